Context: an optimization exercise on an open-source flow, tuned for small area, a short achievable clock period and few clock cycles. The choices shown serve that exercise and are no tape-out recipe.
Where RTL was checked, it was by simulation tests only, not by an equivalence proof against the original.
Order is by start time. A run may have started before the one above it ended, and the first run may already hold edits.
Some runs may be left out. An edit can pass the tests and still lose a function that they never use.
Only the layout flow was run in runs 2 to 5, 9 and 21; the RTL was not checked for function there.
No activity file was given, so power comes from the tool's default toggle rates.

**design.v**
```verilog
`timescale 1ns/1ns
module acc_regs (
  input  logic        clk,
  input  logic        arst_n,
  input  logic        reg_wr_en,
  input  logic [2:0]  reg_wr_addr,
  input  logic [31:0] reg_wr_data,
  input  logic [2:0]  reg_rd_addr,
  output logic [31:0] reg_rd_data,
  output logic        start,
  output logic [15:0] k_base,
  output logic [15:0] k_len,
  output logic [15:0] x_base,
  output logic [15:0] x_len,
  output logic [15:0] a_base,
  output logic [15:0] a_len,
  input  logic        job_done
);
  localparam logic [2:0] REG_K_BASE = 3'd0;
  localparam logic [2:0] REG_K_LEN  = 3'd1;
  localparam logic [2:0] REG_X_BASE = 3'd2;
  localparam logic [2:0] REG_X_LEN  = 3'd3;
  localparam logic [2:0] REG_A_BASE = 3'd4;
  localparam logic [2:0] REG_A_LEN  = 3'd5;
  localparam logic [2:0] REG_CTRL   = 3'd6;
  logic       busy;
  logic [7:0] done_cnt;
  logic       ctrl_go;
  assign ctrl_go = reg_wr_en && (reg_wr_addr == REG_CTRL) && reg_wr_data[0] && !busy;
  always_ff @(posedge clk or negedge arst_n) begin
    if (!arst_n) begin
      k_base <= '0;
      k_len  <= '0;
      x_base <= '0;
      x_len  <= '0;
      a_base <= '0;
      a_len  <= '0;
    end else if (reg_wr_en) begin
      case (reg_wr_addr)
        REG_K_BASE: k_base <= reg_wr_data[15:0];
        REG_K_LEN:  k_len  <= reg_wr_data[15:0];
        REG_X_BASE: x_base <= reg_wr_data[15:0];
        REG_X_LEN:  x_len  <= reg_wr_data[15:0];
        REG_A_BASE: a_base <= reg_wr_data[15:0];
        REG_A_LEN:  a_len  <= reg_wr_data[15:0];
        default: ;
      endcase
    end
  end
  always_ff @(posedge clk or negedge arst_n) begin
    if (!arst_n) begin
      start    <= 1'b0;
      busy     <= 1'b0;
      done_cnt <= '0;
    end else begin
      start <= ctrl_go;
      if (ctrl_go) begin
        busy <= 1'b1;
      end else if (job_done) begin
        busy     <= 1'b0;
        done_cnt <= done_cnt + 1'b1;
      end
    end
  end
  always_comb begin
    reg_rd_data = '0;
    case (reg_rd_addr)
      REG_K_BASE: reg_rd_data[15:0] = k_base;
      REG_K_LEN:  reg_rd_data[15:0] = k_len;
      REG_X_BASE: reg_rd_data[15:0] = x_base;
      REG_X_LEN:  reg_rd_data[15:0] = x_len;
      REG_A_BASE: reg_rd_data[15:0] = a_base;
      REG_A_LEN:  reg_rd_data[15:0] = a_len;
      REG_CTRL: begin
        reg_rd_data[0]    = busy;
        reg_rd_data[15:8] = done_cnt;
      end
      default: ;
    endcase
  end
endmodule
`timescale 1ns/1ns
module dma_reader (
  input  logic        clk,
  input  logic        arst_n,
  input  logic        start,
  input  logic [15:0] desc_base,
  input  logic [15:0] desc_len,
  output logic        mem_req,
  output logic [15:0] mem_addr,
  input  logic        mem_gnt,
  input  logic        mem_rvalid,
  input  logic [31:0] mem_rdata,
  output logic        s_valid,
  input  logic        s_ready,
  output logic [31:0] s_data,
  output logic        s_last
);
  localparam int FIFO_DEPTH = 4;
  localparam int FIFO_PTR_W = 2;
  localparam int CREDIT_W   = 3;
  logic [31:0]           fifo_mem [FIFO_DEPTH];
  logic [FIFO_PTR_W-1:0] wr_ptr;
  logic [FIFO_PTR_W-1:0] rd_ptr;
  logic [CREDIT_W-1:0]   fifo_cnt;
  logic [CREDIT_W-1:0]   credits;
  logic [15:0]           addr_q;
  logic [15:0]           issue_left;
  logic [15:0]           deliver_left;
  logic                  grant;
  logic                  pop;
  assign mem_req  = (issue_left != '0) && (credits != '0);
  assign mem_addr = addr_q;
  assign grant    = mem_req && mem_gnt;
  assign s_valid = (fifo_cnt != '0);
  assign s_data  = fifo_mem[rd_ptr];
  assign s_last  = (deliver_left == 16'd1);
  assign pop     = s_valid && s_ready;
  always_ff @(posedge clk) begin
    if (mem_rvalid) begin
      fifo_mem[wr_ptr] <= mem_rdata;
    end
  end
  always_ff @(posedge clk or negedge arst_n) begin
    if (!arst_n) begin
      wr_ptr       <= '0;
      rd_ptr       <= '0;
      fifo_cnt     <= '0;
      credits      <= CREDIT_W'(FIFO_DEPTH);
      addr_q       <= '0;
      issue_left   <= '0;
      deliver_left <= '0;
    end else begin
      if (start) begin
        addr_q       <= desc_base;
        issue_left   <= desc_len;
        deliver_left <= desc_len;
      end else begin
        if (grant) begin
          addr_q     <= addr_q + 1'b1;
          issue_left <= issue_left - 1'b1;
        end
        if (pop) begin
          deliver_left <= deliver_left - 1'b1;
        end
      end
      if (mem_rvalid) begin
        wr_ptr <= wr_ptr + 1'b1;
      end
      if (pop) begin
        rd_ptr <= rd_ptr + 1'b1;
      end
      fifo_cnt <= fifo_cnt + CREDIT_W'(mem_rvalid) - CREDIT_W'(pop);
      credits  <= credits - CREDIT_W'(grant) + CREDIT_W'(pop);
    end
  end
endmodule
`timescale 1ns/1ns
module mem_arbiter (
  input  logic        clk,
  input  logic        arst_n,
  input  logic [2:0]  rd_req,
  input  logic [47:0] rd_addr,
  output logic [2:0]  rd_gnt,
  output logic [2:0]  rd_rvalid,
  output logic [31:0] rd_rdata,
  output logic        mem_req,
  output logic [15:0] mem_addr,
  input  logic        mem_gnt,
  input  logic        mem_rvalid,
  input  logic [31:0] mem_rdata
);
  localparam int NUM_READERS   = 3;
  localparam int ID_FIFO_DEPTH = 12;
  localparam int ID_PTR_W      = 4;
  logic [1:0]          ptr;
  logic [1:0]          sel;
  logic                grant;
  logic [1:0]          id_mem [ID_FIFO_DEPTH];
  logic [ID_PTR_W-1:0] id_wr_ptr;
  logic [ID_PTR_W-1:0] id_rd_ptr;
  logic [1:0]          head_id;
  for (genvar i = 0; i < NUM_READERS; i++) begin : g_port
    assign rd_gnt[i]    = grant && (sel == 2'(i));
    assign rd_rvalid[i] = mem_rvalid && (head_id == 2'(i));
  end
  assign rd_rdata = mem_rdata;
  always_comb begin
    int idx;
    sel = ptr;
    for (int k = NUM_READERS - 1; k >= 0; k--) begin
      idx = (int'(ptr) + k) % NUM_READERS;
      if (rd_req[idx]) begin
        sel = 2'(idx);
      end
    end
  end
  assign mem_req  = |rd_req;
  assign mem_addr = rd_addr[16*sel +: 16];
  assign grant    = mem_req && mem_gnt;
  assign head_id  = id_mem[id_rd_ptr];
  always_ff @(posedge clk) begin
    if (grant) begin
      id_mem[id_wr_ptr] <= sel;
    end
  end
  always_ff @(posedge clk or negedge arst_n) begin
    if (!arst_n) begin
      ptr       <= '0;
      id_wr_ptr <= '0;
      id_rd_ptr <= '0;
    end else begin
      if (grant) begin
        ptr <= (sel == 2'(NUM_READERS - 1)) ? '0 : sel + 1'b1;
        id_wr_ptr <= (id_wr_ptr == ID_PTR_W'(ID_FIFO_DEPTH - 1)) ? '0 : id_wr_ptr + 1'b1;
      end
      if (mem_rvalid) begin
        id_rd_ptr <= (id_rd_ptr == ID_PTR_W'(ID_FIFO_DEPTH - 1)) ? '0 : id_rd_ptr + 1'b1;
      end
    end
  end
endmodule
`timescale 1ns/1ns
module outer_product_array (
  input  logic        clk,
  input  logic        arst_n,
  input  logic        k_valid,
  output logic        k_ready,
  input  logic [31:0] k_data,
  input  logic        k_last,
  input  logic        x_valid,
  output logic        x_ready,
  input  logic [31:0] x_data,
  input  logic        x_last,
  output logic        col_valid,
  input  logic        col_ready,
  output logic [31:0] col_data,
  output logic        col_last
);
  localparam int ROWS  = 4;
  localparam int COLS  = 4;
  localparam int COL_W = 2;
  logic [7:0]       acc [ROWS][COLS];
  logic             draining;
  logic [COL_W-1:0] col_cnt;
  logic             pair_fire;
  logic             pair_last;
  logic             col_fire;
  logic             col_end;
  assign pair_fire = k_valid && x_valid && !draining;
  assign pair_last = k_last && x_last;
  assign k_ready   = pair_fire;
  assign x_ready   = pair_fire;
  assign col_valid = draining;
  assign col_last  = (col_cnt == COL_W'(COLS - 1));
  assign col_fire  = col_valid && col_ready;
  assign col_end   = col_fire && col_last;
  always_comb begin
    for (int r = 0; r < ROWS; r++) begin
      col_data[8*r +: 8] = acc[r][col_cnt];
    end
  end
  always_ff @(posedge clk or negedge arst_n) begin
    if (!arst_n) begin
      draining <= 1'b0;
      col_cnt  <= '0;
      for (int r = 0; r < ROWS; r++) begin
        for (int c = 0; c < COLS; c++) begin
          acc[r][c] <= '0;
        end
      end
    end else begin
      if (pair_fire) begin
        for (int r = 0; r < ROWS; r++) begin
          for (int c = 0; c < COLS; c++) begin
            acc[r][c] <= acc[r][c] + x_data[8*r +: 8] * k_data[8*c +: 8];
          end
        end
        if (pair_last) begin
          draining <= 1'b1;
        end
      end
      if (col_fire) begin
        col_cnt <= col_cnt + 1'b1;
      end
      if (col_end) begin
        draining <= 1'b0;
        col_cnt  <= '0;
        for (int r = 0; r < ROWS; r++) begin
          for (int c = 0; c < COLS; c++) begin
            acc[r][c] <= '0;
          end
        end
      end
    end
  end
endmodule
`timescale 1ns/1ns
module psum_adder (
  input  logic        clk,
  input  logic        arst_n,
  input  logic        col_valid,
  output logic        col_ready,
  input  logic [31:0] col_data,
  input  logic        col_last,
  input  logic        a_valid,
  output logic        a_ready,
  input  logic [31:0] a_data,
  input  logic        a_last,
  output logic        out_valid,
  output logic [31:0] out_data,
  output logic        out_last,
  input  logic        out_credit,
  output logic        job_done
);
  localparam int ROWS         = 4;
  localparam int OUT_CREDITS  = 4;
  localparam int OUT_CREDIT_W = 3;
  logic [OUT_CREDIT_W-1:0] credits;
  logic                    has_credit;
  logic                    join_fire;
  logic [31:0]             sum;
  assign has_credit = (credits != '0);
  assign col_ready  = has_credit && a_valid;
  assign a_ready    = has_credit && col_valid;
  assign join_fire  = has_credit && col_valid && a_valid;
  always_comb begin
    for (int r = 0; r < ROWS; r++) begin
      sum[8*r +: 8] = col_data[8*r +: 8] + a_data[8*r +: 8];
    end
  end
  always_ff @(posedge clk) begin
    if (join_fire) begin
      out_data <= sum;
      out_last <= col_last && a_last;
    end
  end
  always_ff @(posedge clk or negedge arst_n) begin
    if (!arst_n) begin
      out_valid <= 1'b0;
      credits   <= OUT_CREDIT_W'(OUT_CREDITS);
    end else begin
      out_valid <= join_fire;
      credits   <= credits - OUT_CREDIT_W'(join_fire) + OUT_CREDIT_W'(out_credit);
    end
  end
  assign job_done = out_valid && out_last;
endmodule
`timescale 1ns/1ns
module acc_top (
  input  logic        clk,
  input  logic        arst_n,
  input  logic        reg_wr_en,
  input  logic [2:0]  reg_wr_addr,
  input  logic [31:0] reg_wr_data,
  input  logic [2:0]  reg_rd_addr,
  output logic [31:0] reg_rd_data,
  output logic        mem_req,
  output logic [15:0] mem_addr,
  input  logic        mem_gnt,
  input  logic        mem_rvalid,
  input  logic [31:0] mem_rdata,
  output logic        out_valid,
  output logic [31:0] out_data,
  output logic        out_last,
  input  logic        out_credit
);
  logic        start;
  logic        job_done;
  logic [15:0] k_base, k_len, x_base, x_len, a_base, a_len;
  logic [2:0]  rd_req;
  logic [47:0] rd_addr;
  logic [2:0]  rd_gnt;
  logic [2:0]  rd_rvalid;
  logic [31:0] rd_rdata;
  logic        k_valid, k_ready, k_last;
  logic [31:0] k_data;
  logic        x_valid, x_ready, x_last;
  logic [31:0] x_data;
  logic        a_valid, a_ready, a_last;
  logic [31:0] a_data;
  logic        col_valid, col_ready, col_last;
  logic [31:0] col_data;
  acc_regs u_regs (
    .clk(clk), .arst_n(arst_n),
    .reg_wr_en(reg_wr_en), .reg_wr_addr(reg_wr_addr), .reg_wr_data(reg_wr_data),
    .reg_rd_addr(reg_rd_addr), .reg_rd_data(reg_rd_data),
    .start(start),
    .k_base(k_base), .k_len(k_len), .x_base(x_base), .x_len(x_len),
    .a_base(a_base), .a_len(a_len),
    .job_done(job_done)
  );
  dma_reader u_rd_k (
    .clk(clk), .arst_n(arst_n), .start(start), .desc_base(k_base), .desc_len(k_len),
    .mem_req(rd_req[0]), .mem_addr(rd_addr[15:0]), .mem_gnt(rd_gnt[0]),
    .mem_rvalid(rd_rvalid[0]), .mem_rdata(rd_rdata),
    .s_valid(k_valid), .s_ready(k_ready), .s_data(k_data), .s_last(k_last)
  );
  dma_reader u_rd_x (
    .clk(clk), .arst_n(arst_n), .start(start), .desc_base(x_base), .desc_len(x_len),
    .mem_req(rd_req[1]), .mem_addr(rd_addr[31:16]), .mem_gnt(rd_gnt[1]),
    .mem_rvalid(rd_rvalid[1]), .mem_rdata(rd_rdata),
    .s_valid(x_valid), .s_ready(x_ready), .s_data(x_data), .s_last(x_last)
  );
  dma_reader u_rd_a (
    .clk(clk), .arst_n(arst_n), .start(start), .desc_base(a_base), .desc_len(a_len),
    .mem_req(rd_req[2]), .mem_addr(rd_addr[47:32]), .mem_gnt(rd_gnt[2]),
    .mem_rvalid(rd_rvalid[2]), .mem_rdata(rd_rdata),
    .s_valid(a_valid), .s_ready(a_ready), .s_data(a_data), .s_last(a_last)
  );
  mem_arbiter u_arb (
    .clk(clk), .arst_n(arst_n),
    .rd_req(rd_req), .rd_addr(rd_addr), .rd_gnt(rd_gnt),
    .rd_rvalid(rd_rvalid), .rd_rdata(rd_rdata),
    .mem_req(mem_req), .mem_addr(mem_addr), .mem_gnt(mem_gnt),
    .mem_rvalid(mem_rvalid), .mem_rdata(mem_rdata)
  );
  outer_product_array u_array (
    .clk(clk), .arst_n(arst_n),
    .k_valid(k_valid), .k_ready(k_ready), .k_data(k_data), .k_last(k_last),
    .x_valid(x_valid), .x_ready(x_ready), .x_data(x_data), .x_last(x_last),
    .col_valid(col_valid), .col_ready(col_ready), .col_data(col_data), .col_last(col_last)
  );
  psum_adder u_adder (
    .clk(clk), .arst_n(arst_n),
    .col_valid(col_valid), .col_ready(col_ready), .col_data(col_data), .col_last(col_last),
    .a_valid(a_valid), .a_ready(a_ready), .a_data(a_data), .a_last(a_last),
    .out_valid(out_valid), .out_data(out_data), .out_last(out_last),
    .out_credit(out_credit), .job_done(job_done)
  );
endmodule
```
**run.sh**
```bash
#!/bin/bash
# synth_recipe.tcl (not shown) runs the flow's synth.tcl, then flattens the netlist and writes it again
# the make line also repeats each setting of config.mk as NAME=value (left out here)
make -C /OpenROAD-flow-scripts/flow DESIGN_CONFIG=/design/flow/config.mk WORK_HOME=/design/flow/orfs CLKGATE_MAP_FILE= SYNTH_SCRIPT=/design/flow/synth_recipe.tcl finish
```
**config.mk**
```make
export PLATFORM = sky130hd
export DESIGN_NAME = acc_top
export DESIGN_NICKNAME = acc_top
export VERILOG_FILES = /design/flow/design.v
export SDC_FILE = /design/flow/constraint.sdc
export NUM_CORES = 4
export LEC_CHECK = 0
export CAP_MARGIN = 20
export CORE_MARGIN = 2
export CORE_UTILIZATION = 40
export SLEW_MARGIN = 20
```
**constraint.sdc**
```tcl
create_clock -name core_clock -period 6.0 [get_ports {clk}]
set_input_delay 1.2000 -clock core_clock [delete_from_list [all_inputs] [get_ports {clk}]]
set_output_delay 1.2000 -clock core_clock [all_outputs]
set_load 0.01 [all_outputs]
```
==> impl_metrics.ini, run 1 <==
[sta]
clock_skew_ns = 0.0591
achievable-frequency_ghz = 0.176
finalSetupViolations = 0
worstMarginPinSlew_ns = 1.23
fin_crit_ns = 5.68
rsz0062_at_grt = no
timing.setup.tns_ns = 0
finalHoldViolations = 0
number_of_slew_limit_violations_in_the_final_report = 0
period_share_pct = 94.7
relSlewSlack_pct = 15.8

[floorplanning]
design.core.area_um2 = 139000
die_height_um = 378
floorplan.initialDensity_pct = 40.2
fp.dieArea_um2 = 143000
die_w_um = 378
placement_rows = 137
number_of_placed_i_o_pins = 159

[placement]
place.detailed.hpwl_mm = 109
io_buffers = 126
gp_congestion = 0.867

[yosys]
synth_fa_ha_area_share_pct = 18.7
synth_compound_gate_area_share_pct = 7.56
synth_cells = 5054
number_of_enable_flip_flop_cells_after_synthesis = 441
yosys.area_share.simple_pct = 10.9
yosys.area.top_type = sky130_fd_sc_hd__edfxtp_1
synthesis.area_per_instance_um2 = 11.1
synth_area_leaders = sky130_fd_sc_hd__edfxtp_1 24%, sky130_fd_sc_hd__dfrtp_1 19%, sky130_fd_sc_hd__fa_1 11%
synth_xor_xnor_area_share_pct = 6.26
yosys.cell_count.top_type = sky130_fd_sc_hd__nand2_1
synth_area_um2 = 56000
synth_commonest_cells = 623 x sky130_fd_sc_hd__nand2_1, 606 x sky130_fd_sc_hd__inv_1, 441 x sky130_fd_sc_hd__edfxtp_1
yosysSeqAreaShare_pct = 42.7
yosys_warnings = 6
synth-seq-cells = 866
ys_dominant_reg_cell = sky130_fd_sc_hd__edfxtp_1
synth_comb_area_leader = adder cells
async_reset_ff_share_pct = 49.1
synth_top_area_share_pct = 23.7
yosysUniqueCellTypes = 84
post_synth_mux_area_share_pct = 7.75

[cells_and_area]
final_util_pct = 45.3
fin_nets = 5848
ratio_of_cells_with_drive_above_1_in_the_final_layout_pct = 11.0
area_growth_syn_to_layout_pct = 12.6

[critical_path]
timing.critical_path.fanout_max = 35
cp-end-kind = output pin
critical_path.startpoint_type = flop
r2r_setup_slack_ns = 0.41
critical_path_arrival_ns = 4.48
timing.setup.critical_path_class = flop to output pin
r2r_path_end = u_array.acc[1][7]
worstSetupStartpoint = u_arb.ptr[0]
r2r.worst_path.cells = 17
source_of_the_worst_register_to_register_timing_path = u_rd_k.rd_ptr[0]
cp.required_ns = 4.80

[global_routing]
global_route.peak_usage_layer = met2
grtUsageTotal_pct = 22.2
global_route.usage.met3_pct = 4.30
globalRouteMet2Util_pct = 34.3
via_count_of_the_first_global_routing_pass = 38779
initial_antenna_violation_count = 2
grt_first_pass_wirelength_mm = 240
grt_overflow = 0
grt_start_max_net_pins = 107
grt.met1_usage_pct = 31.7

[routing]
wl_mm = 157
avgViaCountPerCell = 5.43
route.antenna.remaining_nets = 0
detail_route.drc_violations = 0
wirelength_per_cell_um = 22.2
initialDrtViolationCount = 3136
drt_first_pass_iters = 6
num_vias = 38424

[worst_hold_path]
worst_hold_path_type = input port to asynchronous set/reset pin

[clocking]
clk_pin_slew_worst_paths_ns = 0.06
cts_tree = done
cts_hold_buffers = 0
clkSinkCount = 866
htree_levels = 3
cts_buffers = 98
cts-root-buf = sky130_fd_sc_hd__clkbuf_16
worstSkewPairLatency_ns = 0.75
cts.path.max_buffers = 3

[job]
timing.max_cap.violations = 0

[outcome]
status = no timing/DRC/antenna violations
## layer usage
metal / vias to the layer above / share of wire [%]
met3: 223 / 6.8
met1: 19628 / 45
met4: 4 / 2.7
li1: 17364 / -
met5: - / 0.017
met2: 1205 / 45
## worst max-delay path by stage
stage,slack [ns],end
after floorplan,0.37,u_array.acc[6][7]
after global placement,0.48,u_array.acc[1][7]
after detailed placement,0.45,u_array.acc[1][7]
after CTS,0.12,mem_addr[7]
after global routing,0.05,mem_addr[7]
final,0.32,mem_addr[7]
## area by class of cell
type | count | area (µm²)
antenna | 3 | 7.51
timing repair buffer | 239 | 2300
tap | 1876 | 2350
clock buffer | 130 | 2750
sequential | 866 | 23900
inverter | 609 | 2300
multi-input combinational | 3303 | 28800
clock inverter | 54 | 651
fill | 12908 | 76200
## worst max-delay path, cell delays in order, from the launching register on
cell and delay, ns:
sky130_fd_sc_hd__dfrtp_1 0.42, sky130_fd_sc_hd__inv_1 0.14, sky130_fd_sc_hd__ha_1 0.36, sky130_fd_sc_hd__or2_2 0.37, sky130_fd_sc_hd__a211oi_1 0.41, sky130_fd_sc_hd__o211ai_1 0.16
sky130_fd_sc_hd__o211a_1 0.16, sky130_fd_sc_hd__a211o_4 0.37, sky130_fd_sc_hd__inv_6 0.29, sky130_fd_sc_hd__nor2_1 0.07, sky130_fd_sc_hd__buf_4 0.21, sky130_fd_sc_hd__o2bb2ai_1 0.20
sky130_fd_sc_hd__clkdlybuf4s50_1 0.54
## through the flow
step           cell area, µm²  instances  setup WS, ns  hold WS [ns]
2_1_floorplan           56000       5069         0.365         0.440
3_5_place_dp            59600       6891         0.449         0.467
5_1_grt                 63000       7077        0.0546         0.482
6_report                63000       7080         0.320         0.468
4_1_cts                 63000       7075         0.115         0.477
3_3_place_gp            59600       6890         0.483         0.462
## logic make-up after synthesis
| logic type | Yosys count |
|---|---|
| and+or+nand+nor | 1304 |
| buffers and inverters | 900 |
| DFF | 866 |
| adders and majority gates | 655 |
| AOI/OAI and AO/OA | 632 |
| xor gates and xnor gates | 400 |
| muxes | 296 |
| other | 1 |
## layout by cell type (no fill, tap or decap), types with 65 or more instances in the layout
cell | netlist | layout
sky130_fd_sc_hd__nand2_1 | 623 | 622
sky130_fd_sc_hd__inv_1 | 606 | 604
sky130_fd_sc_hd__edfxtp_1 | 441 | 441
sky130_fd_sc_hd__dfrtp_1 | 421 | 415
sky130_fd_sc_hd__ha_1 | 356 | 355
sky130_fd_sc_hd__xnor2_1 | 312 | 312
sky130_fd_sc_hd__fa_1 | 299 | 299
sky130_fd_sc_hd__nor2_1 | 206 | 204
sky130_fd_sc_hd__mux2_2 | 135 | 135
sky130_fd_sc_hd__clkdlybuf4s50_1 | 0 | 124
sky130_fd_sc_hd__a21oi_1 | 114 | 114
sky130_fd_sc_hd__o21ai_0 | 113 | 113
sky130_fd_sc_hd__and2_1 | 123 | 110
sky130_fd_sc_hd__clkbuf_16 | 0 | 100
sky130_fd_sc_hd__buf_4 | 16 | 97
sky130_fd_sc_hd__mux4_2 | 96 | 96
sky130_fd_sc_hd__o31ai_1 | 90 | 90
sky130_fd_sc_hd__xor2_1 | 88 | 88
sky130_fd_sc_hd__nand3_1 | 87 | 87
sky130_fd_sc_hd__a31oi_1 | 84 | 84
sky130_fd_sc_hd__a22oi_1 | 65 | 65
## what timing repair did
action                                 CTS  global route
endpoints found under the hold margin    0             0
setup buffers                            0             0
setup endpoints to repair               12             6
resized for setup                        1             2
Testbench counts, summed over its fixed seeds: cycles 10,924.
Power of run 1 is not shown: default switching activity piles up to over one toggle a cycle in this logic, so the estimate is an artifact.
==> run 2, diff against run 1 <==
==> design.v (replaced) <==
`timescale 1ns/1ns
module acc_top (
  input  logic        clk,
  input  logic        arst_n,
  input  logic        reg_wr_en,
  input  logic [2:0]  reg_wr_addr,
  input  logic [31:0] reg_wr_data,
  input  logic [2:0]  reg_rd_addr,
  output logic [31:0] reg_rd_data,
  output logic        mem_req,
  output logic [15:0] mem_addr,
  input  logic        mem_gnt,
  input  logic        mem_rvalid,
  input  logic [31:0] mem_rdata,
  output logic        out_valid,
  output logic [31:0] out_data,
  output logic        out_last,
  input  logic        out_credit
);
  logic [15:0] k_base, k_len, x_base, x_len, a_base, a_len;
  logic        busy;
  logic [7:0]  done_cnt;
  logic        ctrl_go;
  logic        job_done;
  assign ctrl_go = reg_wr_en && (reg_wr_addr == 3'd6) && reg_wr_data[0] && !busy;
  always_ff @(posedge clk or negedge arst_n) begin
    if (!arst_n) begin
      k_base <= '0;
      k_len  <= '0;
      x_base <= '0;
      x_len  <= '0;
      a_base <= '0;
      a_len  <= '0;
    end else if (reg_wr_en) begin
      case (reg_wr_addr)
        3'd0: k_base <= reg_wr_data[15:0];
        3'd1: k_len  <= reg_wr_data[15:0];
        3'd2: x_base <= reg_wr_data[15:0];
        3'd3: x_len  <= reg_wr_data[15:0];
        3'd4: a_base <= reg_wr_data[15:0];
        3'd5: a_len  <= reg_wr_data[15:0];
        default: ;
      endcase
    end
  end
  always_ff @(posedge clk or negedge arst_n) begin
    if (!arst_n) begin
      busy     <= 1'b0;
      done_cnt <= '0;
    end else if (ctrl_go) begin
      busy <= 1'b1;
    end else if (job_done) begin
      busy     <= 1'b0;
      done_cnt <= done_cnt + 1'b1;
    end
  end
  always_comb begin
    reg_rd_data = '0;
    case (reg_rd_addr)
      3'd0: reg_rd_data[15:0] = k_base;
      3'd1: reg_rd_data[15:0] = k_len;
      3'd2: reg_rd_data[15:0] = x_base;
      3'd3: reg_rd_data[15:0] = x_len;
      3'd4: reg_rd_data[15:0] = a_base;
      3'd5: reg_rd_data[15:0] = a_len;
      3'd6: begin
        reg_rd_data[0]    = busy;
        reg_rd_data[15:8] = done_cnt;
      end
      default: ;
    endcase
  end
  logic [15:0] kp, xp, ap;    
  logic [15:0] pairs_left;    
  logic        iss_x;         
  logic        iss_a;         
  logic        iss_end;       
  logic [2:0]  a_req;         
  logic [2:0]  outst;         
  logic [2:0]  credits;       
  logic        grant;
  logic [15:0] addr_inc;
  assign mem_req  = busy && !iss_end && (outst <= 3'd5) && (!iss_a || (credits != 3'd0));
  assign mem_addr = iss_a ? ap : (iss_x ? xp : kp);
  assign grant    = mem_req && mem_gnt;
  assign addr_inc = mem_addr + 1'b1;
  always_ff @(posedge clk) begin
    if (ctrl_go) begin
      kp         <= k_base;
      xp         <= x_base;
      ap         <= a_base;
      pairs_left <= k_len;
      iss_x      <= 1'b0;
      iss_a      <= 1'b0;
      iss_end    <= 1'b0;
      a_req      <= '0;
    end else if (grant) begin
      if (iss_a) begin
        ap    <= addr_inc;
        a_req <= a_req + 1'b1;
        if (a_req == 3'd3) iss_end <= 1'b1;
      end else if (!iss_x) begin
        kp    <= addr_inc;
        iss_x <= 1'b1;
      end else begin
        xp         <= addr_inc;
        iss_x      <= 1'b0;
        pairs_left <= pairs_left - 1'b1;
        if (pairs_left == 16'd1) iss_a <= 1'b1;
      end
    end
  end
  always_ff @(posedge clk or negedge arst_n) begin
    if (!arst_n) begin
      outst   <= '0;
      credits <= 3'd4;
    end else begin
      outst   <= outst + 3'(grant) - 3'(mem_rvalid);
      credits <= credits - 3'(grant && iss_a) + 3'(out_credit);
    end
  end
  logic        rsp_a;       
  logic        rsp_x;       
  logic [2:0]  a_rsp;       
  logic [2:0]  a_out;       
  logic        rv_k, rv_x, rv_a;
  logic [31:0] k_reg;       
  logic [31:0] x_reg;       
  assign rsp_a = (outst <= a_req);
  assign rv_a  = mem_rvalid && rsp_a;
  assign rv_k  = mem_rvalid && !rsp_a && !rsp_x;
  assign rv_x  = mem_rvalid && !rsp_a && rsp_x;
  always_ff @(posedge clk) begin
    if (ctrl_go) begin
      rsp_x <= 1'b0;
      a_rsp <= '0;
    end else begin
      if (rv_k || rv_x) rsp_x <= !rsp_x;
      if (rv_a) a_rsp <= a_rsp + 1'b1;
    end
    if (rv_k || (rv_a && !a_rsp[0])) k_reg <= mem_rdata;
    if (rv_x || (rv_a && a_rsp[0]))  x_reg <= mem_rdata;
  end
  logic        par;
  logic        first;       
  logic        mac1, mac2;  
  logic [15:0] k_op;        
  logic [7:0]  ring_a [4][2];
  logic [7:0]  ring_b [4][2];
  always_ff @(posedge clk or negedge arst_n) begin
    if (!arst_n) begin
      mac1 <= 1'b0;
      mac2 <= 1'b0;
    end else begin
      mac1 <= rv_x;
      mac2 <= mac1;
    end
  end
  always_ff @(posedge clk) begin
    par <= ctrl_go ? 1'b0 : !par;
    if (ctrl_go) first <= 1'b1;
    else if (mac2) first <= 1'b0;
    if (rv_x || mac1) k_op <= par ? k_reg[15:0] : k_reg[31:16];
    else              k_op <= '0;
  end
  for (genvar r = 0; r < 4; r++) begin : g_row
    for (genvar j = 0; j < 2; j++) begin : g_unit
      logic [7:0] prod;
      logic [7:0] base;
      assign prod = x_reg[8*r +: 8] * k_op[8*j +: 8];
      assign base = first ? 8'd0 : ring_a[r][j];
      always_ff @(posedge clk) begin
        ring_a[r][j] <= ring_b[r][j];
        ring_b[r][j] <= base + prod;
      end
    end
  end
  logic [1:0]  oc;
  logic        in_a;
  logic        col_busy;
  logic [31:0] psum;
  assign oc       = a_out[1:0];
  assign in_a     = (oc[1] == par);
  assign col_busy = mac2 && in_a;    
  assign psum     = oc[0] ? x_reg : k_reg;
  always_comb begin
    for (int r = 0; r < 4; r++) begin
      out_data[8*r +: 8] = (in_a ? ring_a[r][oc[0]] : ring_b[r][oc[0]]) + psum[8*r +: 8];
    end
  end
  assign out_valid = busy && (a_rsp != a_out) && !col_busy;
  assign out_last  = (oc == 2'd3);
  assign job_done  = out_valid && out_last;
  always_ff @(posedge clk) begin
    if (ctrl_go) a_out <= '0;
    else if (out_valid) a_out <= a_out + 1'b1;
  end
endmodule
==> run 2 against run 1 <==
  * Still clean on timing, DRC and antenna
  * Critical path depth shrank 2
  * Global-route usage decreased by 3.0 points
  * Routed wire length shrank 60%
  * Clock-buffer cell count fell by 75
  * Synthesized area shrank 54%
  * Utilization up 1.3 points
  * Flip-flop and latch count is 466 lower
  * Worst setup slack improved by 0.14 ns
  * Die area shrank 54%
  * Largest cell class unchanged
==> impl_metrics.ini, run 2 <==
[sta]
finalSetupViolations = 0
relSlewSlack_pct = 24.0
finalHoldViolations = 0
worstMarginPinSlew_ns = 1.14
number_of_slew_limit_violations_in_the_final_report = 0
fin_crit_ns = 5.54
achievable-frequency_ghz = 0.180
rsz0062_at_grt = no
period_share_pct = 92.4
timing.setup.tns_ns = 0
clock_skew_ns = 0.0183

[critical_path]
cp-end-kind = output pin
worst_path_largest_cell_delay_ns = 0.57
critical_path_arrival_ns = 4.34
timing.setup.critical_path_class = flop to output pin
cpMaxStageDelayCell = sky130_fd_sc_hd__mux4_2
critical_path.startpoint_type = flop
cp.required_ns = 4.80
source_of_the_worst_register_to_register_timing_path = k_op[0]
worstSetupStartpoint = a_out[1]
timing.critical_path.fanout_max = 12
worstPathCellList = xor2_4, buf_4, mux4_2, ha_1, a21o_1, a21oi_1, o21ai_0, o41ai_1, xnor2_1, clkdlybuf4s50_1
r2r.worst_path.cells = 14

[routing]
detail_route.drc_violations = 0
initialDrtViolationCount = 884
wirelength_per_cell_um = 18.8
route.antenna.remaining_nets = 0
drt_first_pass_iters = 7
num_vias = 17124
wl_mm = 63.5
avgViaCountPerCell = 5.06

[cells_and_area]
multi_input_area_um2 = 14300
reg.largest.list = ring_a: 64 flops, ring_b: 64 flops
fin_nets = 2903
antenna_cells_inserted = 0
most_common_library_cell_in_the_layout_ignoring_fill_and_taps = sky130_fd_sc_hd__nand2_1
area_growth_syn_to_layout_pct = 14.7
fillerInstances = 5842
layout.area.seq_um2 = 9860
layout.cells.most_common_list = 317 x sky130_fd_sc_hd__nand2_1, 291 x sky130_fd_sc_hd__inv_1, 180 x sky130_fd_sc_hd__ha_1
ratio_of_cells_with_drive_above_1_in_the_final_layout_pct = 12.7

[clocking]
clkSinkCount = 400
clk_pin_slew_worst_paths_ns = 0.06
cts-root-buf = sky130_fd_sc_hd__clkbuf_16
cts.repair_timing.setup_buffer_count = 0
htree_levels = 2
cts_tree = done
cts.path.max_buffers = 3
cts_hold_buffers = 0
cts_buffers = 46
cts-resized-gates = 0
worstSkewPairLatency_ns = 0.59

[placement]
gp_congestion = 0.843
io_buffers = 126
place.detailed.hpwl_mm = 46.0

[yosys]
yosysSeqAreaShare_pct = 38.3
synth-seq-cells = 400
yosys_warnings = 3
ys_dominant_reg_cell = sky130_fd_sc_hd__dfxtp_1
synth_top_area_share_pct = 14.9
yosys.cell_count.top_type = sky130_fd_sc_hd__nand2_1
yosysUniqueCellTypes = 68
synth_area_leaders = sky130_fd_sc_hd__edfxtp_1 15%, sky130_fd_sc_hd__dfxtp_1 12%, sky130_fd_sc_hd__fa_1 12%
number_of_enable_flip_flop_cells_after_synthesis = 128
synthesis.area_per_instance_um2 = 10.8
synth_commonest_cells = 317 x sky130_fd_sc_hd__nand2_1, 291 x sky130_fd_sc_hd__inv_1, 180 x sky130_fd_sc_hd__ha_1
synth_cells = 2392
yosys.area.top_type = sky130_fd_sc_hd__edfxtp_1
async_reset_ff_share_pct = 28.2
synth_area_um2 = 25700

[global_routing]
grtUsageTotal_pct = 19.3
via_count_of_the_first_global_routing_pass = 17919
grt_start_max_net_pins = 74
initial_antenna_violation_count = 0
grt_first_pass_wirelength_mm = 101
grt_overflow = 0

[outcome]
status = no timing/DRC/antenna violations

[floorplanning]
placement_rows = 92
die_height_um = 258
floorplan.initialDensity_pct = 40.6
design.core.area_um2 = 63300
die_w_um = 258
number_of_placed_i_o_pins = 159
fp.dieArea_um2 = 66300

[job]
timing.max_cap.violations = 0

[worst_hold_path]
worst_hold_path_type = flop to flop
min_path_cells = 0
min_from = ring_b[2][6]
## run 2: path summary, 6_finish.rpt
path | end | slack [ns]
max in group asynchronous | x_len[2] | 4.20
setup / recovery | out_data[23] | 0.46
setup reg to reg | ring_b[2][7] | 1.34
hold reg to reg | ring_a[2][6] | 0.34
hold / removal | ring_a[2][6] | 0.34
min in group asynchronous | a_len[6] | 0.73
## run 2: final cells by class
cell class	instances	area share (%)
Inverter	293	3.73
Clock inverter	31	1.16
Multi-Input combinational cell	1593	48.6
Tap cell	846	3.59
Sequential cell	400	33.4
Timing Repair Buffer	163	5.35
Clock buffer	55	4.19
## run 2: layer usage
layer,part of all wire (%),routed length (µm),up-vias,global-route usage [%]
met2,49,31300,350,33.4
met5,0,0,-,0
met3,4.1,2620,84,2.31
met4,1.9,1180,0,4.91
li1,-,-,8018,-
met1,45,28400,8672,25.7
## run 2: through the flow
step	hold WS (ns)	setup slack [ns]	area (µm²)	utilization, %	instances
after floorplan	0.326	1.63	25800	-	2407
after global placement	0.328	0.980	27900	44.1	3294
after detailed placement	0.332	1.03	27900	44.1	3295
after CTS	0.330	0.358	29500	46.6	3381
after global routing	0.343	0.225	29500	46.6	3381
final	0.336	0.456	29500	46.6	3381
## run 2: logic make-up after synthesis
| logic type | share of synthesized area [%] |
|---|---|
| adders and majority gates | 20.4 |
| xor gates and xnor gates | 7.28 |
| DFF | 38.3 |
| muxes | 11.3 |
| AOI/OAI and AO/OA | 5.05 |
| and+or+nand+nor | 11.2 |
| other | 0.0146 |
| buffers and inverters | 6.48 |
## run 2: critical path, delay by kind of cell (launching register included)
family                     cells  cell delay [ns]
muxes                          1             0.57
AOI/OAI and AO/OA              4             0.92
adders and majority gates      1             0.28
xor gates and xnor gates       2             0.59
buffers and inverters          2             0.92
DFF                            1             0.49
Power of run 2 is not shown: the default activity estimate is doubtful for this run.
==> run 3, diff against run 2 <==
--- a/design.v
+++ b/design.v
@@ -1,2 +1,68 @@
+`timescale 1ns/1ns
+module mac8 (
+  input  logic [7:0] x,
+  input  logic [7:0] k,
+  input  logic [7:0] acc,
+  output logic [7:0] s
+);
+  logic [7:0] pp [8];
+  logic [7:0] row_a, row_b;
+  logic t1, t2, t3, t4, t5, t6, t7, t8, t9, t10, t11, t12, t13, t14, t15, t16, t17, t18, t19, t20, t21, t22, t23, t24, t25, t26, t27, t28, t29, t30, t31, t32, t33, t34, t35, t36, t37, t38, t39, t40, t41, t42, t43, t44, t45, t46, t47, t48, t49;
+  for (genvar i = 0; i < 8; i++) begin : g_pp
+    assign pp[i] = x & {8{k[i]}};
+  end
+  assign t1 = pp[0][5] ^ pp[1][4];
+  assign t2 = pp[0][5] & pp[1][4];
+  assign t3 = pp[0][6] ^ pp[1][5] ^ pp[2][4];
+  assign t4 = (pp[0][6] & pp[1][5]) | (pp[0][6] & pp[2][4]) | (pp[1][5] & pp[2][4]);
+  assign t5 = pp[3][3] ^ pp[4][2];
+  assign t6 = pp[3][3] & pp[4][2];
+  assign t7 = pp[0][7] ^ pp[1][6] ^ pp[2][5];
+  assign t8 = pp[3][4] ^ pp[4][3] ^ pp[5][2];
+  assign t9 = pp[6][1] ^ pp[7][0];
+  assign t10 = pp[0][3] ^ pp[1][2];
+  assign t11 = pp[0][3] & pp[1][2];
+  assign t12 = pp[0][4] ^ pp[1][3] ^ pp[2][2];
+  assign t13 = (pp[0][4] & pp[1][3]) | (pp[0][4] & pp[2][2]) | (pp[1][3] & pp[2][2]);
+  assign t14 = pp[3][1] ^ pp[4][0];
+  assign t15 = pp[3][1] & pp[4][0];
+  assign t16 = t1 ^ pp[2][3] ^ pp[3][2];
+  assign t17 = (t1 & pp[2][3]) | (t1 & pp[3][2]) | (pp[2][3] & pp[3][2]);
+  assign t18 = pp[4][1] ^ pp[5][0] ^ acc[5];
+  assign t19 = (pp[4][1] & pp[5][0]) | (pp[4][1] & acc[5]) | (pp[5][0] & acc[5]);
+  assign t20 = t3 ^ t5 ^ pp[5][1];
+  assign t21 = (t3 & t5) | (t3 & pp[5][1]) | (t5 & pp[5][1]);
+  assign t22 = pp[6][0] ^ acc[6] ^ t2;
+  assign t23 = (pp[6][0] & acc[6]) | (pp[6][0] & t2) | (acc[6] & t2);
+  assign t24 = t7 ^ t8 ^ t9;
+  assign t25 = acc[7] ^ t4 ^ t6;
+  assign t26 = pp[0][2] ^ pp[1][1];
+  assign t27 = pp[0][2] & pp[1][1];
+  assign t28 = t10 ^ pp[2][1] ^ pp[3][0];
+  assign t29 = (t10 & pp[2][1]) | (t10 & pp[3][0]) | (pp[2][1] & pp[3][0]);
+  assign t30 = t12 ^ t14 ^ acc[4];
+  assign t31 = (t12 & t14) | (t12 & acc[4]) | (t14 & acc[4]);
+  assign t32 = t16 ^ t18 ^ t13;
+  assign t33 = (t16 & t18) | (t16 & t13) | (t18 & t13);
+  assign t34 = t20 ^ t22 ^ t17;
+  assign t35 = (t20 & t22) | (t20 & t17) | (t22 & t17);
+  assign t36 = t24 ^ t25 ^ t21;
+  assign t37 = pp[0][1] ^ pp[1][0];
+  assign t38 = pp[0][1] & pp[1][0];
+  assign t39 = t26 ^ pp[2][0] ^ acc[2];
+  assign t40 = (t26 & pp[2][0]) | (t26 & acc[2]) | (pp[2][0] & acc[2]);
+  assign t41 = t28 ^ acc[3] ^ t27;
+  assign t42 = (t28 & acc[3]) | (t28 & t27) | (acc[3] & t27);
+  assign t43 = t30 ^ t11 ^ t29;
+  assign t44 = (t30 & t11) | (t30 & t29) | (t11 & t29);
+  assign t45 = t32 ^ t15 ^ t31;
+  assign t46 = (t32 & t15) | (t32 & t31) | (t15 & t31);
+  assign t47 = t34 ^ t19 ^ t33;
+  assign t48 = (t34 & t19) | (t34 & t33) | (t19 & t33);
+  assign t49 = t36 ^ t23 ^ t35;
+  assign row_a = {t49, t47, t45, t43, t41, t39, t37, pp[0][0]};
+  assign row_b = {t48, t46, t44, t42, t40, t38, acc[1], acc[0]};
+  assign s = row_a + row_b;
+endmodule
 `timescale 1ns/1ns
 module acc_top (
@@ -166,11 +232,11 @@
   for (genvar r = 0; r < 4; r++) begin : g_row
     for (genvar j = 0; j < 2; j++) begin : g_unit
-      logic [7:0] prod;
       logic [7:0] base;
-      assign prod = x_reg[8*r +: 8] * k_op[8*j +: 8];
+      logic [7:0] sum;
       assign base = first ? 8'd0 : ring_a[r][j];
+      mac8 u_mac (.x(x_reg[8*r +: 8]), .k(k_op[8*j +: 8]), .acc(base), .s(sum));
       always_ff @(posedge clk) begin
         ring_a[r][j] <= ring_b[r][j];
-        ring_b[r][j] <= base + prod;
+        ring_b[r][j] <= sum;
       end
     end
--- a/config.mk
+++ b/config.mk
@@ -9,3 +9,4 @@
 export CORE_MARGIN = 2
 export CORE_UTILIZATION = 40
+export SETUP_SLACK_MARGIN = 3.2
 export SLEW_MARGIN = 20
==> run 3 against run 2 <==
  * Still clean
  * Sequential share of layout area down 4.1 points
  * Synthesized cell count is 2.6% lower
  * Final cell count up 5.2%
  * Die area is 1.1% lower
  * Final area up 15%
  * Register-to-register slack better by 1.0 ns
==> impl_metrics.ini, run 3 <==
[yosys]
synth_area_um2 = 25400
synth_area_leaders = sky130_fd_sc_hd__edfxtp_1 15%, sky130_fd_sc_hd__dfxtp_1 13%, sky130_fd_sc_hd__dfrtp_1 11%
async_reset_ff_share_pct = 28.2
yosysSeqAreaShare_pct = 38.8
yosys_warnings = 5
number_of_enable_flip_flop_cells_after_synthesis = 128
yosys.area.top_type = sky130_fd_sc_hd__edfxtp_1
synth-seq-cells = 400
synth_top_area_share_pct = 15.1
synth_cells = 2330
yosysUniqueCellTypes = 72
synth_commonest_cells = 237 x sky130_fd_sc_hd__nand2_1, 181 x sky130_fd_sc_hd__inv_1, 177 x sky130_fd_sc_hd__xnor2_1
yosys.cell_count.top_type = sky130_fd_sc_hd__nand2_1
synthesis.area_per_instance_um2 = 10.9
ys_dominant_reg_cell = sky130_fd_sc_hd__dfxtp_1

[clocking]
cts-root-buf = sky130_fd_sc_hd__clkbuf_16
cts.path.max_buffers = 3
cts_tree = done
cts_buffers = 46
clkSinkCount = 400
htree_levels = 2
clk_pin_slew_worst_paths_ns = 0.06
worstSkewPairLatency_ns = 0.64
cts_hold_buffers = 0

[placement]
io_buffers = 126
place.detailed.hpwl_mm = 46.5
gp_congestion = 0.863

[job]
timing.max_cap.violations = 0

[global_routing]
grt_start_max_net_pins = 65
grt_first_pass_wirelength_mm = 115
via_count_of_the_first_global_routing_pass = 19528
grt_overflow = 0
grtUsageTotal_pct = 22.5
initial_antenna_violation_count = 2

[sta]
achievable-frequency_ghz = 0.222
fin_crit_ns = 4.50
finalSetupViolations = 0
worstMarginPinSlew_ns = 1.10
finalHoldViolations = 0
timing.setup.tns_ns = 0
clock_skew_ns = 0.0675
rsz0062_at_grt = yes
period_share_pct = 75.1
holdWs_ns = 0.343
relSlewSlack_pct = 26.1
number_of_slew_limit_violations_in_the_final_report = 0

[floorplanning]
floorplan.initialDensity_pct = 40.4
placement_rows = 92
number_of_placed_i_o_pins = 159
die_height_um = 256
fp.dieArea_um2 = 65600
design.core.area_um2 = 63000
die_w_um = 256

[worst_hold_path]
worst_hold_path_type = flop to flop
min_from = ring_b[7][6]

[routing]
route.antenna.remaining_nets = 0
avgViaCountPerCell = 5.27
wirelength_per_cell_um = 21.2
num_vias = 18746
initialDrtViolationCount = 1282
drt_first_pass_iters = 5
wl_mm = 75.2
detail_route.drc_violations = 0

[critical_path]
critical_path_arrival_ns = 3.30
cp-endpoint = out_data[23]
r2r_setup_slack_ns = 2.37
cp-end-kind = output pin
r2r.worst_path.cells = 14
cp.required_ns = 4.80
worstSetupStartpoint = a_out[1]
source_of_the_worst_register_to_register_timing_path = x_reg[10]
critical_path.startpoint_type = flop
timing.setup.critical_path_class = flop to output pin
r2r_path_end = ring_b[2][7]
timing.critical_path.fanout_max = 5

[cells_and_area]
final_util_pct = 53.7
most_common_library_cell_in_the_layout_ignoring_fill_and_taps = sky130_fd_sc_hd__nand2_1
ratio_of_cells_with_drive_above_1_in_the_final_layout_pct = 34.5
reg.largest.list = ring_a: 64 flops, ring_b: 64 flops
fillerInstances = 5335
layout.cells.most_common_list = 217 x sky130_fd_sc_hd__nand2_1, 151 x sky130_fd_sc_hd__xnor2_1, 148 x sky130_fd_sc_hd__inv_1
fin_nets = 3031
area_growth_syn_to_layout_pct = 32.9

[outcome]
status = no timing/DRC/antenna violations
==> run 3: worst min path at each step <==
stage,end,cells after the start
6_report,ring_a[7][6],0
5_1_grt,ring_a[4][1],0
4_1_cts,ring_a[1][2],0
3_5_place_dp,ring_a[3][6],0
3_3_place_gp,ring_a[3][3],0
2_1_floorplan,ring_a[2][2],0
==> run 3: logic make-up (layout without fill, tap and decap cells) <==
family                   Yosys count  count (layout)  synth area share [%]
flip-flops                       400             400                  38.8
multiplexers                     234             234                  11.8
XOR/XNOR                         225             225                  7.90
AND/OR/NAND/NOR                  652             655                  12.5
adder cells (fa/ha/maj)          283             283                  17.9
buffers and inverters            301             662                  4.91
other                              1              17                0.0147
AO/OA/AOI/OAI                    234             234                  6.18
==> run 3: routing by layer <==
| metal | wire [µm] | share of wire, % | GRT usage [%] | up-vias |
|---|---|---|---|---|
| li1 | - | - | - | 8470 |
| met1 | 31900 | 42 | 29.6 | 9592 |
| met2 | 37300 | 50 | 38.3 | 542 |
| met3 | 3710 | 4.9 | 3.05 | 142 |
| met4 | 2320 | 3.1 | 7.13 | 0 |
| met5 | 0 | 0 | 0 | - |
==> run 3: layout make-up <==
cell class / instances / area, µm² / area share [%]
multi-input combinational: 1647 / 16500 / 48.7
sequential: 400 / 9910 / 29.3
timing repair buffer: 396 / 4100 / 12.1
clock buffer: 60 / 1250 / 3.71
tap: 846 / 1060 / 3.13
inverter: 181 / 684 / 2.03
clock inverter: 25 / 307 / 0.907
antenna: 1 / 2.50 / 0.00741
==> run 3: metrics by stage <==
stage                     cells  area [µm²]  worst slack (ns)
final                      3556       33800              1.50
after global routing       3556       33800              1.41
after CTS                  3489       32400              1.48
after detailed placement   3222       28300              1.19
after global placement     3221       28200              1.24
after floorplan            2345       26600              2.15
==> run 3: worst max-delay path, stage by stage (launching register included) <==
cell                      delay [ns]
sky130_fd_sc_hd__dfxtp_4        0.37
sky130_fd_sc_hd__buf_12         0.13
sky130_fd_sc_hd__xnor2_4        0.17
sky130_fd_sc_hd__buf_12         0.15
sky130_fd_sc_hd__buf_6          0.10
sky130_fd_sc_hd__mux4_2         0.35
sky130_fd_sc_hd__ha_4           0.23
sky130_fd_sc_hd__a21o_1         0.17
sky130_fd_sc_hd__a21oi_4        0.18
sky130_fd_sc_hd__o22ai_4        0.11
sky130_fd_sc_hd__o41ai_4        0.35
sky130_fd_sc_hd__xnor2_2        0.20
sky130_fd_sc_hd__buf_2          0.19
==> run 3: timing repair <==
item,CTS,global route
setup buffers,172,64
resized for setup,539,191
setup endpoints to repair,304,197
gates cloned,10,2
pin swaps,100,147
hold endpoints to repair,0,0
Power of run 3 is not shown: the default activity estimate is doubtful for this run.
==> run 4, diff against run 3 <==
--- a/config.mk
+++ b/config.mk
@@ -6,7 +6,8 @@
 export NUM_CORES = 4
 export LEC_CHECK = 0
+export ABC_CLOCK_PERIOD_IN_PS = 3000
 export CAP_MARGIN = 20
 export CORE_MARGIN = 2
 export CORE_UTILIZATION = 40
-export SETUP_SLACK_MARGIN = 3.2
+export SETUP_SLACK_MARGIN = 2.8
 export SLEW_MARGIN = 20
==> run 4 against run 3 <==
  * Still clean
  * Synthesized area unchanged
  * Routed wire length down 1.4%
  * Global-route usage down 0.63 points
  * Via count down 1.7%
  * Flip-flop and latch count unchanged
  * Maximum frequency about the same
  * Clock skew down 0.025 ns
  * Critical endpoint is now out_data[30]
==> impl_metrics.ini, run 4 <==
[yosys]
synth_top_area_share_pct = 15.1
yosys_warnings = 5
post_synth_mux_area_share_pct = 11.8
synth_comb_area_leader = adder cells
async_reset_ff_share_pct = 28.2
number_of_enable_flip_flop_cells_after_synthesis = 128
synth_area_leaders = sky130_fd_sc_hd__edfxtp_1 15%, sky130_fd_sc_hd__dfxtp_1 13%, sky130_fd_sc_hd__dfrtp_1 11%
yosys.area.top_type = sky130_fd_sc_hd__edfxtp_1
synth_fa_ha_area_share_pct = 17.9
yosys.area_share.simple_pct = 12.5
synth_compound_gate_area_share_pct = 6.18
synthesis.area_per_instance_um2 = 10.9
ys_dominant_reg_cell = sky130_fd_sc_hd__dfxtp_1
yosysSeqAreaShare_pct = 38.8
yosys.cell_count.top_type = sky130_fd_sc_hd__nand2_1
yosysUniqueCellTypes = 72
synth_commonest_cells = 237 x sky130_fd_sc_hd__nand2_1, 181 x sky130_fd_sc_hd__inv_1, 177 x sky130_fd_sc_hd__xnor2_1
synth_area_um2 = 25400
synth-seq-cells = 400
synth_cells = 2330
synth_xor_xnor_area_share_pct = 7.90

[critical_path]
timing.setup.critical_path_class = flop to output pin
cp_num_buf_inv = 3
critical_path.startpoint_type = flop
timing.critical_path.fanout_max = 6
worstSetupStartpoint = par
r2r.worst_path.cells = 14
cp-end-kind = output pin
worstPathCellList = xor2_4, buf_12, mux4_2, ha_4, inv_2, fa_2, nor2b_2, o21ai_2, a21boi_2, o21a_1, nor2_2, xnor2_1, buf_2
cpMaxStageDelayCell = sky130_fd_sc_hd__mux4_2
path_depth = 13
critical_path_arrival_ns = 3.30
critical-path-top-delay-family = multiplexers
source_of_the_worst_register_to_register_timing_path = k_op[8]
worst_path_largest_cell_delay_ns = 0.54
cp.required_ns = 4.80

[routing]
initialDrtViolationCount = 1073
route.antenna.remaining_nets = 0
num_vias = 18427
wl_met2_mm = 34.7
met3WireLength_mm = 4.60
wl_mm = 74.1
detail_route.drc_violations = 0
drt_first_pass_iters = 7
met1Wirelength_mm = 32.8
maxUsedRoutingLayer = met4
avgViaCountPerCell = 5.19
wirelength_per_cell_um = 20.9

[sta]
worstMarginPinSlew_ns = 1.06
rsz0062_at_grt = yes
finalSetupViolations = 0
fin_crit_ns = 4.50
period_share_pct = 75.0
achievable-frequency_ghz = 0.222
timing.setup.tns_ns = 0
clock_skew_ns = 0.0429
relSlewSlack_pct = 29.0
number_of_slew_limit_violations_in_the_final_report = 0
finalHoldViolations = 0

[floorplanning]
die_w_um = 256
design.core.area_um2 = 63000
die_height_um = 256
placement_rows = 92
fp.dieArea_um2 = 65600
floorplan.initialDensity_pct = 40.4
number_of_placed_i_o_pins = 159

[clocking]
cts_hold_buffers = 0
clk_pin_slew_worst_paths_ns = 0.06
cts.path.max_buffers = 3
cts_buffers = 47
htree_levels = 2
clkSinkCount = 400
worstSkewPairLatency_ns = 0.61
cts-root-buf = sky130_fd_sc_hd__clkbuf_16
cts_tree = done

[global_routing]
grt_overflow = 0
initial_antenna_violation_count = 0
grt_first_pass_wirelength_mm = 111
grt_start_max_net_pins = 58
via_count_of_the_first_global_routing_pass = 18911
grtUsageTotal_pct = 21.8

[cells_and_area]
most_common_library_cell_in_the_layout_ignoring_fill_and_taps = sky130_fd_sc_hd__nand2_1
antenna_cells_inserted = 0
layout.cells.most_common_list = 224 x sky130_fd_sc_hd__nand2_1, 160 x sky130_fd_sc_hd__buf_4, 157 x sky130_fd_sc_hd__xnor2_1
fin_nets = 3029
ratio_of_cells_with_drive_above_1_in_the_final_layout_pct = 32.4
area_growth_syn_to_layout_pct = 31.0
reg.largest.list = ring_a: 64 flops, ring_b: 64 flops

[outcome]
status = no timing/DRC/antenna violations

[placement]
place.detailed.hpwl_mm = 45.9
io_buffers = 126
gp_congestion = 0.836

[worst_hold_path]
min_path_cells = 0
worst_hold_path_type = flop to flop
min_from = ring_b[1][7]

[job]
timing.max_cap.violations = 0
[run 4: layout make-up]
class,count,area [µm²]
Fill cell,5394,29700
Inverter,181,682
Sequential cell,400,9900
Timing Repair Buffer,395,3890
Tap cell,846,1060
Clock inverter,11,219
Multi-Input combinational cell,1645,16200
Clock buffer,75,1350
[run 4: repair_timing]
item	CTS	global route
setup endpoints to repair	162	132
pin swaps	129	132
cloned	4	2
resized for setup	465	184
setup buffers	180	51
[run 4: worst paths after layout]
| path | end | slack (ns) |
|---|---|---|
| hold / removal | ring_a[1][7] | 0.33 |
| min in group asynchronous | x_len[1] | 0.63 |
| max in group asynchronous | outst[2] | 4.00 |
| setup reg to reg | ring_b[7][7] | 2.14 |
| setup / recovery | out_data[30] | 1.50 |
| hold reg to reg | ring_a[1][7] | 0.33 |
[run 4: layer usage]
layer	up-vias	track usage [%]
met3	120	4.07
met1	9343	30.2
li1	8465	-
met4	0	6.22
met5	-	0
met2	499	35.0
[run 4: cells by family (layout without fill, tap and decap cells)]
logic type / Yosys count / count (layout)
AND/OR/NAND/NOR: 652 / 653
AO/OA/AOI/OAI: 234 / 234
multiplexers: 234 / 234
other: 1 / 16
XOR/XNOR: 225 / 225
adder cells (fa/ha/maj): 283 / 283
buffers and inverters: 301 / 662
flip-flops: 400 / 400
[run 4: worst register-to-register path, stage by stage, from the launching register on]
cell	delay [ns]
sky130_fd_sc_hd__dfxtp_4	0.45
sky130_fd_sc_hd__buf_4	0.25
sky130_fd_sc_hd__nand2_4	0.07
sky130_fd_sc_hd__fa_1	0.54
sky130_fd_sc_hd__inv_1	0.06
sky130_fd_sc_hd__fa_1	0.50
sky130_fd_sc_hd__inv_1	0.06
sky130_fd_sc_hd__fa_1	0.47
sky130_fd_sc_hd__inv_1	0.05
sky130_fd_sc_hd__fa_1	0.49
sky130_fd_sc_hd__ha_4	0.30
sky130_fd_sc_hd__nor2_1	0.05
sky130_fd_sc_hd__nor2_2	0.16
sky130_fd_sc_hd__o41ai_4	0.13
sky130_fd_sc_hd__xnor2_1	0.14
[run 4: metrics by stage]
stage	setup WS, ns	hold slack, ns	cells	util [%]	cell area, µm²
floorplan	2.15	0.326	2345	-	26200
finish	1.50	0.325	3553	52.9	33300
global route	1.33	0.333	3553	52.9	33300
global placement	0.967	0.331	3227	44.3	27900
detailed placement	0.994	0.332	3228	44.4	27900
CTS	1.51	0.321	3498	50.7	32000
Power of run 4 is not shown: the default activity estimate is doubtful for this run.
==> run 5, diff against run 4 <==
--- a/design.v
+++ b/design.v
@@ -247,5 +247,4 @@
   logic [31:0] psum;
   assign oc       = a_out[1:0];
-  assign in_a     = (oc[1] == par);
   assign col_busy = mac2 && in_a;    
   assign psum     = oc[0] ? x_reg : k_reg;
@@ -259,6 +258,13 @@
   assign job_done  = out_valid && out_last;
   always_ff @(posedge clk) begin
-    if (ctrl_go) a_out <= '0;
-    else if (out_valid) a_out <= a_out + 1'b1;
+    if (ctrl_go) begin
+      a_out <= '0;
+      in_a  <= 1'b1;
+    end else if (out_valid) begin
+      a_out <= a_out + 1'b1;
+      in_a  <= ((oc[1] ^ oc[0]) == !par);
+    end else begin
+      in_a  <= (oc[1] == !par);
+    end
   end
 endmodule
==> run 5 against run 4 <==
  * Synthesized area shrank 0.35%
  * Sequential share of layout area is 0.18 points higher
  * Non-clock buffer count is 16 lower
  * Clock-buffer cell count is 10 lower
  * Routed wire length up 0.42%
  * Die area shrank 0.35%
  * Critical path depth fell by 3
==> impl_metrics.ini, run 5 <==
[outcome]
status = no timing/DRC/antenna violations

[sta]
number_of_slew_limit_violations_in_the_final_report = 0
finalSetupViolations = 0
achievable-frequency_ghz = 0.226
timing.setup.tns_ns = 0
worstMarginPinSlew_ns = 1.13
rsz0062_at_grt = yes
holdWs_ns = 0.347
finalHoldViolations = 0
clock_skew_ns = 0.0259
period_share_pct = 73.9
relSlewSlack_pct = 24.4
fin_crit_ns = 4.43

[clocking]
cts_hold_buffers = 0
cts.path.max_buffers = 3
htree_levels = 2
worstSkewPairLatency_ns = 0.60
cts_tree = done
cts-root-buf = sky130_fd_sc_hd__clkbuf_16
cts_buffers = 47
clk_pin_slew_worst_paths_ns = 0.06
clkSinkCount = 401

[yosys]
synthesis.area_per_instance_um2 = 10.9
synth_commonest_cells = 237 x sky130_fd_sc_hd__nand2_1, 183 x sky130_fd_sc_hd__xnor2_1, 178 x sky130_fd_sc_hd__inv_1
synth_area_leaders = sky130_fd_sc_hd__edfxtp_1 15%, sky130_fd_sc_hd__dfxtp_1 13%, sky130_fd_sc_hd__dfrtp_1 11%
yosys_warnings = 5
yosys.cell_count.top_type = sky130_fd_sc_hd__nand2_1
synth_top_area_share_pct = 15.2
number_of_enable_flip_flop_cells_after_synthesis = 128
yosys.area.top_type = sky130_fd_sc_hd__edfxtp_1
synth_cells = 2329
async_reset_ff_share_pct = 28.2
ys_dominant_reg_cell = sky130_fd_sc_hd__dfxtp_1
synth-seq-cells = 401
synth_area_um2 = 25300
yosysSeqAreaShare_pct = 39.0
yosysUniqueCellTypes = 68

[placement]
placedCellCount = 3219
place.detailed.hpwl_mm = 46.7
gp_congestion = 0.822
io_buffers = 126
dpl_cell_area_um2 = 27700

[routing]
drt_first_pass_iters = 6
initialDrtViolationCount = 1113
avgViaCountPerCell = 5.23
wirelength_per_cell_um = 21.1
wl_mm = 74.5
num_vias = 18467
detail_route.drc_violations = 0
route.antenna.remaining_nets = 0

[critical_path]
cp.required_ns = 4.80
critical_path_arrival_ns = 3.23
critical_path.startpoint_type = flop
timing.critical_path.fanout_max = 6
timing.setup.critical_path_class = flop to output pin
cp-end-kind = output pin

[cells_and_area]
stdcell_area_um2 = 33200
ratio_of_cells_with_drive_above_1_in_the_final_layout_pct = 32.1
layout.cells.most_common_list = 215 x sky130_fd_sc_hd__nand2_1, 162 x sky130_fd_sc_hd__xnor2_1, 151 x sky130_fd_sc_hd__inv_1
finish.cell_count_without_fillers = 3533
most_common_library_cell_in_the_layout_ignoring_fill_and_taps = sky130_fd_sc_hd__nand2_1
reg.largest.list = ring_a: 64 flops, ring_b: 64 flops
fin_nets = 3007
antenna_cells_inserted = 0
area_growth_syn_to_layout_pct = 30.9

[floorplanning]
design.core.area_um2 = 62900
die_height_um = 256
number_of_placed_i_o_pins = 159
die_w_um = 256
placement_rows = 92
floorplan.initialDensity_pct = 40.3
fp.dieArea_um2 = 65400

[global_routing]
initial_antenna_violation_count = 1
grt_first_pass_wirelength_mm = 113
grt_start_max_net_pins = 85
via_count_of_the_first_global_routing_pass = 19507
grtUsageTotal_pct = 22.3
grt_overflow = 0

[job]
timing.max_cap.violations = 0

[worst_hold_path]
worst_hold_path_type = flop to flop
-- run 5: cell types whose count changed in the layout (fill, tap and decap cells not counted), moves of 10 or more --
cell / change
sky130_fd_sc_hd__a21o_1: +23
sky130_fd_sc_hd__clkbuf_1: -10
sky130_fd_sc_hd__nand2_2: +11
sky130_fd_sc_hd__buf_4: -14
sky130_fd_sc_hd__o21a_1: -12
-- run 5: metal layers --
metal  GRT usage, %  routed length, µm  up-vias
li1               -                  -     8436
met1           27.7              30600     9366
met2           39.1              37500      508
met3           3.46               3740      155
met4           7.93               2600        2
met5              0                 12        -
-- run 5: cell type report --
class,instances,area [µm²]
clock buffer,65,1340
clock inverter,23,264
fill,5412,29700
inverter,180,688
multi-input combinational,1639,16100
sequential,401,9920
tap,846,1060
timing repair buffer,379,3840
-- run 5: path summary, 6_finish.rpt --
path	startpoint	to	slack, ns	cells after the start
setup / recovery	a_out[0]	out_data[15]	1.57	10
hold / removal	ring_b[4][6]	ring_a[4][6]	0.35	0
setup reg to reg	x_reg[21]	ring_b[4][7]	2.35	14
hold reg to reg	ring_b[4][6]	ring_a[4][6]	0.35	0
max in group asynchronous	arst_n	a_len[12]	4.25	2
min in group asynchronous	arst_n	a_base[9]	0.65	1
-- run 5: through the flow --
step           setup WS (ns)  utilization [%]
3_5_place_dp            1.11             44.1
3_3_place_gp            1.14             44.1
5_1_grt                 1.50             52.8
4_1_cts                 1.52             50.4
6_report                1.57             52.8
2_1_floorplan           2.37                -
-- run 5: cell families after synthesis --
family	after synthesis	share of synthesized area [%]
AND/OR/NAND/NOR	648	12.6
multiplexers	228	11.3
other	1	0.0148
buffers and inverters	305	5.02
adder cells (fa/ha/maj)	283	17.9
AO/OA/AOI/OAI	241	6.49
flip-flops	401	39.0
XOR/XNOR	222	7.67
-- run 5: timing repair --
action / 4_1_cts / 5_1_grt
resized for setup: 459 / 210
cloned: 6 / 2
setup buffers: 149 / 67
pin swaps: 92 / 148
endpoints found under the setup margin: 143 / 166
-- run 5: worst max-delay path: stages, from the launching register on --
cell and delay (ns):
sky130_fd_sc_hd__dfxtp_4 0.38, sky130_fd_sc_hd__buf_12 0.13, sky130_fd_sc_hd__mux4_2 0.54, sky130_fd_sc_hd__ha_4 0.23, sky130_fd_sc_hd__a21o_1 0.17, sky130_fd_sc_hd__a21oi_2 0.13
sky130_fd_sc_hd__nand2b_1 0.14, sky130_fd_sc_hd__a21oi_2 0.07, sky130_fd_sc_hd__o41a_1 0.38, sky130_fd_sc_hd__xnor2_2 0.28, sky130_fd_sc_hd__buf_2 0.18
Power of run 5 is not shown: the default activity estimate is doubtful for this run.
==> run 6, diff against run 5 <==
--- a/design.v
+++ b/design.v
@@ -249,17 +249,26 @@
   assign col_busy = mac2 && in_a;    
   assign psum     = oc[0] ? x_reg : k_reg;
+  logic        emit;
+  logic [31:0] sum_out;
   always_comb begin
     for (int r = 0; r < 4; r++) begin
-      out_data[8*r +: 8] = (in_a ? ring_a[r][oc[0]] : ring_b[r][oc[0]]) + psum[8*r +: 8];
-    end
-  end
-  assign out_valid = busy && (a_rsp != a_out) && !col_busy;
-  assign out_last  = (oc == 2'd3);
-  assign job_done  = out_valid && out_last;
+      sum_out[8*r +: 8] = (in_a ? ring_a[r][oc[0]] : ring_b[r][oc[0]]) + psum[8*r +: 8];
+    end
+  end
+  assign emit = busy && (a_rsp != a_out) && !col_busy;
+  always_ff @(posedge clk or negedge arst_n) begin
+    if (!arst_n) out_valid <= 1'b0;
+    else         out_valid <= emit;
+  end
+  always_ff @(posedge clk) begin
+    out_data <= sum_out;
+    out_last <= (oc == 2'd3);
+  end
+  assign job_done = out_valid && out_last;
   always_ff @(posedge clk) begin
     if (ctrl_go) begin
       a_out <= '0;
       in_a  <= 1'b1;
-    end else if (out_valid) begin
+    end else if (emit) begin
       a_out <= a_out + 1'b1;
       in_a  <= ((oc[1] ^ oc[0]) == !par);
==> run 6 against run 5 <==
  * Flip-flop and latch count increased by 34
  * Die area increased by 2.4%
  * Final cell count increased by 0.20%
  * Synthesized cell count increased by 2.0%
  * Final area decreased by 1.4%
  * Register-to-register slack got worse by 0.06 ns
  * Worst setup slack improved by 0.72 ns
  * Largest cell class unchanged
  * Utilization decreased by 1.9 points
  * First-iteration DRC count decreased by 15%
  * Non-clock buffer count decreased by 54
  * Routed wire length decreased by 4.5%
  * Critical path depth increased by 4
==> impl_metrics.ini, run 6 <==
[critical_path]
r2r_setup_slack_ns = 2.29
cp-end-kind = flop
cpMaxStageDelayCell = sky130_fd_sc_hd__fa_1
critical_path_arrival_ns = 4.16
timing.critical_path.mode_cell = sky130_fd_sc_hd__fa_1
r2r.worst_path.cells = 14
worstPathCellList = buf_6, nand2_4, fa_1, inv_1, fa_1, inv_1, fa_1, inv_1, fa_1, ha_4, nor3_2, nor2_1, o41ai_2, xnor2_1
cp.required_ns = 6.45
critical_path.startpoint_type = flop
timing.critical_path.fanout_max = 4
worst_path_largest_cell_delay_ns = 0.54
timing.setup.critical_path_class = flop to flop

[outcome]
status = no timing/DRC/antenna violations

[yosys]
async_reset_ff_share_pct = 26.2
synth_area_leaders = sky130_fd_sc_hd__dfxtp_1 15%, sky130_fd_sc_hd__edfxtp_1 15%, sky130_fd_sc_hd__dfrtp_1 11%
synth_top_area_share_pct = 14.9
number_of_enable_flip_flop_cells_after_synthesis = 128
ys_dominant_reg_cell = sky130_fd_sc_hd__dfxtp_1
synth_cells = 2376
synth-seq-cells = 435
yosys_warnings = 5
yosys.area.top_type = sky130_fd_sc_hd__dfxtp_1
yosys.cell_count.top_type = sky130_fd_sc_hd__nand2_1
yosysUniqueCellTypes = 68
synth_commonest_cells = 246 x sky130_fd_sc_hd__nand2_1, 193 x sky130_fd_sc_hd__dfxtp_1, 186 x sky130_fd_sc_hd__inv_1
synth_area_um2 = 26000
yosysSeqAreaShare_pct = 40.7
synthesis.area_per_instance_um2 = 10.9

[global_routing]
grt_start_max_net_pins = 69
grt_overflow = 0
via_count_of_the_first_global_routing_pass = 19212
initial_antenna_violation_count = 1
grtUsageTotal_pct = 21.3
grt_first_pass_wirelength_mm = 110

[sta]
worstMarginPinSlew_ns = 1.07
relSlewSlack_pct = 28.4
finalHoldViolations = 0
rsz0062_at_grt = yes
finalSetupViolations = 0
timing.setup.tns_ns = 0
period_share_pct = 61.8
fin_crit_ns = 3.71
number_of_slew_limit_violations_in_the_final_report = 0
achievable-frequency_ghz = 0.270
clock_skew_ns = 0.0560

[power]
power.density_cell_area_nw_per_um2 = 589
static-leakage-power_nw = 13.9
worst_ir_drop_vdd_mv = 0.313

[floorplanning]
floorplan.initialDensity_pct = 40.4
design.core.area_um2 = 64300
number_of_placed_i_o_pins = 159
placement_rows = 93
die_w_um = 259
fp.dieArea_um2 = 67000
die_height_um = 259

[cells_and_area]
fin_nets = 3003
fillerInstances = 5522
final_util_pct = 50.8
antenna_cells_inserted = 0
layout.cells.most_common_list = 235 x sky130_fd_sc_hd__nand2_1, 178 x sky130_fd_sc_hd__xnor2_1, 178 x sky130_fd_sc_hd__dfxtp_1
layout.area.seq_um2 = 10600
reg.largest.list = ring_a: 64 flops, ring_b: 64 flops
most_common_library_cell_in_the_layout_ignoring_fill_and_taps = sky130_fd_sc_hd__nand2_1
multi_input_area_um2 = 15200
ratio_of_cells_with_drive_above_1_in_the_final_layout_pct = 24.7
area_growth_syn_to_layout_pct = 26.0

[clocking]
clk_pin_slew_worst_paths_ns = 0.06
cts_tree = done
cts-root-buf = sky130_fd_sc_hd__clkbuf_16
worstSkewPairLatency_ns = 0.64
htree_levels = 2
clkSinkCount = 435
cts_buffers = 49
cts.path.max_buffers = 3

[routing]
wl_mm = 71.1
avgViaCountPerCell = 5.15
detail_route.drc_violations = 0
route.antenna.remaining_nets = 0
drt_first_pass_iters = 5
initialDrtViolationCount = 949
wirelength_per_cell_um = 20.1
num_vias = 18234

[placement]
place.detailed.hpwl_mm = 45.4
io_buffers = 126
gp_congestion = 0.838

[job]
timing.max_cap.violations = 0

[worst_hold_path]
worst_hold_path_type = flop to flop
min_path_cells = 0
-- run 6: cell types whose count changed in the layout (fill, tap and decap cells not counted), moves of 18 or more --
cell | before | now
sky130_fd_sc_hd__a21oi_1 | 28 | 48
sky130_fd_sc_hd__inv_1 | 151 | 171
sky130_fd_sc_hd__buf_6 | 76 | 39
sky130_fd_sc_hd__buf_2 | 35 | 17
sky130_fd_sc_hd__clkdlybuf4s50_1 | 56 | 89
sky130_fd_sc_hd__nor2_1 | 90 | 108
sky130_fd_sc_hd__nand2_1 | 215 | 235
sky130_fd_sc_hd__dfxtp_1 | 145 | 178
sky130_fd_sc_hd__ha_4 | 48 | 27
sky130_fd_sc_hd__ha_1 | 100 | 121
-- run 6: cell families after synthesis --
kind of cell	Yosys count	synth area share, %
fa+ha+maj	283	17.5
mux	232	11.2
buf+inv	309	4.87
compound gates	236	5.95
simple gates	656	12.2
other cells	1	0.0144
flops	435	40.7
xor+xnor	224	7.56
-- run 6: final timing paths --
path                              start            to
setup / recovery              x_reg[12]  ring_b[3][7]
hold / removal             ring_b[2][7]  ring_a[2][7]
setup reg to reg              x_reg[12]  ring_b[3][7]
hold reg to reg            ring_b[2][7]  ring_a[2][7]
max in group asynchronous        arst_n      outst[2]
min in group asynchronous        arst_n    k_base[13]
-- run 6: power breakdown --
group,internal [mW],total (mW),switching [mW]
combinational,5.53,10.8,5.29
sequential,4.35,5.21,0.860
clock,1.95,3.25,1.30
-- run 6: through the flow --
step           hold slack [ns]  total power [mW]  setup WS (ns)  instance area [µm²]  std cells
6_report                 0.305              19.3           2.29                32700       3540
4_1_cts                  0.299              18.7           2.32                32000       3505
2_1_floorplan            0.326              11.7           2.36                26400       2391
3_3_place_gp             0.331              13.9           1.21                28200       3274
3_5_place_dp             0.334              14.1           1.21                28200       3274
5_1_grt                  0.319              20.7           2.19                32700       3540
-- run 6: final cells by class --
class                      instances  share of cell area, %
clock buffer                      62                   4.11
inverter                         186                   2.16
clock inverter                    30                   1.27
tap                              855                   3.27
timing repair buffer             325                   10.1
multi-input combinational       1647                   46.6
sequential                       435                   32.4
-- run 6: what timing repair did --
| item | CTS | global route |
|---|---|---|
| hold buffers | 0 | 0 |
| endpoints found under the setup margin | 131 | 101 |
| resized for setup | 297 | 113 |
| pin swaps | 75 | 62 |
| gates cloned | 7 | 0 |
| setup buffers | 132 | 35 |
-- run 6: per-layer routing --
metal  vias to the layer above  wire length, µm  track usage (%)
met5                         -                0                0
met4                         0             2180             6.84
met3                       136             3060             3.14
met2                       426            35700             37.7
met1                      9230            30100             26.8
li1                       8442                -                -
-- run 6: worst max-delay path: cells and delay by family (launching register included) --
family                   cells  cell delay, ns
XOR/XNOR                     1            0.15
AND/OR/NAND/NOR              3            0.38
flip-flops                   1            0.46
adder cells (fa/ha/maj)      5            2.18
buffers and inverters        4            0.30
AO/OA/AOI/OAI                1            0.09
Testbench counts for the RTL of run 6, summed over its fixed seeds: cycles 9,964.
==> run 7, diff against run 6 <==
--- a/config.mk
+++ b/config.mk
@@ -10,4 +10,3 @@
 export CORE_MARGIN = 2
 export CORE_UTILIZATION = 40
-export SETUP_SLACK_MARGIN = 2.8
 export SLEW_MARGIN = 20
==> run 7 against run 6 <==
  * Critical path depth down 7
  * Clock power down 6%
  * Sequential power up 3%
  * Worst setup slack worse by 1.3 ns
  * Utilization down 4.6 points
  * Sequential share of layout area up 3.1 points
  * Non-clock buffer count down 165
  * First-iteration DRC count down 11%
  * Routed wire length down 9.7%
  * Clock skew down 0.0078 ns
  * Largest power group unchanged
  * Power down 12%
  * Synthesized cell count unchanged
==> impl_metrics.ini, run 7 <==
[sta]
worstMarginPinSlew_ns = 1.09
achievable-frequency_ghz = 0.201
period_share_pct = 83.1
fin_crit_ns = 4.99
finalSetupViolations = 0
timing.setup.tns_ns = 0
relSlewSlack_pct = 27.3
final.setup.worst_slack_ns = 1.01
finalHoldViolations = 0
number_of_slew_limit_violations_in_the_final_report = 0
rsz0062_at_grt = no
clock_skew_ns = 0.0482

[global_routing]
global_route.usage.met3_pct = 2.60
grt.met1_usage_pct = 25.9
grt_overflow = 0
grtUsageTotal_pct = 19.6
globalRouteMet2Util_pct = 33.2
grt_start_max_net_pins = 83
via_count_of_the_first_global_routing_pass = 18235
initial_antenna_violation_count = 0
global_route.peak_usage_layer = met2
grt_first_pass_wirelength_mm = 102

[floorplanning]
design.core.area_um2 = 64300
die_height_um = 259
number_of_placed_i_o_pins = 159
die_w_um = 259
floorplan.initialDensity_pct = 40.4
fp.dieArea_um2 = 67000
placement_rows = 93

[cells_and_area]
multi_input_area_um2 = 14200
final_util_pct = 46.3
ratio_of_cells_with_drive_above_1_in_the_final_layout_pct = 11.9
area_growth_syn_to_layout_pct = 14.6
layout.area.seq_um2 = 10600
reg.largest.list = ring_a: 64 flops, ring_b: 64 flops
fillerInstances = 5891
antenna_cells_inserted = 0
layout.cells.most_common_list = 246 x sky130_fd_sc_hd__nand2_1, 190 x sky130_fd_sc_hd__dfxtp_1, 186 x sky130_fd_sc_hd__inv_1
most_common_library_cell_in_the_layout_ignoring_fill_and_taps = sky130_fd_sc_hd__nand2_1
fin_nets = 2839

[yosys]
yosysSeqAreaShare_pct = 40.7
synth_area_leaders = sky130_fd_sc_hd__dfxtp_1 15%, sky130_fd_sc_hd__edfxtp_1 15%, sky130_fd_sc_hd__dfrtp_1 11%
yosys.cell_count.top_type = sky130_fd_sc_hd__nand2_1
async_reset_ff_share_pct = 26.2
yosys_warnings = 5
synthesis.area_per_instance_um2 = 10.9
yosys.area.top_type = sky130_fd_sc_hd__dfxtp_1
ys_dominant_reg_cell = sky130_fd_sc_hd__dfxtp_1
synth_cells = 2376
synth_top_area_share_pct = 14.9
synth-seq-cells = 435
synth_area_um2 = 26000
number_of_enable_flip_flop_cells_after_synthesis = 128
synth_commonest_cells = 246 x sky130_fd_sc_hd__nand2_1, 193 x sky130_fd_sc_hd__dfxtp_1, 186 x sky130_fd_sc_hd__inv_1
yosysUniqueCellTypes = 68

[placement]
place.detailed.hpwl_mm = 45.3
io_buffers = 126
worst_slack_at_placement_ns = 1.01
gp_congestion = 0.834

[critical_path]
worst_path_largest_cell_delay_ns = 0.73
timing.critical_path.mode_cell = sky130_fd_sc_hd__clkdlybuf4s50_1
critical-path-top-delay-family = buffers and inverters
cp.required_ns = 4.80
cp-end-kind = output pin
timing.critical_path.fanout_max = 17
cp_num_buf_inv = 3
worstPathCellList = clkdlybuf4s50_1, buf_4, nor2_1, a21oi_1, o22ai_1, a31o_2, clkdlybuf4s50_1
timing.setup.critical_path_class = input port to output pin
critical_path.startpoint_type = input port
cpMaxStageDelayCell = sky130_fd_sc_hd__clkdlybuf4s50_1
critical_path_arrival_ns = 3.79

[clocking]
clkSinkCount = 435
cts_tree = done
htree_levels = 2
cts-root-buf = sky130_fd_sc_hd__clkbuf_16
cts_hold_buffers = 0
cts.repair_timing.setup_buffer_count = 0
worstSkewPairLatency_ns = 0.64
cts_buffers = 50
clk_pin_slew_worst_paths_ns = 0.06
cts-resized-gates = 0
cts.path.max_buffers = 3

[worst_hold_path]
worst_hold_path_type = flop to flop

[routing]
initialDrtViolationCount = 846
num_vias = 17283
wirelength_per_cell_um = 19.0
avgViaCountPerCell = 5.12
detail_route.drc_violations = 0
wl_mm = 64.2
route.antenna.remaining_nets = 0
drt_first_pass_iters = 8

[power]
static-leakage-power_nw = 12.6
report.power.total_mw = 17.0
worst_ir_drop_vdd_mv = 0.362
power.density_cell_area_nw_per_um2 = 572

[job]
timing.max_cap.violations = 0

[outcome]
status = no timing/DRC/antenna violations
==> run 7: cell counts after synthesis <==
Identical to the previous run, type by type.
==> run 7: final timing paths <==
check	end	cells after the start	slack [ns]	start
worst max-delay path	reg_rd_data[8]	7	1.01	reg_rd_addr[0]
worst min-delay path	ring_a[2][7]	0	0.31	ring_b[2][7]
worst max register to register	ring_b[0][7]	11	1.65	k_op[1]
worst min register to register	ring_a[2][7]	0	0.31	ring_b[2][7]
max in group asynchronous	k_base[1]	2	4.06	arst_n
min in group asynchronous	k_base[6]	1	0.66	arst_n
==> run 7: where the power goes <==
| part | internal (mW) | switching, mW | leakage [nW] | total, mW |
|---|---|---|---|---|
| Combinational | 4.23 | 4.35 | 7.63 | 8.59 |
| Sequential | 4.34 | 1.02 | 4.18 | 5.36 |
| Clock | 1.75 | 1.32 | 0.817 | 3.07 |
==> run 7: area by class of cell <==
cell class | count | area share, %
clock buffers | 69 | 4.73
clock inverters | 24 | 0.883
multi-input cells | 1647 | 47.8
inverters | 186 | 2.35
flip-flops and latches | 435 | 35.5
well taps | 855 | 3.59
repair buffers | 160 | 5.11
==> run 7: cell families after synthesis <==
| kind of cell | Yosys count | synth area share [%] |
|---|---|---|
| AND/OR/NAND/NOR | 656 | 12.2 |
| adder cells (fa/ha/maj) | 283 | 17.5 |
| multiplexers | 232 | 11.2 |
| AO/OA/AOI/OAI | 236 | 5.95 |
| XOR/XNOR | 224 | 7.56 |
| other | 1 | 0.0144 |
| flip-flops | 435 | 40.7 |
| buffers and inverters | 309 | 4.87 |
==> run 7: stage by stage <==
stage                     cell area [µm²]  hold slack [ns]  instances
after global placement              28100            0.332       3281
after detailed placement            28100            0.334       3282
final                               29800            0.311       3376
after floorplan                     26000            0.326       2391
after global routing                29800            0.319       3376
after CTS                           29700            0.307       3375
==> run 7: per-layer routing <==
metal  share of wire (%)  up-vias
met5                   0        -
met4                 2.9        0
met3                 3.9      117
met2                  48      334
met1                  45     8711
li1                    -     8121
==> run 8, diff against run 7 <==
--- a/design.v
+++ b/design.v
@@ -1,66 +1,75 @@
 `timescale 1ns/1ns
-module mac8 (
+module mac8b (
   input  logic [7:0] x,
-  input  logic [7:0] k,
+  input  logic [3:0] one,
+  input  logic [3:0] two,
+  input  logic [3:0] neg,
   input  logic [7:0] acc,
   output logic [7:0] s
 );
-  logic [7:0] pp [8];
+  logic [7:0] pp0;
+  logic [5:0] pp1;
+  logic [3:0] pp2;
+  logic [1:0] pp3;
   logic [7:0] row_a, row_b;
-  logic t1, t2, t3, t4, t5, t6, t7, t8, t9, t10, t11, t12, t13, t14, t15, t16, t17, t18, t19, t20, t21, t22, t23, t24, t25, t26, t27, t28, t29, t30, t31, t32, t33, t34, t35, t36, t37, t38, t39, t40, t41, t42, t43, t44, t45, t46, t47, t48, t49;
-  for (genvar i = 0; i < 8; i++) begin : g_pp
-    assign pp[i] = x & {8{k[i]}};
-  end
-  assign t1 = pp[0][5] ^ pp[1][4];
-  assign t2 = pp[0][5] & pp[1][4];
-  assign t3 = pp[0][6] ^ pp[1][5] ^ pp[2][4];
-  assign t4 = (pp[0][6] & pp[1][5]) | (pp[0][6] & pp[2][4]) | (pp[1][5] & pp[2][4]);
-  assign t5 = pp[3][3] ^ pp[4][2];
-  assign t6 = pp[3][3] & pp[4][2];
-  assign t7 = pp[0][7] ^ pp[1][6] ^ pp[2][5];
-  assign t8 = pp[3][4] ^ pp[4][3] ^ pp[5][2];
-  assign t9 = pp[6][1] ^ pp[7][0];
-  assign t10 = pp[0][3] ^ pp[1][2];
-  assign t11 = pp[0][3] & pp[1][2];
-  assign t12 = pp[0][4] ^ pp[1][3] ^ pp[2][2];
-  assign t13 = (pp[0][4] & pp[1][3]) | (pp[0][4] & pp[2][2]) | (pp[1][3] & pp[2][2]);
-  assign t14 = pp[3][1] ^ pp[4][0];
-  assign t15 = pp[3][1] & pp[4][0];
-  assign t16 = t1 ^ pp[2][3] ^ pp[3][2];
-  assign t17 = (t1 & pp[2][3]) | (t1 & pp[3][2]) | (pp[2][3] & pp[3][2]);
-  assign t18 = pp[4][1] ^ pp[5][0] ^ acc[5];
-  assign t19 = (pp[4][1] & pp[5][0]) | (pp[4][1] & acc[5]) | (pp[5][0] & acc[5]);
-  assign t20 = t3 ^ t5 ^ pp[5][1];
-  assign t21 = (t3 & t5) | (t3 & pp[5][1]) | (t5 & pp[5][1]);
-  assign t22 = pp[6][0] ^ acc[6] ^ t2;
-  assign t23 = (pp[6][0] & acc[6]) | (pp[6][0] & t2) | (acc[6] & t2);
-  assign t24 = t7 ^ t8 ^ t9;
-  assign t25 = acc[7] ^ t4 ^ t6;
-  assign t26 = pp[0][2] ^ pp[1][1];
-  assign t27 = pp[0][2] & pp[1][1];
-  assign t28 = t10 ^ pp[2][1] ^ pp[3][0];
-  assign t29 = (t10 & pp[2][1]) | (t10 & pp[3][0]) | (pp[2][1] & pp[3][0]);
-  assign t30 = t12 ^ t14 ^ acc[4];
-  assign t31 = (t12 & t14) | (t12 & acc[4]) | (t14 & acc[4]);
-  assign t32 = t16 ^ t18 ^ t13;
-  assign t33 = (t16 & t18) | (t16 & t13) | (t18 & t13);
-  assign t34 = t20 ^ t22 ^ t17;
-  assign t35 = (t20 & t22) | (t20 & t17) | (t22 & t17);
-  assign t36 = t24 ^ t25 ^ t21;
-  assign t37 = pp[0][1] ^ pp[1][0];
-  assign t38 = pp[0][1] & pp[1][0];
-  assign t39 = t26 ^ pp[2][0] ^ acc[2];
-  assign t40 = (t26 & pp[2][0]) | (t26 & acc[2]) | (pp[2][0] & acc[2]);
-  assign t41 = t28 ^ acc[3] ^ t27;
-  assign t42 = (t28 & acc[3]) | (t28 & t27) | (acc[3] & t27);
-  assign t43 = t30 ^ t11 ^ t29;
-  assign t44 = (t30 & t11) | (t30 & t29) | (t11 & t29);
-  assign t45 = t32 ^ t15 ^ t31;
-  assign t46 = (t32 & t15) | (t32 & t31) | (t15 & t31);
-  assign t47 = t34 ^ t19 ^ t33;
-  assign t48 = (t34 & t19) | (t34 & t33) | (t19 & t33);
-  assign t49 = t36 ^ t23 ^ t35;
-  assign row_a = {t49, t47, t45, t43, t41, t39, t37, pp[0][0]};
-  assign row_b = {t48, t46, t44, t42, t40, t38, acc[1], acc[0]};
+  logic t1, t2, t3, t4, t5, t6, t7, t8, t9, t10, t11, t12, t13, t14, t15, t16, t17, t18, t19, t20, t21, t22, t23, t24, t25, t26, t27, t28, t29, t30, t31, t32, t33, t34, t35, t36;
+  assign pp0[0] = ((one[0] & x[0]) | (two[0] & 1'b0)) ^ neg[0];
+  assign pp0[1] = ((one[0] & x[1]) | (two[0] & x[0])) ^ neg[0];
+  assign pp0[2] = ((one[0] & x[2]) | (two[0] & x[1])) ^ neg[0];
+  assign pp0[3] = ((one[0] & x[3]) | (two[0] & x[2])) ^ neg[0];
+  assign pp0[4] = ((one[0] & x[4]) | (two[0] & x[3])) ^ neg[0];
+  assign pp0[5] = ((one[0] & x[5]) | (two[0] & x[4])) ^ neg[0];
+  assign pp0[6] = ((one[0] & x[6]) | (two[0] & x[5])) ^ neg[0];
+  assign pp0[7] = ((one[0] & x[7]) | (two[0] & x[6])) ^ neg[0];
+  assign pp1[0] = ((one[1] & x[0]) | (two[1] & 1'b0)) ^ neg[1];
+  assign pp1[1] = ((one[1] & x[1]) | (two[1] & x[0])) ^ neg[1];
+  assign pp1[2] = ((one[1] & x[2]) | (two[1] & x[1])) ^ neg[1];
+  assign pp1[3] = ((one[1] & x[3]) | (two[1] & x[2])) ^ neg[1];
+  assign pp1[4] = ((one[1] & x[4]) | (two[1] & x[3])) ^ neg[1];
+  assign pp1[5] = ((one[1] & x[5]) | (two[1] & x[4])) ^ neg[1];
+  assign pp2[0] = ((one[2] & x[0]) | (two[2] & 1'b0)) ^ neg[2];
+  assign pp2[1] = ((one[2] & x[1]) | (two[2] & x[0])) ^ neg[2];
+  assign pp2[2] = ((one[2] & x[2]) | (two[2] & x[1])) ^ neg[2];
+  assign pp2[3] = ((one[2] & x[3]) | (two[2] & x[2])) ^ neg[2];
+  assign pp3[0] = ((one[3] & x[0]) | (two[3] & 1'b0)) ^ neg[3];
+  assign pp3[1] = ((one[3] & x[1]) | (two[3] & x[0])) ^ neg[3];
+  assign t1 = pp0[4] ^ pp1[2];
+  assign t2 = pp0[4] & pp1[2];
+  assign t3 = pp0[5] ^ pp1[3];
+  assign t4 = pp0[5] & pp1[3];
+  assign t5 = pp0[6] ^ pp1[4] ^ pp2[2];
+  assign t6 = (pp0[6] & pp1[4]) | (pp0[6] & pp2[2]) | (pp1[4] & pp2[2]);
+  assign t7 = pp3[0] ^ neg[3];
+  assign t8 = pp3[0] & neg[3];
+  assign t9 = pp0[7] ^ pp1[5] ^ pp2[3];
+  assign t10 = pp3[1] ^ acc[7];
+  assign t11 = pp0[2] ^ pp1[0];
+  assign t12 = pp0[2] & pp1[0];
+  assign t13 = pp0[3] ^ pp1[1];
+  assign t14 = pp0[3] & pp1[1];
+  assign t15 = t1 ^ pp2[0] ^ neg[2];
+  assign t16 = (t1 & pp2[0]) | (t1 & neg[2]) | (pp2[0] & neg[2]);
+  assign t17 = t3 ^ pp2[1] ^ acc[5];
+  assign t18 = (t3 & pp2[1]) | (t3 & acc[5]) | (pp2[1] & acc[5]);
+  assign t19 = t5 ^ t7 ^ acc[6];
+  assign t20 = (t5 & t7) | (t5 & acc[6]) | (t7 & acc[6]);
+  assign t21 = t9 ^ t10 ^ t6;
+  assign t22 = pp0[0] ^ neg[0];
+  assign t23 = pp0[0] & neg[0];
+  assign t24 = pp0[1] ^ acc[1];
+  assign t25 = pp0[1] & acc[1];
+  assign t26 = t11 ^ neg[1] ^ acc[2];
+  assign t27 = (t11 & neg[1]) | (t11 & acc[2]) | (neg[1] & acc[2]);
+  assign t28 = t13 ^ acc[3] ^ t12;
+  assign t29 = (t13 & acc[3]) | (t13 & t12) | (acc[3] & t12);
+  assign t30 = t15 ^ acc[4] ^ t14;
+  assign t31 = (t15 & acc[4]) | (t15 & t14) | (acc[4] & t14);
+  assign t32 = t17 ^ t2 ^ t16;
+  assign t33 = (t17 & t2) | (t17 & t16) | (t2 & t16);
+  assign t34 = t19 ^ t4 ^ t18;
+  assign t35 = (t19 & t4) | (t19 & t18) | (t4 & t18);
+  assign t36 = t21 ^ t8 ^ t20;
+  assign row_a = {t36, t34, t32, t30, t28, t26, t24, t22};
+  assign row_b = {t35, t33, t31, t29, t27, t25, t23, acc[0]};
   assign s = row_a + row_b;
 endmodule
@@ -211,5 +220,6 @@
   logic        first;       
   logic        mac1, mac2;  
-  logic [15:0] k_op;        
+  logic [15:0] k_sel;       
+  logic [23:0] k_op;        
   logic [7:0]  ring_a [4][2];
   logic [7:0]  ring_b [4][2];
@@ -227,7 +237,18 @@
     if (ctrl_go) first <= 1'b1;
     else if (mac2) first <= 1'b0;
-    if (rv_x || mac1) k_op <= par ? k_reg[15:0] : k_reg[31:16];
-    else              k_op <= '0;
-  end
+    k_op <= {booth(k_sel[15:8]), booth(k_sel[7:0])};
+  end
+  assign k_sel = !(rv_x || mac1) ? 16'd0 : (par ? k_reg[15:0] : k_reg[31:16]);
+  function automatic logic [11:0] booth(input logic [7:0] k);
+    logic [8:0] e;
+    logic [3:0] one, two, neg;
+    e = {k, 1'b0};
+    for (int i = 0; i < 4; i++) begin
+      one[i] = e[2*i+1] ^ e[2*i];
+      two[i] = (e[2*i+2] & !e[2*i+1] & !e[2*i]) | (!e[2*i+2] & e[2*i+1] & e[2*i]);
+      neg[i] = e[2*i+2];
+    end
+    booth = {neg, two, one};
+  endfunction
   for (genvar r = 0; r < 4; r++) begin : g_row
     for (genvar j = 0; j < 2; j++) begin : g_unit
@@ -235,5 +256,9 @@
       logic [7:0] sum;
       assign base = first ? 8'd0 : ring_a[r][j];
-      mac8 u_mac (.x(x_reg[8*r +: 8]), .k(k_op[8*j +: 8]), .acc(base), .s(sum));
+      mac8b u_mac (
+        .x(x_reg[8*r +: 8]),
+        .one(k_op[12*j +: 4]), .two(k_op[12*j+4 +: 4]), .neg(k_op[12*j+8 +: 4]),
+        .acc(base), .s(sum)
+      );
       always_ff @(posedge clk) begin
         ring_a[r][j] <= ring_b[r][j];
--- a/config.mk
+++ b/config.mk
@@ -10,3 +10,4 @@
 export CORE_MARGIN = 2
 export CORE_UTILIZATION = 40
+export SETUP_SLACK_MARGIN = 2.8
 export SLEW_MARGIN = 20
==> run 8 against run 7 <==
  * Still clean
  * Clock-buffer cell count shrank 1
  * Final cell count is 4.1% higher
  * Synthesized area down 0.21%
  * Final area up 9.0%
  * Global-route usage is 2.7 points higher
  * Critical path depth rose by 1
  * Flip-flop and latch count increased by 8
  * Clock skew is essentially flat
  * Routed wire length increased by 17%
  * Utilization is 4.3 points higher
  * Synthesized cell count fell by 0.42%
  * Maximum frequency increased by 39%
  * Critical endpoint is now reg_rd_data[2]
  * Highest routed layer unchanged
==> impl_metrics.ini, run 8 <==
[outcome]
status = no timing/DRC/antenna violations

[sta]
finalHoldViolations = 0
achievable-frequency_ghz = 0.278
clock_skew_ns = 0.0483
finalSetupViolations = 0
timing.setup.tns_ns = 0
worstMarginPinSlew_ns = 1.14
fin_crit_ns = 3.59
period_share_pct = 59.9
rsz0062_at_grt = yes
relSlewSlack_pct = 24.1
number_of_slew_limit_violations_in_the_final_report = 0

[routing]
num_vias = 19162
wl_mm = 75.3
avgViaCountPerCell = 5.45
route.antenna.remaining_nets = 0
wirelength_per_cell_um = 21.4
drt_first_pass_iters = 5
initialDrtViolationCount = 1519
detail_route.drc_violations = 0

[yosys]
number_of_enable_flip_flop_cells_after_synthesis = 128
ys_dominant_reg_cell = sky130_fd_sc_hd__dfxtp_1
synth_commonest_cells = 231 x sky130_fd_sc_hd__xnor2_1, 201 x sky130_fd_sc_hd__dfxtp_1, 157 x sky130_fd_sc_hd__nor2_1
synth_area_um2 = 25900
yosysUniqueCellTypes = 77
yosys.area.top_type = sky130_fd_sc_hd__dfxtp_1
async_reset_ff_share_pct = 25.7
synth_cells = 2366
synth_top_area_share_pct = 15.5
synth_area_leaders = sky130_fd_sc_hd__dfxtp_1 16%, sky130_fd_sc_hd__edfxtp_1 15%, sky130_fd_sc_hd__dfrtp_1 11%
yosys.cell_count.top_type = sky130_fd_sc_hd__xnor2_1
yosysSeqAreaShare_pct = 41.4
synthesis.area_per_instance_um2 = 11.0
yosys_warnings = 3
synth-seq-cells = 443

[global_routing]
grt_start_max_net_pins = 87
grtUsageTotal_pct = 22.3
grt_overflow = 0
grt_first_pass_wirelength_mm = 115
initial_antenna_violation_count = 1
via_count_of_the_first_global_routing_pass = 19736

[cells_and_area]
final_util_pct = 50.5
most_common_library_cell_in_the_layout_ignoring_fill_and_taps = sky130_fd_sc_hd__xnor2_1
fin_nets = 2910
ratio_of_cells_with_drive_above_1_in_the_final_layout_pct = 25.8
area_growth_syn_to_layout_pct = 25.2
reg.largest.list = ring_a: 64 flops, ring_b: 64 flops
layout.cells.most_common_list = 221 x sky130_fd_sc_hd__xnor2_1, 186 x sky130_fd_sc_hd__dfxtp_1, 156 x sky130_fd_sc_hd__buf_4

[critical_path]
cp.required_ns = 4.80
cp_num_buf_inv = 5
critical-path-top-delay-family = buffers and inverters
r2r_setup_slack_ns = 2.58
critical_path.startpoint_type = input port
cp-end-kind = output pin
timing.critical_path.mode_cell = sky130_fd_sc_hd__buf_6
worst_path_largest_cell_delay_ns = 0.22
critical_path_arrival_ns = 2.39
worstPathCellList = buf_12, clkinvlp_4, nor2_4, buf_6, buf_6, a22oi_2, o22ai_2, buf_2
timing.setup.critical_path_class = input port to output pin
cpMaxStageDelayCell = sky130_fd_sc_hd__clkinvlp_4
timing.critical_path.fanout_max = 4

[clocking]
cts_tree = done
cts-root-buf = sky130_fd_sc_hd__clkbuf_16
clk_pin_slew_worst_paths_ns = 0.06
cts_hold_buffers = 0
cts_buffers = 51
cts.path.max_buffers = 3
clkSinkCount = 443
htree_levels = 2
worstSkewPairLatency_ns = 0.63

[worst_hold_path]
worst_hold_path_type = flop to flop

[placement]
place.detailed.hpwl_mm = 48.3
gp_congestion = 0.871
io_buffers = 126

[floorplanning]
die_w_um = 259
design.core.area_um2 = 64200
number_of_placed_i_o_pins = 159
fp.dieArea_um2 = 66800
floorplan.initialDensity_pct = 40.3
placement_rows = 93
die_height_um = 259

[job]
timing.max_cap.violations = 0
run 8: final cells by class:
type / count / area [µm²]
Sequential cell: 443 / 10800
Clock inverter: 28 / 348
Antenna cell: 1 / 2.50
Multi-Input combinational cell: 1664 / 15100
Timing Repair Buffer: 337 / 3270
Tap cell: 855 / 1070
Inverter: 118 / 473
Fill cell: 5652 / 31800
Clock buffer: 68 / 1430
run 8: metal layers:
metal  up-vias  share of wire (%)  global-route usage, %
met5         -                  0                      0
met4         0                3.7                   8.32
met3       165                6.8                   4.51
met2       653                 46                   35.6
met1      9584                 44                   30.0
li1       8760                  -                      -
run 8: cell families (layout without fill, tap and decap cells):
logic type | count (synthesis) | after routing | share of synthesized area, %
simple gates | 486 | 486 | 9.07
flops | 443 | 443 | 41.4
compound gates | 410 | 410 | 11.0
xor+xnor | 304 | 304 | 10.3
buf+inv | 274 | 551 | 4.34
mux | 229 | 229 | 11.0
fa+ha+maj | 219 | 219 | 12.8
other cells | 1 | 17 | 0.0145
run 8: worst paths after layout:
kind | startpoint | to | cells after the start
worst min register to register | ring_b[5][4] | ring_a[5][4] | 0
min in group asynchronous | arst_n | a_base[10] | 1
max in group asynchronous | arst_n | mac1 | 2
worst max-delay path | reg_rd_addr[0] | reg_rd_data[2] | 8
worst min-delay path | ring_b[5][4] | ring_a[5][4] | 0
worst max register to register | x_reg[28] | ring_b[7][7] | 12
run 8: metrics by stage:
step | setup WS [ns] | instances | instance area (µm²) | hold WS (ns)
finish | 2.41 | 3514 | 32400 | 0.333
global route | 2.42 | 3513 | 32400 | 0.339
CTS | 2.45 | 3499 | 31900 | 0.326
detailed placement | 1.16 | 3246 | 28100 | 0.335
global placement | 1.15 | 3244 | 28100 | 0.332
floorplan | 2.74 | 2381 | 26400 | 0.326
run 8: repair_timing:
item,in CTS,in global routing
resized for setup,256,95
setup buffers,153,13
setup endpoints to repair,76,84
gates cloned,4,0
pin swaps,71,45
Testbench counts for the RTL of run 8, summed over its fixed seeds: cycles 9,964.
Power of run 8 is not shown: the default activity estimate is doubtful for this run.
==> run 9, diff against run 8 <==
--- a/design.v
+++ b/design.v
@@ -274,26 +274,17 @@
   assign col_busy = mac2 && in_a;    
   assign psum     = oc[0] ? x_reg : k_reg;
-  logic        emit;
-  logic [31:0] sum_out;
   always_comb begin
     for (int r = 0; r < 4; r++) begin
-      sum_out[8*r +: 8] = (in_a ? ring_a[r][oc[0]] : ring_b[r][oc[0]]) + psum[8*r +: 8];
-    end
-  end
-  assign emit = busy && (a_rsp != a_out) && !col_busy;
-  always_ff @(posedge clk or negedge arst_n) begin
-    if (!arst_n) out_valid <= 1'b0;
-    else         out_valid <= emit;
-  end
-  always_ff @(posedge clk) begin
-    out_data <= sum_out;
-    out_last <= (oc == 2'd3);
-  end
-  assign job_done = out_valid && out_last;
+      out_data[8*r +: 8] = (in_a ? ring_a[r][oc[0]] : ring_b[r][oc[0]]) + psum[8*r +: 8];
+    end
+  end
+  assign out_valid = busy && (a_rsp != a_out) && !col_busy;
+  assign out_last  = (oc == 2'd3);
+  assign job_done  = out_valid && out_last;
   always_ff @(posedge clk) begin
     if (ctrl_go) begin
       a_out <= '0;
       in_a  <= 1'b1;
-    end else if (emit) begin
+    end else if (out_valid) begin
       a_out <= a_out + 1'b1;
       in_a  <= ((oc[1] ^ oc[0]) == !par);
==> run 9 against run 8 <==
  * Maximum frequency down 18%
  * Global-route usage up 0.49 points
  * Critical path depth up 3
  * Clock-buffer cell count down 8
  * Via count down 3.2%
  * Final cell count down 2.2%
  * Final area about the same
  * Utilization up 1.9 points
  * Routed wire length down 1.6%
  * Clock skew down 0.0058 ns
  * Worst setup slack worse by 0.81 ns
  * Die area down 3.2%
  * Critical path type is now flop to output pin
  * Critical endpoint is now out_data[7]
  * Highest routed layer is now met5
==> impl_metrics.ini, run 9 <==
[outcome]
status = no timing/DRC/antenna violations

[critical_path]
r2r_path_end = ring_b[5][7]
timing.setup.critical_path_class = flop to output pin
path_depth = 11
cp-endpoint = out_data[7]
cpMaxStageDelayCell = sky130_fd_sc_hd__mux4_2
cp.required_ns = 4.80
timing.critical_path.fanout_max = 5
critical_path_arrival_ns = 3.21
cp_num_buf_inv = 3
critical_path.startpoint_type = flop
r2r.worst_path.cells = 14
worstSetupStartpoint = a_out[0]
cp-end-kind = output pin
source_of_the_worst_register_to_register_timing_path = x_reg[17]
critical-path-top-delay-family = compound AO/OA/AOI/OAI gates
worstPathCellList = buf_12, buf_16, mux4_2, ha_4, a21o_1, a21oi_2, nand2b_4, a21boi_2, o41a_1, xnor2_2, buf_2
worst_path_largest_cell_delay_ns = 0.53
r2r_setup_slack_ns = 2.30

[cells_and_area]
layout.cells.most_common_list = 221 x sky130_fd_sc_hd__xnor2_1, 149 x sky130_fd_sc_hd__dfxtp_1, 143 x sky130_fd_sc_hd__buf_4
reg.largest.list = ring_a: 64 flops, ring_b: 64 flops
finish.cell_count_without_fillers = 3436
antenna_cells_inserted = 0
fillerInstances = 5316
fin_nets = 2854
most_common_library_cell_in_the_layout_ignoring_fill_and_taps = sky130_fd_sc_hd__xnor2_1
area_growth_syn_to_layout_pct = 29.4
stdcell_area_um2 = 32400
ratio_of_cells_with_drive_above_1_in_the_final_layout_pct = 32.9

[yosys]
ys_dominant_reg_cell = sky130_fd_sc_hd__dfxtp_1
number_of_enable_flip_flop_cells_after_synthesis = 128
yosysSeqAreaShare_pct = 40.0
synth_area_um2 = 25100
synth_commonest_cells = 241 x sky130_fd_sc_hd__xnor2_1, 168 x sky130_fd_sc_hd__dfxtp_1, 146 x sky130_fd_sc_hd__mux2_2
yosys.area.top_type = sky130_fd_sc_hd__edfxtp_1
yosys_warnings = 3
synth_top_area_share_pct = 15.3
async_reset_ff_share_pct = 27.6
synth_cells = 2307
yosysUniqueCellTypes = 70
synth-seq-cells = 409
yosys.cell_count.top_type = sky130_fd_sc_hd__xnor2_1
synthesis.area_per_instance_um2 = 10.9
synth_area_leaders = sky130_fd_sc_hd__edfxtp_1 15%, sky130_fd_sc_hd__dfxtp_1 13%, sky130_fd_sc_hd__dfrtp_1 11%

[sta]
clock_skew_ns = 0.0425
period_share_pct = 73.4
timing.setup.tns_ns = 0
finalSetupViolations = 0
rsz0062_at_grt = yes
relSlewSlack_pct = 30.5
number_of_slew_limit_violations_in_the_final_report = 0
worstMarginPinSlew_ns = 1.04
finalHoldViolations = 0
fin_crit_ns = 4.41
achievable-frequency_ghz = 0.227

[routing]
detail_route.drc_violations = 0
wl_mm = 74.1
drt_first_pass_iters = 5
initialDrtViolationCount = 1282
wirelength_per_cell_um = 21.6
route.antenna.remaining_nets = 0
avgViaCountPerCell = 5.40
num_vias = 18540

[floorplanning]
design.core.area_um2 = 61800
number_of_placed_i_o_pins = 159
floorplan.initialDensity_pct = 40.5
placement_rows = 91
fp.dieArea_um2 = 64700
die_w_um = 254
die_height_um = 254

[clocking]
worstSkewPairLatency_ns = 0.63
cts_hold_buffers = 0
cts_tree = done
cts-root-buf = sky130_fd_sc_hd__clkbuf_16
cts.path.max_buffers = 3
htree_levels = 2
cts_buffers = 48
clk_pin_slew_worst_paths_ns = 0.06
clkSinkCount = 409

[placement]
placedCellCount = 3171
io_buffers = 126
dpl_cell_area_um2 = 27400
place.detailed.hpwl_mm = 47.6
gp_congestion = 0.813

[global_routing]
grt_start_max_net_pins = 77
grt_overflow = 0
initial_antenna_violation_count = 5
grtUsageTotal_pct = 22.8
grt_first_pass_wirelength_mm = 113
via_count_of_the_first_global_routing_pass = 19084

[job]
timing.max_cap.violations = 0

[worst_hold_path]
worst_hold_path_type = flop to flop
run 9: cell type report:
cell class	count	area (µm²)	area share [%]
Multi-Input combinational cell	1640	15700	48.5
Tap cell	837	1050	3.23
Inverter	118	468	1.44
Clock inverter	30	400	1.23
Sequential cell	409	10100	31.1
Clock buffer	60	1330	4.11
Timing Repair Buffer	342	3370	10.4
run 9: how the worst min path moves through the flow:
| stage | startpoint | cells after the start | slack (ns) | endpoint |
|---|---|---|---|---|
| 6_report | ring_b[6][6] | 0 | 0.33 | ring_a[6][6] |
| 5_1_grt | ring_b[6][6] | 0 | 0.34 | ring_a[6][6] |
| 4_1_cts | ring_b[6][6] | 0 | 0.32 | ring_a[6][6] |
| 3_5_place_dp | ring_b[2][1] | 0 | 0.33 | ring_a[2][1] |
| 3_3_place_gp | ring_b[2][2] | 0 | 0.33 | ring_a[2][2] |
| 2_1_floorplan | ring_b[1][0] | 0 | 0.33 | ring_a[1][0] |
run 9: metrics by stage:
stage | util, % | hold slack, ns | setup WS [ns]
6_report | 52.4 | 0.326 | 1.59
5_1_grt | 52.4 | 0.337 | 1.48
4_1_cts | 50.2 | 0.317 | 1.53
3_5_place_dp | 44.4 | 0.334 | 1.33
3_3_place_gp | 44.3 | 0.329 | 1.32
2_1_floorplan | - | 0.326 | 2.35
run 9: cell families after synthesis:
family | share of synthesized area, %
flops | 40.0
mux | 11.8
simple gates | 8.76
other cells | 0.0150
xor+xnor | 10.8
fa+ha+maj | 13.3
buf+inv | 4.46
compound gates | 10.9
run 9: timing repair:
action / in CTS / in global routing
endpoints found under the hold margin: 0 / 0
pin swaps: 84 / 135
setup buffers: 105 / 58
resized for setup: 454 / 188
endpoints found under the setup margin: 175 / 114
cloned: 9 / 1
run 9: layer usage:
metal / vias up / wire [µm] / GRT usage (%)
met4: 10 / 2250 / 7.70
met1: 9372 / 30900 / 28.4
met3: 144 / 3490 / 3.62
met2: 450 / 37400 / 40.0
li1: 8564 / - / -
met5: - / 50 / 0
Power of run 9 is not shown: the default activity estimate is doubtful for this run.
==> run 10, diff against run 9 <==
--- a/design.v
+++ b/design.v
@@ -274,17 +274,26 @@
   assign col_busy = mac2 && in_a;    
   assign psum     = oc[0] ? x_reg : k_reg;
+  logic        emit;
+  logic [31:0] sum_out;
   always_comb begin
     for (int r = 0; r < 4; r++) begin
-      out_data[8*r +: 8] = (in_a ? ring_a[r][oc[0]] : ring_b[r][oc[0]]) + psum[8*r +: 8];
-    end
-  end
-  assign out_valid = busy && (a_rsp != a_out) && !col_busy;
-  assign out_last  = (oc == 2'd3);
-  assign job_done  = out_valid && out_last;
+      sum_out[8*r +: 8] = (in_a ? ring_a[r][oc[0]] : ring_b[r][oc[0]]) + psum[8*r +: 8];
+    end
+  end
+  assign emit = busy && (a_rsp != a_out) && !col_busy;
+  always_ff @(posedge clk or negedge arst_n) begin
+    if (!arst_n) out_valid <= 1'b0;
+    else         out_valid <= emit;
+  end
+  always_ff @(posedge clk) begin
+    out_data <= sum_out;
+    out_last <= (oc == 2'd3);
+  end
+  assign job_done = out_valid && out_last;
   always_ff @(posedge clk) begin
     if (ctrl_go) begin
       a_out <= '0;
       in_a  <= 1'b1;
-    end else if (out_valid) begin
+    end else if (emit) begin
       a_out <= a_out + 1'b1;
       in_a  <= ((oc[1] ^ oc[0]) == !par);
--- a/config.mk
+++ b/config.mk
@@ -9,5 +9,5 @@
 export CAP_MARGIN = 20
 export CORE_MARGIN = 2
-export CORE_UTILIZATION = 40
+export CORE_UTILIZATION = 60
 export SETUP_SLACK_MARGIN = 2.8
 export SLEW_MARGIN = 20
==> run 10 against run 9 <==
  * Routed wire length grew 0.38%
  * Worst setup slack gained 0.85 ns
  * Utilization grew 22 points
  * Final area shrank 1.5%
  * Critical path type is now input port to output pin
  * Maximum frequency grew 24%
==> impl_metrics.ini, run 10 <==
[outcome]
status = no timing/DRC/antenna violations

[routing]
wirelength_per_cell_um = 22.9
avgViaCountPerCell = 5.98
num_vias = 19419
detail_route.drc_violations = 0
drt_first_pass_iters = 5
wl_mm = 74.4
initialDrtViolationCount = 1598
route.antenna.remaining_nets = 0

[global_routing]
via_count_of_the_first_global_routing_pass = 19528
grt_start_max_net_pins = 87
grt_overflow = 0
grtUsageTotal_pct = 33.4
grt_first_pass_wirelength_mm = 113
initial_antenna_violation_count = 3

[cells_and_area]
ratio_of_cells_with_drive_above_1_in_the_final_layout_pct = 25.9
area_growth_syn_to_layout_pct = 23.3
layout.cells.most_common_list = 223 x sky130_fd_sc_hd__xnor2_1, 181 x sky130_fd_sc_hd__dfxtp_1, 168 x sky130_fd_sc_hd__buf_4
reg.largest.list = ring_a: 64 flops, ring_b: 64 flops
finish.cell_count_without_fillers = 3250
layout.area.seq_um2 = 10800
fin_nets = 2919
multi_input_area_um2 = 15000
fillerInstances = 2961
final_util_pct = 74.5
most_common_library_cell_in_the_layout_ignoring_fill_and_taps = sky130_fd_sc_hd__xnor2_1

[sta]
relSlewSlack_pct = 25.5
timing.setup.tns_ns = 0
finalSetupViolations = 0
period_share_pct = 59.3
finalHoldViolations = 0
worstMarginPinSlew_ns = 1.11
number_of_slew_limit_violations_in_the_final_report = 0
rsz0062_at_grt = yes
fin_crit_ns = 3.56
achievable-frequency_ghz = 0.281
final.setup.worst_slack_ns = 2.44
clock_skew_ns = 0.0235

[clocking]
cts-root-buf = sky130_fd_sc_hd__clkbuf_16
worstSkewPairLatency_ns = 0.61
clkSinkCount = 443
cts.path.max_buffers = 3
cts_hold_buffers = 0
cts_buffers = 48
htree_levels = 2
clk_pin_slew_worst_paths_ns = 0.06
cts_tree = done

[placement]
worst_slack_at_placement_ns = 1.20
placedCellCount = 2966
place.detailed.hpwl_mm = 46.7
io_buffers = 126
gp_congestion = 0.880

[floorplanning]
die_w_um = 212
floorplan.initialDensity_pct = 60.4
number_of_placed_i_o_pins = 159
design.core.area_um2 = 42900
fp.dieArea_um2 = 44900
die_height_um = 212
placement_rows = 76

[critical_path]
cp.required_ns = 4.80
worstPathCellList = buf_8, buf_12, mux4_2, mux2_4, buf_6
critical_path_arrival_ns = 2.36
worst_path_largest_cell_delay_ns = 0.51
critical_path.startpoint_type = input port
r2r.worst_path.cells = 12
cpMaxStageDelayCell = sky130_fd_sc_hd__mux4_2
cp_num_buf_inv = 3
critical-path-top-delay-family = multiplexers
r2r_path_end = ring_b[6][7]
timing.setup.critical_path_class = input port to output pin
timing.critical_path.fanout_max = 8
cp-end-kind = output pin
r2r_setup_slack_ns = 2.52
source_of_the_worst_register_to_register_timing_path = x_reg[29]

[worst_hold_path]
min_from = ring_b[7][3]
min_path_cells = 0
worst_hold_path_type = flop to flop
min_to = ring_a[7][3]

[yosys]
synth_commonest_cells = 231 x sky130_fd_sc_hd__xnor2_1, 201 x sky130_fd_sc_hd__dfxtp_1, 157 x sky130_fd_sc_hd__nor2_1
yosys.cell_count.top_type = sky130_fd_sc_hd__xnor2_1
number_of_enable_flip_flop_cells_after_synthesis = 128
async_reset_ff_share_pct = 25.7
synth_area_leaders = sky130_fd_sc_hd__dfxtp_1 16%, sky130_fd_sc_hd__edfxtp_1 15%, sky130_fd_sc_hd__dfrtp_1 11%
synthesis.area_per_instance_um2 = 11.0
ys_dominant_reg_cell = sky130_fd_sc_hd__dfxtp_1
synth-seq-cells = 443
synth_cells = 2366
yosys.area.top_type = sky130_fd_sc_hd__dfxtp_1
yosysUniqueCellTypes = 77
yosys_warnings = 3
synth_area_um2 = 25900
synth_top_area_share_pct = 15.5
yosysSeqAreaShare_pct = 41.4

[job]
timing.max_cap.violations = 0
==> run 10: cell count changes in the layout (fill, tap and decap cells not counted), moves of 15 or more <==
cell / before / now
sky130_fd_sc_hd__buf_2: 38 / 18
sky130_fd_sc_hd__buf_4: 143 / 168
sky130_fd_sc_hd__buf_6: 50 / 32
sky130_fd_sc_hd__clkdlybuf4s50_1: 53 / 89
sky130_fd_sc_hd__dfxtp_1: 149 / 181
sky130_fd_sc_hd__ha_1: 106 / 127
sky130_fd_sc_hd__ha_4: 33 / 11
sky130_fd_sc_hd__inv_1: 95 / 110
sky130_fd_sc_hd__inv_2: 21 / 4
sky130_fd_sc_hd__nor2_1: 115 / 149
sky130_fd_sc_hd__nor2_2: 19 / 4
==> run 10: how the worst max path moves through the flow <==
stage / from / to / slack, ns / cells past startpoint
2_1_floorplan: reg_rd_addr[1] / reg_rd_data[0] / 2.74 / 5
3_3_place_gp: reg_rd_addr[1] / reg_rd_data[11] / 1.20 / 7
3_5_place_dp: reg_rd_addr[1] / reg_rd_data[11] / 1.20 / 7
4_1_cts: reg_rd_addr[0] / reg_rd_data[13] / 2.46 / 5
5_1_grt: x_reg[29] / ring_b[6][7] / 2.37 / 12
6_report: reg_rd_addr[0] / reg_rd_data[13] / 2.44 / 5
==> run 10: final cells by class <==
type,instances,share of cell area [%]
diodes,2,0.0157
repair buffers,349,10.4
well taps,585,2.29
inverters,118,1.43
flip-flops and latches,443,33.8
multi-input cells,1664,47.1
clock buffers,65,4.19
clock inverters,24,0.854
==> run 10: per-layer routing <==
metal | part of all wire [%] | track usage (%) | vias to the layer above
met5 | 0.017 | 0 | -
met4 | 2.8 | 10.8 | 2
met3 | 9.9 | 9.75 | 142
met2 | 44 | 50.1 | 804
met1 | 43 | 46.6 | 9713
li1 | - | - | 8758
==> run 10: through the flow <==
stage          instance area [µm²]  hold WS [ns]
2_1_floorplan                26400         0.326
3_3_place_gp                 27700         0.329
3_5_place_dp                 27700         0.338
4_1_cts                      31200         0.333
5_1_grt                      31900         0.345
6_report                     31900         0.345
==> run 10: worst reg2reg max path, cell delays in order (launching register included) <==
cell	delay (ns)
sky130_fd_sc_hd__edfxtp_1	0.53
sky130_fd_sc_hd__a22oi_2	0.23
sky130_fd_sc_hd__xor2_1	0.25
sky130_fd_sc_hd__fa_1	0.46
sky130_fd_sc_hd__fa_1	0.50
sky130_fd_sc_hd__inv_1	0.05
sky130_fd_sc_hd__fa_2	0.35
sky130_fd_sc_hd__xnor2_2	0.14
sky130_fd_sc_hd__xnor2_1	0.13
sky130_fd_sc_hd__xnor2_1	0.20
sky130_fd_sc_hd__xnor2_1	0.16
sky130_fd_sc_hd__xnor2_1	0.12
sky130_fd_sc_hd__xnor2_1	0.26
==> run 10: logic make-up (layout without fill, tap and decap cells) <==
logic type	after synthesis	after routing	share of synthesized area, %
muxes	229	229	11.0
xor gates and xnor gates	304	304	10.3
AOI/OAI and AO/OA	410	410	11.0
buffers and inverters	274	556	4.34
DFF	443	443	41.4
other	1	18	0.0145
and+or+nand+nor	486	486	9.07
adders and majority gates	219	219	12.8
==> run 10: repair_timing <==
item	in CTS	in global routing
endpoints found under the setup margin	70	81
cloned	6	0
gates resized for setup	249	89
pin swaps	68	55
setup buffers	153	33
Testbench counts for the RTL of run 10, summed over its fixed seeds: cycles 9,964.
Power of run 10 is not shown: the default activity estimate is doubtful for this run.
==> run 11, diff against run 10 <==
--- a/config.mk
+++ b/config.mk
@@ -9,5 +9,7 @@
 export CAP_MARGIN = 20
 export CORE_MARGIN = 2
-export CORE_UTILIZATION = 60
+export CORE_UTILIZATION = 40
+export CTS_BUF_LIST = sky130_fd_sc_hd__clkbuf_8
+export CTS_CLUSTER_SIZE = 30
 export SETUP_SLACK_MARGIN = 2.8
 export SLEW_MARGIN = 20
==> run 11 against run 10 <==
  * Synthesized cell count is the same
  * Register-to-register slack gained 0.03 ns
  * Global-route usage shrank 11 points
  * Clock skew grew 0.017 ns
  * Worst setup slack gained 0.013 ns
  * Maximum frequency grew 0.37%
  * Critical path type unchanged
  * Critical endpoint is now reg_rd_data[2]
  * Largest cell class unchanged
==> impl_metrics.ini, run 11 <==
[outcome]
status = no timing/DRC/antenna violations

[floorplanning]
die_height_um = 259
floorplan.initialDensity_pct = 40.3
die_w_um = 259
design.core.area_um2 = 64200
placement_rows = 93
number_of_placed_i_o_pins = 159
fp.dieArea_um2 = 66800

[sta]
timing.setup.tns_ns = 0
number_of_slew_limit_violations_in_the_final_report = 0
finalHoldViolations = 0
worstMarginPinSlew_ns = 1.11
finalSetupViolations = 0
final.setup.worst_slack_ns = 2.46
clock_skew_ns = 0.0410
fin_crit_ns = 3.54
achievable-frequency_ghz = 0.282
period_share_pct = 59.0
rsz0062_at_grt = yes
relSlewSlack_pct = 25.7

[yosys]
async_reset_ff_share_pct = 25.7
yosys.area.top_type = sky130_fd_sc_hd__dfxtp_1
synth_top_area_share_pct = 15.5
yosys.cell_count.top_type = sky130_fd_sc_hd__xnor2_1
synth_commonest_cells = 231 x sky130_fd_sc_hd__xnor2_1, 201 x sky130_fd_sc_hd__dfxtp_1, 157 x sky130_fd_sc_hd__nor2_1
yosysUniqueCellTypes = 77
synth_cells = 2366
synth_area_um2 = 25900
ys_dominant_reg_cell = sky130_fd_sc_hd__dfxtp_1
number_of_enable_flip_flop_cells_after_synthesis = 128
yosysSeqAreaShare_pct = 41.4
synth-seq-cells = 443
yosys_warnings = 3
synth_area_leaders = sky130_fd_sc_hd__dfxtp_1 16%, sky130_fd_sc_hd__edfxtp_1 15%, sky130_fd_sc_hd__dfrtp_1 11%
synthesis.area_per_instance_um2 = 11.0

[clocking]
worstSkewPairLatency_ns = 0.70
cts.path.max_buffers = 3
htree_levels = 3
clkSinkCount = 443
cts_buffers = 78
cts_tree = done
cts-root-buf = sky130_fd_sc_hd__clkbuf_8
cts_hold_buffers = 0
clk_pin_slew_worst_paths_ns = 0.06

[critical_path]
timing.setup.critical_path_class = input port to output pin
worstPathCellList = buf_12, clkinvlp_4, nor2_4, buf_6, buf_6, a22oi_2, o22ai_2, buf_2
critical_path_arrival_ns = 2.34
cp-end-kind = output pin
critical_path.startpoint_type = input port
r2r_setup_slack_ns = 2.55
cpMaxStageDelayCell = sky130_fd_sc_hd__o22ai_2
timing.critical_path.fanout_max = 4
r2r_path_end = ring_b[7][7]
worst_path_largest_cell_delay_ns = 0.22
r2r.worst_path.cells = 12
source_of_the_worst_register_to_register_timing_path = x_reg[28]
cp.required_ns = 4.80
timing.critical_path.mode_cell = sky130_fd_sc_hd__buf_6

[placement]
gp_congestion = 0.871
place.detailed.hpwl_mm = 48.3
placedCellCount = 3246
worst_slack_at_placement_ns = 1.16
io_buffers = 126

[cells_and_area]
layout.cells.most_common_list = 222 x sky130_fd_sc_hd__xnor2_1, 186 x sky130_fd_sc_hd__dfxtp_1, 150 x sky130_fd_sc_hd__nor2_1
finish.cell_count_without_fillers = 3570
final_util_pct = 50.6
most_common_library_cell_in_the_layout_ignoring_fill_and_taps = sky130_fd_sc_hd__xnor2_1
area_growth_syn_to_layout_pct = 25.5
reg.largest.list = ring_a: 64 flops, ring_b: 64 flops
multi_input_area_um2 = 15200
fin_nets = 2947
layout.area.seq_um2 = 10800
ratio_of_cells_with_drive_above_1_in_the_final_layout_pct = 26.9
fillerInstances = 5706

[global_routing]
grtUsageTotal_pct = 22.4
via_count_of_the_first_global_routing_pass = 19992
grt_start_max_net_pins = 87
grt_overflow = 0
initial_antenna_violation_count = 1
grt_first_pass_wirelength_mm = 116

[job]
timing.max_cap.violations = 0

[routing]
route.antenna.remaining_nets = 0
num_vias = 19474
wirelength_per_cell_um = 21.3
detail_route.drc_violations = 0
wl_mm = 76.1
avgViaCountPerCell = 5.45
initialDrtViolationCount = 1641
drt_first_pass_iters = 7

[worst_hold_path]
min_to = ring_a[5][6]
min_path_cells = 0
worst_hold_path_type = flop to flop
min_from = ring_b[5][6]
-- run 11: changes by cell type in the layout (fill, tap and decap cells not counted), moves of 9 or more --
cell | previous run | this run
sky130_fd_sc_hd__buf_4 | 168 | 142
sky130_fd_sc_hd__buf_6 | 32 | 48
sky130_fd_sc_hd__clkbuf_1 | 11 | 0
sky130_fd_sc_hd__clkbuf_16 | 50 | 0
sky130_fd_sc_hd__clkbuf_8 | 3 | 89
sky130_fd_sc_hd__dlymetal6s2s_1 | 0 | 10
sky130_fd_sc_hd__inv_1 | 110 | 137
sky130_fd_sc_hd__mux2i_1 | 58 | 49
sky130_fd_sc_hd__xor2_1 | 61 | 70
sky130_fd_sc_hd__xor2_2 | 11 | 2
-- run 11: worst max-delay path, delay by kind of cell --
family                 cells  cell delay (ns)
buffers and inverters      5             0.70
AND/OR/NAND/NOR            1             0.16
AO/OA/AOI/OAI              2             0.29
-- run 11: cell families after synthesis --
logic type                 count (synthesis)  share of synthesized area [%]
and+or+nand+nor                          486                           9.07
DFF                                      443                           41.4
AOI/OAI and AO/OA                        410                           11.0
xor gates and xnor gates                 304                           10.3
buffers and inverters                    274                           4.34
muxes                                    229                           11.0
adders and majority gates                219                           12.8
other                                      1                         0.0145
-- run 11: how the worst max path moves through the flow --
stage                         startpoint         endpoint  depth (start not counted)
after floorplan           reg_rd_addr[1]   reg_rd_data[0]                          5
after global placement    reg_rd_addr[2]   reg_rd_data[6]                          5
after detailed placement  reg_rd_addr[2]   reg_rd_data[6]                          5
after CTS                 reg_rd_addr[0]   reg_rd_data[6]                          8
after global routing      reg_rd_addr[0]  reg_rd_data[13]                          5
final                     reg_rd_addr[0]   reg_rd_data[2]                          8
-- run 11: layout make-up --
type	instances	share of cell area [%]
antenna	2	0.0154
clock buffer	89	3.77
clock inverter	52	1.12
inverter	118	1.46
multi-input combinational	1665	46.6
sequential	443	33.1
tap	855	3.29
timing repair buffer	346	10.6
-- run 11: what timing repair did --
item | in CTS | in global routing
setup endpoints to repair | 75 | 90
setup buffers | 152 | 24
cloned | 3 | 1
gates resized for setup | 252 | 130
pin swaps | 74 | 60
-- run 11: stage by stage --
step | area [µm²] | hold WS, ns
2_1_floorplan | 26400 | 0.326
3_3_place_gp | 28100 | 0.332
3_5_place_dp | 28100 | 0.335
4_1_cts | 31700 | 0.341
5_1_grt | 32500 | 0.343
6_report | 32500 | 0.344
-- run 11: per-layer routing --
layer	global-route usage [%]	wire length, µm	vias to the layer above
met1	30.5	33600	9745
met5	0	0	-
met2	36.0	35200	715
met4	7.98	2320	0
li1	-	-	8848
met3	3.63	5040	166
Power of run 11 is not shown: the default activity estimate is doubtful for this run.
==> run 12, diff against run 11 <==
--- a/config.mk
+++ b/config.mk
@@ -9,7 +9,5 @@
 export CAP_MARGIN = 20
 export CORE_MARGIN = 2
-export CORE_UTILIZATION = 40
-export CTS_BUF_LIST = sky130_fd_sc_hd__clkbuf_8
-export CTS_CLUSTER_SIZE = 30
-export SETUP_SLACK_MARGIN = 2.8
+export CORE_UTILIZATION = 60
+export SETUP_SLACK_MARGIN = 2.5
 export SLEW_MARGIN = 20
==> run 12 against run 11 <==
  * Still clean
  * Die area decreased by 33%
  * Routed wire length decreased by 5.8%
  * Utilization increased by 22 points
  * Worst hold slack improved by 0.00075 ns
  * Global-route usage increased by 9.4 points
  * Flip-flop and latch count unchanged
  * Clock skew decreased by 0.021 ns
  * First-iteration DRC count increased by 7.4%
  * Maximum frequency decreased by 1.4%
  * Synthesized cell count unchanged
  * Sequential share of layout area increased by 1.5 points
  * Critical path type unchanged
  * Critical endpoint is now reg_rd_data[10]
==> impl_metrics.ini, run 12 <==
[critical_path]
timing.critical_path.fanout_max = 4
critical_path_arrival_ns = 2.39
timing.critical_path.mode_cell = sky130_fd_sc_hd__buf_6
cp.required_ns = 4.80
worst_path_largest_cell_delay_ns = 0.21
cp-end-kind = output pin
worstPathCellList = buf_12, clkinvlp_4, nor2_4, buf_6, buf_6, buf_4, a21oi_2, o221ai_2, buf_2
cpMaxStageDelayCell = sky130_fd_sc_hd__nor2_4
critical_path.startpoint_type = input port
r2r_setup_slack_ns = 2.52
cp_num_buf_inv = 6
critical-path-top-delay-family = buffers and inverters
timing.setup.critical_path_class = input port to output pin

[clocking]
htree_levels = 2
clk_pin_slew_worst_paths_ns = 0.05
clkSinkCount = 443
cts.path.max_buffers = 3
worstSkewPairLatency_ns = 0.59
cts-root-buf = sky130_fd_sc_hd__clkbuf_16
cts_tree = done
cts_buffers = 47

[yosys]
yosysSeqAreaShare_pct = 41.4
synth_top_area_share_pct = 15.5
synth_cells = 2366
synth_area_leaders = sky130_fd_sc_hd__dfxtp_1 16%, sky130_fd_sc_hd__edfxtp_1 15%, sky130_fd_sc_hd__dfrtp_1 11%
ys_dominant_reg_cell = sky130_fd_sc_hd__dfxtp_1
synth-seq-cells = 443
yosys_warnings = 3
yosysUniqueCellTypes = 77
yosys.cell_count.top_type = sky130_fd_sc_hd__xnor2_1
synthesis.area_per_instance_um2 = 11.0
number_of_enable_flip_flop_cells_after_synthesis = 128
async_reset_ff_share_pct = 25.7
yosys.area.top_type = sky130_fd_sc_hd__dfxtp_1
synth_commonest_cells = 231 x sky130_fd_sc_hd__xnor2_1, 201 x sky130_fd_sc_hd__dfxtp_1, 157 x sky130_fd_sc_hd__nor2_1
synth_area_um2 = 25900

[floorplanning]
number_of_placed_i_o_pins = 159
die_w_um = 212
floorplan.initialDensity_pct = 60.4
die_height_um = 212
design.core.area_um2 = 42900
fp.dieArea_um2 = 44900
placement_rows = 76

[cells_and_area]
stdcell_area_um2 = 31100
most_common_library_cell_in_the_layout_ignoring_fill_and_taps = sky130_fd_sc_hd__xnor2_1
fin_nets = 2860
ratio_of_cells_with_drive_above_1_in_the_final_layout_pct = 21.9
layout.cells.most_common_list = 229 x sky130_fd_sc_hd__xnor2_1, 185 x sky130_fd_sc_hd__dfxtp_1, 146 x sky130_fd_sc_hd__nor2_1, 146 x sky130_fd_sc_hd__nand2_1, 138 x sky130_fd_sc_hd__mux2_2
reg.largest.list = ring_a: 64 flops, ring_b: 64 flops
area_growth_syn_to_layout_pct = 20.1
fillerInstances = 3057

[placement]
io_buffers = 126
gp_congestion = 0.893
place.detailed.hpwl_mm = 45.2
dpl_cell_area_um2 = 27600
worst_slack_at_placement_ns = 1.03

[routing]
initialDrtViolationCount = 1762
detail_route.drc_violations = 0
route.antenna.remaining_nets = 0
wirelength_per_cell_um = 22.5
wl_mm = 71.7
drt_first_pass_iters = 7
num_vias = 19020
avgViaCountPerCell = 5.96

[job]
timing.max_cap.violations = 0

[global_routing]
grt_overflow = 0
via_count_of_the_first_global_routing_pass = 18667
grt_first_pass_wirelength_mm = 108
initial_antenna_violation_count = 1
grt_start_max_net_pins = 74
grtUsageTotal_pct = 31.7

[sta]
achievable-frequency_ghz = 0.278
timing.setup.tns_ns = 0
relSlewSlack_pct = 28.0
clock_skew_ns = 0.0202
fin_crit_ns = 3.59
finalHoldViolations = 0
finalSetupViolations = 0
worstMarginPinSlew_ns = 1.08
number_of_slew_limit_violations_in_the_final_report = 0
rsz0062_at_grt = yes
period_share_pct = 59.9
final.setup.worst_slack_ns = 2.41

[worst_hold_path]
worst_hold_path_type = flop to flop

[outcome]
status = no timing/DRC/antenna violations
[run 12: path summary, 6_finish.rpt]
kind                       cells after the start      startpoint         endpoint
max                                            9  reg_rd_addr[0]  reg_rd_data[10]
min                                            0    ring_b[4][0]     ring_a[4][0]
max reg2reg                                   11         k_op[6]     ring_b[4][7]
min reg2reg                                    0    ring_b[4][0]     ring_a[4][0]
max in group asynchronous                      2          arst_n         outst[0]
min in group asynchronous                      1          arst_n         a_len[9]
[run 12: per-layer routing]
layer  global-route usage, %  vias to the layer above  share of wire, %
met5                       0                        -                 0
met4                    9.59                        0               1.9
met3                    6.14                      100               8.8
met2                    45.4                      782                43
met1                    48.6                     9489                46
li1                        -                     8649                 -
[run 12: cells by family (layout without fill, tap and decap cells)]
kind of cell | count (synthesis) | after routing | synth area share [%]
mux | 229 | 229 | 11.0
other cells | 1 | 18 | 0.0145
simple gates | 486 | 486 | 9.07
fa+ha+maj | 219 | 219 | 12.8
flops | 443 | 443 | 41.4
xor+xnor | 304 | 304 | 10.3
buf+inv | 274 | 497 | 4.34
compound gates | 410 | 410 | 11.0
[run 12: cell type report]
class | count | area (µm²) | share of cell area (%)
flip-flops and latches | 443 | 10800 | 34.6
well taps | 585 | 732 | 2.35
diodes | 2 | 5.00 | 0.0161
clock inverters | 19 | 181 | 0.583
clock buffers | 69 | 1340 | 4.31
multi-input cells | 1664 | 14800 | 47.5
inverters | 118 | 473 | 1.52
repair buffers | 291 | 2830 | 9.10
[run 12: worst register-to-register path, stage by stage, from the launching register on]
cell and delay, ns:
sky130_fd_sc_hd__dfxtp_2 0.57, sky130_fd_sc_hd__a22oi_2 0.17, sky130_fd_sc_hd__xor2_2 0.17, sky130_fd_sc_hd__fa_1 0.48, sky130_fd_sc_hd__fa_1 0.54, sky130_fd_sc_hd__inv_1 0.06, sky130_fd_sc_hd__fa_2 0.56, sky130_fd_sc_hd__ha_1 0.25
sky130_fd_sc_hd__nor2_1 0.07, sky130_fd_sc_hd__nor2_1 0.21, sky130_fd_sc_hd__o41ai_4 0.14, sky130_fd_sc_hd__xnor2_1 0.14
[run 12: timing repair]
item,4_1_cts,5_1_grt
endpoints found under the setup margin,48,37
setup buffers,82,43
hold buffers,0,0
gates cloned,3,0
gates resized for setup,190,111
pin swaps,26,77
[run 12: stage by stage]
stage	util, %	hold WS (ns)	std cells
finish	72.6	0.345	3191
global route	72.6	0.342	3190
CTS	70.5	0.346	3146
detailed placement	64.4	0.332	2973
global placement	64.4	0.330	2973
floorplan	-	0.326	2381
Power of run 12 is not shown: the default activity estimate is doubtful for this run.
==> run 13, diff against run 12 <==
==> flow/run.sh (new file) <==
#!/bin/bash
# The standard layout, with the port buffers made from the smallest buffer
# cell instead of the default pick; repair still resizes them where needed.
set -o pipefail
export BUFFER_PORTS_ARGS="-buffer_cell sky130_fd_sc_hd__buf_1"
bash standard.sh 2>&1 | tee standard.log
==> standard.sh (new file) <==
#!/bin/bash
# synth_recipe.tcl (not shown) runs the flow's synth.tcl, then flattens the netlist and writes it again
# the make line also repeats each setting of config.mk as NAME=value (left out here)
make -C /OpenROAD-flow-scripts/flow DESIGN_CONFIG=/design/flow/config.mk WORK_HOME=/design/flow/orfs CLKGATE_MAP_FILE= SYNTH_SCRIPT=/design/flow/synth_recipe.tcl "${@:-finish}"
--- a/config.mk
+++ b/config.mk
@@ -10,4 +10,4 @@
 export CORE_MARGIN = 2
 export CORE_UTILIZATION = 60
-export SETUP_SLACK_MARGIN = 2.5
+export SETUP_SLACK_MARGIN = 2.8
 export SLEW_MARGIN = 20
removed: run.sh
==> run 13 against run 12 <==
  * Still clean on timing, DRC and antenna
  * Critical path depth shrank 4
  * Utilization down 0.11 points
  * Routed wire length grew 2.3%
  * Non-clock buffer count grew 19
  * Critical path type unchanged
==> impl_metrics.ini, run 13 <==
[cells_and_area]
most_common_library_cell_in_the_layout_ignoring_fill_and_taps = sky130_fd_sc_hd__xnor2_1
layout.cells.most_common_list = 221 x sky130_fd_sc_hd__xnor2_1, 181 x sky130_fd_sc_hd__dfxtp_1, 147 x sky130_fd_sc_hd__nor2_1
final_util_pct = 72.5
ratio_of_cells_with_drive_above_1_in_the_final_layout_pct = 24.8
fin_nets = 2882
area_growth_syn_to_layout_pct = 20.0
reg.largest.list = ring_a: 64 flops, ring_b: 64 flops
fillerInstances = 3112
stdcell_area_um2 = 31100

[sta]
worstMarginPinSlew_ns = 1.07
finalHoldViolations = 0
achievable-frequency_ghz = 0.283
clock_skew_ns = 0.0296
number_of_slew_limit_violations_in_the_final_report = 0
relSlewSlack_pct = 28.4
fin_crit_ns = 3.53
holdWs_ns = 0.341
period_share_pct = 58.8
finalSetupViolations = 0
timing.setup.tns_ns = 0
rsz0062_at_grt = yes

[global_routing]
grtUsageTotal_pct = 33.0
grt_overflow = 0
grt_start_max_net_pins = 67
initial_antenna_violation_count = 1
grt_first_pass_wirelength_mm = 111
via_count_of_the_first_global_routing_pass = 19038

[yosys]
synth_cells = 2366
synth_fa_ha_area_share_pct = 12.8
synth_xor_xnor_area_share_pct = 10.3
post_synth_mux_area_share_pct = 11.0
synth_comb_area_leader = adder cells
synth_top_area_share_pct = 15.5
yosysSeqAreaShare_pct = 41.4
yosysUniqueCellTypes = 77
synth_area_leaders = sky130_fd_sc_hd__dfxtp_1 16%, sky130_fd_sc_hd__edfxtp_1 15%, sky130_fd_sc_hd__dfrtp_1 11%
async_reset_ff_share_pct = 25.7
yosys.area.top_type = sky130_fd_sc_hd__dfxtp_1
yosys.cell_count.top_type = sky130_fd_sc_hd__xnor2_1
synth-seq-cells = 443
yosys_warnings = 3
yosys.area_share.simple_pct = 9.07
number_of_enable_flip_flop_cells_after_synthesis = 128
ys_dominant_reg_cell = sky130_fd_sc_hd__dfxtp_1
synthesis.area_per_instance_um2 = 11.0
synth_commonest_cells = 231 x sky130_fd_sc_hd__xnor2_1, 201 x sky130_fd_sc_hd__dfxtp_1, 157 x sky130_fd_sc_hd__nor2_1
synth_area_um2 = 25900
synth_compound_gate_area_share_pct = 11.0

[floorplanning]
die_height_um = 212
floorplan.initialDensity_pct = 60.4
number_of_placed_i_o_pins = 159
design.core.area_um2 = 42900
die_w_um = 212
fp.dieArea_um2 = 44900
placement_rows = 76

[routing]
detail_route.drc_violations = 0
route.antenna.remaining_nets = 0
num_vias = 19144
initialDrtViolationCount = 1538
wl_mm = 73.4
avgViaCountPerCell = 5.95
drt_first_pass_iters = 5
wirelength_per_cell_um = 22.8

[critical_path]
timing.critical_path.fanout_max = 5
r2r.worst_path.cells = 12
worstPathCellList = buf_12, buf_12, mux4_2, mux2_4, buf_6
worst_path_largest_cell_delay_ns = 0.50
cp-end-kind = output pin
timing.setup.critical_path_class = input port to output pin
timing.critical_path.mode_cell = sky130_fd_sc_hd__buf_12
cpMaxStageDelayCell = sky130_fd_sc_hd__mux4_2
critical_path.startpoint_type = input port
critical_path_arrival_ns = 2.33
cp.required_ns = 4.80

[placement]
dpl_cell_area_um2 = 27000
gp_congestion = 0.884
place.detailed.hpwl_mm = 46.7
io_buffers = 126

[clocking]
cts_buffers = 50
clk_pin_slew_worst_paths_ns = 0.06
cts-root-buf = sky130_fd_sc_hd__clkbuf_16
cts_tree = done
htree_levels = 2
clkSinkCount = 443
worstSkewPairLatency_ns = 0.61
cts.path.max_buffers = 3

[worst_hold_path]
worst_hold_path_type = flop to flop
min_path_cells = 0

[job]
timing.max_cap.violations = 0

[outcome]
status = no timing/DRC/antenna violations
[run 13: cell counts after synthesis]
No cell type changed its count.
[run 13: final cells by class]
type	count	area (µm²)	area share (%)
Multi-Input combinational cell	1664	15000	48.3
Sequential cell	443	10800	34.7
Timing Repair Buffer	310	2410	7.74
Clock buffer	70	1470	4.73
Tap cell	585	732	2.35
Inverter	118	462	1.49
Clock inverter	24	208	0.668
Antenna cell	2	5.00	0.0161
[run 13: final timing paths]
check	endpoint	startpoint	slack [ns]
worst max register to register	ring_b[7][7]	x_reg[25]	2.48
worst min-delay path	ring_a[0][3]	ring_b[0][3]	0.34
min in group asynchronous	a_len[9]	arst_n	0.65
max in group asynchronous	k_base[7]	arst_n	4.04
worst max-delay path	reg_rd_data[13]	reg_rd_addr[0]	2.47
worst min register to register	ring_a[0][3]	ring_b[0][3]	0.34
[run 13: metal layers]
metal / GRT usage [%] / wire (µm) / up-vias
met1: 48.1 / 33000 / 9564
met4: 9.66 / 1580 / 0
met5: 0 / 0 / -
met2: 50.7 / 33000 / 734
met3: 5.61 / 5840 / 123
li1: - / - / 8723
[run 13: repair_timing]
action | 4_1_cts | 5_1_grt
pin swaps | 68 | 67
endpoints found under the setup margin | 64 | 78
hold buffers | 0 | 0
resized for setup | 151 | 88
cloned | 6 | 0
setup buffers | 122 | 23
[run 13: through the flow]
stage / setup slack [ns] / instances
floorplan: 2.74 / 2381
global placement: 1.67 / 2968
detailed placement: 1.68 / 2969
CTS: 2.46 / 3191
global route: 2.37 / 3215
finish: 2.47 / 3216
[run 13: kinds of logic after synthesis]
| group | Yosys count |
|---|---|
| fa+ha+maj | 219 |
| buf+inv | 274 |
| flops | 443 |
| simple gates | 486 |
| other cells | 1 |
| xor+xnor | 304 |
| compound gates | 410 |
| mux | 229 |
[run 13: critical path: cells and delay by family]
kind | cells | cell delay (ns)
muxes | 2 | 0.79
buffers and inverters | 3 | 0.34
Power of run 13 is not shown: the default activity estimate is doubtful for this run.
==> run 14, diff against run 13 <==
--- a/config.mk
+++ b/config.mk
@@ -9,5 +9,5 @@
 export CAP_MARGIN = 20
 export CORE_MARGIN = 2
-export CORE_UTILIZATION = 60
-export SETUP_SLACK_MARGIN = 2.8
+export CORE_UTILIZATION = 65
+export SETUP_SLACK_MARGIN = 2.5
 export SLEW_MARGIN = 20
==> run 14 against run 13 <==
  * Still clean on timing, DRC and antenna
  * First-iteration DRC count up 14%
  * Worst setup slack worse by 0.11 ns
  * Synthesized cell count unchanged
  * Via count up 0.21%
  * Sequential share of layout area up 1.1 points
==> impl_metrics.ini, run 14 <==
[outcome]
status = no timing/DRC/antenna violations

[yosys]
yosys.area.top_type = sky130_fd_sc_hd__dfxtp_1
synth-seq-cells = 443
async_reset_ff_share_pct = 25.7
yosysUniqueCellTypes = 77
synth_cells = 2366
synth_top_area_share_pct = 15.5
synthesis.area_per_instance_um2 = 11.0
yosys_warnings = 3
synth_area_leaders = sky130_fd_sc_hd__dfxtp_1 16%, sky130_fd_sc_hd__edfxtp_1 15%, sky130_fd_sc_hd__dfrtp_1 11%
synth_area_um2 = 25900
ys_dominant_reg_cell = sky130_fd_sc_hd__dfxtp_1
synth_commonest_cells = 231 x sky130_fd_sc_hd__xnor2_1, 201 x sky130_fd_sc_hd__dfxtp_1, 157 x sky130_fd_sc_hd__nor2_1
yosys.cell_count.top_type = sky130_fd_sc_hd__xnor2_1
yosysSeqAreaShare_pct = 41.4
number_of_enable_flip_flop_cells_after_synthesis = 128

[sta]
fin_crit_ns = 3.64
rsz0062_at_grt = yes
period_share_pct = 60.6
number_of_slew_limit_violations_in_the_final_report = 0
finalSetupViolations = 0
timing.setup.tns_ns = 0
relSlewSlack_pct = 29.1
worstMarginPinSlew_ns = 1.06
finalHoldViolations = 0
clock_skew_ns = 0.0231
achievable-frequency_ghz = 0.275

[critical_path]
critical_path.startpoint_type = input port
timing.setup.critical_path_class = input port to output pin
worst_path_largest_cell_delay_ns = 0.39
cpMaxStageDelayCell = sky130_fd_sc_hd__a221oi_1
cp-end-kind = output pin
r2r_setup_slack_ns = 2.54
source_of_the_worst_register_to_register_timing_path = x_reg[26]
worstPathCellList = buf_1, buf_6, buf_12, nor2b_4, a221oi_1, o32ai_2, clkbuf_2
r2r_path_end = ring_b[7][7]
timing.critical_path.fanout_max = 5
critical_path_arrival_ns = 2.44
cp.required_ns = 4.80
r2r.worst_path.cells = 12

[cells_and_area]
ratio_of_cells_with_drive_above_1_in_the_final_layout_pct = 20.9
most_common_library_cell_in_the_layout_ignoring_fill_and_taps = sky130_fd_sc_hd__xnor2_1
layout.cells.most_common_list = 227 x sky130_fd_sc_hd__xnor2_1, 183 x sky130_fd_sc_hd__dfxtp_1, 149 x sky130_fd_sc_hd__nor2_1
fin_nets = 2835
area_growth_syn_to_layout_pct = 16.4
reg.largest.list = ring_a: 64 flops, ring_b: 64 flops

[routing]
initialDrtViolationCount = 1756
num_vias = 19184
drt_first_pass_iters = 6
avgViaCountPerCell = 6.17
wirelength_per_cell_um = 22.9
route.antenna.remaining_nets = 0
wl_mm = 71.3
detail_route.drc_violations = 0

[floorplanning]
design.core.area_um2 = 39500
die_w_um = 204
die_height_um = 204
fp.dieArea_um2 = 41500
number_of_placed_i_o_pins = 159
floorplan.initialDensity_pct = 65.5
placement_rows = 73

[worst_hold_path]
min_to = ring_a[0][6]
worst_hold_path_type = flop to flop
min_path_cells = 0
min_from = ring_b[0][6]

[clocking]
worstSkewPairLatency_ns = 0.61
cts_buffers = 48
cts_hold_buffers = 0
cts_tree = done
cts.path.max_buffers = 3
cts-root-buf = sky130_fd_sc_hd__clkbuf_16
clk_pin_slew_worst_paths_ns = 0.06
clkSinkCount = 443
htree_levels = 2

[placement]
gp_congestion = 0.887
place.detailed.hpwl_mm = 44.8
io_buffers = 126

[global_routing]
grt_start_max_net_pins = 74
grt_first_pass_wirelength_mm = 108
initial_antenna_violation_count = 4
grt_overflow = 0
grtUsageTotal_pct = 33.9
via_count_of_the_first_global_routing_pass = 18836

[job]
timing.max_cap.violations = 0
[run 14: critical path, delay by kind of cell]
| family | cells | cell delay, ns |
|---|---|---|
| compound gates | 2 | 0.57 |
| simple gates | 1 | 0.14 |
| buf+inv | 4 | 0.51 |
[run 14: cell families (layout without fill, tap and decap cells)]
group                      after synthesis  after routing  synth area share (%)
muxes                                  229            229                  11.0
buffers and inverters                  274            473                  4.34
xor gates and xnor gates               304            304                  10.3
AOI/OAI and AO/OA                      410            410                  11.0
DFF                                    443            443                  41.4
other                                    1             19                0.0145
and+or+nand+nor                        486            486                  9.07
adders and majority gates              219            219                  12.8
[run 14: final cells by class]
cell class                 count  area [µm²]
timing repair buffer         265        1970
tap                          525         657
sequential                   443       10800
clock inverter                26         233
inverter                     118         477
fill                        2661        9400
clock buffer                  64        1380
antenna                        3        7.51
multi-input combinational   1664       14700
[run 14: per-layer routing]
layer | GRT usage [%] | wire length [µm]
met5 | 0 | 13
met4 | 12.1 | 2110
met3 | 8.49 | 7520
met2 | 49.2 | 31100
met1 | 49.5 | 30500
[run 14: how the worst max path moves through the flow]
| stage | from | endpoint | slack (ns) | depth (start not counted) |
|---|---|---|---|---|
| after floorplan | k_op[0] | ring_b[6][7] | 2.42 | 14 |
| after global placement | reg_rd_addr[1] | reg_rd_data[7] | 1.89 | 8 |
| after detailed placement | k_op[1] | ring_b[4][7] | 1.81 | 9 |
| after CTS | reg_rd_addr[1] | reg_rd_data[0] | 2.39 | 7 |
| after global routing | reg_rd_addr[2] | reg_rd_data[4] | 2.39 | 7 |
| final | reg_rd_addr[2] | reg_rd_data[4] | 2.36 | 7 |
[run 14: stage by stage]
step                utilization (%)  hold slack (ns)  cells  setup slack [ns]  area [µm²]
floorplan                         -            0.326   2381              2.42       26000
global placement               67.5            0.329   2908              1.89       26700
detailed placement             67.6            0.335   2909              1.81       26700
CTS                            74.3            0.335   3066              2.39       29400
global route                   76.2            0.348   3107              2.39       30100
finish                         76.2            0.336   3108              2.36       30100
[run 14: repair_timing]
action	in CTS	in global routing
endpoints found under the hold margin	0	0
gates resized for setup	114	81
pin swaps	18	68
setup buffers	63	37
gates cloned	4	1
setup endpoints to repair	48	31
Power of run 14 is not shown: the default activity estimate is doubtful for this run.
==> run 15, diff against run 14 <==
--- a/config.mk
+++ b/config.mk
@@ -10,4 +10,4 @@
 export CORE_MARGIN = 2
 export CORE_UTILIZATION = 65
-export SETUP_SLACK_MARGIN = 2.5
+export SETUP_SLACK_MARGIN = 2.2
 export SLEW_MARGIN = 20
==> run 15 against run 14 <==
  * Critical path depth rose by 2
  * Die area is the same
  * Still clean on timing, DRC and antenna
  * First-iteration DRC count is 2.7% lower
  * Flip-flop and latch count stayed put
  * Largest cell class unchanged
  * Synthesized area unchanged
  * Routed wire length decreased by 6.0%
  * Worst setup slack worse by 0.14 ns
  * Critical endpoint is now reg_rd_data[11]
==> impl_metrics.ini, run 15 <==
[outcome]
status = no timing/DRC/antenna violations

[yosys]
yosys.area.top_type = sky130_fd_sc_hd__dfxtp_1
number_of_enable_flip_flop_cells_after_synthesis = 128
synth_cells = 2366
ys_dominant_reg_cell = sky130_fd_sc_hd__dfxtp_1
yosysSeqAreaShare_pct = 41.4
synth_commonest_cells = 231 x sky130_fd_sc_hd__xnor2_1, 201 x sky130_fd_sc_hd__dfxtp_1, 157 x sky130_fd_sc_hd__nor2_1
yosysUniqueCellTypes = 77
synth_area_leaders = sky130_fd_sc_hd__dfxtp_1 16%, sky130_fd_sc_hd__edfxtp_1 15%, sky130_fd_sc_hd__dfrtp_1 11%
async_reset_ff_share_pct = 25.7
synthesis.area_per_instance_um2 = 11.0
synth-seq-cells = 443
synth_area_um2 = 25900
synth_top_area_share_pct = 15.5
yosys_warnings = 3
yosys.cell_count.top_type = sky130_fd_sc_hd__xnor2_1

[clocking]
clk_pin_slew_worst_paths_ns = 0.06
clkSinkCount = 443
cts.path.max_buffers = 3
cts_tree = done
htree_levels = 2
cts_buffers = 47
worstSkewPairLatency_ns = 0.60
cts-root-buf = sky130_fd_sc_hd__clkbuf_16

[floorplanning]
fp.dieArea_um2 = 41500
die_w_um = 204
number_of_placed_i_o_pins = 159
design.core.area_um2 = 39500
die_height_um = 204
placement_rows = 73
floorplan.initialDensity_pct = 65.5

[critical_path]
cp-end-kind = output pin
timing.critical_path.mode_cell = sky130_fd_sc_hd__clkbuf_2
worstSetupStartpoint = reg_rd_addr[0]
cp_num_buf_inv = 5
source_of_the_worst_register_to_register_timing_path = x_reg[26]
critical_path_arrival_ns = 2.58
critical_path.startpoint_type = input port
timing.setup.critical_path_class = input port to output pin
timing.critical_path.fanout_max = 12
cpMaxStageDelayCell = sky130_fd_sc_hd__a22o_1
cp.required_ns = 4.80
r2r_setup_slack_ns = 2.35
critical-path-top-delay-family = buffers and inverters
r2r.worst_path.cells = 12
worstPathCellList = clkbuf_2, buf_12, clkinvlp_4, nor2_1, buf_6, a22o_1, a22oi_1, o21ai_1, clkbuf_2
worst_path_largest_cell_delay_ns = 0.23
path_depth = 9

[sta]
number_of_slew_limit_violations_in_the_final_report = 0
holdWs_ns = 0.339
worstMarginPinSlew_ns = 1.12
rsz0062_at_grt = yes
clock_skew_ns = 0.0234
achievable-frequency_ghz = 0.265
period_share_pct = 63.0
fin_crit_ns = 3.78
relSlewSlack_pct = 25.5
finalSetupViolations = 0
timing.setup.tns_ns = 0
finalHoldViolations = 0

[placement]
gp_congestion = 0.865
io_buffers = 126
place.detailed.hpwl_mm = 44.8

[cells_and_area]
layout.cells.most_common_list = 230 x sky130_fd_sc_hd__xnor2_1, 185 x sky130_fd_sc_hd__dfxtp_1, 153 x sky130_fd_sc_hd__nor2_1
most_common_library_cell_in_the_layout_ignoring_fill_and_taps = sky130_fd_sc_hd__xnor2_1
ratio_of_cells_with_drive_above_1_in_the_final_layout_pct = 16.0
area_growth_syn_to_layout_pct = 12.3
reg.largest.list = ring_a: 64 flops, ring_b: 64 flops
fin_nets = 2784
fillerInstances = 2860

[routing]
drt_first_pass_iters = 6
num_vias = 18515
route.antenna.remaining_nets = 0
avgViaCountPerCell = 6.06
wirelength_per_cell_um = 21.9
detail_route.drc_violations = 0
wl_mm = 67.0
initialDrtViolationCount = 1709

[global_routing]
grt_first_pass_wirelength_mm = 104
initial_antenna_violation_count = 1
grt_start_max_net_pins = 66
grtUsageTotal_pct = 32.5
grt_overflow = 0
via_count_of_the_first_global_routing_pass = 18102

[worst_hold_path]
min_from = ring_b[1][2]
min_path_cells = 0
worst_hold_path_type = flop to flop

[job]
timing.max_cap.violations = 0
==> run 15: cells by family after synthesis <==
group	Yosys count	synth area share, %
AO/OA/AOI/OAI	410	11.0
XOR/XNOR	304	10.3
adder cells (fa/ha/maj)	219	12.8
buffers and inverters	274	4.34
flip-flops	443	41.4
multiplexers	229	11.0
other	1	0.0145
AND/OR/NAND/NOR	486	9.07
==> run 15: worst reg2reg max path: cells and delay by family (launching register included) <==
family | cells | cell delay [ns]
adders and majority gates | 3 | 1.47
xor gates and xnor gates | 7 | 1.19
DFF | 1 | 0.54
AOI/OAI and AO/OA | 1 | 0.26
buffers and inverters | 1 | 0.06
==> run 15: path summary, 6_finish.rpt <==
| path | endpoint |
|---|---|
| max in group asynchronous | credits[0] |
| min in group asynchronous | a_base[9] |
| min | ring_a[1][2] |
| max reg2reg | ring_b[6][7] |
| max | reg_rd_data[11] |
| min reg2reg | ring_a[1][2] |
==> run 15: per-stage QoR <==
step,cell area (µm²),util (%),cells,setup slack [ns]
floorplan,26000,-,2381,2.33
global placement,26700,67.6,2911,1.59
detailed placement,26800,67.7,2913,1.54
CTS,28600,72.4,3009,2.11
global route,29100,73.5,3054,2.15
finish,29100,73.5,3054,2.22
==> run 15: cell type report <==
type | count | area [µm²] | share of cell area, %
inverters | 118 | 463 | 1.59
clock inverters | 12 | 150 | 0.516
flip-flops and latches | 443 | 10800 | 37.0
well taps | 525 | 657 | 2.26
repair buffers | 215 | 1270 | 4.36
diodes | 1 | 2.50 | 0.00860
multi-input cells | 1664 | 14200 | 49.0
clock buffers | 76 | 1540 | 5.30
==> run 15: per-layer routing <==
metal | vias up | share of wire [%] | track usage (%)
met3 | 101 | 9.7 | 7.69
met5 | - | 0 | 0
met4 | 0 | 1.9 | 7.79
met1 | 9131 | 45 | 48.9
met2 | 782 | 43 | 47.2
li1 | 8501 | - | -
==> run 15: repair_timing <==
item | 4_1_cts | 5_1_grt
pin swaps | 1 | 3
resized for setup | 27 | 30
endpoints found under the setup margin | 34 | 19
hold buffers | 0 | 0
setup buffers | 8 | 43
cloned | 0 | 1
Power of run 15 is not shown: the default activity estimate is doubtful for this run.
==> run 16, diff against run 15 <==
--- a/config.mk
+++ b/config.mk
@@ -9,5 +9,6 @@
 export CAP_MARGIN = 20
 export CORE_MARGIN = 2
-export CORE_UTILIZATION = 65
-export SETUP_SLACK_MARGIN = 2.2
+export CORE_UTILIZATION = 60
+export SETUP_SLACK_MARGIN = 2.8
 export SLEW_MARGIN = 20
+export TNS_END_PERCENT = 0
==> run 16 against run 15 <==
  * Still clean
  * Synthesized area unchanged
  * Worst setup slack improved by 0.17 ns
  * Utilization decreased by 4.6 points
  * Worst hold slack better by 0.0050 ns
  * Die area grew 8.2%
  * Critical path depth decreased by 3
  * Via count up 1.1%
  * First-iteration DRC count fell by 6.2%
  * Routed wire length up 5.2%
  * Maximum frequency up 4.6%
  * Largest cell class unchanged
==> impl_metrics.ini, run 16 <==
[critical_path]
critical-path-top-delay-family = buffers and inverters
worstPathCellList = buf_8, bufbuf_16, nor2_1, a21oi_1, o221ai_1, buf_2
r2r_path_end = ring_b[3][7]
timing.setup.critical_path_class = input port to output pin
r2r.worst_path.cells = 13
timing.critical_path.fanout_max = 15
cp-end-kind = output pin
critical_path.startpoint_type = input port
worst_path_largest_cell_delay_ns = 0.29
cp.required_ns = 4.80
critical_path_arrival_ns = 2.41
r2r_setup_slack_ns = 2.43
cp_num_buf_inv = 3
cpMaxStageDelayCell = sky130_fd_sc_hd__bufbuf_16
source_of_the_worst_register_to_register_timing_path = x_reg[13]

[cells_and_area]
most_common_library_cell_in_the_layout_ignoring_fill_and_taps = sky130_fd_sc_hd__xnor2_1
stdcell_area_um2 = 29600
fin_nets = 2802
area_growth_syn_to_layout_pct = 14.1
ratio_of_cells_with_drive_above_1_in_the_final_layout_pct = 17.9
final_util_pct = 68.9
reg.largest.list = ring_a: 64 flops, ring_b: 64 flops
layout.cells.most_common_list = 229 x sky130_fd_sc_hd__xnor2_1, 183 x sky130_fd_sc_hd__dfxtp_1, 152 x sky130_fd_sc_hd__nor2_1

[yosys]
ys_dominant_reg_cell = sky130_fd_sc_hd__dfxtp_1
synth_area_leaders = sky130_fd_sc_hd__dfxtp_1 16%, sky130_fd_sc_hd__edfxtp_1 15%, sky130_fd_sc_hd__dfrtp_1 11%
synth_top_area_share_pct = 15.5
synth_cells = 2366
synth_area_um2 = 25900
yosys.cell_count.top_type = sky130_fd_sc_hd__xnor2_1
synthesis.area_per_instance_um2 = 11.0
yosys.area.top_type = sky130_fd_sc_hd__dfxtp_1
synth-seq-cells = 443
async_reset_ff_share_pct = 25.7
number_of_enable_flip_flop_cells_after_synthesis = 128
yosysSeqAreaShare_pct = 41.4
synth_commonest_cells = 231 x sky130_fd_sc_hd__xnor2_1, 201 x sky130_fd_sc_hd__dfxtp_1, 157 x sky130_fd_sc_hd__nor2_1
yosys_warnings = 3
yosysUniqueCellTypes = 77

[sta]
number_of_slew_limit_violations_in_the_final_report = 0
worstMarginPinSlew_ns = 1.13
finalSetupViolations = 0
finalHoldViolations = 0
fin_crit_ns = 3.61
achievable-frequency_ghz = 0.277
timing.setup.tns_ns = 0
rsz0062_at_grt = yes
relSlewSlack_pct = 24.4
clock_skew_ns = 0.0333
period_share_pct = 60.2

[floorplanning]
placement_rows = 76
die_height_um = 212
floorplan.initialDensity_pct = 60.4
fp.dieArea_um2 = 44900
die_w_um = 212
number_of_placed_i_o_pins = 159
design.core.area_um2 = 42900

[clocking]
clk_pin_slew_worst_paths_ns = 0.06
clkSinkCount = 443
cts.path.max_buffers = 3
worstSkewPairLatency_ns = 0.60
cts_hold_buffers = 0
htree_levels = 2
cts-root-buf = sky130_fd_sc_hd__clkbuf_16
cts_buffers = 48
cts_tree = done

[worst_hold_path]
min_to = ring_a[7][3]
worst_hold_path_type = flop to flop
min_from = ring_b[7][3]
min_path_cells = 0

[global_routing]
globalRouteMet2Util_pct = 47.7
global_route.usage.met3_pct = 6.48
grtUsageTotal_pct = 31.9
grt_overflow = 0
via_count_of_the_first_global_routing_pass = 18650
initial_antenna_violation_count = 0
global_route.peak_usage_layer = met2
grt.met1_usage_pct = 47.5
grt_first_pass_wirelength_mm = 108
grt_start_max_net_pins = 76

[routing]
drt_first_pass_iters = 5
num_vias = 18712
avgViaCountPerCell = 5.97
route.antenna.remaining_nets = 0
initialDrtViolationCount = 1603
detail_route.drc_violations = 0
wl_mm = 70.5
wirelength_per_cell_um = 22.5

[placement]
place.detailed.hpwl_mm = 46.4
dpl_cell_area_um2 = 26900
gp_congestion = 0.866
io_buffers = 126

[outcome]
status = no timing/DRC/antenna violations

[job]
timing.max_cap.violations = 0
run 16: worst max-delay path by stage:
stage,from,to,slack [ns],depth (start not counted)
final,reg_rd_addr[0],reg_rd_data[10],2.39,6
after global routing,x_reg[13],ring_b[3][7],2.31,13
after CTS,reg_rd_addr[1],reg_rd_data[5],2.44,6
after detailed placement,reg_rd_addr[1],reg_rd_data[11],1.82,7
after global placement,reg_rd_addr[1],reg_rd_data[12],1.83,6
after floorplan,x_reg[8],ring_b[2][7],2.72,14
run 16: worst register-to-register path, stage by stage (launching register included):
cell                       delay, ns
sky130_fd_sc_hd__edfxtp_1       0.54
sky130_fd_sc_hd__buf_4          0.21
sky130_fd_sc_hd__a22oi_2        0.20
sky130_fd_sc_hd__xor2_1         0.21
sky130_fd_sc_hd__fa_1           0.48
sky130_fd_sc_hd__fa_1           0.50
sky130_fd_sc_hd__inv_1          0.05
sky130_fd_sc_hd__fa_2           0.33
sky130_fd_sc_hd__xor2_1         0.16
sky130_fd_sc_hd__xnor2_1        0.20
sky130_fd_sc_hd__xnor2_1        0.18
sky130_fd_sc_hd__xnor2_1        0.16
sky130_fd_sc_hd__xnor2_1        0.17
sky130_fd_sc_hd__xnor2_1        0.09
run 16: metal layers:
metal / share of wire (%) / vias to the layer above / wire (µm)
li1: - / 8544 / -
met1: 46 / 9385 / 32800
met2: 44 / 688 / 30700
met3: 8.1 / 95 / 5750
met4: 1.8 / 0 / 1240
met5: 0 / - / 0
run 16: repair_timing:
action                                  in CTS  in global routing
gates resized for setup                     81                 13
setup buffers                               46                 24
endpoints found under the setup margin      69                107
pin swaps                                    6                  4
gates cloned                                 5                  0
run 16: kinds of logic (layout without fill, tap and decap cells):
family          count (synthesis)  after routing  synth area share, %
xor+xnor                      304            304                 10.3
buf+inv                       274            440                 4.34
mux                           229            229                 11.0
flops                         443            443                 41.4
fa+ha+maj                     219            219                 12.8
simple gates                  486            486                 9.07
compound gates                410            410                 11.0
other cells                     1             17               0.0145
run 16: final cells by class:
class / count / area [µm²]
clock buffer: 73 / 1430
timing repair buffer: 232 / 1630
sequential: 443 / 10800
clock inverter: 17 / 115
fill: 3268 / 13300
multi-input combinational: 1664 / 14400
antenna: 1 / 2.50
tap: 585 / 732
inverter: 118 / 473
run 16: per-stage QoR:
stage | setup WS, ns | hold WS, ns | instances
2_1_floorplan | 2.72 | 0.326 | 2381
3_3_place_gp | 1.83 | 0.331 | 2966
3_5_place_dp | 1.82 | 0.335 | 2966
4_1_cts | 2.44 | 0.342 | 3107
5_1_grt | 2.31 | 0.345 | 3132
6_report | 2.39 | 0.344 | 3133
Power of run 16 is not shown: the default activity estimate is doubtful for this run.
==> run 17, diff against run 16 <==
--- a/config.mk
+++ b/config.mk
@@ -9,6 +9,8 @@
 export CAP_MARGIN = 20
 export CORE_MARGIN = 2
-export CORE_UTILIZATION = 60
-export SETUP_SLACK_MARGIN = 2.8
+export CORE_UTILIZATION = 65
+export CTS_CLUSTER_DIAMETER = 120
+export CTS_CLUSTER_SIZE = 22
+export SETUP_SLACK_MARGIN = 2.6
 export SLEW_MARGIN = 20
 export TNS_END_PERCENT = 0
==> run 17 against run 16 <==
  * Global-route usage about the same
  * Largest cell class unchanged
  * Flip-flop and latch count unchanged
  * Worst setup slack better by 0.0075 ns
  * Die area down 7.6%
  * Final area down 2.5%
  * Critical path depth down 1
  * Final cell count down 2.8%
  * Sequential share of layout area up 0.95 points
  * Clock skew down 0.0067 ns
==> impl_metrics.ini, run 17 <==
[yosys]
synth_commonest_cells = 231 x sky130_fd_sc_hd__xnor2_1, 201 x sky130_fd_sc_hd__dfxtp_1, 157 x sky130_fd_sc_hd__nor2_1
async_reset_ff_share_pct = 25.7
yosysUniqueCellTypes = 77
synthesis.area_per_instance_um2 = 11.0
synth_top_area_share_pct = 15.5
ys_dominant_reg_cell = sky130_fd_sc_hd__dfxtp_1
synth_cells = 2366
yosys_warnings = 3
yosysSeqAreaShare_pct = 41.4
synth_area_um2 = 25900
yosys.area.top_type = sky130_fd_sc_hd__dfxtp_1
yosys.cell_count.top_type = sky130_fd_sc_hd__xnor2_1
synth_area_leaders = sky130_fd_sc_hd__dfxtp_1 16%, sky130_fd_sc_hd__edfxtp_1 15%, sky130_fd_sc_hd__dfrtp_1 11%
synth-seq-cells = 443
number_of_enable_flip_flop_cells_after_synthesis = 128

[routing]
wl_mm = 67.3
route.antenna.remaining_nets = 0
wirelength_per_cell_um = 22.1
met3WireLength_mm = 6.84
detail_route.drc_violations = 0
num_vias = 18630
met1Wirelength_mm = 30.1
initialDrtViolationCount = 1833
drt_first_pass_iters = 5
wl_met2_mm = 28.8
maxUsedRoutingLayer = met5
avgViaCountPerCell = 6.12

[sta]
clock_skew_ns = 0.0266
timing.setup.tns_ns = 0
finalSetupViolations = 0
period_share_pct = 60.1
rsz0062_at_grt = yes
fin_crit_ns = 3.60
finalHoldViolations = 0
worstMarginPinSlew_ns = 1.07
relSlewSlack_pct = 28.6
final.setup.worst_slack_ns = 2.40
achievable-frequency_ghz = 0.277
number_of_slew_limit_violations_in_the_final_report = 0

[placement]
gp_congestion = 0.919
worst_slack_at_placement_ns = 1.66
place.detailed.hpwl_mm = 44.4
placedCellCount = 2905
io_buffers = 126

[cells_and_area]
finish.cell_count_without_fillers = 3045
fin_nets = 2796
fillerInstances = 2824
layout.area.seq_um2 = 10800
reg.largest.list = ring_a: 64 flops, ring_b: 64 flops
multi_input_area_um2 = 14500
final_util_pct = 72.9
layout.cells.most_common_list = 225 x sky130_fd_sc_hd__xnor2_1, 181 x sky130_fd_sc_hd__dfxtp_1, 151 x sky130_fd_sc_hd__nor2_1
area_growth_syn_to_layout_pct = 11.3
ratio_of_cells_with_drive_above_1_in_the_final_layout_pct = 17.2
most_common_library_cell_in_the_layout_ignoring_fill_and_taps = sky130_fd_sc_hd__xnor2_1

[worst_hold_path]
worst_hold_path_type = flop to flop
min_from = ring_b[6][4]
min_path_cells = 0
min_to = ring_a[6][4]

[critical_path]
cp.required_ns = 4.80
cpMaxStageDelayCell = sky130_fd_sc_hd__a221o_1
cp-end-kind = output pin
worst_path_largest_cell_delay_ns = 0.37
r2r.worst_path.cells = 9
critical_path.startpoint_type = input port
worstPathCellList = buf_6, buf_12, mux2_2, a221o_1, buf_1
source_of_the_worst_register_to_register_timing_path = x_reg[2]
r2r_setup_slack_ns = 2.47
critical_path_arrival_ns = 2.40
r2r_path_end = ring_b[0][7]
timing.setup.critical_path_class = input port to output pin
timing.critical_path.fanout_max = 14

[floorplanning]
placement_rows = 73
die_height_um = 204
fp.dieArea_um2 = 41500
floorplan.initialDensity_pct = 65.5
design.core.area_um2 = 39500
number_of_placed_i_o_pins = 159
die_w_um = 204

[global_routing]
grtUsageTotal_pct = 31.9
initial_antenna_violation_count = 3
grt_overflow = 0
via_count_of_the_first_global_routing_pass = 17840
grt_start_max_net_pins = 59
grt_first_pass_wirelength_mm = 102

[clocking]
clk_pin_slew_worst_paths_ns = 0.10
cts_hold_buffers = 0
cts.path.max_buffers = 3
cts_buffers = 24
clkSinkCount = 443
htree_levels = 1
cts_tree = done
cts-root-buf = sky130_fd_sc_hd__clkbuf_16
worstSkewPairLatency_ns = 0.58

[job]
timing.max_cap.violations = 0

[outcome]
status = no timing/DRC/antenna violations
==> run 17: layout make-up <==
| class | instances | share of cell area, % |
|---|---|---|
| sequential | 443 | 37.4 |
| inverter | 118 | 1.64 |
| antenna | 2 | 0.0174 |
| clock inverter | 1 | 0.0694 |
| timing repair buffer | 250 | 6.02 |
| clock buffer | 42 | 2.39 |
| tap | 525 | 2.28 |
| multi-input combinational | 1664 | 50.2 |
==> run 17: worst max path at each step <==
stage,startpoint,end,slack (ns),depth (start not counted)
after floorplan,x_reg[9],ring_b[3][7],2.52,14
after global placement,reg_rd_addr[1],reg_rd_data[11],1.66,6
after detailed placement,reg_rd_addr[1],reg_rd_data[11],1.66,6
after CTS,reg_rd_addr[0],reg_rd_data[13],2.41,5
after global routing,x_reg[20],ring_b[4][7],2.32,12
final,reg_rd_addr[2],reg_rd_data[1],2.40,5
==> run 17: cells by family after synthesis <==
| kind of cell | share of synthesized area, % |
|---|---|
| buffers and inverters | 4.34 |
| muxes | 11.0 |
| DFF | 41.4 |
| other | 0.0145 |
| adders and majority gates | 12.8 |
| and+or+nand+nor | 9.07 |
| AOI/OAI and AO/OA | 11.0 |
| xor gates and xnor gates | 10.3 |
==> run 17: timing repair <==
action / in CTS / in global routing
setup buffers: 40 / 51
cloned: 3 / 1
pin swaps: 4 / 43
resized for setup: 74 / 56
setup endpoints to repair: 55 / 51
==> run 17: routing by layer <==
metal  vias up  track usage [%]
met1      9190             48.6
met4         2             7.59
li1       8506                -
met5         -                0
met3       114             6.98
met2       818             46.5
==> run 17: worst max-delay path, delay by kind of cell <==
family          cells  cell delay [ns]
buf+inv             3             0.48
compound gates      1             0.37
mux                 1             0.34
==> run 17: through the flow <==
stage               hold slack (ns)  area (µm²)
floorplan                     0.326       26000
global placement              0.329       26700
detailed placement            0.332       26700
CTS                           0.349       28100
global route                  0.359       28800
finish                        0.344       28800
Power of run 17 is not shown: the default activity estimate is doubtful for this run.
==> run 18, diff against run 17 <==
--- a/config.mk
+++ b/config.mk
@@ -10,6 +10,6 @@
 export CORE_MARGIN = 2
 export CORE_UTILIZATION = 65
-export CTS_CLUSTER_DIAMETER = 120
-export CTS_CLUSTER_SIZE = 22
+export CTS_CLUSTER_DIAMETER = 150
+export CTS_CLUSTER_SIZE = 28
 export SETUP_SLACK_MARGIN = 2.6
 export SLEW_MARGIN = 20
==> run 18 against run 17 <==
  * Still clean on timing, DRC and antenna
  * Final area down 0.89%
  * Non-clock buffer count is 9 lower
  * Synthesized area stayed put
  * Routed wire length down 0.82%
  * Synthesized cell count unchanged
  * Register-to-register slack is essentially flat
  * Clock skew is 0.0058 ns lower
  * Die area stayed put
  * First-iteration DRC count rose by 0.82%
  * Via count down 0.69%
  * Critical endpoint is now reg_rd_data[6]
  * Largest cell class unchanged
  * Highest routed layer is now met4
==> impl_metrics.ini, run 18 <==
[outcome]
status = no timing/DRC/antenna violations

[critical_path]
timing.critical_path.mode_cell = sky130_fd_sc_hd__buf_12
cp.required_ns = 4.80
worstPathCellList = clkbuf_16, buf_12, buf_12, mux2_2, a22oi_1, o22ai_1, buf_1
critical-path-top-delay-family = buffers and inverters
timing.setup.critical_path_class = input port to output pin
cpMaxStageDelayCell = sky130_fd_sc_hd__mux2_2
timing.critical_path.fanout_max = 8
source_of_the_worst_register_to_register_timing_path = k_op[4]
worst_path_largest_cell_delay_ns = 0.32
cp_num_buf_inv = 4
critical_path.startpoint_type = input port
cp-end-kind = output pin
critical_path_arrival_ns = 2.43
worstSetupStartpoint = reg_rd_addr[0]

[routing]
drt_first_pass_iters = 6
detail_route.drc_violations = 0
route.antenna.remaining_nets = 0
wirelength_per_cell_um = 22.1
avgViaCountPerCell = 6.11
wl_mm = 66.8
initialDrtViolationCount = 1848
num_vias = 18502

[global_routing]
global_route.usage.met3_pct = 6.92
grt_start_max_net_pins = 59
global_route.peak_usage_layer = met1
grt.met1_usage_pct = 48.6
globalRouteMet2Util_pct = 46.5
grt_first_pass_wirelength_mm = 102
grt_overflow = 0
via_count_of_the_first_global_routing_pass = 17844
grtUsageTotal_pct = 31.9
initial_antenna_violation_count = 3

[clocking]
cts.path.max_buffers = 3
clk_pin_slew_worst_paths_ns = 0.12
cts_hold_buffers = 0
clkSinkCount = 443
cts_tree = done
htree_levels = 1
cts_buffers = 19
cts-root-buf = sky130_fd_sc_hd__clkbuf_16
worstSkewPairLatency_ns = 0.55

[yosys]
synth-seq-cells = 443
synth_cells = 2366
yosys.area.top_type = sky130_fd_sc_hd__dfxtp_1
synth_area_leaders = sky130_fd_sc_hd__dfxtp_1 16%, sky130_fd_sc_hd__edfxtp_1 15%, sky130_fd_sc_hd__dfrtp_1 11%
synth_commonest_cells = 231 x sky130_fd_sc_hd__xnor2_1, 201 x sky130_fd_sc_hd__dfxtp_1, 157 x sky130_fd_sc_hd__nor2_1
yosysSeqAreaShare_pct = 41.4
ys_dominant_reg_cell = sky130_fd_sc_hd__dfxtp_1
synth_xor_xnor_area_share_pct = 10.3
synth_top_area_share_pct = 15.5
yosys.cell_count.top_type = sky130_fd_sc_hd__xnor2_1
yosys.area_share.simple_pct = 9.07
synth_fa_ha_area_share_pct = 12.8
synth_area_um2 = 25900
post_synth_mux_area_share_pct = 11.0
yosys_warnings = 3
synth_comb_area_leader = adder cells
async_reset_ff_share_pct = 25.7
yosysUniqueCellTypes = 77
synthesis.area_per_instance_um2 = 11.0
synth_compound_gate_area_share_pct = 11.0
number_of_enable_flip_flop_cells_after_synthesis = 128

[sta]
relSlewSlack_pct = 25.6
period_share_pct = 60.5
fin_crit_ns = 3.63
finalSetupViolations = 0
timing.setup.tns_ns = 0
number_of_slew_limit_violations_in_the_final_report = 0
worstMarginPinSlew_ns = 1.11
rsz0062_at_grt = yes
clock_skew_ns = 0.0209
finalHoldViolations = 0
holdWs_ns = 0.348
achievable-frequency_ghz = 0.276

[cells_and_area]
ratio_of_cells_with_drive_above_1_in_the_final_layout_pct = 16.4
reg.largest.list = ring_a: 64 flops, ring_b: 64 flops
area_growth_syn_to_layout_pct = 10.3
layout.cells.most_common_list = 226 x sky130_fd_sc_hd__xnor2_1, 181 x sky130_fd_sc_hd__dfxtp_1, 152 x sky130_fd_sc_hd__nor2_1
fin_nets = 2782
fillerInstances = 2858
most_common_library_cell_in_the_layout_ignoring_fill_and_taps = sky130_fd_sc_hd__xnor2_1

[floorplanning]
placement_rows = 73
design.core.area_um2 = 39500
number_of_placed_i_o_pins = 159
fp.dieArea_um2 = 41500
die_height_um = 204
die_w_um = 204
floorplan.initialDensity_pct = 65.5

[placement]
io_buffers = 126
gp_congestion = 0.919
place.detailed.hpwl_mm = 44.4

[worst_hold_path]
min_from = ring_b[4][3]
worst_hold_path_type = flop to flop

[job]
timing.max_cap.violations = 0
run 18: cell counts after synthesis:
No cell type changed its count.
run 18: metrics by stage:
stage / instance area, µm² / util [%] / std cells / setup WS [ns]
floorplan: 26000 / - / 2381 / 2.52
global placement: 26700 / 67.5 / 2903 / 1.66
detailed placement: 26700 / 67.6 / 2905 / 1.66
CTS: 28000 / 70.7 / 2982 / 2.42
global route: 28600 / 72.2 / 3026 / 2.35
finish: 28600 / 72.3 / 3027 / 2.37
run 18: what timing repair did:
action                                  CTS  global route
endpoints found under the setup margin   57            52
pin swaps                                 2            46
resized for setup                        77            47
hold endpoints to repair                  0             0
setup buffers                            42            41
cloned                                    2             1
run 18: worst paths after layout:
path | endpoint | slack [ns] | cells past startpoint
max in group asynchronous | outst[1] | 3.96 | 2
min in group asynchronous | a_len[10] | 0.74 | 1
max reg2reg | ring_b[0][7] | 2.48 | 10
min reg2reg | ring_a[4][3] | 0.35 | 0
min | ring_a[4][3] | 0.35 | 0
max | reg_rd_data[6] | 2.37 | 7
run 18: kinds of logic (layout without fill, tap and decap cells):
logic type      count (synthesis)  after routing
compound gates                410            410
mux                           229            229
buf+inv                       274            392
other cells                     1             19
flops                         443            443
fa+ha+maj                     219            219
xor+xnor                      304            304
simple gates                  486            486
run 18: final cells by class:
cell class / instances / area [µm²] / share of cell area (%)
multi-input cells: 1664 / 14500 / 50.6
flip-flops and latches: 443 / 10800 / 37.7
repair buffers: 241 / 1670 / 5.85
well taps: 525 / 657 / 2.30
clock buffers: 32 / 524 / 1.83
inverters: 118 / 473 / 1.66
diodes: 3 / 7.51 / 0.0263
clock inverters: 1 / 6.26 / 0.0219
run 18: layer usage:
layer  vias up  wire length [µm]
li1       8487                 -
met2       785             28800
met5         -                 0
met4         0              1400
met3        99              6640
met1      9131             29900
Power of run 18 is not shown: the default activity estimate is doubtful for this run.
==> run 19, diff against run 18 <==
--- a/config.mk
+++ b/config.mk
@@ -10,7 +10,7 @@
 export CORE_MARGIN = 2
 export CORE_UTILIZATION = 65
-export CTS_CLUSTER_DIAMETER = 150
-export CTS_CLUSTER_SIZE = 28
-export SETUP_SLACK_MARGIN = 2.6
+export CTS_CLUSTER_DIAMETER = 120
+export CTS_CLUSTER_SIZE = 22
+export SETUP_SLACK_MARGIN = 3.0
 export SLEW_MARGIN = 20
 export TNS_END_PERCENT = 0
==> run 19 against run 18 <==
  * Final cell count barely moved
  * Via count increased by 0.44%
  * Routed wire length grew 2.4%
  * Maximum frequency increased by 2.0%
  * Register-to-register slack gained 0.05 ns
  * Sequential share of layout area down 0.18 points
  * Synthesized cell count unchanged
  * Critical endpoint is now reg_rd_data[5]
  * Final area grew 0.42%
  * Flip-flop and latch count stayed put
  * Clock skew grew 0.012 ns
  * Non-clock buffer count decreased by 10
==> impl_metrics.ini, run 19 <==
[clocking]
clk_pin_slew_worst_paths_ns = 0.09
htree_levels = 1
cts-root-buf = sky130_fd_sc_hd__clkbuf_16
worstSkewPairLatency_ns = 0.60
cts_tree = done
cts_hold_buffers = 0
cts.path.max_buffers = 3
cts_buffers = 24
clkSinkCount = 443

[yosys]
synthesis.area_per_instance_um2 = 11.0
yosysUniqueCellTypes = 77
async_reset_ff_share_pct = 25.7
synth-seq-cells = 443
yosys_warnings = 3
synth_top_area_share_pct = 15.5
synth_commonest_cells = 231 x sky130_fd_sc_hd__xnor2_1, 201 x sky130_fd_sc_hd__dfxtp_1, 157 x sky130_fd_sc_hd__nor2_1
yosys.area.top_type = sky130_fd_sc_hd__dfxtp_1
number_of_enable_flip_flop_cells_after_synthesis = 128
yosysSeqAreaShare_pct = 41.4
synth_area_um2 = 25900
yosys.cell_count.top_type = sky130_fd_sc_hd__xnor2_1
synth_cells = 2366
synth_area_leaders = sky130_fd_sc_hd__dfxtp_1 16%, sky130_fd_sc_hd__edfxtp_1 15%, sky130_fd_sc_hd__dfrtp_1 11%
ys_dominant_reg_cell = sky130_fd_sc_hd__dfxtp_1

[sta]
rsz0062_at_grt = yes
worstMarginPinSlew_ns = 1.15
timing.setup.tns_ns = 0
finalHoldViolations = 0
fin_crit_ns = 3.56
achievable-frequency_ghz = 0.281
period_share_pct = 59.3
number_of_slew_limit_violations_in_the_final_report = 0
finalSetupViolations = 0
clock_skew_ns = 0.0329
holdWs_ns = 0.353
relSlewSlack_pct = 23.2

[routing]
initialDrtViolationCount = 1650
avgViaCountPerCell = 6.14
drt_first_pass_iters = 6
wirelength_per_cell_um = 22.6
detail_route.drc_violations = 0
wl_mm = 68.4
route.antenna.remaining_nets = 0
num_vias = 18584

[floorplanning]
placement_rows = 73
fp.dieArea_um2 = 41500
die_w_um = 204
die_height_um = 204
number_of_placed_i_o_pins = 159
floorplan.initialDensity_pct = 65.5
design.core.area_um2 = 39500

[worst_hold_path]
worst_hold_path_type = flop to flop
min_path_cells = 0

[global_routing]
grt_overflow = 0
grt_start_max_net_pins = 69
grt_first_pass_wirelength_mm = 106
initial_antenna_violation_count = 5
via_count_of_the_first_global_routing_pass = 18444
grtUsageTotal_pct = 33.2

[critical_path]
worst_path_largest_cell_delay_ns = 0.19
cpMaxStageDelayCell = sky130_fd_sc_hd__a221o_1
timing.critical_path.mode_cell = sky130_fd_sc_hd__buf_12
timing.critical_path.fanout_max = 7
worstPathCellList = buf_12, buf_12, buf_12, nor2_4, nand2_1, a21oi_1, a221o_1, buf_2
cp.required_ns = 4.80
cp-end-kind = output pin
critical_path_arrival_ns = 2.36
critical_path.startpoint_type = input port
timing.setup.critical_path_class = input port to output pin
r2r.worst_path.cells = 14

[placement]
placedCellCount = 2907
place.detailed.hpwl_mm = 46.2
io_buffers = 126
gp_congestion = 0.929

[cells_and_area]
layout.cells.most_common_list = 229 x sky130_fd_sc_hd__xnor2_1, 184 x sky130_fd_sc_hd__dfxtp_1, 151 x sky130_fd_sc_hd__nor2_1
fin_nets = 2777
ratio_of_cells_with_drive_above_1_in_the_final_layout_pct = 17.0
reg.largest.list = ring_a: 64 flops, ring_b: 64 flops
area_growth_syn_to_layout_pct = 10.7
most_common_library_cell_in_the_layout_ignoring_fill_and_taps = sky130_fd_sc_hd__xnor2_1
finish.cell_count_without_fillers = 3029

[outcome]
status = no timing/DRC/antenna violations

[job]
timing.max_cap.violations = 0
-- run 19: cell counts after synthesis --
No cell type changed its count.
-- run 19: critical path: cells and delay by family --
family / cells / cell delay, ns
AOI/OAI and AO/OA: 2 / 0.32
buffers and inverters: 4 / 0.55
and+or+nand+nor: 2 / 0.27
-- run 19: cell families (layout without fill, tap and decap cells) --
logic type	after synthesis	in the layout	share of synthesized area [%]
AOI/OAI and AO/OA	410	410	11.0
buffers and inverters	274	393	4.34
xor gates and xnor gates	304	304	10.3
adders and majority gates	219	219	12.8
DFF	443	443	41.4
muxes	229	229	11.0
and+or+nand+nor	486	486	9.07
other	1	20	0.0145
-- run 19: final cells by class --
cell class                 count  area (µm²)
inverter                     118         454
antenna                        4        10.0
clock inverter                 2        36.3
clock buffer                  42         668
multi-input combinational   1664       14600
fill                        2873       10900
tap                          525         657
sequential                   443       10800
timing repair buffer         231        1540
-- run 19: final timing paths --
path,startpoint,to,slack (ns)
hold / removal,ring_b[0][0],ring_a[0][0],0.35
min in group asynchronous,arst_n,x_len[10],0.78
setup / recovery,reg_rd_addr[1],reg_rd_data[5],2.44
max in group asynchronous,arst_n,a_len[6],4.01
hold reg to reg,ring_b[0][0],ring_a[0][0],0.35
setup reg to reg,x_reg[26],ring_b[6][7],2.53
-- run 19: per-layer routing --
layer / vias up / share of wire, % / GRT usage (%)
met3: 122 / 10 / 7.88
li1: 8467 / - / -
met4: 4 / 2.4 / 8.73
met5: - / 0.039 / 0
met1: 9171 / 44 / 49.6
met2: 820 / 43 / 48.4
-- run 19: what timing repair did --
item / CTS / global route
resized for setup: 82 / 35
cloned: 3 / 0
setup buffers: 37 / 33
pin swaps: 5 / 19
endpoints found under the setup margin: 124 / 117
-- run 19: per-stage QoR --
step	setup WS (ns)	utilization (%)	instance area (µm²)
after floorplan	2.76	-	26300
after global placement	1.58	67.9	26800
after detailed placement	1.56	67.9	26800
after CTS	2.45	71.3	28200
after global routing	2.41	72.5	28700
final	2.44	72.6	28700
Power of run 19 is not shown: the default activity estimate is doubtful for this run.
==> run 20, diff against run 19 <==
--- a/config.mk
+++ b/config.mk
@@ -9,5 +9,5 @@
 export CAP_MARGIN = 20
 export CORE_MARGIN = 2
-export CORE_UTILIZATION = 65
+export CORE_UTILIZATION = 72
 export CTS_CLUSTER_DIAMETER = 120
 export CTS_CLUSTER_SIZE = 22
==> run 20 against run 19 <==
  * Maximum frequency shrank 1.1%
  * Clock-buffer cell count shrank 1
  * Global-route usage grew 3.6 points
  * Synthesized cell count is the same
  * Highest routed layer is now met4
==> impl_metrics.ini, run 20 <==
[critical_path]
r2r_setup_slack_ns = 2.47
cp-end-kind = output pin
cpMaxStageDelayCell = sky130_fd_sc_hd__mux4_2
cp_num_buf_inv = 3
cp.required_ns = 4.80
critical_path_arrival_ns = 2.40
critical_path.startpoint_type = input port
timing.setup.critical_path_class = input port to output pin
r2r_path_end = ring_b[7][7]
timing.critical_path.fanout_max = 8
worstPathCellList = buf_2, buf_12, mux4_2, nor2_2, a21oi_2, buf_1
source_of_the_worst_register_to_register_timing_path = k_op[21]
worst_path_largest_cell_delay_ns = 0.51
r2r.worst_path.cells = 10
worstSetupStartpoint = reg_rd_addr[2]
critical-path-top-delay-family = multiplexers

[yosys]
yosys.cell_count.top_type = sky130_fd_sc_hd__xnor2_1
synth-seq-cells = 443
yosysSeqAreaShare_pct = 41.4
synth_cells = 2366
post_synth_mux_area_share_pct = 11.0
synth_comb_area_leader = adder cells
synth_commonest_cells = 231 x sky130_fd_sc_hd__xnor2_1, 201 x sky130_fd_sc_hd__dfxtp_1, 157 x sky130_fd_sc_hd__nor2_1
synth_xor_xnor_area_share_pct = 10.3
ys_dominant_reg_cell = sky130_fd_sc_hd__dfxtp_1
synth_area_leaders = sky130_fd_sc_hd__dfxtp_1 16%, sky130_fd_sc_hd__edfxtp_1 15%, sky130_fd_sc_hd__dfrtp_1 11%
async_reset_ff_share_pct = 25.7
synth_area_um2 = 25900
synth_fa_ha_area_share_pct = 12.8
yosys.area_share.simple_pct = 9.07
synthesis.area_per_instance_um2 = 11.0
yosys_warnings = 3
synth_top_area_share_pct = 15.5
synth_compound_gate_area_share_pct = 11.0
yosys.area.top_type = sky130_fd_sc_hd__dfxtp_1
number_of_enable_flip_flop_cells_after_synthesis = 128
yosysUniqueCellTypes = 77

[sta]
achievable-frequency_ghz = 0.278
number_of_slew_limit_violations_in_the_final_report = 0
worstMarginPinSlew_ns = 1.09
rsz0062_at_grt = yes
period_share_pct = 60.0
relSlewSlack_pct = 27.2
fin_crit_ns = 3.60
clock_skew_ns = 0.0264
timing.setup.tns_ns = 0
finalHoldViolations = 0
finalSetupViolations = 0

[placement]
place.detailed.hpwl_mm = 46.7
gp_congestion = 0.905
placedCellCount = 2849
io_buffers = 126

[routing]
num_vias = 19309
drt_first_pass_iters = 8
wirelength_per_cell_um = 23.8
detail_route.drc_violations = 0
initialDrtViolationCount = 1846
wl_mm = 70.6
route.antenna.remaining_nets = 0
avgViaCountPerCell = 6.50

[cells_and_area]
layout.cells.most_common_list = 226 x sky130_fd_sc_hd__xnor2_1, 183 x sky130_fd_sc_hd__dfxtp_1, 151 x sky130_fd_sc_hd__nor2_1
ratio_of_cells_with_drive_above_1_in_the_final_layout_pct = 16.8
area_growth_syn_to_layout_pct = 10.6
finish.cell_count_without_fillers = 2969
most_common_library_cell_in_the_layout_ignoring_fill_and_taps = sky130_fd_sc_hd__xnor2_1
fin_nets = 2782
final_util_pct = 80.7
reg.largest.list = ring_a: 64 flops, ring_b: 64 flops
layout.area.seq_um2 = 10800
fillerInstances = 2217
multi_input_area_um2 = 14500

[worst_hold_path]
min_to = ring_a[6][5]
min_from = ring_b[6][5]
worst_hold_path_type = flop to flop
min_path_cells = 0

[floorplanning]
number_of_placed_i_o_pins = 159
floorplan.initialDensity_pct = 73.0
placement_rows = 69
design.core.area_um2 = 35500
fp.dieArea_um2 = 37500
die_height_um = 194
die_w_um = 194

[clocking]
cts_hold_buffers = 0
clkSinkCount = 443
cts_buffers = 24
cts.path.max_buffers = 3
cts-root-buf = sky130_fd_sc_hd__clkbuf_16
htree_levels = 1
cts_tree = done
clk_pin_slew_worst_paths_ns = 0.10
worstSkewPairLatency_ns = 0.59

[global_routing]
grt_start_max_net_pins = 79
grt_overflow = 0
via_count_of_the_first_global_routing_pass = 19705
grt_first_pass_wirelength_mm = 108
grtUsageTotal_pct = 36.7
initial_antenna_violation_count = 4

[outcome]
status = no timing/DRC/antenna violations

[job]
timing.max_cap.violations = 0
-- run 20: cell counts after synthesis --
No cell type changed its count.
-- run 20: worst max path at each step --
stage,slack (ns),endpoint,cells after the start
floorplan,2.76,reg_rd_data[0],5
global placement,1.56,reg_rd_data[11],6
detailed placement,1.49,reg_rd_data[11],6
CTS,2.44,reg_rd_data[13],5
global route,2.36,reg_rd_data[7],7
finish,2.40,reg_rd_data[8],6
-- run 20: kinds of logic after synthesis --
family                     Yosys count
DFF                                443
and+or+nand+nor                    486
adders and majority gates          219
xor gates and xnor gates           304
AOI/OAI and AO/OA                  410
buffers and inverters              274
other                                1
muxes                              229
-- run 20: area by class of cell --
| type | count | area share [%] |
|---|---|---|
| multi-input cells | 1664 | 50.5 |
| flip-flops and latches | 443 | 37.6 |
| repair buffers | 236 | 5.66 |
| clock buffers | 41 | 2.32 |
| well taps | 461 | 2.01 |
| inverters | 118 | 1.65 |
| clock inverters | 2 | 0.175 |
| diodes | 4 | 0.0349 |
-- run 20: through the flow --
step,area [µm²],setup WS [ns],hold WS [ns]
final,28600,2.40,0.335
after floorplan,26300,2.76,0.326
after global routing,28600,2.36,0.329
after CTS,28100,2.44,0.341
after detailed placement,26800,1.49,0.337
after global placement,26800,1.56,0.328
-- run 20: worst reg2reg max path: cells and delay by family, from the launching register on --
kind / cells / cell delay (ns)
fa+ha+maj: 4 / 1.72
buf+inv: 3 / 0.53
compound gates: 1 / 0.42
xor+xnor: 2 / 0.40
flops: 1 / 0.35
-- run 20: routing by layer --
| layer | vias up | part of all wire, % | track usage (%) |
|---|---|---|---|
| li1 | 8474 | - | - |
| met1 | 9587 | 40 | 50.3 |
| met2 | 1061 | 46 | 58.2 |
| met4 | 0 | 3.5 | 13.7 |
| met5 | - | 0 | 0 |
| met3 | 187 | 11 | 7.67 |
-- run 20: repair_timing --
action,4_1_cts,5_1_grt
gates resized for setup,63,34
cloned,4,0
pin swaps,2,15
endpoints found under the setup margin,137,204
setup buffers,30,38
Power of run 20 is not shown: the default activity estimate is doubtful for this run.
==> run 21, diff against run 20 <==
--- a/design.v
+++ b/design.v
@@ -150,16 +150,27 @@
   logic        iss_x;         
   logic        iss_a;         
-  logic        iss_end;       
   logic [2:0]  a_req;         
+  logic        started;       
+  logic        spec_ok;       
+  logic        drain;         
   logic [2:0]  outst;         
   logic [2:0]  credits;       
   logic        grant;
   logic [15:0] addr_inc;
-  assign mem_req  = busy && !iss_end && (outst <= 3'd5) && (!iss_a || (credits != 3'd0));
+  logic        desc_wr;
+  logic        restart;       
+  logic        spec_go;       
+  logic [2:0]  tag_rd;        
+  logic [7:0]  tag_a;         
+  assign desc_wr = reg_wr_en && (reg_wr_addr <= 3'd5);
+  assign restart = ctrl_go && !spec_ok;
+  assign mem_req  = busy && !drain && (outst <= 3'd5) &&
+                    (!iss_a || (started && (credits != 3'd0)));
   assign mem_addr = iss_a ? ap : (iss_x ? xp : kp);
   assign grant    = mem_req && mem_gnt;
   assign addr_inc = mem_addr + 1'b1;
+  assign spec_go  = grant && iss_a && (a_req == 3'd3);
   always_ff @(posedge clk) begin
-    if (ctrl_go) begin
+    if (restart || spec_go) begin
       kp         <= k_base;
       xp         <= x_base;
@@ -168,5 +179,4 @@
       iss_x      <= 1'b0;
       iss_a      <= 1'b0;
-      iss_end    <= 1'b0;
       a_req      <= '0;
     end else if (grant) begin
@@ -174,5 +184,4 @@
         ap    <= addr_inc;
         a_req <= a_req + 1'b1;
-        if (a_req == 3'd3) iss_end <= 1'b1;
       end else if (!iss_x) begin
         kp    <= addr_inc;
@@ -185,4 +194,5 @@
       end
     end
+    if (grant) tag_a[tag_rd + outst] <= iss_a;
   end
   always_ff @(posedge clk or negedge arst_n) begin
@@ -190,7 +200,17 @@
       outst   <= '0;
       credits <= 3'd4;
+      tag_rd  <= '0;
+      started <= 1'b0;
+      spec_ok <= 1'b0;
+      drain   <= 1'b0;
     end else begin
       outst   <= outst + 3'(grant) - 3'(mem_rvalid);
       credits <= credits - 3'(grant && iss_a) + 3'(out_credit);
+      if (mem_rvalid) tag_rd <= tag_rd + 1'b1;
+      if (ctrl_go)      started <= 1'b1;
+      else if (spec_go) started <= 1'b0;
+      if (spec_go)                  spec_ok <= !desc_wr;
+      else if (desc_wr || ctrl_go)  spec_ok <= 1'b0;
+      if (restart || drain) drain <= (outst - 3'(mem_rvalid) != 3'd0);
     end
   end
@@ -202,16 +222,13 @@
   logic [31:0] k_reg;       
   logic [31:0] x_reg;       
-  assign rsp_a = (outst <= a_req);
-  assign rv_a  = mem_rvalid && rsp_a;
-  assign rv_k  = mem_rvalid && !rsp_a && !rsp_x;
-  assign rv_x  = mem_rvalid && !rsp_a && rsp_x;
+  assign rsp_a = tag_a[tag_rd];
+  assign rv_a  = mem_rvalid && !drain && rsp_a;
+  assign rv_k  = mem_rvalid && !drain && !rsp_a && !rsp_x;
+  assign rv_x  = mem_rvalid && !drain && !rsp_a && rsp_x;
   always_ff @(posedge clk) begin
-    if (ctrl_go) begin
-      rsp_x <= 1'b0;
-      a_rsp <= '0;
-    end else begin
-      if (rv_k || rv_x) rsp_x <= !rsp_x;
-      if (rv_a) a_rsp <= a_rsp + 1'b1;
-    end
+    if (restart) rsp_x <= 1'b0;
+    else if (rv_k || rv_x) rsp_x <= !rsp_x;
+    if (ctrl_go) a_rsp <= '0;
+    else if (rv_a) a_rsp <= a_rsp + 1'b1;
     if (rv_k || (rv_a && !a_rsp[0])) k_reg <= mem_rdata;
     if (rv_x || (rv_a && a_rsp[0]))  x_reg <= mem_rdata;
@@ -224,18 +241,24 @@
   logic [7:0]  ring_a [4][2];
   logic [7:0]  ring_b [4][2];
+  logic        first_n, mac1_n, mac2_n;
+  logic        zero_base;   
+  assign mac1_n  = rv_x && !restart;
+  assign mac2_n  = mac1 && !restart;
+  assign first_n = (restart || (rv_a && (a_rsp == 3'd3))) ? 1'b1 : (mac2 ? 1'b0 : first);
   always_ff @(posedge clk or negedge arst_n) begin
     if (!arst_n) begin
-      mac1 <= 1'b0;
-      mac2 <= 1'b0;
+      mac1      <= 1'b0;
+      mac2      <= 1'b0;
+      zero_base <= 1'b0;
     end else begin
-      mac1 <= rv_x;
-      mac2 <= mac1;
+      mac1      <= mac1_n;
+      mac2      <= mac2_n;
+      zero_base <= first_n && (mac1_n || mac2_n);
     end
   end
   always_ff @(posedge clk) begin
-    par <= ctrl_go ? 1'b0 : !par;
-    if (ctrl_go) first <= 1'b1;
-    else if (mac2) first <= 1'b0;
-    k_op <= {booth(k_sel[15:8]), booth(k_sel[7:0])};
+    par   <= !par;
+    first <= first_n;
+    k_op  <= {booth(k_sel[15:8]), booth(k_sel[7:0])};
   end
   assign k_sel = !(rv_x || mac1) ? 16'd0 : (par ? k_reg[15:0] : k_reg[31:16]);
@@ -255,5 +278,5 @@
       logic [7:0] base;
       logic [7:0] sum;
-      assign base = first ? 8'd0 : ring_a[r][j];
+      assign base = zero_base ? 8'd0 : ring_a[r][j];
       mac8b u_mac (
         .x(x_reg[8*r +: 8]),
@@ -291,14 +314,10 @@
   end
   assign job_done = out_valid && out_last;
+  logic [1:0] oc_n;
+  assign oc_n = ctrl_go ? 2'd0 : (emit ? oc + 2'd1 : oc);
   always_ff @(posedge clk) begin
-    if (ctrl_go) begin
-      a_out <= '0;
-      in_a  <= 1'b1;
-    end else if (emit) begin
-      a_out <= a_out + 1'b1;
-      in_a  <= ((oc[1] ^ oc[0]) == !par);
-    end else begin
-      in_a  <= (oc[1] == !par);
-    end
+    if (ctrl_go) a_out <= '0;
+    else if (emit) a_out <= a_out + 1'b1;
+    in_a <= (oc_n[1] == !par);
   end
 endmodule
--- a/config.mk
+++ b/config.mk
@@ -9,8 +9,8 @@
 export CAP_MARGIN = 20
 export CORE_MARGIN = 2
-export CORE_UTILIZATION = 72
+export CORE_UTILIZATION = 65
 export CTS_CLUSTER_DIAMETER = 120
 export CTS_CLUSTER_SIZE = 22
-export SETUP_SLACK_MARGIN = 3.0
+export SETUP_SLACK_MARGIN = 2.6
 export SLEW_MARGIN = 20
 export TNS_END_PERCENT = 0
==> run 21 against run 20 <==
  * Still clean on timing, DRC and antenna
  * Routed wire length shrank 0.24%
  * Final area grew 4.1%
  * Utilization shrank 7.5 points
  * Clock-buffer cell count shrank 2
  * Non-clock buffer count grew 34
  * Via count is essentially flat
  * First-iteration DRC count shrank 20%
  * Critical endpoint is now reg_rd_data[4]
==> impl_metrics.ini, run 21 <==
[sta]
rsz0062_at_grt = yes
finalSetupViolations = 0
worstMarginPinSlew_ns = 1.18
clock_skew_ns = 0.0300
achievable-frequency_ghz = 0.281
fin_crit_ns = 3.56
timing.setup.tns_ns = 0
number_of_slew_limit_violations_in_the_final_report = 0
relSlewSlack_pct = 20.9
finalHoldViolations = 0
period_share_pct = 59.3

[global_routing]
grt_overflow = 0
via_count_of_the_first_global_routing_pass = 20250
initial_antenna_violation_count = 4
grt_start_max_net_pins = 72
grtUsageTotal_pct = 32.7
grt_first_pass_wirelength_mm = 110

[critical_path]
critical_path.startpoint_type = input port
timing.critical_path.fanout_max = 8
cp.required_ns = 4.80
worst_path_largest_cell_delay_ns = 0.19
critical_path_arrival_ns = 2.36
r2r.worst_path.cells = 12
cp-end-kind = output pin
timing.setup.critical_path_class = input port to output pin
worstPathCellList = buf_4, buf_12, buf_12, buf_4, mux2i_1, nor2_1, a21oi_1, a21oi_1, buf_2
cp_num_buf_inv = 5
cpMaxStageDelayCell = sky130_fd_sc_hd__mux2i_1
path_depth = 9
critical-path-top-delay-family = buffers and inverters

[clocking]
clk_pin_slew_worst_paths_ns = 0.09
cts.path.max_buffers = 3
clkSinkCount = 457
worstSkewPairLatency_ns = 0.60
cts-root-buf = sky130_fd_sc_hd__clkbuf_16
cts_tree = done
cts_buffers = 24
cts_hold_buffers = 0
htree_levels = 1

[cells_and_area]
layout.cells.most_common_list = 220 x sky130_fd_sc_hd__xnor2_1, 211 x sky130_fd_sc_hd__nor2_1, 182 x sky130_fd_sc_hd__dfxtp_1
area_growth_syn_to_layout_pct = 11.3
ratio_of_cells_with_drive_above_1_in_the_final_layout_pct = 18.0
reg.largest.list = ring_a: 64 flops, ring_b: 64 flops
most_common_library_cell_in_the_layout_ignoring_fill_and_taps = sky130_fd_sc_hd__xnor2_1
final_util_pct = 73.2
fin_nets = 2897
stdcell_area_um2 = 29800

[yosys]
async_reset_ff_share_pct = 26.5
yosys.cell_count.top_type = sky130_fd_sc_hd__xnor2_1
ys_dominant_reg_cell = sky130_fd_sc_hd__dfxtp_1
synth_area_um2 = 26800
yosysUniqueCellTypes = 76
synth_top_area_share_pct = 15.2
yosys.area.top_type = sky130_fd_sc_hd__edfxtp_1
synth-seq-cells = 457
synth_commonest_cells = 223 x sky130_fd_sc_hd__xnor2_1, 216 x sky130_fd_sc_hd__nor2_1, 200 x sky130_fd_sc_hd__dfxtp_1
number_of_enable_flip_flop_cells_after_synthesis = 136
yosys_warnings = 3
synth_cells = 2448
synth_area_leaders = sky130_fd_sc_hd__edfxtp_1 15%, sky130_fd_sc_hd__dfxtp_1 15%, sky130_fd_sc_hd__dfrtp_1 11%
synthesis.area_per_instance_um2 = 10.9
yosysSeqAreaShare_pct = 41.5

[placement]
io_buffers = 126
gp_congestion = 0.866
place.detailed.hpwl_mm = 46.7
dpl_cell_area_um2 = 27600

[floorplanning]
number_of_placed_i_o_pins = 159
floorplan.initialDensity_pct = 65.8
placement_rows = 74
die_height_um = 207
die_w_um = 207
fp.dieArea_um2 = 42900
design.core.area_um2 = 40700

[job]
timing.max_cap.violations = 0

[routing]
drt_first_pass_iters = 6
detail_route.drc_violations = 0
avgViaCountPerCell = 6.13
wirelength_per_cell_um = 22.4
route.antenna.remaining_nets = 0
wl_mm = 70.4
initialDrtViolationCount = 1479
num_vias = 19295

[worst_hold_path]
worst_hold_path_type = flop to flop
min_path_cells = 0

[outcome]
status = no timing/DRC/antenna violations
run 21: repair_timing:
item,4_1_cts,5_1_grt
setup buffers,95,8
endpoints found under the setup margin,55,47
cloned,2,0
pin swaps,61,19
gates resized for setup,133,10
run 21: cell families after synthesis:
group / count (synthesis) / synth area share (%)
adders and majority gates: 224 / 12.7
buffers and inverters: 282 / 4.49
muxes: 236 / 11.3
and+or+nand+nor: 554 / 9.74
AOI/OAI and AO/OA: 385 / 9.90
other: 1 / 0.0140
DFF: 457 / 41.5
xor gates and xnor gates: 309 / 10.4
run 21: stage by stage:
stage | instances | setup slack (ns) | hold slack [ns]
global route | 3144 | 2.34 | 0.353
floorplan | 2463 | 2.42 | 0.326
CTS | 3134 | 2.48 | 0.333
global placement | 2996 | 1.58 | 0.329
finish | 3146 | 2.44 | 0.335
detailed placement | 2996 | 1.52 | 0.335
run 21: layer usage:
layer	up-vias	wire length [µm]	track usage (%)	share of wire, %
li1	8760	-	-	-
met1	9568	26200	39.4	37
met2	750	36100	58.1	51
met3	213	4520	4.59	6.4
met4	4	3550	14.8	5.0
met5	-	32	0	0.045
run 21: path summary, 6_finish.rpt:
path / startpoint / endpoint / slack [ns]
max in group asynchronous: arst_n / done_cnt[2] / 4.27
min in group asynchronous: arst_n / credits[0] / 0.61
max reg2reg: x_reg[2] / ring_b[0][7] / 2.44
max: reg_rd_addr[1] / reg_rd_data[4] / 2.44
min reg2reg: ring_b[2][6] / ring_a[2][6] / 0.33
min: ring_b[2][6] / ring_a[2][6] / 0.33
run 21: final cells by class:
class	count	area [µm²]
diodes	2	5.00
clock buffers	39	657
clock inverters	2	37.5
fillers	2945	10900
inverters	120	468
multi-input cells	1724	15000
flip-flops and latches	457	11200
well taps	532	666
repair buffers	270	1840
run 21: worst reg2reg max path, stage by stage (launching register included):
cell and delay (ns):
sky130_fd_sc_hd__edfxtp_1 0.54, sky130_fd_sc_hd__a22oi_2 0.23, sky130_fd_sc_hd__xor2_1 0.24, sky130_fd_sc_hd__fa_1 0.44
sky130_fd_sc_hd__fa_1 0.49, sky130_fd_sc_hd__inv_1 0.05, sky130_fd_sc_hd__fa_2 0.34, sky130_fd_sc_hd__xor2_1 0.18
sky130_fd_sc_hd__xnor2_1 0.13, sky130_fd_sc_hd__xnor2_1 0.14, sky130_fd_sc_hd__xnor2_1 0.22, sky130_fd_sc_hd__xnor3_1 0.29
sky130_fd_sc_hd__xnor2_1 0.16
Power of run 21 is not shown: the default activity estimate is doubtful for this run.
==> run 22, diff against run 21 <==
--- a/design.v
+++ b/design.v
@@ -251,12 +251,13 @@
       mac2      <= 1'b0;
       zero_base <= 1'b0;
+      par       <= 1'b0;
     end else begin
       mac1      <= mac1_n;
       mac2      <= mac2_n;
       zero_base <= first_n && (mac1_n || mac2_n);
+      par       <= !par;
     end
   end
   always_ff @(posedge clk) begin
-    par   <= !par;
     first <= first_n;
     k_op  <= {booth(k_sel[15:8]), booth(k_sel[7:0])};
--- a/config.mk
+++ b/config.mk
@@ -12,5 +12,5 @@
 export CTS_CLUSTER_DIAMETER = 120
 export CTS_CLUSTER_SIZE = 22
-export SETUP_SLACK_MARGIN = 2.6
+export SETUP_SLACK_MARGIN = 3.0
 export SLEW_MARGIN = 20
 export TNS_END_PERCENT = 0
==> run 22 against run 21 <==
  * Non-clock buffer count down 14
  * Global-route usage down 0.80 points
  * Routed wire length down 3.8%
  * Final area is 0.57% lower
  * Clock skew fell by 0.011 ns
  * Critical path type is now flop to flop
  * Highest routed layer unchanged
==> impl_metrics.ini, run 22 <==
[outcome]
status = no timing/DRC/antenna violations

[critical_path]
worst_path_largest_cell_delay_ns = 0.53
timing.critical_path.fanout_max = 5
path_depth = 10
cp-end-kind = flop
worstPathCellList = buf_4, a22oi_2, xor2_1, fa_1, fa_1, inv_1, fa_1, ha_4, o41ai_4, xnor3_1
cp.required_ns = 6.48
timing.critical_path.mode_cell = sky130_fd_sc_hd__fa_1
critical_path.startpoint_type = flop
cp_num_buf_inv = 2
r2r.worst_path.cells = 10
critical-path-top-delay-family = adder cells
timing.setup.critical_path_class = flop to flop
critical_path_arrival_ns = 3.99
cpMaxStageDelayCell = sky130_fd_sc_hd__edfxtp_1

[cells_and_area]
ratio_of_cells_with_drive_above_1_in_the_final_layout_pct = 16.8
area_growth_syn_to_layout_pct = 10.7
fillerInstances = 2969
multi_input_area_um2 = 14900
layout.cells.most_common_list = 224 x sky130_fd_sc_hd__xnor2_1, 213 x sky130_fd_sc_hd__nor2_1, 183 x sky130_fd_sc_hd__dfxtp_1
layout.area.seq_um2 = 11200
reg.largest.list = ring_a: 64 flops, ring_b: 64 flops
fin_nets = 2881
most_common_library_cell_in_the_layout_ignoring_fill_and_taps = sky130_fd_sc_hd__xnor2_1

[yosys]
synth_area_leaders = sky130_fd_sc_hd__edfxtp_1 15%, sky130_fd_sc_hd__dfxtp_1 15%, sky130_fd_sc_hd__dfrtp_1 11%
yosysSeqAreaShare_pct = 41.5
yosysUniqueCellTypes = 77
yosys.cell_count.top_type = sky130_fd_sc_hd__xnor2_1
ys_dominant_reg_cell = sky130_fd_sc_hd__dfxtp_1
synth_cells = 2446
yosys_warnings = 3
synth_top_area_share_pct = 15.2
synth_area_um2 = 26800
yosys.area.top_type = sky130_fd_sc_hd__edfxtp_1
synth-seq-cells = 457
synthesis.area_per_instance_um2 = 10.9
synth_commonest_cells = 231 x sky130_fd_sc_hd__xnor2_1, 217 x sky130_fd_sc_hd__nor2_1, 199 x sky130_fd_sc_hd__dfxtp_1
async_reset_ff_share_pct = 26.7
number_of_enable_flip_flop_cells_after_synthesis = 136

[clocking]
clkSinkCount = 457
cts.path.max_buffers = 3
cts_buffers = 24
htree_levels = 1
cts-root-buf = sky130_fd_sc_hd__clkbuf_16
clk_pin_slew_worst_paths_ns = 0.10
cts_tree = done
cts_hold_buffers = 0
worstSkewPairLatency_ns = 0.59

[worst_hold_path]
min_path_cells = 0
worst_hold_path_type = flop to flop

[job]
timing.max_cap.violations = 0

[routing]
drt_first_pass_iters = 7
num_vias = 18987
detail_route.drc_violations = 0
wl_mm = 67.7
avgViaCountPerCell = 6.06
initialDrtViolationCount = 1286
wirelength_per_cell_um = 21.6
route.antenna.remaining_nets = 0

[sta]
finalSetupViolations = 0
worstMarginPinSlew_ns = 1.12
clock_skew_ns = 0.0188
timing.setup.tns_ns = 0
period_share_pct = 58.4
finalHoldViolations = 0
achievable-frequency_ghz = 0.286
fin_crit_ns = 3.50
number_of_slew_limit_violations_in_the_final_report = 0
rsz0062_at_grt = yes
relSlewSlack_pct = 25.1

[placement]
io_buffers = 126
gp_congestion = 0.851
place.detailed.hpwl_mm = 44.6

[global_routing]
via_count_of_the_first_global_routing_pass = 19340
grtUsageTotal_pct = 31.9
grt_start_max_net_pins = 62
initial_antenna_violation_count = 3
grt_first_pass_wirelength_mm = 105
grt_overflow = 0

[floorplanning]
number_of_placed_i_o_pins = 159
design.core.area_um2 = 40700
placement_rows = 74
fp.dieArea_um2 = 42800
die_w_um = 207
die_height_um = 207
floorplan.initialDensity_pct = 65.7
-- run 22: changes by cell type after synthesis, sizes merged, moves of 5 or more --
cell and delta:
a21oi +21, inv +9, nand2 -10, o21a +5, o21ai -12, xnor2 +9
-- run 22: kinds of logic after synthesis --
group	count (synthesis)	share of synthesized area (%)
xor+xnor	314	10.5
buf+inv	292	4.61
mux	240	11.7
simple gates	533	9.38
fa+ha+maj	224	12.7
flops	457	41.5
other cells	1	0.0140
compound gates	385	9.62
-- run 22: layer usage --
layer / routed length, µm / GRT usage [%]
met5: 15 / 0
met4: 3060 / 12.9
met3: 3390 / 3.88
met2: 34500 / 57.3
met1: 26800 / 39.0
-- run 22: path summary, 6_finish.rpt --
| path | slack (ns) | startpoint | endpoint |
|---|---|---|---|
| min | 0.35 | ring_b[4][0] | ring_a[4][0] |
| max reg2reg | 2.50 | x_reg[21] | ring_b[5][7] |
| min in group asynchronous | 0.65 | arst_n | a_len[12] |
| min reg2reg | 0.35 | ring_b[4][0] | ring_a[4][0] |
| max | 2.50 | x_reg[21] | ring_b[5][7] |
| max in group asynchronous | 4.07 | arst_n | zero_base |
-- run 22: worst reg2reg max path: stages, from the launching register on --
cell	delay (ns)
sky130_fd_sc_hd__edfxtp_1	0.53
sky130_fd_sc_hd__buf_4	0.21
sky130_fd_sc_hd__a22oi_2	0.15
sky130_fd_sc_hd__xor2_1	0.18
sky130_fd_sc_hd__fa_1	0.45
sky130_fd_sc_hd__fa_1	0.49
sky130_fd_sc_hd__inv_1	0.05
sky130_fd_sc_hd__fa_1	0.49
sky130_fd_sc_hd__ha_4	0.21
sky130_fd_sc_hd__o41ai_4	0.37
sky130_fd_sc_hd__xnor3_1	0.27
-- run 22: metrics by stage --
step | cell area, µm² | hold WS [ns] | instances | worst slack [ns] | utilization, %
global placement | 27600 | 0.329 | 2988 | 1.68 | 67.8
detailed placement | 27600 | 0.335 | 2989 | 1.71 | 67.9
CTS | 29300 | 0.352 | 3113 | 2.52 | 72.0
finish | 29600 | 0.351 | 3131 | 2.50 | 72.8
global route | 29600 | 0.359 | 3128 | 2.37 | 72.8
floorplan | 27200 | 0.326 | 2461 | 2.66 | -
-- run 22: area by class of cell --
type,instances,area share (%)
clock inverter,2,0.0802
tap,532,2.25
antenna,3,0.0253
clock buffer,39,2.22
inverter,130,1.73
timing repair buffer,256,5.76
multi-input combinational,1712,50.3
sequential,457,37.7
-- run 22: repair_timing --
action                                  in CTS  in global routing
gates cloned                                 2                  0
setup buffers                               81                 13
gates resized for setup                     83                 23
pin swaps                                   20                 18
endpoints found under the setup margin     187                223
Testbench counts for the RTL of run 22, summed over its fixed seeds: cycles 8,860.
Power of run 22 is not shown: the default activity estimate is doubtful for this run.
==> run 23, diff against run 22 <==
--- a/config.mk
+++ b/config.mk
@@ -9,5 +9,5 @@
 export CAP_MARGIN = 20
 export CORE_MARGIN = 2
-export CORE_UTILIZATION = 65
+export CORE_UTILIZATION = 58
 export CTS_CLUSTER_DIAMETER = 120
 export CTS_CLUSTER_SIZE = 22
==> run 23 against run 22 <==
  * Still clean on timing, DRC and antenna
  * Clock skew about the same
  * Critical path depth unchanged
  * Non-clock buffer count shrank 7
  * Largest cell class unchanged
==> impl_metrics.ini, run 23 <==
[outcome]
status = no timing/DRC/antenna violations

[yosys]
ys_dominant_reg_cell = sky130_fd_sc_hd__dfxtp_1
yosys.cell_count.top_type = sky130_fd_sc_hd__xnor2_1
synth-seq-cells = 457
synth_cells = 2446
number_of_enable_flip_flop_cells_after_synthesis = 136
synthesis.area_per_instance_um2 = 10.9
synth_top_area_share_pct = 15.2
yosysUniqueCellTypes = 77
yosys.area.top_type = sky130_fd_sc_hd__edfxtp_1
synth_area_um2 = 26800
yosys_warnings = 3
synth_area_leaders = sky130_fd_sc_hd__edfxtp_1 15%, sky130_fd_sc_hd__dfxtp_1 15%, sky130_fd_sc_hd__dfrtp_1 11%
synth_commonest_cells = 231 x sky130_fd_sc_hd__xnor2_1, 217 x sky130_fd_sc_hd__nor2_1, 199 x sky130_fd_sc_hd__dfxtp_1
yosysSeqAreaShare_pct = 41.5
async_reset_ff_share_pct = 26.7

[clocking]
htree_levels = 1
cts_buffers = 24
clkSinkCount = 457
clk_pin_slew_worst_paths_ns = 0.10
cts_hold_buffers = 0
worstSkewPairLatency_ns = 0.59
cts_tree = done
cts.path.max_buffers = 3
cts-root-buf = sky130_fd_sc_hd__clkbuf_16

[floorplanning]
floorplan.initialDensity_pct = 58.9
placement_rows = 78
die_height_um = 219
fp.dieArea_um2 = 47900
design.core.area_um2 = 45500
die_w_um = 219
number_of_placed_i_o_pins = 159

[routing]
initialDrtViolationCount = 1241
route.antenna.remaining_nets = 0
wl_mm = 68.8
wirelength_per_cell_um = 21.5
drt_first_pass_iters = 8
detail_route.drc_violations = 0
num_vias = 18815
avgViaCountPerCell = 5.89

[critical_path]
timing.setup.critical_path_class = flop to flop
critical_path.startpoint_type = flop
r2r.worst_path.cells = 10
timing.critical_path.fanout_max = 8
cp-end-kind = flop
cp.required_ns = 6.48
source_of_the_worst_register_to_register_timing_path = x_reg[28]
r2r_path_end = ring_b[7][7]
critical_path_arrival_ns = 3.99
r2r_setup_slack_ns = 2.49

[global_routing]
grt_first_pass_wirelength_mm = 107
grtUsageTotal_pct = 29.0
via_count_of_the_first_global_routing_pass = 19487
grt_start_max_net_pins = 65
grt_overflow = 0
initial_antenna_violation_count = 5

[sta]
worstMarginPinSlew_ns = 1.12
period_share_pct = 58.5
relSlewSlack_pct = 25.6
fin_crit_ns = 3.51
finalHoldViolations = 0
finalSetupViolations = 0
number_of_slew_limit_violations_in_the_final_report = 0
timing.setup.tns_ns = 0
final.setup.worst_slack_ns = 2.49
achievable-frequency_ghz = 0.285
clock_skew_ns = 0.0192
rsz0062_at_grt = yes

[worst_hold_path]
worst_hold_path_type = flop to flop
min_to = ring_a[1][5]
min_path_cells = 0
min_from = ring_b[1][5]

[cells_and_area]
fin_nets = 2874
reg.largest.list = ring_a: 64 flops, ring_b: 64 flops
ratio_of_cells_with_drive_above_1_in_the_final_layout_pct = 16.1
area_growth_syn_to_layout_pct = 10.4
layout.cells.most_common_list = 226 x sky130_fd_sc_hd__xnor2_1, 215 x sky130_fd_sc_hd__nor2_1, 182 x sky130_fd_sc_hd__dfxtp_1
most_common_library_cell_in_the_layout_ignoring_fill_and_taps = sky130_fd_sc_hd__xnor2_1
stdcell_area_um2 = 29600

[placement]
place.detailed.hpwl_mm = 45.4
io_buffers = 126
dpl_cell_area_um2 = 27800
worst_slack_at_placement_ns = 1.57
gp_congestion = 0.852

[job]
timing.max_cap.violations = 0
## run 23: metal layers
layer / share of wire (%) / global-route usage [%] / up-vias / routed length [µm]
li1: - / - / 8707 / -
met1: 40 / 35.5 / 9413 / 27600
met2: 51 / 52.3 / 547 / 35000
met3: 5.4 / 4.12 / 144 / 3690
met4: 3.7 / 10.2 / 4 / 2520
met5: 0.033 / 0 / - / 23
## run 23: cell families (layout without fill, tap and decap cells)
kind of cell               Yosys count  count (layout)  share of synthesized area, %
AOI/OAI and AO/OA                  385             385                          9.62
xor gates and xnor gates           314             314                          10.5
adders and majority gates          224             224                          12.7
buffers and inverters              292             421                          4.61
DFF                                457             457                          41.5
muxes                              240             240                          11.7
other                                1              20                        0.0140
and+or+nand+nor                    533             533                          9.38
## run 23: layout make-up
| cell class | count | area [µm²] |
|---|---|---|
| Clock buffer | 40 | 661 |
| Antenna cell | 4 | 10.0 |
| Multi-Input combinational cell | 1712 | 14800 |
| Sequential cell | 457 | 11200 |
| Inverter | 130 | 505 |
| Clock inverter | 2 | 23.8 |
| Tap cell | 600 | 751 |
| Fill cell | 3629 | 15900 |
| Timing Repair Buffer | 249 | 1640 |
## run 23: worst max path at each step
stage | endpoint | start | slack, ns | cells past startpoint
3_3_place_gp | reg_rd_data[13] | reg_rd_addr[1] | 1.61 | 7
6_report | ring_b[7][7] | x_reg[28] | 2.49 | 10
4_1_cts | reg_rd_data[9] | reg_rd_addr[0] | 2.51 | 6
5_1_grt | ring_b[0][7] | x_reg[4] | 2.37 | 12
2_1_floorplan | ring_b[6][7] | x_reg[25] | 2.66 | 14
3_5_place_dp | reg_rd_data[13] | reg_rd_addr[1] | 1.57 | 7
## run 23: what timing repair did
item                                    CTS  global route
setup buffers                            72            11
pin swaps                                19            14
endpoints found under the setup margin  151           176
resized for setup                        62            14
gates cloned                              2             0
## run 23: critical path, stage by stage (launching register included)
cell and delay, ns:
sky130_fd_sc_hd__edfxtp_1 0.37, sky130_fd_sc_hd__buf_4 0.18, sky130_fd_sc_hd__a22oi_1 0.27, sky130_fd_sc_hd__xnor2_2 0.16
sky130_fd_sc_hd__fa_1 0.46, sky130_fd_sc_hd__fa_1 0.51, sky130_fd_sc_hd__inv_1 0.06, sky130_fd_sc_hd__fa_1 0.49
sky130_fd_sc_hd__ha_2 0.24, sky130_fd_sc_hd__o41ai_4 0.39, sky130_fd_sc_hd__xnor3_1 0.26
## run 23: through the flow
| step | hold WS (ns) | instances | util (%) |
|---|---|---|---|
| floorplan | 0.326 | 2461 | - |
| global placement | 0.331 | 3061 | 61.1 |
| detailed placement | 0.334 | 3063 | 61.2 |
| CTS | 0.353 | 3179 | 64.6 |
| global route | 0.352 | 3190 | 65.0 |
| finish | 0.347 | 3194 | 65.0 |
Power of run 23 is not shown: the default activity estimate is doubtful for this run.
==> run 24, diff against run 23 <==
--- a/design.v
+++ b/design.v
@@ -161,6 +161,6 @@
   logic        restart;       
   logic        spec_go;       
-  logic [2:0]  tag_rd;        
-  logic [7:0]  tag_a;         
+  logic [2:0]  spec_out;      
+  logic [2:0]  job_out;       
   assign desc_wr = reg_wr_en && (reg_wr_addr <= 3'd5);
   assign restart = ctrl_go && !spec_ok;
@@ -194,5 +194,4 @@
       end
     end
-    if (grant) tag_a[tag_rd + outst] <= iss_a;
   end
   always_ff @(posedge clk or negedge arst_n) begin
@@ -200,5 +199,5 @@
       outst   <= '0;
       credits <= 3'd4;
-      tag_rd  <= '0;
+      spec_out <= '0;
       started <= 1'b0;
       spec_ok <= 1'b0;
@@ -207,5 +206,6 @@
       outst   <= outst + 3'(grant) - 3'(mem_rvalid);
       credits <= credits - 3'(grant && iss_a) + 3'(out_credit);
-      if (mem_rvalid) tag_rd <= tag_rd + 1'b1;
+      if (ctrl_go) spec_out <= '0;
+      else spec_out <= spec_out + 3'(grant && !started) - 3'(mem_rvalid && (job_out == 3'd0));
       if (ctrl_go)      started <= 1'b1;
       else if (spec_go) started <= 1'b0;
@@ -222,5 +222,6 @@
   logic [31:0] k_reg;       
   logic [31:0] x_reg;       
-  assign rsp_a = tag_a[tag_rd];
+  assign job_out = outst - spec_out;
+  assign rsp_a   = (job_out != 3'd0) && (job_out <= (started ? a_req : 3'd4));
   assign rv_a  = mem_rvalid && !drain && rsp_a;
   assign rv_k  = mem_rvalid && !drain && !rsp_a && !rsp_x;
--- a/config.mk
+++ b/config.mk
@@ -9,5 +9,5 @@
 export CAP_MARGIN = 20
 export CORE_MARGIN = 2
-export CORE_UTILIZATION = 58
+export CORE_UTILIZATION = 65
 export CTS_CLUSTER_DIAMETER = 120
 export CTS_CLUSTER_SIZE = 22
==> run 24 against run 23 <==
  * Still clean on timing, DRC and antenna
  * Register-to-register slack worse by 0.14 ns
  * Via count down 2.1%
  * Die area fell by 12%
  * Utilization up 7.2 points
  * First-iteration DRC count grew 23%
  * Worst setup slack got worse by 0.14 ns
  * Flip-flop and latch count down 8
  * Clock-buffer cell count is the same
  * Maximum frequency decreased by 3.9%
  * Synthesized area fell by 1.9%
  * Largest cell class unchanged
==> impl_metrics.ini, run 24 <==
[routing]
initialDrtViolationCount = 1524
wirelength_per_cell_um = 21.7
drt_first_pass_iters = 7
avgViaCountPerCell = 6.06
num_vias = 18418
wl_mm = 65.8
detail_route.drc_violations = 0
route.antenna.remaining_nets = 0

[critical_path]
cpMaxStageDelayCell = sky130_fd_sc_hd__edfxtp_1
worst_path_largest_cell_delay_ns = 0.55
critical_path.startpoint_type = flop
critical_path_arrival_ns = 4.11
timing.critical_path.mode_cell = sky130_fd_sc_hd__fa_1
timing.critical_path.fanout_max = 4
timing.setup.critical_path_class = flop to flop
cp.required_ns = 6.46
cp-end-kind = flop
worstPathCellList = a22oi_2, xor2_1, fa_1, fa_1, inv_1, fa_1, ha_1, nor2_1, nor2_1, o41a_1, xnor3_1

[clocking]
worstSkewPairLatency_ns = 0.57
clkSinkCount = 449
cts_tree = done
cts.path.max_buffers = 3
cts-root-buf = sky130_fd_sc_hd__clkbuf_16
clk_pin_slew_worst_paths_ns = 0.09
cts_buffers = 24
htree_levels = 1

[yosys]
synth_area_um2 = 26300
ys_dominant_reg_cell = sky130_fd_sc_hd__dfxtp_1
async_reset_ff_share_pct = 27.2
yosys.cell_count.top_type = sky130_fd_sc_hd__xnor2_1
yosysSeqAreaShare_pct = 41.4
synthesis.area_per_instance_um2 = 11.0
synth_cells = 2389
number_of_enable_flip_flop_cells_after_synthesis = 128
synth_top_area_share_pct = 15.2
synth-seq-cells = 449
synth_commonest_cells = 221 x sky130_fd_sc_hd__xnor2_1, 214 x sky130_fd_sc_hd__nor2_1, 199 x sky130_fd_sc_hd__dfxtp_1
synth_area_leaders = sky130_fd_sc_hd__dfxtp_1 15%, sky130_fd_sc_hd__edfxtp_1 15%, sky130_fd_sc_hd__dfrtp_1 12%
yosys.area.top_type = sky130_fd_sc_hd__dfxtp_1
yosysUniqueCellTypes = 79
yosys_warnings = 3

[floorplanning]
die_w_um = 205
die_height_um = 205
floorplan.initialDensity_pct = 66.0
number_of_placed_i_o_pins = 159
fp.dieArea_um2 = 42100
design.core.area_um2 = 39800
placement_rows = 73

[outcome]
status = no timing/DRC/antenna violations

[cells_and_area]
ratio_of_cells_with_drive_above_1_in_the_final_layout_pct = 15.4
final_util_pct = 72.2
reg.largest.list = ring_a: 64 flops, ring_b: 64 flops
layout.cells.most_common_list = 221 x sky130_fd_sc_hd__xnor2_1, 211 x sky130_fd_sc_hd__nor2_1, 180 x sky130_fd_sc_hd__dfxtp_1
fin_nets = 2798
layout.area.seq_um2 = 10900
fillerInstances = 2897
area_growth_syn_to_layout_pct = 9.46
most_common_library_cell_in_the_layout_ignoring_fill_and_taps = sky130_fd_sc_hd__xnor2_1
multi_input_area_um2 = 14700
finish.cell_count_without_fillers = 3038

[global_routing]
grt_first_pass_wirelength_mm = 103
grt_overflow = 0
via_count_of_the_first_global_routing_pass = 18570
grt_start_max_net_pins = 61
initial_antenna_violation_count = 6
grtUsageTotal_pct = 31.8

[sta]
period_share_pct = 60.8
finalHoldViolations = 0
final.setup.worst_slack_ns = 2.35
rsz0062_at_grt = yes
clock_skew_ns = 0.0218
fin_crit_ns = 3.65
relSlewSlack_pct = 33.6
achievable-frequency_ghz = 0.274
timing.setup.tns_ns = 0
number_of_slew_limit_violations_in_the_final_report = 0
worstMarginPinSlew_ns = 0.995
finalSetupViolations = 0

[placement]
io_buffers = 126
placedCellCount = 2926
worst_slack_at_placement_ns = 1.79
place.detailed.hpwl_mm = 45.9
gp_congestion = 0.896

[job]
timing.max_cap.violations = 0

[worst_hold_path]
worst_hold_path_type = flop to flop
## run 24: final timing paths
path | from | endpoint | slack, ns | cells after the start
max | x_reg[19] | ring_b[5][7] | 2.35 | 11
min | ring_b[6][3] | ring_a[6][3] | 0.35 | 0
max reg2reg | x_reg[19] | ring_b[5][7] | 2.35 | 11
min reg2reg | ring_b[6][3] | ring_a[6][3] | 0.35 | 0
max in group asynchronous | arst_n | zero_base | 4.04 | 2
min in group asynchronous | arst_n | a_len[13] | 0.74 | 1
## run 24: area by class of cell
cell class / instances / share of cell area, %
Antenna cell: 2 / 0.0174
Timing Repair Buffer: 225 / 4.98
Clock inverter: 1 / 0.0565
Clock buffer: 40 / 2.37
Tap cell: 525 / 2.28
Multi-Input combinational cell: 1718 / 51.2
Inverter: 78 / 1.02
Sequential cell: 449 / 38.0
## run 24: repair_timing
item	4_1_cts	5_1_grt
setup endpoints to repair	236	250
hold buffers	0	0
pin swaps	10	12
cloned	3	0
setup buffers	60	5
resized for setup	72	12
## run 24: metrics by stage
stage | cell area [µm²] | hold slack, ns
global placement | 27100 | 0.328
finish | 28800 | 0.351
CTS | 28600 | 0.352
global route | 28800 | 0.356
floorplan | 26600 | 0.326
detailed placement | 27100 | 0.335
## run 24: kinds of logic (layout without fill, tap and decap cells)
group / after synthesis / count (layout) / share of synthesized area, %
other: 1 / 18 / 0.0143
buffers and inverters: 239 / 344 / 3.84
XOR/XNOR: 301 / 301 / 10.3
AND/OR/NAND/NOR: 555 / 557 / 10.1
multiplexers: 228 / 228 / 10.9
flip-flops: 449 / 449 / 41.4
AO/OA/AOI/OAI: 390 / 390 / 10.4
adder cells (fa/ha/maj): 226 / 226 / 13.0
## run 24: worst max-delay path, delay by kind of cell, from the launching register on
kind | cells | cell delay, ns
adders and majority gates | 4 | 1.78
and+or+nand+nor | 2 | 0.16
buffers and inverters | 1 | 0.05
xor gates and xnor gates | 2 | 0.61
AOI/OAI and AO/OA | 2 | 0.40
DFF | 1 | 0.55
## run 24: metal layers
metal / share of wire, % / track usage [%]
met5: 0.084 / 0
met1: 40 / 41.0
met2: 49 / 54.7
met3: 6.5 / 4.45
met4: 3.8 / 12.0
Testbench counts for the RTL of run 24, summed over its fixed seeds: cycles 8,860.
Power of run 24 is not shown: default switching activity piles up to over one toggle a cycle in this logic, so the estimate is an artifact.
==> run 25, diff against run 24 <==
--- a/config.mk
+++ b/config.mk
@@ -9,8 +9,8 @@
 export CAP_MARGIN = 20
 export CORE_MARGIN = 2
-export CORE_UTILIZATION = 65
+export CORE_UTILIZATION = 62
 export CTS_CLUSTER_DIAMETER = 120
 export CTS_CLUSTER_SIZE = 22
-export SETUP_SLACK_MARGIN = 3.0
+export SETUP_SLACK_MARGIN = 3.3
 export SLEW_MARGIN = 20
 export TNS_END_PERCENT = 0
==> run 25 against run 24 <==
  * First-iteration DRC count down 12%
  * Clock skew decreased by 0.00082 ns
  * Global-route usage down 1.6 points
  * Flip-flop and latch count did not move
  * Critical path depth is the same
  * Synthesized area stayed put
  * Worst setup slack gained 0.0098 ns
  * Synthesized cell count stayed put
  * Via count fell by 0.45%
  * Register-to-register slack about the same
  * Maximum frequency is 0.27% higher
  * Die area increased by 4.7%
  * Critical endpoint unchanged
==> impl_metrics.ini, run 25 <==
[yosys]
synth-seq-cells = 449
yosys.area.top_type = sky130_fd_sc_hd__dfxtp_1
synth_top_area_share_pct = 15.2
synth_commonest_cells = 221 x sky130_fd_sc_hd__xnor2_1, 214 x sky130_fd_sc_hd__nor2_1, 199 x sky130_fd_sc_hd__dfxtp_1
ys_dominant_reg_cell = sky130_fd_sc_hd__dfxtp_1
yosysUniqueCellTypes = 79
number_of_enable_flip_flop_cells_after_synthesis = 128
synth_area_leaders = sky130_fd_sc_hd__dfxtp_1 15%, sky130_fd_sc_hd__edfxtp_1 15%, sky130_fd_sc_hd__dfrtp_1 12%
synth_area_um2 = 26300
yosys_warnings = 3
async_reset_ff_share_pct = 27.2
yosysSeqAreaShare_pct = 41.4
synth_cells = 2389
yosys.cell_count.top_type = sky130_fd_sc_hd__xnor2_1
synthesis.area_per_instance_um2 = 11.0

[sta]
holdWs_ns = 0.349
rsz0062_at_grt = yes
fin_crit_ns = 3.64
clock_skew_ns = 0.0210
number_of_slew_limit_violations_in_the_final_report = 0
period_share_pct = 60.7
finalSetupViolations = 0
relSlewSlack_pct = 30.0
timing.setup.tns_ns = 0
achievable-frequency_ghz = 0.275
finalHoldViolations = 0
worstMarginPinSlew_ns = 1.04

[clocking]
cts-root-buf = sky130_fd_sc_hd__clkbuf_16
cts_buffers = 24
clkSinkCount = 449
cts.path.max_buffers = 3
clk_pin_slew_worst_paths_ns = 0.10
htree_levels = 1
worstSkewPairLatency_ns = 0.60
cts_tree = done

[placement]
gp_congestion = 0.873
placedCellCount = 2938
io_buffers = 126
dpl_cell_area_um2 = 27100
place.detailed.hpwl_mm = 45.9

[routing]
num_vias = 18335
avgViaCountPerCell = 6.03
wirelength_per_cell_um = 21.7
route.antenna.remaining_nets = 0
wl_mm = 65.9
initialDrtViolationCount = 1348
drt_first_pass_iters = 6
detail_route.drc_violations = 0

[critical_path]
cp-end-kind = flop
critical_path_arrival_ns = 4.12
critical-path-top-delay-family = adder cells
timing.critical_path.mode_cell = sky130_fd_sc_hd__fa_1
worst_path_largest_cell_delay_ns = 0.57
timing.critical_path.fanout_max = 8
critical_path.startpoint_type = flop
worstPathCellList = a22oi_2, xor2_1, fa_1, fa_1, inv_1, fa_1, ha_1, nor2_1, nor2_1, o41a_1, xnor3_1
cpMaxStageDelayCell = sky130_fd_sc_hd__edfxtp_1
cp_num_buf_inv = 1
source_of_the_worst_register_to_register_timing_path = x_reg[18]
cp.required_ns = 6.48
timing.setup.critical_path_class = flop to flop
worstSetupStartpoint = x_reg[18]

[global_routing]
via_count_of_the_first_global_routing_pass = 18680
initial_antenna_violation_count = 7
grt_start_max_net_pins = 54
grt_overflow = 0
grtUsageTotal_pct = 30.3
grt_first_pass_wirelength_mm = 103

[floorplanning]
fp.dieArea_um2 = 44100
design.core.area_um2 = 41900
die_w_um = 210
placement_rows = 75
floorplan.initialDensity_pct = 62.8
die_height_um = 210
number_of_placed_i_o_pins = 159

[cells_and_area]
fillerInstances = 3212
stdcell_area_um2 = 28600
layout.cells.most_common_list = 220 x sky130_fd_sc_hd__xnor2_1, 212 x sky130_fd_sc_hd__nor2_1, 181 x sky130_fd_sc_hd__dfxtp_1
reg.largest.list = ring_a: 64 flops, ring_b: 64 flops
area_growth_syn_to_layout_pct = 8.90
ratio_of_cells_with_drive_above_1_in_the_final_layout_pct = 14.6
most_common_library_cell_in_the_layout_ignoring_fill_and_taps = sky130_fd_sc_hd__xnor2_1
finish.cell_count_without_fillers = 3042
fin_nets = 2789

[worst_hold_path]
min_from = ring_b[5][5]
worst_hold_path_type = flop to flop

[job]
timing.max_cap.violations = 0

[outcome]
status = no timing/DRC/antenna violations
## run 25: repair_timing
| action | CTS | global route |
|---|---|---|
| setup buffers | 54 | 5 |
| setup endpoints to repair | 292 | 315 |
| pin swaps | 7 | 4 |
| hold buffers | 0 | 0 |
| gates cloned | 3 | 0 |
| gates resized for setup | 58 | 7 |
## run 25: through the flow
stage	utilization (%)	setup WS, ns
CTS	68.2	2.40
finish	68.4	2.36
global route	68.4	2.26
floorplan	-	2.59
detailed placement	64.9	1.83
global placement	64.9	1.85
## run 25: logic make-up (layout without fill, tap and decap cells)
kind of cell	count (synthesis)	count (layout)	share of synthesized area, %
AOI/OAI and AO/OA	390	390	10.4
xor gates and xnor gates	301	301	10.3
adders and majority gates	226	226	13.0
buffers and inverters	239	334	3.84
DFF	449	449	41.4
muxes	228	228	10.9
other	1	18	0.0143
and+or+nand+nor	555	557	10.1
## run 25: metal layers
layer / global-route usage [%] / share of wire (%) / up-vias / wire length (µm)
met5: 0 / 0.11 / - / 72
met4: 12.3 / 4.4 / 10 / 2880
met3: 6.00 / 7.0 / 157 / 4630
met2: 51.1 / 49 / 580 / 32000
met1: 38.4 / 40 / 9066 / 26300
li1: - / - / 8522 / -
## run 25: final timing paths
kind                                endpoint  slack (ns)  cells past startpoint
worst max-delay path            ring_b[5][7]        2.36                     11
worst min-delay path            ring_a[5][5]        0.35                      0
worst max register to register  ring_b[5][7]        2.36                     11
worst min register to register  ring_a[5][5]        0.35                      0
max in group asynchronous          zero_base        4.12                      2
min in group asynchronous        done_cnt[7]        0.64                      1
## run 25: cell type report
class	count	area, µm²	area share [%]
Timing Repair Buffer	216	1350	4.70
Sequential cell	449	10900	38.2
Tap cell	539	674	2.36
Antenna cell	2	5.00	0.0175
Clock inverter	3	47.5	0.166
Clock buffer	37	649	2.27
Inverter	78	293	1.02
Multi-Input combinational cell	1718	14700	51.2
Power of run 25 is left out for the same reason.
==> run 26, diff against run 25 <==
--- a/design.v
+++ b/design.v
@@ -161,5 +161,4 @@
   logic        restart;       
   logic        spec_go;       
-  logic [2:0]  spec_out;      
   logic [2:0]  job_out;       
   assign desc_wr = reg_wr_en && (reg_wr_addr <= 3'd5);
@@ -199,5 +198,5 @@
       outst   <= '0;
       credits <= 3'd4;
-      spec_out <= '0;
+      job_out <= '0;
       started <= 1'b0;
       spec_ok <= 1'b0;
@@ -206,6 +205,6 @@
       outst   <= outst + 3'(grant) - 3'(mem_rvalid);
       credits <= credits - 3'(grant && iss_a) + 3'(out_credit);
-      if (ctrl_go) spec_out <= '0;
-      else spec_out <= spec_out + 3'(grant && !started) - 3'(mem_rvalid && (job_out == 3'd0));
+      if (ctrl_go) job_out <= outst - 3'(mem_rvalid);
+      else job_out <= job_out + 3'(grant && started) - 3'(mem_rvalid && (job_out != 3'd0));
       if (ctrl_go)      started <= 1'b1;
       else if (spec_go) started <= 1'b0;
@@ -222,6 +221,5 @@
   logic [31:0] k_reg;       
   logic [31:0] x_reg;       
-  assign job_out = outst - spec_out;
-  assign rsp_a   = (job_out != 3'd0) && (job_out <= (started ? a_req : 3'd4));
+  assign rsp_a = (job_out != 3'd0) && (job_out <= (started ? a_req : 3'd4));
   assign rv_a  = mem_rvalid && !drain && rsp_a;
   assign rv_k  = mem_rvalid && !drain && !rsp_a && !rsp_x;
--- a/config.mk
+++ b/config.mk
@@ -9,8 +9,8 @@
 export CAP_MARGIN = 20
 export CORE_MARGIN = 2
-export CORE_UTILIZATION = 62
+export CORE_UTILIZATION = 58
 export CTS_CLUSTER_DIAMETER = 120
 export CTS_CLUSTER_SIZE = 22
-export SETUP_SLACK_MARGIN = 3.3
+export SETUP_SLACK_MARGIN = 3.0
 export SLEW_MARGIN = 20
 export TNS_END_PERCENT = 0
==> run 26 against run 25 <==
  * Final cell count rose by 3.6%
  * Maximum frequency grew 2.7%
  * Critical path depth decreased by 6
  * Via count rose by 0.75%
  * Critical path type is now input port to output pin
  * First-iteration DRC count is 28% lower
  * Critical endpoint is now reg_rd_data[9]
  * Clock skew is 0.011 ns higher
==> impl_metrics.ini, run 26 <==
[global_routing]
grt_start_max_net_pins = 89
via_count_of_the_first_global_routing_pass = 19025
initial_antenna_violation_count = 4
grtUsageTotal_pct = 28.5
grt_first_pass_wirelength_mm = 105
grt_overflow = 0

[clocking]
htree_levels = 1
worstSkewPairLatency_ns = 0.58
clk_pin_slew_worst_paths_ns = 0.09
cts-root-buf = sky130_fd_sc_hd__clkbuf_16
clkSinkCount = 449
cts_tree = done
cts.path.max_buffers = 3
cts_buffers = 24

[cells_and_area]
layout.cells.most_common_list = 232 x sky130_fd_sc_hd__xnor2_1, 205 x sky130_fd_sc_hd__nor2_1, 185 x sky130_fd_sc_hd__dfxtp_1
ratio_of_cells_with_drive_above_1_in_the_final_layout_pct = 15.8
reg.largest.list = ring_a: 64 flops, ring_b: 64 flops
most_common_library_cell_in_the_layout_ignoring_fill_and_taps = sky130_fd_sc_hd__xnor2_1
fin_nets = 2833
area_growth_syn_to_layout_pct = 9.92

[routing]
route.antenna.remaining_nets = 0
drt_first_pass_iters = 7
num_vias = 18473
wl_mm = 68.0
detail_route.drc_violations = 0
initialDrtViolationCount = 973
wirelength_per_cell_um = 21.6
avgViaCountPerCell = 5.86

[floorplanning]
die_height_um = 217
number_of_placed_i_o_pins = 159
placement_rows = 78
die_w_um = 217
fp.dieArea_um2 = 47200
design.core.area_um2 = 45200
floorplan.initialDensity_pct = 58.4

[critical_path]
timing.critical_path.fanout_max = 7
cp-end-kind = output pin
critical_path_arrival_ns = 2.35
critical_path.startpoint_type = input port
cp.required_ns = 4.80
r2r.worst_path.cells = 13
timing.setup.critical_path_class = input port to output pin

[yosys]
ys_dominant_reg_cell = sky130_fd_sc_hd__dfxtp_1
number_of_enable_flip_flop_cells_after_synthesis = 128
synth_area_um2 = 26400
synth-seq-cells = 449
synth_cells = 2415
yosys.area.top_type = sky130_fd_sc_hd__dfxtp_1
yosysSeqAreaShare_pct = 41.2
async_reset_ff_share_pct = 27.2
yosys_warnings = 3
yosys.cell_count.top_type = sky130_fd_sc_hd__xnor2_1
synth_top_area_share_pct = 15.1
synth_area_leaders = sky130_fd_sc_hd__dfxtp_1 15%, sky130_fd_sc_hd__edfxtp_1 15%, sky130_fd_sc_hd__dfrtp_1 11%
synth_commonest_cells = 237 x sky130_fd_sc_hd__xnor2_1, 208 x sky130_fd_sc_hd__nor2_1, 199 x sky130_fd_sc_hd__dfxtp_1
synthesis.area_per_instance_um2 = 10.9
yosysUniqueCellTypes = 72

[sta]
fin_crit_ns = 3.55
period_share_pct = 59.1
timing.setup.tns_ns = 0
rsz0062_at_grt = yes
achievable-frequency_ghz = 0.282
relSlewSlack_pct = 27.5
finalHoldViolations = 0
worstMarginPinSlew_ns = 1.09
number_of_slew_limit_violations_in_the_final_report = 0
finalSetupViolations = 0
clock_skew_ns = 0.0321

[placement]
gp_congestion = 0.830
io_buffers = 126
place.detailed.hpwl_mm = 45.7

[worst_hold_path]
worst_hold_path_type = flop to flop
min_path_cells = 0

[outcome]
status = no timing/DRC/antenna violations

[job]
timing.max_cap.violations = 0
==> run 26: through the flow <==
step | cell area [µm²] | instances | util (%) | hold WS (ns) | setup WS [ns]
finish | 29000 | 3150 | 64.2 | 0.349 | 2.45
global route | 29000 | 3149 | 64.2 | 0.353 | 2.32
CTS | 28600 | 3118 | 63.4 | 0.350 | 2.46
detailed placement | 27400 | 3034 | 60.6 | 0.333 | 1.65
global placement | 27400 | 3034 | 60.6 | 0.329 | 1.66
floorplan | 26800 | 2430 | - | 0.326 | 2.71
==> run 26: path summary, 6_finish.rpt <==
check	end	from	slack, ns
setup / recovery	reg_rd_data[9]	reg_rd_addr[2]	2.45
hold / removal	ring_a[7][2]	ring_b[7][2]	0.35
setup reg to reg	ring_b[7][7]	k_op[12]	2.46
hold reg to reg	ring_a[7][2]	ring_b[7][2]	0.35
max in group asynchronous	zero_base	arst_n	4.22
min in group asynchronous	a_base[10]	arst_n	0.65
==> run 26: layout make-up <==
cell class              instances  area, µm²
well taps                     600        751
clock buffers                  42        689
fillers                      3613      16200
diodes                          1       2.50
multi-input cells            1703      14600
inverters                     117        469
repair buffers                237       1520
flip-flops and latches        449      10900
clock inverters                 1       16.3
==> run 26: logic make-up after synthesis <==
group | Yosys count | synth area share [%]
buffers and inverters | 278 | 4.51
flip-flops | 449 | 41.2
multiplexers | 233 | 11.2
adder cells (fa/ha/maj) | 225 | 12.9
other | 1 | 0.0142
AND/OR/NAND/NOR | 523 | 9.49
XOR/XNOR | 315 | 10.6
AO/OA/AOI/OAI | 391 | 10.0
==> run 26: timing repair <==
| action | 4_1_cts | 5_1_grt |
|---|---|---|
| setup buffers | 40 | 30 |
| pin swaps | 0 | 19 |
| hold buffers | 0 | 0 |
| setup endpoints to repair | 182 | 200 |
| gates cloned | 1 | 1 |
| gates resized for setup | 51 | 19 |
==> run 26: per-layer routing <==
metal / part of all wire, % / global-route usage [%]
met4: 3.8 / 11.1
met2: 52 / 52.1
met5: 0.059 / 0
met1: 40 / 34.0
met3: 4.8 / 3.87
==> run 26: critical path: stages <==
cell and delay, ns:
sky130_fd_sc_hd__buf_6 0.07, sky130_fd_sc_hd__buf_12 0.14, sky130_fd_sc_hd__mux4_2 0.51, sky130_fd_sc_hd__mux2_4 0.29, sky130_fd_sc_hd__buf_6 0.12
Testbench counts for the RTL of run 26, summed over its fixed seeds: cycles 8,860.
Power of run 26 is not shown: the default activity estimate is doubtful for this run.
==> run 27, diff against run 26 <==
--- a/config.mk
+++ b/config.mk
@@ -12,5 +12,5 @@
 export CTS_CLUSTER_DIAMETER = 120
 export CTS_CLUSTER_SIZE = 22
-export SETUP_SLACK_MARGIN = 3.0
+export SETUP_SLACK_MARGIN = 2.8
 export SLEW_MARGIN = 20
 export TNS_END_PERCENT = 0
==> run 27 against run 26 <==
  * Largest cell class unchanged
  * Clock-buffer cell count did not move
  * Worst setup slack stayed put
  * Clock skew stayed put
==> impl_metrics.ini, run 27 <==
[routing]
drt_first_pass_iters = 7
wl_mm = 68.0
num_vias = 18473
detail_route.drc_violations = 0
initialDrtViolationCount = 973
route.antenna.remaining_nets = 0
avgViaCountPerCell = 5.86
wirelength_per_cell_um = 21.6

[clocking]
cts-root-buf = sky130_fd_sc_hd__clkbuf_16
clkSinkCount = 449
cts_buffers = 24
clk_pin_slew_worst_paths_ns = 0.09
htree_levels = 1
worstSkewPairLatency_ns = 0.58
cts.path.max_buffers = 3
cts_hold_buffers = 0
cts_tree = done

[critical_path]
cp-endpoint = reg_rd_data[9]
worstSetupStartpoint = reg_rd_addr[2]
timing.critical_path.fanout_max = 7
cp.required_ns = 4.80
critical_path_arrival_ns = 2.35
timing.setup.critical_path_class = input port to output pin
r2r_setup_slack_ns = 2.46
r2r_path_end = ring_b[7][7]
r2r.worst_path.cells = 13
critical_path.startpoint_type = input port
cp-end-kind = output pin
source_of_the_worst_register_to_register_timing_path = k_op[12]

[sta]
clock_skew_ns = 0.0321
relSlewSlack_pct = 27.5
worstMarginPinSlew_ns = 1.09
number_of_slew_limit_violations_in_the_final_report = 0
finalSetupViolations = 0
timing.setup.tns_ns = 0
achievable-frequency_ghz = 0.282
period_share_pct = 59.1
final.setup.worst_slack_ns = 2.45
rsz0062_at_grt = yes
fin_crit_ns = 3.55
finalHoldViolations = 0

[yosys]
async_reset_ff_share_pct = 27.2
synth_cells = 2415
yosys.area.top_type = sky130_fd_sc_hd__dfxtp_1
ys_dominant_reg_cell = sky130_fd_sc_hd__dfxtp_1
synth_top_area_share_pct = 15.1
synth_commonest_cells = 237 x sky130_fd_sc_hd__xnor2_1, 208 x sky130_fd_sc_hd__nor2_1, 199 x sky130_fd_sc_hd__dfxtp_1
yosys.cell_count.top_type = sky130_fd_sc_hd__xnor2_1
yosysSeqAreaShare_pct = 41.2
yosys_warnings = 3
synthesis.area_per_instance_um2 = 10.9
synth_area_leaders = sky130_fd_sc_hd__dfxtp_1 15%, sky130_fd_sc_hd__edfxtp_1 15%, sky130_fd_sc_hd__dfrtp_1 11%
number_of_enable_flip_flop_cells_after_synthesis = 128
synth_area_um2 = 26400
synth-seq-cells = 449
yosysUniqueCellTypes = 72

[placement]
place.detailed.hpwl_mm = 45.7
io_buffers = 126
worst_slack_at_placement_ns = 1.65
gp_congestion = 0.830

[outcome]
status = no timing/DRC/antenna violations

[worst_hold_path]
worst_hold_path_type = flop to flop

[global_routing]
grtUsageTotal_pct = 28.5
via_count_of_the_first_global_routing_pass = 19025
initial_antenna_violation_count = 4
grt_first_pass_wirelength_mm = 105
grt_overflow = 0
grt_start_max_net_pins = 89

[floorplanning]
placement_rows = 78
floorplan.initialDensity_pct = 58.4
design.core.area_um2 = 45200
die_w_um = 217
number_of_placed_i_o_pins = 159
fp.dieArea_um2 = 47200
die_height_um = 217

[cells_and_area]
area_growth_syn_to_layout_pct = 9.92
ratio_of_cells_with_drive_above_1_in_the_final_layout_pct = 15.8
fin_nets = 2833
final_util_pct = 64.2
most_common_library_cell_in_the_layout_ignoring_fill_and_taps = sky130_fd_sc_hd__xnor2_1
reg.largest.list = ring_a: 64 flops, ring_b: 64 flops
layout.cells.most_common_list = 232 x sky130_fd_sc_hd__xnor2_1, 205 x sky130_fd_sc_hd__nor2_1, 185 x sky130_fd_sc_hd__dfxtp_1

[job]
timing.max_cap.violations = 0
[run 27: cell counts after synthesis]
No cell type changed its count.
[run 27: timing repair]
| action | CTS | global route |
|---|---|---|
| endpoints found under the setup margin | 71 | 138 |
| setup buffers | 40 | 30 |
| gates resized for setup | 51 | 19 |
| cloned | 1 | 1 |
| pin swaps | 0 | 19 |
| endpoints found under the hold margin | 0 | 0 |
[run 27: worst min path at each step]
stage | start | to | slack (ns) | depth (start not counted)
floorplan | ring_b[1][0] | ring_a[1][0] | 0.33 | 0
global placement | ring_b[7][2] | ring_a[7][2] | 0.33 | 0
detailed placement | ring_b[0][4] | ring_a[0][4] | 0.33 | 0
CTS | ring_b[7][2] | ring_a[7][2] | 0.35 | 0
global route | ring_b[5][5] | ring_a[5][5] | 0.35 | 0
finish | ring_b[7][2] | ring_a[7][2] | 0.35 | 0
[run 27: layer usage]
layer,global-route usage [%],share of wire [%]
met1,34.0,40
met2,52.1,52
met5,0,0.059
met3,3.87,4.8
met4,11.1,3.8
[run 27: cell families after synthesis]
kind of cell / count (synthesis) / share of synthesized area [%]
mux: 233 / 11.2
xor+xnor: 315 / 10.6
compound gates: 391 / 10.0
fa+ha+maj: 225 / 12.9
buf+inv: 278 / 4.51
simple gates: 523 / 9.49
other cells: 1 / 0.0142
flops: 449 / 41.2
[run 27: metrics by stage]
stage | instances | hold slack, ns | instance area [µm²]
after floorplan | 2430 | 0.326 | 26800
after global placement | 3034 | 0.329 | 27400
after detailed placement | 3034 | 0.333 | 27400
after CTS | 3118 | 0.350 | 28600
after global routing | 3149 | 0.353 | 29000
final | 3150 | 0.349 | 29000
[run 27: final cells by class]
type / instances / area [µm²]
diodes: 1 / 2.50
well taps: 600 / 751
inverters: 117 / 469
multi-input cells: 1703 / 14600
clock inverters: 1 / 16.3
flip-flops and latches: 449 / 10900
repair buffers: 237 / 1520
fillers: 3613 / 16200
clock buffers: 42 / 689
[run 27: worst max-delay path, stage by stage]
cell and delay, ns:
sky130_fd_sc_hd__buf_6 0.07, sky130_fd_sc_hd__buf_12 0.14, sky130_fd_sc_hd__mux4_2 0.51, sky130_fd_sc_hd__mux2_4 0.29, sky130_fd_sc_hd__buf_6 0.12
Power of run 27 is not shown: the default activity estimate is doubtful for this run.
==> run 28, diff against run 27 <==
--- a/config.mk
+++ b/config.mk
@@ -9,8 +9,8 @@
 export CAP_MARGIN = 20
 export CORE_MARGIN = 2
-export CORE_UTILIZATION = 58
+export CORE_UTILIZATION = 50
 export CTS_CLUSTER_DIAMETER = 120
 export CTS_CLUSTER_SIZE = 22
-export SETUP_SLACK_MARGIN = 2.8
+export SETUP_SLACK_MARGIN = 3.0
 export SLEW_MARGIN = 20
 export TNS_END_PERCENT = 0
==> run 28 against run 27 <==
  * Non-clock buffer count is 8 lower
  * Sequential share of layout area fell by 0.19 points
  * Still clean on timing, DRC and antenna
  * Maximum frequency increased by 0.13%
  * Critical endpoint unchanged
  * Utilization shrank 8.4 points
==> impl_metrics.ini, run 28 <==
[outcome]
status = no timing/DRC/antenna violations

[cells_and_area]
layout.cells.most_common_list = 229 x sky130_fd_sc_hd__xnor2_1, 205 x sky130_fd_sc_hd__nor2_1, 182 x sky130_fd_sc_hd__dfxtp_1
ratio_of_cells_with_drive_above_1_in_the_final_layout_pct = 15.7
area_growth_syn_to_layout_pct = 10.6
most_common_library_cell_in_the_layout_ignoring_fill_and_taps = sky130_fd_sc_hd__xnor2_1
fin_nets = 2825
reg.largest.list = ring_a: 64 flops, ring_b: 64 flops

[critical_path]
source_of_the_worst_register_to_register_timing_path = x_reg[20]
critical_path.startpoint_type = input port
r2r_setup_slack_ns = 2.49
timing.critical_path.fanout_max = 5
timing.setup.critical_path_class = input port to output pin
r2r_path_end = ring_b[5][7]
r2r.worst_path.cells = 11
cp.required_ns = 4.80
critical_path_arrival_ns = 2.34
cp-end-kind = output pin

[routing]
wl_mm = 67.5
avgViaCountPerCell = 5.68
maxUsedRoutingLayer = met5
route.antenna.remaining_nets = 0
num_vias = 18336
met3WireLength_mm = 3.30
wirelength_per_cell_um = 20.9
met1Wirelength_mm = 26.9
initialDrtViolationCount = 1188
drt_first_pass_iters = 5
detail_route.drc_violations = 0
wl_met2_mm = 34.6

[yosys]
async_reset_ff_share_pct = 27.2
synth_top_area_share_pct = 15.1
yosys_warnings = 3
synth_commonest_cells = 237 x sky130_fd_sc_hd__xnor2_1, 208 x sky130_fd_sc_hd__nor2_1, 199 x sky130_fd_sc_hd__dfxtp_1
ys_dominant_reg_cell = sky130_fd_sc_hd__dfxtp_1
synth_area_leaders = sky130_fd_sc_hd__dfxtp_1 15%, sky130_fd_sc_hd__edfxtp_1 15%, sky130_fd_sc_hd__dfrtp_1 11%
synthesis.area_per_instance_um2 = 10.9
synth-seq-cells = 449
yosys.area.top_type = sky130_fd_sc_hd__dfxtp_1
synth_cells = 2415
number_of_enable_flip_flop_cells_after_synthesis = 128
synth_area_um2 = 26400
yosysSeqAreaShare_pct = 41.2
yosys.cell_count.top_type = sky130_fd_sc_hd__xnor2_1
yosysUniqueCellTypes = 72

[sta]
achievable-frequency_ghz = 0.282
finalSetupViolations = 0
finalHoldViolations = 0
number_of_slew_limit_violations_in_the_final_report = 0
fin_crit_ns = 3.54
period_share_pct = 59.0
worstMarginPinSlew_ns = 1.07
relSlewSlack_pct = 28.7
timing.setup.tns_ns = 0
rsz0062_at_grt = yes
clock_skew_ns = 0.0246

[global_routing]
grt_start_max_net_pins = 89
via_count_of_the_first_global_routing_pass = 18744
grtUsageTotal_pct = 24.4
grt_first_pass_wirelength_mm = 104
initial_antenna_violation_count = 4
grt_overflow = 0

[floorplanning]
die_height_um = 234
die_w_um = 234
design.core.area_um2 = 52300
number_of_placed_i_o_pins = 159
placement_rows = 84
fp.dieArea_um2 = 54600
floorplan.initialDensity_pct = 50.4

[worst_hold_path]
worst_hold_path_type = flop to flop
min_to = ring_a[0][4]
min_path_cells = 0
min_from = ring_b[0][4]

[placement]
place.detailed.hpwl_mm = 46.2
io_buffers = 126
gp_congestion = 0.818

[clocking]
clkSinkCount = 449
cts-root-buf = sky130_fd_sc_hd__clkbuf_16
cts_tree = done
cts_hold_buffers = 0
worstSkewPairLatency_ns = 0.60
cts_buffers = 24
clk_pin_slew_worst_paths_ns = 0.09
htree_levels = 1
cts.path.max_buffers = 3

[job]
timing.max_cap.violations = 0
## run 28: cell counts after synthesis
Identical to the previous run, type by type.
## run 28: cell type report
cell class	count	area (µm²)
fillers	4534	23200
inverters	117	477
clock buffers	40	661
flip-flops and latches	449	10900
repair buffers	229	1570
well taps	688	861
clock inverters	2	46.3
diodes	1	2.50
multi-input cells	1703	14600
## run 28: routing by layer
metal,up-vias,GRT usage [%]
li1,8595,-
met1,9110,29.2
met2,469,44.5
met3,154,3.44
met4,8,8.84
met5,-,0
## run 28: worst max-delay path by stage
stage / start / cells past startpoint / slack (ns) / endpoint
detailed placement: reg_rd_addr[0] / 6 / 1.81 / reg_rd_data[0]
floorplan: reg_rd_addr[1] / 5 / 2.71 / reg_rd_data[4]
global route: k_op[16] / 13 / 2.38 / ring_b[7][7]
global placement: reg_rd_addr[0] / 6 / 1.78 / reg_rd_data[0]
finish: reg_rd_addr[2] / 5 / 2.46 / reg_rd_data[9]
CTS: reg_rd_addr[2] / 5 / 2.47 / reg_rd_data[9]
## run 28: what timing repair did
| action | CTS | global route |
|---|---|---|
| cloned | 4 | 0 |
| hold endpoints to repair | 0 | 0 |
| setup endpoints to repair | 183 | 232 |
| setup buffers | 33 | 33 |
| resized for setup | 63 | 16 |
| pin swaps | 0 | 12 |
## run 28: logic make-up after synthesis
logic type      count (synthesis)  share of synthesized area [%]
compound gates                391                           10.0
xor+xnor                      315                           10.6
fa+ha+maj                     225                           12.9
buf+inv                       278                           4.51
flops                         449                           41.2
mux                           233                           11.2
other cells                     1                         0.0142
simple gates                  523                           9.49
## run 28: worst max-delay path: stages
cell and delay (ns):
sky130_fd_sc_hd__buf_6 0.07, sky130_fd_sc_hd__buf_12 0.12, sky130_fd_sc_hd__mux4_2 0.53, sky130_fd_sc_hd__mux2_4 0.29, sky130_fd_sc_hd__buf_6 0.12
## run 28: through the flow
| stage | setup slack, ns | instance area (µm²) | util (%) | std cells | hold WS (ns) |
|---|---|---|---|---|---|
| floorplan | 2.71 | 26800 | - | 2430 | 0.326 |
| global placement | 1.78 | 27400 | 52.4 | 3116 | 0.330 |
| detailed placement | 1.81 | 27400 | 52.4 | 3116 | 0.335 |
| CTS | 2.47 | 28800 | 55.0 | 3195 | 0.346 |
| global route | 2.38 | 29200 | 55.8 | 3228 | 0.363 |
| finish | 2.46 | 29200 | 55.8 | 3229 | 0.343 |
Power of run 28 is not shown: the default activity estimate is doubtful for this run.
==> run 29, diff against run 28 <==
--- a/config.mk
+++ b/config.mk
@@ -9,5 +9,5 @@
 export CAP_MARGIN = 20
 export CORE_MARGIN = 2
-export CORE_UTILIZATION = 50
+export CORE_UTILIZATION = 54
 export CTS_CLUSTER_DIAMETER = 120
 export CTS_CLUSTER_SIZE = 22
==> run 29 against run 28 <==
  * Worst setup slack about the same
  * First-iteration DRC count shrank 8.3%
  * Non-clock buffer count down 8
  * Maximum frequency hardly changed
  * Clock skew is 0.0050 ns lower
  * Sequential share of layout area grew 0.45 points
  * Register-to-register slack gained 0.02 ns
  * Largest cell class unchanged
  * Via count is 1.0% lower
  * Routed wire length down 1.7%
  * Synthesized area stayed put
  * Clock-buffer cell count unchanged
  * Utilization up 3.6 points
==> impl_metrics.ini, run 29 <==
[outcome]
status = no timing/DRC/antenna violations

[routing]
wl_mm = 66.3
detail_route.drc_violations = 0
avgViaCountPerCell = 5.75
num_vias = 18148
drt_first_pass_iters = 5
wirelength_per_cell_um = 21.0
route.antenna.remaining_nets = 0
initialDrtViolationCount = 1089

[worst_hold_path]
min_path_cells = 0
worst_hold_path_type = flop to flop
min_from = ring_b[0][1]
min_to = ring_a[0][1]

[sta]
timing.setup.tns_ns = 0
worstMarginPinSlew_ns = 1.06
clock_skew_ns = 0.0195
relSlewSlack_pct = 29.2
achievable-frequency_ghz = 0.282
fin_crit_ns = 3.54
number_of_slew_limit_violations_in_the_final_report = 0
finalSetupViolations = 0
period_share_pct = 59.0
rsz0062_at_grt = yes
finalHoldViolations = 0

[clocking]
cts_hold_buffers = 0
cts-root-buf = sky130_fd_sc_hd__clkbuf_16
worstSkewPairLatency_ns = 0.60
htree_levels = 1
clk_pin_slew_worst_paths_ns = 0.09
clkSinkCount = 449
cts_tree = done
cts_buffers = 24
cts.path.max_buffers = 3

[yosys]
yosys_warnings = 3
synth_area_um2 = 26400
synth_commonest_cells = 237 x sky130_fd_sc_hd__xnor2_1, 208 x sky130_fd_sc_hd__nor2_1, 199 x sky130_fd_sc_hd__dfxtp_1
synth_area_leaders = sky130_fd_sc_hd__dfxtp_1 15%, sky130_fd_sc_hd__edfxtp_1 15%, sky130_fd_sc_hd__dfrtp_1 11%
number_of_enable_flip_flop_cells_after_synthesis = 128
synthesis.area_per_instance_um2 = 10.9
synth_cells = 2415
yosys.area.top_type = sky130_fd_sc_hd__dfxtp_1
yosysUniqueCellTypes = 72
yosys.cell_count.top_type = sky130_fd_sc_hd__xnor2_1
synth_top_area_share_pct = 15.1
async_reset_ff_share_pct = 27.2
ys_dominant_reg_cell = sky130_fd_sc_hd__dfxtp_1
synth-seq-cells = 449
yosysSeqAreaShare_pct = 41.2

[critical_path]
timing.critical_path.fanout_max = 6
cp.required_ns = 4.80
r2r_setup_slack_ns = 2.51
critical_path.startpoint_type = input port
timing.setup.critical_path_class = input port to output pin
r2r_path_end = ring_b[1][7]
cp-end-kind = output pin
r2r.worst_path.cells = 13
source_of_the_worst_register_to_register_timing_path = k_op[17]
critical_path_arrival_ns = 2.34

[floorplanning]
placement_rows = 81
die_height_um = 225
number_of_placed_i_o_pins = 159
floorplan.initialDensity_pct = 54.3
fp.dieArea_um2 = 50600
design.core.area_um2 = 48500
die_w_um = 225

[placement]
gp_congestion = 0.837
dpl_cell_area_um2 = 27400
place.detailed.hpwl_mm = 45.4
io_buffers = 126

[cells_and_area]
stdcell_area_um2 = 28800
area_growth_syn_to_layout_pct = 9.20
ratio_of_cells_with_drive_above_1_in_the_final_layout_pct = 15.0
most_common_library_cell_in_the_layout_ignoring_fill_and_taps = sky130_fd_sc_hd__xnor2_1
reg.largest.list = ring_a: 64 flops, ring_b: 64 flops
antenna_cells_inserted = 0
layout.cells.most_common_list = 235 x sky130_fd_sc_hd__xnor2_1, 206 x sky130_fd_sc_hd__nor2_1, 183 x sky130_fd_sc_hd__dfxtp_1
fin_nets = 2817

[job]
timing.max_cap.violations = 0

[global_routing]
grt_overflow = 0
grtUsageTotal_pct = 26.6
initial_antenna_violation_count = 1
grt_start_max_net_pins = 89
grt_first_pass_wirelength_mm = 105
via_count_of_the_first_global_routing_pass = 18753
==> run 29: cell count changes in the layout (fill, tap and decap cells not counted), moves of 3 or more <==
cell	change
sky130_fd_sc_hd__dfxtp_2	+3
sky130_fd_sc_hd__buf_12	-7
sky130_fd_sc_hd__buf_8	+4
sky130_fd_sc_hd__dfxtp_4	-4
sky130_fd_sc_hd__clkinv_8	-3
sky130_fd_sc_hd__xnor2_2	-6
sky130_fd_sc_hd__bufbuf_16	-3
sky130_fd_sc_hd__xnor2_1	+6
==> run 29: stage by stage <==
step / utilization [%] / hold WS (ns) / cells / setup WS [ns]
floorplan: - / 0.326 / 2430 / 2.71
detailed placement: 56.4 / 0.333 / 3052 / 1.61
global route: 59.3 / 0.352 / 3154 / 2.38
finish: 59.3 / 0.352 / 3154 / 2.46
CTS: 59.0 / 0.353 / 3137 / 2.47
global placement: 56.4 / 0.331 / 3052 / 1.64
==> run 29: worst max path at each step <==
stage,from,to,slack [ns]
2_1_floorplan,reg_rd_addr[1],reg_rd_data[4],2.71
3_3_place_gp,reg_rd_addr[1],reg_rd_data[12],1.64
3_5_place_dp,reg_rd_addr[1],reg_rd_data[12],1.61
4_1_cts,reg_rd_addr[2],reg_rd_data[9],2.47
5_1_grt,x_reg[17],ring_b[4][7],2.38
6_report,reg_rd_addr[2],reg_rd_data[9],2.46
==> run 29: critical path, cell delays in order <==
cell and delay [ns]:
sky130_fd_sc_hd__buf_8 0.08, sky130_fd_sc_hd__buf_8 0.12, sky130_fd_sc_hd__mux4_2 0.51, sky130_fd_sc_hd__mux2_4 0.30, sky130_fd_sc_hd__buf_6 0.12
==> run 29: repair_timing <==
item | in CTS | in global routing
hold endpoints to repair | 0 | 0
cloned | 1 | 0
pin swaps | 3 | 12
endpoints found under the setup margin | 188 | 234
resized for setup | 54 | 7
setup buffers | 42 | 17
==> run 29: cell families (layout without fill, tap and decap cells) <==
logic type      count (synthesis)  after routing  share of synthesized area [%]
simple gates                  523            523                           9.49
flops                         449            449                           41.2
compound gates                391            391                           10.0
xor+xnor                      315            315                           10.6
buf+inv                       278            380                           4.51
mux                           233            233                           11.2
fa+ha+maj                     225            225                           12.9
other cells                     1             16                         0.0142
==> run 29: layout make-up <==
class | instances | area [µm²]
Fill cell | 4125 | 19700
Clock inverter | 2 | 46.3
Timing Repair Buffer | 221 | 1370
Clock buffer | 40 | 661
Tap cell | 622 | 778
Multi-Input combinational cell | 1703 | 14600
Inverter | 117 | 459
Sequential cell | 449 | 10900
==> run 29: per-layer routing <==
| metal | GRT usage, % | up-vias | routed length [µm] |
|---|---|---|---|
| li1 | - | 8565 | - |
| met1 | 32.6 | 9002 | 26900 |
| met2 | 47.6 | 449 | 33500 |
| met3 | 3.79 | 130 | 3400 |
| met4 | 9.42 | 2 | 2590 |
| met5 | 0 | - | 11 |
Power of run 29 is not shown: the default activity estimate is doubtful for this run.
==> run 30, diff against run 29 <==
--- a/config.mk
+++ b/config.mk
@@ -10,6 +10,6 @@
 export CORE_MARGIN = 2
 export CORE_UTILIZATION = 54
-export CTS_CLUSTER_DIAMETER = 120
-export CTS_CLUSTER_SIZE = 22
+export CTS_CLUSTER_DIAMETER = 130
+export CTS_CLUSTER_SIZE = 25
 export SETUP_SLACK_MARGIN = 3.0
 export SLEW_MARGIN = 20
==> run 30 against run 29 <==
  * Sequential share of layout area grew 0.11 points
  * Global-route usage decreased by 0.057 points
  * Flip-flop and latch count unchanged
  * Synthesized cell count is the same
  * Critical path depth is the same
  * Utilization down 0.17 points
  * Clock skew rose by 0.0016 ns
  * Worst hold slack worse by 0.0045 ns
  * Clock-buffer cell count is 4 lower
  * Highest routed layer unchanged
==> impl_metrics.ini, run 30 <==
[floorplanning]
design.core.area_um2 = 48500
number_of_placed_i_o_pins = 159
floorplan.initialDensity_pct = 54.3
die_w_um = 225
fp.dieArea_um2 = 50600
die_height_um = 225
placement_rows = 81

[yosys]
async_reset_ff_share_pct = 27.2
synth_area_um2 = 26400
synth_cells = 2415
synth_top_area_share_pct = 15.1
number_of_enable_flip_flop_cells_after_synthesis = 128
yosysUniqueCellTypes = 72
synth-seq-cells = 449
yosysSeqAreaShare_pct = 41.2
synthesis.area_per_instance_um2 = 10.9
synth_commonest_cells = 237 x sky130_fd_sc_hd__xnor2_1, 208 x sky130_fd_sc_hd__nor2_1, 199 x sky130_fd_sc_hd__dfxtp_1
yosys.area.top_type = sky130_fd_sc_hd__dfxtp_1
ys_dominant_reg_cell = sky130_fd_sc_hd__dfxtp_1
yosys.cell_count.top_type = sky130_fd_sc_hd__xnor2_1
synth_area_leaders = sky130_fd_sc_hd__dfxtp_1 15%, sky130_fd_sc_hd__edfxtp_1 15%, sky130_fd_sc_hd__dfrtp_1 11%
yosys_warnings = 3

[critical_path]
critical-path-top-delay-family = multiplexers
cpMaxStageDelayCell = sky130_fd_sc_hd__mux4_2
cp_num_buf_inv = 3
timing.critical_path.fanout_max = 6
timing.critical_path.mode_cell = sky130_fd_sc_hd__buf_8
cp-end-kind = output pin
worstPathCellList = buf_8, buf_8, mux4_2, mux2_4, buf_6
critical_path_arrival_ns = 2.34
timing.setup.critical_path_class = input port to output pin
cp.required_ns = 4.80
worst_path_largest_cell_delay_ns = 0.50
critical_path.startpoint_type = input port

[global_routing]
initial_antenna_violation_count = 1
grt_overflow = 0
grtUsageTotal_pct = 26.5
grt_first_pass_wirelength_mm = 104
via_count_of_the_first_global_routing_pass = 18663
grt_start_max_net_pins = 89

[cells_and_area]
fin_nets = 2809
finish.cell_count_without_fillers = 3144
layout.cells.most_common_list = 234 x sky130_fd_sc_hd__xnor2_1, 204 x sky130_fd_sc_hd__nor2_1, 183 x sky130_fd_sc_hd__dfxtp_1
ratio_of_cells_with_drive_above_1_in_the_final_layout_pct = 15.1
area_growth_syn_to_layout_pct = 8.89
antenna_cells_inserted = 0
most_common_library_cell_in_the_layout_ignoring_fill_and_taps = sky130_fd_sc_hd__xnor2_1
reg.largest.list = ring_a: 64 flops, ring_b: 64 flops
final_util_pct = 59.2

[sta]
fin_crit_ns = 3.54
achievable-frequency_ghz = 0.282
rsz0062_at_grt = yes
final.setup.worst_slack_ns = 2.46
clock_skew_ns = 0.0212
worstMarginPinSlew_ns = 1.05
period_share_pct = 59.0
number_of_slew_limit_violations_in_the_final_report = 0
relSlewSlack_pct = 29.8
finalSetupViolations = 0
finalHoldViolations = 0
timing.setup.tns_ns = 0

[clocking]
cts_buffers = 21
cts_hold_buffers = 0
cts.path.max_buffers = 3
htree_levels = 1
worstSkewPairLatency_ns = 0.58
cts-root-buf = sky130_fd_sc_hd__clkbuf_16
clk_pin_slew_worst_paths_ns = 0.11
clkSinkCount = 449
cts_tree = done

[placement]
place.detailed.hpwl_mm = 45.4
gp_congestion = 0.837
io_buffers = 126
placedCellCount = 3052
worst_slack_at_placement_ns = 1.61

[outcome]
status = no timing/DRC/antenna violations

[worst_hold_path]
worst_hold_path_type = flop to flop

[routing]
wl_mm = 66.1
initialDrtViolationCount = 1055
num_vias = 18098
route.antenna.remaining_nets = 0
wirelength_per_cell_um = 21.0
detail_route.drc_violations = 0
avgViaCountPerCell = 5.76
drt_first_pass_iters = 5

[job]
timing.max_cap.violations = 0
run 30: cell counts after synthesis:
No cell type changed its count.
run 30: per-stage QoR:
stage               area [µm²]  hold WS (ns)
floorplan                26800         0.326
global placement         27400         0.331
detailed placement       27400         0.333
CTS                      28500         0.347
global route             28700         0.356
finish                   28700         0.348
run 30: worst paths after layout:
| path | endpoint | slack, ns | cells past startpoint | startpoint |
|---|---|---|---|---|
| worst max-delay path | reg_rd_data[9] | 2.46 | 5 | reg_rd_addr[2] |
| worst min-delay path | ring_a[7][6] | 0.35 | 0 | ring_b[7][6] |
| worst max register to register | ring_b[5][7] | 2.47 | 13 | x_reg[17] |
| worst min register to register | ring_a[7][6] | 0.35 | 0 | ring_b[7][6] |
| max in group asynchronous | zero_base | 4.16 | 2 | arst_n |
| min in group asynchronous | x_base[14] | 0.69 | 1 | arst_n |
run 30: final cells by class:
cell class                      instances  area, µm²
Inverter                              117        459
Multi-Input combinational cell       1703      14600
Tap cell                              622        778
Timing Repair Buffer                  216       1330
Clock buffer                           36        582
Fill cell                            4132      19800
Sequential cell                       449      10900
Clock inverter                          1       8.76
run 30: routing by layer:
| layer | track usage [%] | part of all wire, % |
|---|---|---|
| met1 | 32.9 | 41 |
| met2 | 47.6 | 51 |
| met3 | 3.72 | 4.9 |
| met4 | 8.50 | 3.7 |
| met5 | 0 | 0.017 |
run 30: kinds of logic (layout without fill, tap and decap cells):
logic type / count (synthesis) / in the layout / synth area share (%)
AOI/OAI and AO/OA: 391 / 391 / 10.0
xor gates and xnor gates: 315 / 315 / 10.6
adders and majority gates: 225 / 225 / 12.9
buffers and inverters: 278 / 370 / 4.51
DFF: 449 / 449 / 41.2
muxes: 233 / 233 / 11.2
other: 1 / 16 / 0.0142
and+or+nand+nor: 523 / 523 / 9.49
run 30: repair_timing:
item                                    4_1_cts  5_1_grt
setup buffers                                40       14
resized for setup                            52       22
endpoints found under the setup margin      195      233
gates cloned                                  1        0
hold endpoints to repair                      0        0
pin swaps                                     2       27
Power of run 30 is not shown: the default activity estimate is doubtful for this run.

-- re-timing with driven ports --
How much do the figures lean on ideal ports? The routed layouts below were timed once more, with nothing changed but the port constraints. Step 1: set_driving_cell puts a clkbuf_16 on clk and a buf_2 on each other input, an assumption about the parent block. Step 2, shift: input delay + t, output delay - t, t = (earliest + latest rising clock arrival at the registers) / 2. This alone moves slack from input paths to output paths. Three values: ideal ports, drivers, drivers and shift; two values: the first two.
run | shift t [ns] | setup slack, ns | hold slack, ns
run 1 | 0.807 | 0.320 / 0.242 / 0.413 | 0.468 / 0.437 / 0.478
run 2 | 0.636 | 0.456 / 0.399 / 1.035 | 0.336 / 0.336 / 0.336
run 3 | 0.666 | 1.497 / 1.435 / 2.102 | 0.343 / 0.343 / 0.343
run 4 | 0.655 | 1.498 / 1.434 / 2.089 | 0.325 / 0.325 / 0.325
run 5 | 0.647 | 1.566 / 1.510 / 2.157 | 0.347 / 0.347 / 0.347
run 6 | 0.667 | 2.290 / 2.277 / 2.277 | 0.305 / 0.305 / 0.305
run 7 | 0.670 | 1.014 / 0.991 / 0.991 | 0.311 / 0.311 / 0.311
run 8 | 0.673 | 2.407 / 2.345 / 2.345 | 0.333 / 0.333 / 0.333
run 9 | 0.668 | 1.594 / 1.538 / 2.207 | 0.326 / 0.326 / 0.326
run 10 | 0.653 | 2.445 / 2.390 / 2.390 | 0.345 / 0.345 / 0.345
run 11 | 0.726 | 2.458 / 2.396 / 2.396 | 0.344 / 0.344 / 0.344
run 12 | 0.641 | 2.409 / 2.347 / 2.030 | 0.345 / 0.345 / 0.345
run 13 | 0.659 | 2.471 / 2.406 / 2.406 | 0.341 / 0.341 / 0.341
run 14 | 0.663 | 2.364 / 2.322 / 2.322 | 0.336 / 0.336 / 0.336
run 15 | 0.649 | 2.221 / 2.199 / 2.199 | 0.339 / 0.339 / 0.339
run 16 | 0.640 | 2.388 / 2.346 / 2.346 | 0.344 / 0.344 / 0.344
run 17 | 0.624 | 2.395 / 2.357 / 2.357 | 0.344 / 0.344 / 0.344
run 18 | 0.605 | 2.372 / 2.319 / 2.319 | 0.348 / 0.348 / 0.348
run 19 | 0.638 | 2.441 / 2.339 / 2.339 | 0.353 / 0.353 / 0.353
run 20 | 0.629 | 2.403 / 2.316 / 2.301 | 0.335 / 0.335 / 0.335
run 21 | 0.641 | 2.440 / 2.338 / 2.338 | 0.335 / 0.335 / 0.335
run 22 | 0.641 | 2.498 / 2.400 / 2.139 | 0.351 / 0.351 / 0.351
run 23 | 0.645 | 2.492 / 2.361 / 2.068 | 0.347 / 0.347 / 0.347
run 24 | 0.618 | 2.351 / 2.351 / 2.281 | 0.351 / 0.351 / 0.351
run 25 | 0.651 | 2.361 / 2.343 / 2.294 | 0.349 / 0.349 / 0.349
run 26 | 0.625 | 2.455 / 2.366 / 2.366 | 0.349 / 0.349 / 0.349
run 27 | 0.625 | 2.455 / 2.366 / 2.366 | 0.349 / 0.349 / 0.349
run 28 | 0.649 | 2.459 / 2.358 / 2.358 | 0.343 / 0.343 / 0.343
run 29 | 0.649 | 2.459 / 2.283 / 2.283 | 0.352 / 0.352 / 0.352
run 30 | 0.624 | 2.458 / 2.309 / 2.307 | 0.348 / 0.348 / 0.348
After both steps setup and hold are still met in every run listed. The setup slack of run 23, which loses most, moves by -0.131 ns with the drivers and by -0.424 ns with both steps.
